This is an optimization exercise on Yosys and OpenROAD, whose aim is a short achievable clock period and few clock cycles per item, not a production implementation. RTL that was checked went through simulation tests only; none was proved equivalent to the original. Order is by start time. A run may have started before the one above it ended, and the first run may already hold edits. Some runs may be left out. An edit can pass the tests and still lose a function that they never use. Only the layout flow was run in runs 2 to 5; the RTL was not checked for function there. No activity file was given, so power comes from the tool's default toggle rates.

$ cat design.v
`default_nettype none
package cache_pkg;
  localparam int WORD_SEL_BITS = $clog2(4);
  localparam int BEAT_IDX_BITS = $clog2(4);
  localparam int SET_IDX_BITS  = $clog2(8);
  localparam int TAG_BITS      = 30 - SET_IDX_BITS - BEAT_IDX_BITS - WORD_SEL_BITS;
  typedef logic [32-1:0]                     word_t;
  typedef logic [128-1:0]                     beat_t;
  typedef logic [30-1:0]                word_addr_t;
  typedef logic [30-WORD_SEL_BITS-1:0]  beat_addr_t;
  typedef logic [WORD_SEL_BITS-1:0]                  word_sel_t;
  typedef logic [BEAT_IDX_BITS-1:0]                  beat_idx_t;
  typedef logic [SET_IDX_BITS-1:0]                   set_idx_t;
  typedef logic [TAG_BITS-1:0]                       tag_t;
  typedef logic [SET_IDX_BITS+BEAT_IDX_BITS-1:0]     lane_idx_t;   
  typedef enum logic [2:0] {
    IDLE,
    LOOKUP,       
    READ,
    RESPOND,
    EVICT,
    FETCH_REQ,
    FETCH_WAIT
  } ctrl_state_t;
  function automatic logic [WORD_SEL_BITS-1:0] word_sel_of(input logic [30-1:0] addr);
    word_sel_of = addr[WORD_SEL_BITS-1:0];
  endfunction
  function automatic logic [BEAT_IDX_BITS-1:0] beat_of(input logic [30-1:0] addr);
    beat_of = addr[WORD_SEL_BITS +: BEAT_IDX_BITS];
  endfunction
  function automatic logic [SET_IDX_BITS-1:0] set_of(input logic [30-1:0] addr);
    set_of = addr[WORD_SEL_BITS+BEAT_IDX_BITS +: SET_IDX_BITS];
  endfunction
  function automatic logic [TAG_BITS-1:0] tag_of(input logic [30-1:0] addr);
    tag_of = addr[30-1 -: TAG_BITS];
  endfunction
endpackage
`default_nettype wire
`timescale 1ns/100ps
`default_nettype none
module cache_ram #(
  parameter int  WIDTH   = 1,
  parameter int  DEPTH   = 8
) (
  input  wire logic                     clk,
  input  wire logic                     en,
  input  wire logic                     we,
  input  wire logic [$clog2(DEPTH)-1:0] addr,
  input  wire logic [WIDTH-1:0]         wdata,
  output logic [WIDTH-1:0]              rdata
);
  logic [WIDTH-1:0] mem [DEPTH];
  always_ff @(posedge clk) begin
    if (en) begin
      if (we) begin
        mem[addr] <= wdata;
      end else begin
        rdata <= mem[addr];
      end
    end
  end
endmodule
`default_nettype wire
`timescale 1ns/100ps
`default_nettype none
module lookup_decode (
  input  wire logic                  clk,
  input  wire logic                  reset,
  input  wire logic                  cpu_req_valid,
  input  wire logic                  cpu_req_ready,
  input  wire cache_pkg::word_addr_t cpu_req_addr,
  input  wire cache_pkg::word_t      cpu_req_data,
  input  wire logic                  cpu_req_write,
  input  wire logic                  set_valid,
  input  wire logic                  set_dirty,
  input  wire logic                  fill_done,
  output cache_pkg::word_addr_t      req_addr,
  output cache_pkg::word_t           req_data,
  output logic                       req_write,
  output logic                       hit,
  output logic                       evict_needed,
  output cache_pkg::tag_t            victim_tag,
  output logic                       decision_valid
);
  logic                  accept;
  logic                  tag_match;
  cache_pkg::word_addr_t addr_q;
  assign accept = cpu_req_valid & cpu_req_ready;
  always_ff @(posedge clk) begin
    if (accept) begin
      addr_q    <= cpu_req_addr;
      req_data  <= cpu_req_data;
      req_write <= cpu_req_write;
    end
  end
  always_ff @(posedge clk) begin
    if (reset) begin
      decision_valid <= 1'b0;
    end else begin
      decision_valid <= accept;   
    end
  end
  assign req_addr = cpu_req_ready ? cpu_req_addr : addr_q;
  cache_ram #(
    .WIDTH   (cache_pkg::TAG_BITS),
    .DEPTH   (8)
  ) u_tag_ram (
    .clk   (clk),
    .en    (accept | fill_done),
    .we    (fill_done),
    .addr  (cache_pkg::set_of(req_addr)),
    .wdata (cache_pkg::tag_of(req_addr)),
    .rdata (victim_tag)   
  );
  assign tag_match = victim_tag == cache_pkg::tag_of(addr_q);
  assign hit          = set_valid & tag_match;
  assign evict_needed = set_valid & set_dirty & ~tag_match;
endmodule
`default_nettype wire
`timescale 1ns/100ps
`default_nettype none
module cache_ctrl (
  input  wire logic                  clk,
  input  wire logic                  reset,
  output logic                       cpu_req_ready,
  output logic                       cpu_resp_valid,
  output cache_pkg::word_t           cpu_resp_data,
  input  wire cache_pkg::word_addr_t req_addr,
  input  wire cache_pkg::word_t      req_data,
  input  wire logic                  req_write,
  input  wire logic                  hit,
  input  wire logic                  evict_needed,
  input  wire cache_pkg::tag_t       victim_tag,
  input  wire logic                  decision_valid,
  output logic                       set_valid,
  output logic                       set_dirty,
  output logic                       fill_done,
  output logic [4-1:0] lane_en,
  output logic [4-1:0] lane_we,
  output cache_pkg::lane_idx_t       lane_addr,
  output cache_pkg::beat_t           lane_wdata,
  input  wire cache_pkg::beat_t      lane_rdata,
  output logic                       mem_req_valid,
  input  wire logic                  mem_req_ready,
  output cache_pkg::beat_addr_t      mem_req_addr,
  output logic                       mem_req_rw,
  output logic                       mem_req_data_valid,
  input  wire logic                  mem_req_data_ready,
  output cache_pkg::beat_t           mem_req_data_bits,
  input  wire logic                  mem_resp_valid,
  input  wire cache_pkg::beat_t      mem_resp_data
);
  cache_pkg::ctrl_state_t     state;
  cache_pkg::ctrl_state_t     state_next;
  cache_pkg::beat_idx_t       beat_cnt;
  cache_pkg::beat_idx_t       beat_next;
  cache_pkg::set_idx_t        req_set;
  cache_pkg::word_sel_t       word_sel;
  cache_pkg::tag_t            line_tag;
  cache_pkg::word_t           sel_word;
  logic [8-1:0]     valid_q;
  logic [8-1:0]     dirty_q;
  logic [4-1:0] word_lane;
  logic                       last_beat;
  logic                       req_pend;
  logic                       data_pend;
  logic                       beat_done;
  logic                       issue_req;
  logic                       issue_data;
  logic                       mark_dirty;
  assign req_set   = cache_pkg::set_of(req_addr);
  assign word_sel  = cache_pkg::word_sel_of(req_addr);
  assign word_lane = 4'(1) << word_sel;   
  assign sel_word  = lane_rdata[word_sel*32 +: 32];
  assign beat_next = beat_cnt + 1'b1;
  assign last_beat = beat_cnt == cache_pkg::beat_idx_t'(4 - 1);
  assign set_valid = valid_q[req_set];
  assign set_dirty = dirty_q[req_set];
  assign cpu_req_ready  = (state == cache_pkg::IDLE) & ~decision_valid;
  assign cpu_resp_valid = state == cache_pkg::RESPOND;
  assign req_pend  = mem_req_valid & ~mem_req_ready;
  assign data_pend = mem_req_data_valid & ~mem_req_data_ready;
  assign beat_done = ~req_pend & ~data_pend;
  assign mem_req_rw        = state == cache_pkg::EVICT;
  assign line_tag          = mem_req_rw ? victim_tag : cache_pkg::tag_of(req_addr);
  assign mem_req_addr      = {line_tag, req_set, beat_cnt};
  assign mem_req_data_bits = lane_rdata;   
  always_comb begin
    state_next = state;
    lane_en    = '0;
    lane_we    = '0;
    lane_addr  = {req_set, cache_pkg::beat_of(req_addr)};
    lane_wdata = {4{req_data}};
    issue_req  = 1'b0;
    issue_data = 1'b0;
    mark_dirty = 1'b0;
    fill_done  = 1'b0;
    case (state)
      cache_pkg::IDLE: begin
        if (!decision_valid) begin
          lane_en = '1;   
        end else if (hit) begin
          if (req_write) begin
            lane_en    = word_lane;
            lane_we    = word_lane;
            mark_dirty = 1'b1;
          end
          state_next = cache_pkg::RESPOND;
        end else if (evict_needed) begin
          lane_en    = '1;
          lane_addr  = {req_set, cache_pkg::beat_idx_t'(0)};
          issue_req  = 1'b1;
          issue_data = 1'b1;
          state_next = cache_pkg::EVICT;
        end else begin
          issue_req  = 1'b1;
          state_next = cache_pkg::FETCH_REQ;
        end
      end
      cache_pkg::LOOKUP: begin
        if (req_write) begin
          lane_en    = word_lane;
          lane_we    = word_lane;
          mark_dirty = 1'b1;
          state_next = cache_pkg::RESPOND;
        end else begin
          lane_en    = '1;
          state_next = cache_pkg::READ;
        end
      end
      cache_pkg::READ: begin
        state_next = cache_pkg::RESPOND;
      end
      cache_pkg::RESPOND: begin
        state_next = cache_pkg::IDLE;
      end
      cache_pkg::EVICT: begin
        if (beat_done) begin
          issue_req = 1'b1;   
          if (last_beat) begin
            state_next = cache_pkg::FETCH_REQ;
          end else begin
            lane_en    = '1;
            lane_addr  = {req_set, beat_next};
            issue_data = 1'b1;
          end
        end
      end
      cache_pkg::FETCH_REQ: begin
        if (mem_req_ready) begin
          state_next = cache_pkg::FETCH_WAIT;
        end
      end
      cache_pkg::FETCH_WAIT: begin
        if (mem_resp_valid) begin
          lane_en    = '1;
          lane_we    = '1;
          lane_addr  = {req_set, beat_cnt};
          lane_wdata = mem_resp_data;
          if (last_beat) begin
            fill_done  = 1'b1;
            state_next = cache_pkg::LOOKUP;
          end else begin
            issue_req  = 1'b1;
            state_next = cache_pkg::FETCH_REQ;
          end
        end
      end
      default: begin
        state_next = cache_pkg::IDLE;
      end
    endcase
  end
  always_ff @(posedge clk) begin
    if (reset) begin
      state              <= cache_pkg::IDLE;
      beat_cnt           <= '0;
      valid_q            <= '0;
      dirty_q            <= '0;
      mem_req_valid      <= 1'b0;
      mem_req_data_valid <= 1'b0;
    end else begin
      state              <= state_next;
      mem_req_valid      <= issue_req | req_pend;
      mem_req_data_valid <= issue_data | data_pend;
      if ((state == cache_pkg::EVICT && beat_done) ||
          (state == cache_pkg::FETCH_WAIT && mem_resp_valid)) begin
        beat_cnt <= beat_next;
      end
      if (fill_done) begin
        valid_q[req_set] <= 1'b1;
        dirty_q[req_set] <= 1'b0;   
      end else if (mark_dirty) begin
        dirty_q[req_set] <= 1'b1;
      end
    end
  end
  always_ff @(posedge clk) begin
    if (state_next == cache_pkg::RESPOND) begin
      cpu_resp_data <= sel_word;
    end
  end
endmodule
`default_nettype wire
`timescale 1ns/100ps
`default_nettype none
module cache_top (
  input  wire logic                  clk,
  input  wire logic                  reset,
  input  wire logic                  cpu_req_valid,
  output logic                       cpu_req_ready,
  input  wire cache_pkg::word_addr_t cpu_req_addr,
  input  wire cache_pkg::word_t      cpu_req_data,
  input  wire logic                  cpu_req_write,
  output logic                       cpu_resp_valid,
  output cache_pkg::word_t           cpu_resp_data,
  output logic                       mem_req_valid,
  input  wire logic                  mem_req_ready,
  output cache_pkg::beat_addr_t      mem_req_addr,
  output logic                       mem_req_rw,
  output logic                       mem_req_data_valid,
  input  wire logic                  mem_req_data_ready,
  output cache_pkg::beat_t           mem_req_data_bits,
  input  wire logic                  mem_resp_valid,
  input  wire cache_pkg::beat_t      mem_resp_data
);
  cache_pkg::word_addr_t req_addr;
  cache_pkg::word_t      req_data;
  logic                  req_write;
  logic                  hit;
  logic                  evict_needed;
  cache_pkg::tag_t       victim_tag;
  logic                  decision_valid;
  logic set_valid;
  logic set_dirty;
  logic fill_done;
  logic [4-1:0] lane_en;
  logic [4-1:0] lane_we;
  cache_pkg::lane_idx_t       lane_addr;
  cache_pkg::beat_t           lane_wdata;
  wire cache_pkg::beat_t      lane_rdata;   
  lookup_decode u_lookup_decode (
    .clk            (clk),
    .reset          (reset),
    .cpu_req_valid  (cpu_req_valid),
    .cpu_req_ready  (cpu_req_ready),
    .cpu_req_addr   (cpu_req_addr),
    .cpu_req_data   (cpu_req_data),
    .cpu_req_write  (cpu_req_write),
    .set_valid      (set_valid),
    .set_dirty      (set_dirty),
    .fill_done      (fill_done),
    .req_addr       (req_addr),
    .req_data       (req_data),
    .req_write      (req_write),
    .hit            (hit),
    .evict_needed   (evict_needed),
    .victim_tag     (victim_tag),
    .decision_valid (decision_valid)
  );
  cache_ctrl u_cache_ctrl (
    .clk                (clk),
    .reset              (reset),
    .cpu_req_ready      (cpu_req_ready),
    .cpu_resp_valid     (cpu_resp_valid),
    .cpu_resp_data      (cpu_resp_data),
    .req_addr           (req_addr),
    .req_data           (req_data),
    .req_write          (req_write),
    .hit                (hit),
    .evict_needed       (evict_needed),
    .victim_tag         (victim_tag),
    .decision_valid     (decision_valid),
    .set_valid          (set_valid),
    .set_dirty          (set_dirty),
    .fill_done          (fill_done),
    .lane_en            (lane_en),
    .lane_we            (lane_we),
    .lane_addr          (lane_addr),
    .lane_wdata         (lane_wdata),
    .lane_rdata         (lane_rdata),
    .mem_req_valid      (mem_req_valid),
    .mem_req_ready      (mem_req_ready),
    .mem_req_addr       (mem_req_addr),
    .mem_req_rw         (mem_req_rw),
    .mem_req_data_valid (mem_req_data_valid),
    .mem_req_data_ready (mem_req_data_ready),
    .mem_req_data_bits  (mem_req_data_bits),
    .mem_resp_valid     (mem_resp_valid),
    .mem_resp_data      (mem_resp_data)
  );
  for (genvar i = 0; i < 4; i++) begin : g_lane
    cache_ram #(
      .WIDTH   (32),
      .DEPTH   (8 * 4)
    ) u_lane_ram (
      .clk   (clk),
      .en    (lane_en[i]),
      .we    (lane_we[i]),
      .addr  (lane_addr),
      .wdata (lane_wdata[i*32 +: 32]),
      .rdata (lane_rdata[i*32 +: 32])
    );
  end
endmodule
`default_nettype wire
$ cat run.sh
#!/bin/bash
# synth_recipe.tcl (not shown) runs the flow's synth.tcl, then flattens the netlist and writes it again
# the make line also repeats each setting of config.mk as NAME=value (left out here)
make -C /OpenROAD-flow-scripts/flow DESIGN_CONFIG=/design/flow/config.mk WORK_HOME=/design/flow/orfs CLKGATE_MAP_FILE= SYNTH_SCRIPT=/design/flow/synth_recipe.tcl finish
$ cat config.mk
export PLATFORM = sky130hd
export DESIGN_NAME = cache_top
export DESIGN_NICKNAME = cache_top
export VERILOG_FILES = /design/flow/design.v
export SDC_FILE = /design/flow/constraint.sdc
export NUM_CORES = 8
export LEC_CHECK = 0
export CAP_MARGIN = 20
export CORE_MARGIN = 2
export CORE_UTILIZATION = 40
export SLEW_MARGIN = 20
$ cat constraint.sdc
create_clock -name core_clock -period 6.0 [get_ports {clk}]
set_input_delay 1.2000 -clock core_clock [delete_from_list [all_inputs] [get_ports {clk}]]
set_output_delay 1.2000 -clock core_clock [all_outputs]
set_load 0.01 [all_outputs]
==> summary.md, run 1 <==
| Metric | Value |
|---|---|
| Post-synth EDFFs | `4526` |
| Syn Nets | `11700` |
| Syn Std Cell Area | `around 180000 sq um` |
| Clock transition at path regs | `around 60 ps` |
| VDD IR max | `0.636 mV` |
| Crit path DAT | `~6400 ps` |
| PostCTS Resize Cnt | `0` |
| Status | `complete, no violations` |
| Pint | `70.1 mW` |
| Critical path launch point type | `register` |
| Core Area | `around 450000 sq um` |
| Final wirelength | `around 850000 microns` |
| 1st-iter DRT viols | `25600` |
| Switching share of power | `about 40%` |
| Endpoints failing hold | `0` |
| Max-cap violation count | `0` |
| Post-route insts no fill | `between 15000 and 20000` |
| Clk network pwr share | `around a quarter` |
| Worst Setup End Kind | `register` |
| DP Worst Slack | `-196 ps` |
| IO buf count | `389` |
| Slowest CP cell | `a2111oi_0` |
| CTS Sinks | `4550` |
| CTS Buf Count | `469` |
| Layout Utilization | `between 40% and 50%` |
| Residual DRC | `0` |
| Clock Path Buffers | `4` |
| # rows | `roughly 250` |
| Syn Area/Cell | `between 15 and 20 sq um` |
| Setup WS post-layout | `370 ps` |
| Worst skew pair latency | `~1100 ps` |
| CTS tree | `done` |
| Top delay family on crit path | `simple AND/OR/NAND/NOR gates` |
| Final setup fails | `0` |
| Post-DRT Antenna Nets | `0` |
| Fill count | `~38000` |
| Crit-path cells | `or4_2 -> inv_2 -> buf_4 -> o21ai_1 -> a31o_2 -> nor4_4 -> nor3_4 -> nand2_4 -> buf_12 -> buf_4 -> a21oi_1 -> a2111oi_0 -> nand4_1 -> buf_12` |
| Buffers plus inverters on the worst setup path | `5` |
| Least-Margin Pin Slew | `around 1400 ps` |
| Dpl hpwl | `560000 microns` |
| RSZ-0062 raised after global routing | `false` |
| FFs w/ async S/R, synth | `0%` |
| I/O Pins | `between 300 and 400` |
| Largest net degree at the start of global routing | `about 140` |
| Peak Freq | `178 MHz` |
| Die width | `around 670 microns` |
| YS warnings | `4` |
| Initial Utilization | `40.1%` |
| Drt first pass iters | `19` |
| Hold_buf cts | `0` |
| Area delta synth->final | `21.5%` |
| Leak | `slightly below 70 nW` |
| Initial antenna violation count | `101` |
| PD cells | `545 nW/um^2` |
| First-pass GRT wire length | `1120000 microns` |
| Global route overflow | `0` |
| Final period util | `roughly 94%` |
| Setup tns final | `0 ps` |
| Seq/Total Area, Yosys | `between 70% and 80%` |
| Inst Count DP | `~18000` |
| Top FF cell, synth | `edfxtp_1` |
| WP data required | `about 7000 ps` |
| Vias/cell | `around 6.9` |
| Library cells used by synthesis | `92` |
| Sw Pwr | `approximately 49 mW` |
| Crit path largest cell delay | `around 670 ps` |
| Post-CTS Setup Inserts | `0` |
| Routed vias | `between 100k and 150k` |
| GR Util All Layers | `a little over a third` |
| Die area | `about 450000 sq um` |
| Max_slew headroom | `between 6 and 7%` |
| Routed length per placed instance | `between 40 and 50 microns` |
| Fin nets | `approximately 13000` |
| Crit Path Category | `reg -> reg` |
| Hold Path Class | `reg -> reg` |
| Post-route minimum period | `roughly 5600 ps` |
| Synth Register Bits | `around 4600` |
| Pwr Total | `around 120 mW` |
| Root Buffer | `clkbuf_16` |
| Share of cells above drive strength 1 | `~17%` |
| GP Congestion | `about 1.0` |
| Crit-path max FO | `15` |
| Slew Viols, Final | `0` |
| Vias in the first global route | `approximately 120k` |
| Mapped Cells | `11500` |
| Final clock skew | `87.1 ps` |
| H-tree levels | `5` |
| Die height | `between 600 and 700 microns` |
| Part of the power in combinational logic | `about two fifths` |
| Sequential Power Share | `35.3%` |
[kinds of logic (layout without fill, tap and decap cells)]
group,after synthesis,count (layout),share of synthesized area (%)
fa+ha+maj,2,2,0.0139
xor+xnor,26,26,0.127
other cells,0,96,0
flops,4550,4550,75.9
mux,60,60,0.357
simple gates,2293,2293,5.81
compound gates,3646,3646,15.6
buf+inv,896,2496,2.15
[per-stage QoR]
| step | area (sq um) | hold slack [ps] |
|---|---|---|
| after floorplan | 180000 | 444 |
| after global placement | 203000 | 483 |
| after detailed placement | 203000 | 489 |
| after CTS | 218000 | 506 |
| after global routing | 218000 | 543 |
| final | 218000 | 502 |
[registers in the layout, indices dropped and copies added, names as in the netlist, 8 cells and up, named ones only]
name,count
u_lookup_decode.u_tag_ram.mem,184
g_lane.u_lane_ram.mem,4096
g_lane.u_lane_ram.rdata,128
u_cache_ctrl.cpu_resp_data,32
u_cache_ctrl.valid_q,8
u_lookup_decode.u_tag_ram.rdata,23
u_lookup_decode.addr_q,30
u_lookup_decode.req_data,32
[final timing paths]
check | startpoint | to | slack, ps | cells after the start
hold / removal | u_cache_ctrl.valid_q[5] | u_cache_ctrl.valid_q[5] | 500 | 2
setup reg to reg | u_lookup_decode.decision_valid | g_lane[2].u_lane_ram.rdata[2] | 370 | 14
hold reg to reg | u_cache_ctrl.valid_q[5] | u_cache_ctrl.valid_q[5] | 500 | 2
setup / recovery | u_lookup_decode.decision_valid | g_lane[2].u_lane_ram.rdata[2] | 370 | 14
[synth_stat cells (14+ instances only)]
cell type  instances  area share (%)
clkbuf_1         399            0.83
a32oi_1          247             1.2
o22ai_1          255            0.89
nand3b_1          15           0.063
o221ai_1          38            0.19
a21oi_1          325            0.91
nand3_1          169            0.47
buf_2            286            0.80
buf_4             24            0.10
a221oi_1         241             1.2
nor2_1           426            0.89
o211ai_1          37            0.15
a211o_1           24            0.12
o22a_1            32            0.16
or3_1             17           0.059
dfxtp_1           24            0.27
buf_1            171            0.36
and4_1            15           0.073
nand2_1         1122             2.3
a2111oi_0         69            0.34
o2bb2ai_1         21            0.10
xor2_1            24            0.12
mux2i_1           27            0.15
a22oi_1         1344             5.6
a211oi_1          91            0.38
and2_1            14           0.049
o2111ai_1         33            0.16
a41oi_1           18           0.088
and3_1            75            0.26
a22o_1           264             1.3
nor3_1            86            0.24
nand4b_1          16           0.078
nor4_1            27           0.094
a221o_1           25            0.14
edfxtp_1        4526              76
mux2_2            33            0.21
a222oi_1         175            0.98
a32o_1            95            0.53
nand4_1          207            0.72
a31oi_1          128            0.45
o21ai_0           90            0.25
or4_1             50            0.21
[worst register-to-register path: stages (launching register included)]
cell and delay [ps]:
dfxtp_1 420, or4_2 650, inv_2 300, buf_4 340, o21ai_1 230, a31o_2 420, nor4_4 510, nor3_4 140
nand2_4 460, buf_12 280, buf_4 340, a21oi_1 90, a2111oi_0 670, nand4_1 310, buf_12 220
[cells in the final DEF, fill, tap and decap left out, types with 24 or more instances in the layout]
| master | netlist | layout |
|---|---|---|
| a2111oi_0 | 69 | 66 |
| a211o_1 | 24 | 24 |
| a211oi_1 | 91 | 91 |
| a21oi_1 | 325 | 314 |
| a221o_1 | 25 | 25 |
| a221oi_1 | 241 | 241 |
| a222oi_1 | 175 | 175 |
| a22o_1 | 264 | 264 |
| a22oi_1 | 1344 | 1344 |
| a31oi_1 | 128 | 123 |
| a32o_1 | 95 | 95 |
| a32oi_1 | 247 | 247 |
| and3_1 | 75 | 74 |
| buf_12 | 0 | 353 |
| buf_4 | 24 | 884 |
| bufinv_16 | 0 | 46 |
| clkbuf_1 | 399 | 95 |
| clkbuf_16 | 0 | 470 |
| clkdlybuf4s50_1 | 0 | 389 |
| clkinv_1 | 0 | 123 |
| clkinv_2 | 0 | 68 |
| dfxtp_1 | 24 | 24 |
| diode_2 | 0 | 96 |
| edfxtp_1 | 4526 | 4526 |
| mux2_2 | 33 | 27 |
| nand2_1 | 1122 | 1105 |
| nand3_1 | 169 | 168 |
| nand4_1 | 207 | 207 |
| nor2_1 | 426 | 292 |
| nor2_4 | 0 | 125 |
| nor3_1 | 86 | 62 |
| o2111ai_1 | 33 | 33 |
| o211ai_1 | 37 | 37 |
| o21ai_0 | 90 | 88 |
| o221ai_1 | 38 | 38 |
| o22a_1 | 32 | 32 |
| o22ai_1 | 255 | 253 |
| or4_1 | 50 | 49 |
| xor2_1 | 24 | 24 |
[final cells by class]
| class | count | area, sq um | share of cell area, % |
|---|---|---|---|
| Timing Repair Buffer | 1630 | 17700 | 8.10 |
| Inverter | 10 | 37.5 | 0.0172 |
| Tap cell | 5952 | 7450 | 3.41 |
| Clock inverter | 291 | 3020 | 1.38 |
| Multi-Input combinational cell | 6027 | 41300 | 18.9 |
| Sequential cell | 4550 | 136000 | 62.5 |
| Antenna cell | 96 | 240 | 0.110 |
| Clock buffer | 565 | 12100 | 5.55 |
[metal layers]
metal	vias to the layer above	part of all wire, %	track usage (%)
li1	50500	-	-
met1	67600	35	46.1
met2	11700	42	52.5
met3	2554	14	12.1
met4	64	8.5	25.1
met5	-	0.072	0
[power groups by stage]
stage	Sequential, mW	Clock, mW	Combinational [mW]
2_1_floorplan	40.5	0	20.4
3_3_place_gp	42.4	0	45.1
3_5_place_dp	42.4	0	45.7
4_1_cts	41.8	29.3	45.8
5_1_grt	41.8	30.5	48.1
6_report	41.9	29.3	47.7
Testbench counts, summed over its fixed seeds: cycles 107,940, ops 12,000.
==> run 2, diff against run 1 <==
==> design.v (replaced) <==
`default_nettype none
package cache_pkg;
  localparam int WORD_SEL_BITS = $clog2(4);
  localparam int BEAT_IDX_BITS = $clog2(4);
  localparam int SET_IDX_BITS  = $clog2(8);
  localparam int TAG_BITS      = 30 - SET_IDX_BITS - BEAT_IDX_BITS - WORD_SEL_BITS;
  typedef logic [32-1:0]                     word_t;
  typedef logic [128-1:0]                     beat_t;
  typedef logic [30-1:0]                word_addr_t;
  typedef logic [30-WORD_SEL_BITS-1:0]  beat_addr_t;
  typedef logic [WORD_SEL_BITS-1:0]                  word_sel_t;
  typedef logic [BEAT_IDX_BITS-1:0]                  beat_idx_t;
  typedef logic [SET_IDX_BITS-1:0]                   set_idx_t;
  typedef logic [TAG_BITS-1:0]                       tag_t;
  typedef logic [SET_IDX_BITS+BEAT_IDX_BITS-1:0]     lane_idx_t;   
  typedef enum logic [2:0] {
    IDLE,
    LOOKUP,       
    READ,
    RESPOND,
    EVICT,
    FETCH_REQ,
    FETCH_WAIT
  } ctrl_state_t;
  function automatic logic [WORD_SEL_BITS-1:0] word_sel_of(input logic [30-1:0] addr);
    word_sel_of = addr[WORD_SEL_BITS-1:0];
  endfunction
  function automatic logic [BEAT_IDX_BITS-1:0] beat_of(input logic [30-1:0] addr);
    beat_of = addr[WORD_SEL_BITS +: BEAT_IDX_BITS];
  endfunction
  function automatic logic [SET_IDX_BITS-1:0] set_of(input logic [30-1:0] addr);
    set_of = addr[WORD_SEL_BITS+BEAT_IDX_BITS +: SET_IDX_BITS];
  endfunction
  function automatic logic [TAG_BITS-1:0] tag_of(input logic [30-1:0] addr);
    tag_of = addr[30-1 -: TAG_BITS];
  endfunction
endpackage
`default_nettype wire
`timescale 1ns/100ps
`default_nettype none
module cache_ctrl (
  input  wire logic         clk,
  input  wire logic         reset,
  input  wire logic         cpu_req_valid,
  output logic              cpu_req_ready,
  input  wire logic [29:0]  cpu_req_addr,
  input  wire logic [31:0]  cpu_req_data,
  input  wire logic         cpu_req_write,
  output logic              cpu_resp_valid,
  output logic [31:0]       cpu_resp_data,
  output logic              mem_req_valid,
  input  wire logic         mem_req_ready,
  output logic [27:0]       mem_req_addr,
  output logic              mem_req_rw,
  output logic              mem_req_data_valid,
  input  wire logic         mem_req_data_ready,
  output logic [127:0]      mem_req_data_bits,
  input  wire logic         mem_resp_valid,
  input  wire logic [127:0] mem_resp_data
);
  localparam int RN = 16;   
  logic        a_v, sk_v, b_v;
  logic [29:0] a_addr, sk_addr, b_addr;
  logic [31:0] a_wd, sk_wd, b_wd;
  logic        a_wr, sk_wr, b_wr;
  logic        b_hit, b_pend, b_brdy, b_vd, b_wm;
  logic [7:0][22:0] tag_q;
  logic [7:0]       val_q, dirty_q, pend_q;
  logic [7:0][3:0]  brdy_q;
  logic [7:0][15:0] wm_q;      
  logic [31:0][127:0] arr_q;
  logic [1:0]        dv_q, rdone_q, fdone_q, ddone_q, vcap_q;
  logic [1:0][2:0]   ds_set;
  logic [1:0][22:0]  ds_tag, ds_vtag;
  logic [1:0][1:0]   ds_crit;
  logic [1:0]        ds_vd;
  logic [1:0][511:0] vbuf_q;
  logic              aptr, fptr;
  logic [1:0] rq_cnt, dq_cnt, fl_cnt;
  logic       rq_wph;
  logic [3:0] credit;
  logic [3:0] outst;
  logic        ft_arm;
  logic [2:0]  ft_set;
  logic [1:0]  ft_beat;
  logic [31:0] ft_row1h;
  logic         bc_v;
  logic [4:0]   bc_row;
  logic [127:0] bc_d;
  logic       cap_v, cap_slot;
  logic [7:0] cap_set1h;
  logic         c_ld, c_st;
  logic [127:0] c_sel;
  logic [31:0]  c_wd;
  logic [3:0]   c_rob;
  logic         e_v;
  logic [31:0]  e_d;
  logic [3:0]   e_rob;
  logic [RN-1:0][31:0] rob_d;
  logic [RN-1:0]       rob_rdy, rob_wt;
  logic [RN-1:0][4:0]  rob_row;
  logic [RN-1:0][1:0]  rob_word;
  logic [3:0]          rob_head, rob_tail;
  logic [4:0]          rob_cnt;
  logic [2:0]  b_set;
  logic [1:0]  b_beat, b_word;
  logic [22:0] b_tag;
  logic        desc_free, rob_ok;
  logic        go_hit, go_miss, go, stall;
  assign b_set  = b_addr[6:4];
  assign b_beat = b_addr[3:2];
  assign b_word = b_addr[1:0];
  assign b_tag  = b_addr[29:7];
  assign desc_free = ~dv_q[aptr];
  assign rob_ok    = rob_cnt < 5'(RN - 1);
  assign go_hit  = b_v & b_hit & rob_ok;
  assign go_miss = b_v & ~b_hit & ~b_pend & desc_free & rob_ok;
  assign go      = go_hit | go_miss;
  assign stall   = b_v & ~go;
  logic b_rd_ok, ld_wait;
  assign b_rd_ok = ~b_pend | b_brdy | b_wm;
  assign ld_wait = ~b_wr & (go_miss | (go_hit & ~b_rd_ok));
  logic fill_ev, fill_last_ev;
  assign fill_ev      = mem_resp_valid;
  assign fill_last_ev = mem_resp_valid & (fl_cnt == 2'd3);
  logic [2:0]  a_set;
  logic [1:0]  a_beat, a_word;
  logic [22:0] a_tag;
  logic [7:0]  a_tmatch;
  logic        a_hit, a_pend, a_brdy, a_vd, a_wm;
  logic        a_same, a_teq, a_weq;
  assign a_set  = a_addr[6:4];
  assign a_beat = a_addr[3:2];
  assign a_tag  = a_addr[29:7];
  assign a_word = a_addr[1:0];
  always_comb begin
    for (int s = 0; s < 8; s++) begin
      a_tmatch[s] = val_q[s] & (tag_q[s] == a_tag);
    end
  end
  assign a_same = a_set == b_set;
  assign a_teq  = a_tag == b_tag;
  assign a_weq  = a_addr[3:0] == b_addr[3:0];
  logic n_hit, n_pend, n_brdy, n_vd, n_wm;
  always_comb begin
    a_hit  = a_tmatch[a_set];
    a_pend = pend_q[a_set] & ~(fill_last_ev & (ft_set == a_set));
    a_brdy = brdy_q[a_set][a_beat] | (fill_ev & (ft_set == a_set) & (ft_beat == a_beat));
    a_vd   = val_q[a_set] & dirty_q[a_set];
    a_wm   = wm_q[a_set][a_addr[3:0]];
    n_hit  = a_hit;
    n_pend = a_pend;
    n_brdy = a_brdy;
    n_vd   = a_vd;
    n_wm   = a_wm;
    if (a_same & go_miss) begin
      n_hit  = a_teq;
      n_pend = 1'b1;
      n_brdy = 1'b0;
      n_vd   = b_wr;
      n_wm   = b_wr & a_weq;
    end else if (a_same & go_hit & b_wr) begin
      n_vd   = 1'b1;
      n_wm   = a_wm | a_weq;
    end
  end
  assign cpu_req_ready = ~sk_v;
  logic accept;
  assign accept = cpu_req_valid & ~sk_v;
  always_ff @(posedge clk) begin
    if (reset) begin
      a_v  <= 1'b0;
      sk_v <= 1'b0;
      b_v  <= 1'b0;
    end else if (stall) begin
      if (accept) sk_v <= 1'b1;
    end else begin
      b_v  <= a_v;
      a_v  <= sk_v | accept;
      sk_v <= 1'b0;
    end
  end
  always_ff @(posedge clk) begin
    if (stall) begin
      if (~sk_v) begin
        sk_addr <= cpu_req_addr;
        sk_wd   <= cpu_req_data;
        sk_wr   <= cpu_req_write;
      end
    end else if (sk_v) begin
      a_addr <= sk_addr;
      a_wd   <= sk_wd;
      a_wr   <= sk_wr;
    end else begin
      a_addr <= cpu_req_addr;
      a_wd   <= cpu_req_data;
      a_wr   <= cpu_req_write;
    end
  end
  always_ff @(posedge clk) begin
    if (stall) begin
      if (fill_last_ev & (ft_set == b_set)) b_pend <= 1'b0;
      if (fill_ev & (ft_set == b_set) & (ft_beat == b_beat)) b_brdy <= 1'b1;
    end else begin
      b_addr <= a_addr;
      b_wd   <= a_wd;
      b_wr   <= a_wr;
      b_hit  <= n_hit;
      b_pend <= n_pend;
      b_brdy <= n_brdy;
      b_vd   <= n_vd;
      b_wm   <= n_wm;
    end
  end
  logic rq_sel, fl_sel, dq_sel;
  logic rq_pend, dq_pend;
  assign rq_sel  = (dv_q[fptr] & ~rdone_q[fptr]) ? fptr : ~fptr;
  assign fl_sel  = (dv_q[fptr] & ~fdone_q[fptr]) ? fptr : ~fptr;
  assign dq_sel  = (dv_q[fptr] & ~ddone_q[fptr]) ? fptr : ~fptr;
  assign rq_pend = dv_q[rq_sel] & ~rdone_q[rq_sel];
  assign dq_pend = dv_q[dq_sel] & ~ddone_q[dq_sel] & vcap_q[dq_sel];
  logic [2:0] tc_set, tn_set;
  logic [1:0] tc_beat, tn_beat, tn_cnt;
  logic       tn_sel;
  logic [3:0] outst_n;
  assign tc_set  = ds_set[fl_sel];
  assign tc_beat = ds_crit[fl_sel] + fl_cnt;
  assign outst_n = outst + 4'(mem_req_valid & mem_req_ready & ~mem_req_rw) - 4'(mem_resp_valid);
  always_comb begin
    if (mem_resp_valid & (fl_cnt == 2'd3)) begin
      tn_sel = ~fl_sel;
      tn_cnt = 2'd0;
    end else begin
      tn_sel = fl_sel;
      tn_cnt = fl_cnt + 2'(mem_resp_valid);
    end
    tn_set  = ds_set[tn_sel];
    tn_beat = ds_crit[tn_sel] + tn_cnt;
  end
  always_ff @(posedge clk) begin
    if (reset) begin
      ft_arm <= 1'b0;
      bc_v   <= 1'b0;
    end else begin
      ft_arm <= outst_n != 4'd0;
      bc_v   <= fill_ev;
    end
    ft_set  <= tn_set;
    ft_beat <= tn_beat;
    for (int r = 0; r < 32; r++) begin
      ft_row1h[r] <= {tn_set, tn_beat} == 5'(r);
    end
    bc_row <= {ft_set, ft_beat};
    bc_d   <= mem_resp_data;
  end
  always_ff @(posedge clk) begin
    if (reset) begin
      val_q   <= '0;
      dirty_q <= '0;
      pend_q  <= '0;
    end else begin
      if (go_miss) begin
        val_q[b_set]   <= 1'b1;
        dirty_q[b_set] <= b_wr;
        pend_q[b_set]  <= 1'b1;
      end else if (go_hit & b_wr) begin
        dirty_q[b_set] <= 1'b1;
      end
      if (fill_last_ev) begin
        pend_q[ft_set] <= 1'b0;
      end
    end
  end
  always_ff @(posedge clk) begin
    if (go_miss) begin
      tag_q[b_set]  <= b_tag;
      brdy_q[b_set] <= 4'b0000;
      wm_q[b_set]   <= '0;
    end
    if (go & b_wr) begin
      wm_q[b_set][b_addr[3:0]] <= 1'b1;
    end
    if (fill_ev) begin
      brdy_q[ft_set][ft_beat] <= 1'b1;
    end
  end
  always_ff @(posedge clk) begin
    for (int r = 0; r < 32; r++) begin
      for (int w = 0; w < 4; w++) begin
        if (ft_arm && ft_row1h[r] && !wm_q[r/4][(r%4)*4+w]) begin
          arr_q[r][w*32 +: 32] <= mem_resp_data[w*32 +: 32];
        end else if (c_st && c_sel[r*4+w]) begin
          arr_q[r][w*32 +: 32] <= c_wd;
        end
      end
    end
  end
  logic [31:0] c_rd;
  always_comb begin
    c_rd = '0;
    for (int i = 0; i < 128; i++) begin
      c_rd = c_rd | ({32{c_sel[i]}} & arr_q[i/4][(i%4)*32 +: 32]);
    end
  end
  logic [511:0] vic_line;
  always_comb begin
    vic_line = '0;
    for (int s = 0; s < 8; s++) begin
      vic_line = vic_line | ({512{cap_set1h[s]}} &
                 {arr_q[s*4+3], arr_q[s*4+2], arr_q[s*4+1], arr_q[s*4]});
    end
  end
  always_ff @(posedge clk) begin
    if (reset) begin
      c_ld <= 1'b0;
      c_st <= 1'b0;
      e_v  <= 1'b0;
    end else begin
      c_ld <= go_hit & ~b_wr & b_rd_ok;
      c_st <= go & b_wr;
      e_v  <= c_ld;
    end
  end
  always_ff @(posedge clk) begin
    for (int i = 0; i < 128; i++) begin
      c_sel[i] <= b_addr[6:0] == 7'(i);
    end
    c_wd  <= b_wd;
    c_rob <= rob_tail;
    e_d   <= c_rd;
    e_rob <= c_rob;
  end
  always_ff @(posedge clk) begin
    if (reset) begin
      dv_q    <= '0;
      vcap_q  <= '0;
      aptr    <= 1'b0;
      fptr    <= 1'b0;
      cap_v   <= 1'b0;
    end else begin
      cap_v <= go_miss & b_vd;
      if (go_miss) begin
        dv_q[aptr]   <= 1'b1;
        vcap_q[aptr] <= 1'b0;
        aptr         <= ~aptr;
      end
      if (cap_v) begin
        vcap_q[cap_slot] <= 1'b1;
      end
      if (dv_q[fptr] & rdone_q[fptr] & fdone_q[fptr] & ddone_q[fptr]) begin
        dv_q[fptr] <= 1'b0;
        fptr       <= ~fptr;
      end
    end
  end
  always_ff @(posedge clk) begin
    if (desc_free) begin
      ds_set[aptr]  <= b_set;
      ds_tag[aptr]  <= b_tag;
      ds_vtag[aptr] <= tag_q[b_set];
      ds_crit[aptr] <= b_beat;
      ds_vd[aptr]   <= b_vd;
    end
    cap_slot <= aptr;
    for (int s = 0; s < 8; s++) begin
      cap_set1h[s] <= b_set == 3'(s);
    end
    if (cap_v) begin
      vbuf_q[cap_slot] <= vic_line;
    end
  end
  logic req_free;
  logic [1:0] rq_beat;
  assign req_free = ~mem_req_valid | mem_req_ready;
  assign rq_beat  = ds_crit[rq_sel] + rq_cnt;
  logic dat_acc;
  assign dat_acc = mem_req_data_valid & mem_req_data_ready;
  logic wr_issue;
  assign wr_issue = req_free & rq_pend & rq_wph & (credit != 4'd0);
  always_ff @(posedge clk) begin
    if (reset) begin
      mem_req_valid <= 1'b0;
      rq_cnt        <= 2'd0;
      rq_wph        <= 1'b0;
      rdone_q       <= '0;
      credit        <= 4'd0;
      outst         <= 4'd0;
    end else begin
      credit <= credit + 4'(dat_acc) - 4'(wr_issue);
      outst  <= outst_n;
      if (go_miss) rdone_q[aptr] <= 1'b0;
      if (req_free) begin
        if (rq_pend) begin
          if (~rq_wph) begin
            mem_req_valid <= 1'b1;
            mem_req_addr  <= {ds_tag[rq_sel], ds_set[rq_sel], rq_beat};
            mem_req_rw    <= 1'b0;
            rq_cnt        <= rq_cnt + 2'd1;
            if (rq_cnt == 2'd3) begin
              if (ds_vd[rq_sel]) rq_wph <= 1'b1;
              else rdone_q[rq_sel] <= 1'b1;
            end
          end else if (credit != 4'd0) begin
            mem_req_valid <= 1'b1;
            mem_req_addr  <= {ds_vtag[rq_sel], ds_set[rq_sel], rq_beat};
            mem_req_rw    <= 1'b1;
            rq_cnt        <= rq_cnt + 2'd1;
            if (rq_cnt == 2'd3) begin
              rq_wph          <= 1'b0;
              rdone_q[rq_sel] <= 1'b1;
            end
          end else begin
            mem_req_valid <= 1'b0;
          end
        end else begin
          mem_req_valid <= go_miss;
          mem_req_addr  <= {b_tag, b_set, b_beat};
          mem_req_rw    <= 1'b0;
          if (go_miss) rq_cnt <= 2'd1;
        end
      end
    end
  end
  logic dat_free;
  logic [1:0] dq_beat;
  assign dat_free = ~mem_req_data_valid | mem_req_data_ready;
  assign dq_beat  = ds_crit[dq_sel] + dq_cnt;
  always_ff @(posedge clk) begin
    if (reset) begin
      mem_req_data_valid <= 1'b0;
      dq_cnt             <= 2'd0;
      ddone_q            <= '0;
    end else begin
      if (go_miss) ddone_q[aptr] <= ~b_vd;
      if (dat_free) begin
        if (dq_pend) begin
          mem_req_data_valid <= 1'b1;
          mem_req_data_bits  <= vbuf_q[dq_sel][dq_beat*128 +: 128];
          dq_cnt             <= dq_cnt + 2'd1;
          if (dq_cnt == 2'd3) ddone_q[dq_sel] <= 1'b1;
        end else begin
          mem_req_data_valid <= 1'b0;
        end
      end
    end
  end
  always_ff @(posedge clk) begin
    if (reset) begin
      fl_cnt  <= 2'd0;
      fdone_q <= '0;
    end else begin
      if (go_miss) fdone_q[aptr] <= 1'b0;
      if (mem_resp_valid) begin
        fl_cnt <= fl_cnt + 2'd1;
        if (fl_cnt == 2'd3) fdone_q[fl_sel] <= 1'b1;
      end
    end
  end
  logic rob_out;
  assign rob_out = (rob_cnt != 5'd0) & rob_rdy[rob_head];
  always_ff @(posedge clk) begin
    if (reset) begin
      rob_rdy        <= '0;
      rob_wt         <= '0;
      rob_head       <= 4'd0;
      rob_tail       <= 4'd0;
      rob_cnt        <= 5'd0;
      cpu_resp_valid <= 1'b0;
    end else begin
      rob_cnt <= rob_cnt + 5'(go) - 5'(rob_out);
      if (go) begin
        rob_tail          <= rob_tail + 4'd1;
        rob_rdy[rob_tail] <= b_wr;
        rob_wt[rob_tail]  <= ld_wait;
      end
      if (e_v) rob_rdy[e_rob] <= 1'b1;
      for (int i = 0; i < RN; i++) begin
        if (bc_v && rob_wt[i] && rob_row[i] == bc_row) begin
          rob_rdy[i] <= 1'b1;
          rob_wt[i]  <= 1'b0;
        end
      end
      cpu_resp_valid <= rob_out;
      if (rob_out) begin
        rob_rdy[rob_head] <= 1'b0;
        rob_head          <= rob_head + 4'd1;
      end
    end
  end
  always_ff @(posedge clk) begin
    if (go) begin
      rob_row[rob_tail]  <= {b_set, b_beat};
      rob_word[rob_tail] <= b_word;
    end
    if (e_v) rob_d[e_rob] <= e_d;
    for (int i = 0; i < RN; i++) begin
      if (rob_wt[i] && rob_row[i] == bc_row) begin
        rob_d[i] <= bc_d[rob_word[i]*32 +: 32];
      end
    end
    cpu_resp_data <= rob_d[rob_head];
  end
endmodule
`default_nettype wire
`timescale 1ns/100ps
`default_nettype none
module cache_top (
  input  wire logic                  clk,
  input  wire logic                  reset,
  input  wire logic                  cpu_req_valid,
  output logic                       cpu_req_ready,
  input  wire cache_pkg::word_addr_t cpu_req_addr,
  input  wire cache_pkg::word_t      cpu_req_data,
  input  wire logic                  cpu_req_write,
  output logic                       cpu_resp_valid,
  output cache_pkg::word_t           cpu_resp_data,
  output logic                       mem_req_valid,
  input  wire logic                  mem_req_ready,
  output cache_pkg::beat_addr_t      mem_req_addr,
  output logic                       mem_req_rw,
  output logic                       mem_req_data_valid,
  input  wire logic                  mem_req_data_ready,
  output cache_pkg::beat_t           mem_req_data_bits,
  input  wire logic                  mem_resp_valid,
  input  wire cache_pkg::beat_t      mem_resp_data
);
  cache_ctrl u_cache_ctrl (
    .clk                (clk),
    .reset              (reset),
    .cpu_req_valid      (cpu_req_valid),
    .cpu_req_ready      (cpu_req_ready),
    .cpu_req_addr       (cpu_req_addr),
    .cpu_req_data       (cpu_req_data),
    .cpu_req_write      (cpu_req_write),
    .cpu_resp_valid     (cpu_resp_valid),
    .cpu_resp_data      (cpu_resp_data),
    .mem_req_valid      (mem_req_valid),
    .mem_req_ready      (mem_req_ready),
    .mem_req_addr       (mem_req_addr),
    .mem_req_rw         (mem_req_rw),
    .mem_req_data_valid (mem_req_data_valid),
    .mem_req_data_ready (mem_req_data_ready),
    .mem_req_data_bits  (mem_req_data_bits),
    .mem_resp_valid     (mem_resp_valid),
    .mem_resp_data      (mem_resp_data)
  );
endmodule
`default_nettype wire
--- a/config.mk
+++ b/config.mk
@@ -7,5 +7,7 @@
 export LEC_CHECK = 0
+export ABC_CLOCK_PERIOD_IN_PS = 2500
 export CAP_MARGIN = 20
 export CORE_MARGIN = 2
-export CORE_UTILIZATION = 40
+export CORE_UTILIZATION = 50
+export SETUP_SLACK_MARGIN = 3.5
 export SLEW_MARGIN = 20
==> run 2 against run 1 <==
Area after synthesis increased by 97%. Synthesized cell count increased by 120%. The flow now stops in global routing (5_1_grt).
==> summary.md, run 2 <==
| Metric | Value |
|---|---|
| Mapped Cells | `25000` |
| Synth Register Bits | `approximately 7100` |
| Most frequent cell after synthesis | `edfxtp_1` |
| H-tree levels | `6` |
| Die width | `845 microns` |
| YS warnings | `1` |
| First-pass GRT wire length | `~3800000 microns` |
| # rows | `between 300 and 400` |
| I/O Pins | `390` |
| GR Util All Layers | `between 80% and 90%` |
| FFs w/ async S/R, synth | `0%` |
| Global route overflow | `1069` |
| Post-synth EDFFs | `6383` |
| Seq/Total Area, Yosys | `around three fifths` |
| IO buf count | `slightly below 400` |
| Hold_buf cts | `0` |
| Syn Nets | `roughly 25000` |
| Vias in the first global route | `~320k` |
| Initial Utilization | `50.2%` |
| Syn Std Cell Area | `353000 sq um` |
| Dpl hpwl | `1710000 microns` |
| Root Buffer | `clkbuf_16` |
| Clock Path Buffers | `4` |
| Post-synth top area share | `a little over half` |
| Err | `[ERROR GRT-0116] Global routing finished with congestion. Check the congestion regions in the DRC Viewer.` |
| Syn Area/Cell | `roughly 14 sq um` |
| CTS Sinks | `slightly above 7000` |
| Top FF cell, synth | `edfxtp_1` |
| Die height | `roughly 840 microns` |
| Top post-synthesis cells by count | `edfxtp_1, mux2_2, a22oi_1` |
| Post-synth top area cell | `edfxtp_1` |
| Status | `aborted with a tool error` |
| Top post-synthesis cells by area | `edfxtp_1, mux2_2, mux4_2, a22oi_1, dfxtp_1` |
| Largest net degree at the start of global routing | `approximately 130` |
| CTS Buf Count | `between 700 and 800` |
| GP Congestion | `approximately 1.1` |
| Library cells used by synthesis | `~80` |
| Exit stage | `global routing (5_1_grt)` |
[run 2: metrics by stage]
stage,area (sq um),setup WS [ps],util [%],std cells
2_1_floorplan,353000,-2370,-,25000
3_3_place_gp,371000,1420,52.8,32900
3_5_place_dp,372000,1460,52.8,32900
4_1_cts,423000,2180,60.2,35700
[run 2: what timing repair did]
item,CTS
gates resized for setup,3116
setup endpoints to repair,11200
setup buffers,1206
gates cloned,153
pin swaps,323
[run 2: power by group through the flow]
stage | sequential [mW] | clock (mW) | combinational (mW)
floorplan | 60.9 | 0 | 17.1
detailed placement | 63.8 | 0 | 31.2
CTS | 62.4 | 50.2 | 35.5
global placement | 63.8 | 0 | 30.7
[run 2: how the worst min path moves through the flow]
stage / cells past startpoint / to / slack [ps]
4_1_cts: 0 / u_cache_ctrl.e_rob[2] / 340
3_5_place_dp: 0 / u_cache_ctrl.e_rob[2] / 320
3_3_place_gp: 0 / u_cache_ctrl.e_rob[2] / 320
2_1_floorplan: 0 / u_cache_ctrl.e_rob[0] / 310
[run 2: cells by family after synthesis]
| logic type | synth area share, % |
|---|---|
| DFF | 58.1 |
| buffers and inverters | 3.37 |
| muxes | 21.6 |
| adders and majority gates | 0.226 |
| xor gates and xnor gates | 0.831 |
| AOI/OAI and AO/OA | 11.7 |
| and+or+nand+nor | 4.22 |
[run 2: routing by layer]
layer / GRT overflow / track usage, %
met1: 40 / 85.4
met2: 669 / 90.7
met3: 47 / 75.4
met4: 308 / 73.9
met5: 5 / 61.7
==> run 3, diff against run 2 <==
--- a/design.v
+++ b/design.v
@@ -60,3 +60,3 @@
 );
-  localparam int RN = 16;   
+  localparam int RN = 32;   
   logic        a_v, sk_v, b_v;
@@ -65,27 +65,41 @@
   logic        a_wr, sk_wr, b_wr;
-  logic        b_hit, b_pend, b_brdy, b_vd, b_wm;
+  logic        b_hit, b_pend, b_brdy, b_vd, b_wm, b_blk, b_dsw;
   logic [7:0][22:0] tag_q;
   logic [7:0]       val_q, dirty_q, pend_q;
+  logic [7:0]       blk_q;     
+  logic [7:0]       chvd_q;    
   logic [7:0][3:0]  brdy_q;
   logic [7:0][15:0] wm_q;      
+  logic [7:0][1:0]  cur_q;     
+  logic [7:0]       dsw_v;     
+  logic [7:0][15:0] dsw_1h;    
   logic [31:0][127:0] arr_q;
-  logic [1:0]        dv_q, rdone_q, fdone_q, ddone_q, vcap_q;
-  logic [1:0][2:0]   ds_set;
-  logic [1:0][22:0]  ds_tag, ds_vtag;
-  logic [1:0][1:0]   ds_crit;
-  logic [1:0]        ds_vd;
+  logic [3:0][2:0]   ds_set;
+  logic [3:0][22:0]  ds_tag, ds_vtag;
+  logic [3:0][1:0]   ds_crit, ds_sw;
+  logic [3:0][31:0]  ds_sd;
+  logic [3:0]        ds_vd, ds_vb;
+  logic [2:0]        aptr, fptr, rq_ptr, fl_ptr;
+  logic [2:0]        dcnt;
+  logic              desc_free;
   logic [1:0][511:0] vbuf_q;
-  logic              aptr, fptr;
-  logic [1:0] rq_cnt, dq_cnt, fl_cnt;
-  logic       rq_wph;
-  logic [3:0] credit;
-  logic [3:0] outst;
+  logic [1:0]        vb_full;
+  logic              vb_w;
+  logic [1:0]        vcnt;
+  logic              vb_free;
+  logic [7:0]        dsel;      
+  logic [1:0] rq_cnt, fl_cnt;
+  logic       rq_wph, fl_last;
+  logic [4:0] credit;
+  logic [4:0] outst;
   logic        ft_arm;
   logic [2:0]  ft_set;
-  logic [1:0]  ft_beat;
+  logic [7:0]  ft_s1h;
+  logic [1:0]  ft_beat, ft_d;
   logic [31:0] ft_row1h;
   logic         bc_v;
-  logic [4:0]   bc_row;
+  logic [3:0]   bc_tag;    
   logic [127:0] bc_d;
   logic       cap_v, cap_slot;
+  logic [1:0] cap_crit;
   logic [7:0] cap_set1h;
@@ -94,12 +108,25 @@
   logic [31:0]  c_wd;
-  logic [3:0]   c_rob;
+  logic [4:0]   c_rob;
   logic         e_v;
   logic [31:0]  e_d;
-  logic [3:0]   e_rob;
+  logic [RN-1:0] e_rob1h;
   logic [RN-1:0][31:0] rob_d;
   logic [RN-1:0]       rob_rdy, rob_wt;
-  logic [RN-1:0][4:0]  rob_row;
+  logic [RN-1:0][3:0]  rob_tag;    
   logic [RN-1:0][1:0]  rob_word;
-  logic [3:0]          rob_head, rob_tail;
-  logic [4:0]          rob_cnt;
+  logic [5:0]          rob_head, rob_tail;    
+  logic [RN-1:0]       rob_t1h;               
+  logic [5:0]          rob_occ;               
+  logic                rob_ok;
+  logic fill_ev, fill_last_ev, pclr_ev, chn_ev, chn_cap, dfs_now;
+  logic ft_blk, cap_risk, dfs_risk;
+  assign ft_blk       = |(blk_q & ft_s1h);
+  assign fill_ev      = mem_resp_valid;
+  assign fill_last_ev = mem_resp_valid & fl_last;
+  assign pclr_ev      = fill_last_ev & ~ft_blk;          
+  assign chn_ev       = fill_last_ev & ft_blk;           
+  assign cap_risk     = fl_last & |(chvd_q & ft_s1h);
+  assign dfs_risk     = fl_last & |(dsw_v & ft_s1h);
+  assign chn_cap      = mem_resp_valid & cap_risk;       
+  assign dfs_now      = mem_resp_valid & dfs_risk;       
   logic [2:0]  b_set;
@@ -107,3 +134,3 @@
   logic [22:0] b_tag;
-  logic        desc_free, rob_ok;
+  logic        b_pclr, b_chained;
   logic        go_hit, go_miss, go, stall;
@@ -113,6 +140,7 @@
   assign b_tag  = b_addr[29:7];
-  assign desc_free = ~dv_q[aptr];
-  assign rob_ok    = rob_cnt < 5'(RN - 1);
-  assign go_hit  = b_v & b_hit & rob_ok;
-  assign go_miss = b_v & ~b_hit & ~b_pend & desc_free & rob_ok;
+  assign b_pclr    = pclr_ev & (ft_set == b_set);
+  assign b_chained = b_pend & ~b_pclr;
+  assign go_hit  = b_v & b_hit & rob_ok & ~(b_wr & b_blk) & ~(~b_wr & b_dsw) & ~dfs_risk;
+  assign go_miss = b_v & ~b_hit & rob_ok & desc_free & (~b_vd | vb_free)
+                 & (~b_pend | ~b_blk) & ~(b_vd & ~b_pend & cap_risk) & ~dfs_risk;
   assign go      = go_hit | go_miss;
@@ -120,13 +148,10 @@
   logic b_rd_ok, ld_wait;
-  assign b_rd_ok = ~b_pend | b_brdy | b_wm;
+  assign b_rd_ok = ~b_pend | b_brdy | (b_wm & ~b_blk);
   assign ld_wait = ~b_wr & (go_miss | (go_hit & ~b_rd_ok));
-  logic fill_ev, fill_last_ev;
-  assign fill_ev      = mem_resp_valid;
-  assign fill_last_ev = mem_resp_valid & (fl_cnt == 2'd3);
   logic [2:0]  a_set;
-  logic [1:0]  a_beat, a_word;
+  logic [1:0]  a_beat;
   logic [22:0] a_tag;
   logic [7:0]  a_tmatch;
-  logic        a_hit, a_pend, a_brdy, a_vd, a_wm;
-  logic        a_same, a_teq, a_weq;
+  logic        a_same, a_teq, a_weq, a_fs, a_chw;
+  logic        n_hit, n_pend, n_brdy, n_vd, n_wm, n_blk, n_dsw;
   assign a_set  = a_addr[6:4];
@@ -134,3 +159,2 @@
   assign a_tag  = a_addr[29:7];
-  assign a_word = a_addr[1:0];
   always_comb begin
@@ -143,14 +167,12 @@
   assign a_weq  = a_addr[3:0] == b_addr[3:0];
-  logic n_hit, n_pend, n_brdy, n_vd, n_wm;
+  assign a_fs   = ft_set == a_set;
+  assign a_chw  = dsw_v[a_set] & dsw_1h[a_set][a_addr[3:0]];
   always_comb begin
-    a_hit  = a_tmatch[a_set];
-    a_pend = pend_q[a_set] & ~(fill_last_ev & (ft_set == a_set));
-    a_brdy = brdy_q[a_set][a_beat] | (fill_ev & (ft_set == a_set) & (ft_beat == a_beat));
-    a_vd   = val_q[a_set] & dirty_q[a_set];
-    a_wm   = wm_q[a_set][a_addr[3:0]];
-    n_hit  = a_hit;
-    n_pend = a_pend;
-    n_brdy = a_brdy;
-    n_vd   = a_vd;
-    n_wm   = a_wm;
+    n_hit  = a_tmatch[a_set];
+    n_pend = pend_q[a_set] & ~(pclr_ev & a_fs);
+    n_brdy = brdy_q[a_set][a_beat] | (fill_ev & ~ft_blk & a_fs & (ft_beat == a_beat));
+    n_vd   = val_q[a_set] & dirty_q[a_set];
+    n_wm   = (chn_ev & a_fs) ? a_chw : wm_q[a_set][a_addr[3:0]];
+    n_blk  = blk_q[a_set] & ~(chn_ev & a_fs);
+    n_dsw  = a_chw & ~(chn_ev & a_fs);
     if (a_same & go_miss) begin
@@ -160,6 +182,8 @@
       n_vd   = b_wr;
-      n_wm   = b_wr & a_weq;
+      n_wm   = b_wr & a_weq & ~b_chained;
+      n_blk  = b_chained;
+      n_dsw  = b_wr & a_weq & b_chained;
     end else if (a_same & go_hit & b_wr) begin
       n_vd   = 1'b1;
-      n_wm   = a_wm | a_weq;
+      n_wm   = n_wm | a_weq;
     end
@@ -199,6 +223,13 @@
   end
+  logic b_chw;
+  assign b_chw = dsw_v[b_set] & dsw_1h[b_set][b_addr[3:0]];
   always_ff @(posedge clk) begin
     if (stall) begin
-      if (fill_last_ev & (ft_set == b_set)) b_pend <= 1'b0;
-      if (fill_ev & (ft_set == b_set) & (ft_beat == b_beat)) b_brdy <= 1'b1;
+      if (pclr_ev & (ft_set == b_set)) b_pend <= 1'b0;
+      if (fill_ev & ~ft_blk & (ft_set == b_set) & (ft_beat == b_beat)) b_brdy <= 1'b1;
+      if (chn_ev & (ft_set == b_set)) begin
+        b_blk <= 1'b0;
+        b_dsw <= 1'b0;
+        b_wm  <= b_chw;
+      end
     end else begin
@@ -212,28 +243,29 @@
       b_wm   <= n_wm;
+      b_blk  <= n_blk;
+      b_dsw  <= n_dsw;
     end
   end
-  logic rq_sel, fl_sel, dq_sel;
-  logic rq_pend, dq_pend;
-  assign rq_sel  = (dv_q[fptr] & ~rdone_q[fptr]) ? fptr : ~fptr;
-  assign fl_sel  = (dv_q[fptr] & ~fdone_q[fptr]) ? fptr : ~fptr;
-  assign dq_sel  = (dv_q[fptr] & ~ddone_q[fptr]) ? fptr : ~fptr;
-  assign rq_pend = dv_q[rq_sel] & ~rdone_q[rq_sel];
-  assign dq_pend = dv_q[dq_sel] & ~ddone_q[dq_sel] & vcap_q[dq_sel];
-  logic [2:0] tc_set, tn_set;
-  logic [1:0] tc_beat, tn_beat, tn_cnt;
-  logic       tn_sel;
-  logic [3:0] outst_n;
-  assign tc_set  = ds_set[fl_sel];
-  assign tc_beat = ds_crit[fl_sel] + fl_cnt;
-  assign outst_n = outst + 4'(mem_req_valid & mem_req_ready & ~mem_req_rw) - 4'(mem_resp_valid);
+  logic [1:0]  fl_d, fl_dn, tc_beat, ta_beat, ta_d;
+  logic [2:0]  tc_set, ta_set;
+  logic [31:0] tc_1h, ta_1h;
+  logic [4:0]  outst_n;
+  assign fl_d    = fl_ptr[1:0];
+  assign fl_dn   = fl_d + 2'd1;
+  assign outst_n = outst + 5'(mem_req_valid & mem_req_ready & ~mem_req_rw) - 5'(mem_resp_valid);
   always_comb begin
-    if (mem_resp_valid & (fl_cnt == 2'd3)) begin
-      tn_sel = ~fl_sel;
-      tn_cnt = 2'd0;
-    end else begin
-      tn_sel = fl_sel;
-      tn_cnt = fl_cnt + 2'(mem_resp_valid);
+    tc_set  = ds_set[fl_d];
+    tc_beat = ds_crit[fl_d] + fl_cnt;
+    if (fl_last) begin
+      ta_d    = fl_dn;
+      ta_set  = ds_set[fl_dn];
+      ta_beat = ds_crit[fl_dn];
+    end else begin
+      ta_d    = fl_d;
+      ta_set  = ds_set[fl_d];
+      ta_beat = ds_crit[fl_d] + fl_cnt + 2'd1;
+    end
+    for (int r = 0; r < 32; r++) begin
+      tc_1h[r] = {tc_set, tc_beat} == 5'(r);
+      ta_1h[r] = {ta_set, ta_beat} == 5'(r);
     end
-    tn_set  = ds_set[tn_sel];
-    tn_beat = ds_crit[tn_sel] + tn_cnt;
   end
@@ -244,11 +276,20 @@
     end else begin
-      ft_arm <= outst_n != 4'd0;
+      ft_arm <= outst_n != 5'd0;
       bc_v   <= fill_ev;
     end
-    ft_set  <= tn_set;
-    ft_beat <= tn_beat;
-    for (int r = 0; r < 32; r++) begin
-      ft_row1h[r] <= {tn_set, tn_beat} == 5'(r);
+    for (int i = 0; i < 8; i++) begin
+      ft_s1h[i] <= mem_resp_valid ? (ta_set == 3'(i)) : (tc_set == 3'(i));
+    end
+    if (mem_resp_valid) begin
+      ft_set   <= ta_set;
+      ft_beat  <= ta_beat;
+      ft_d     <= ta_d;
+      ft_row1h <= ta_1h;
+    end else begin
+      ft_set   <= tc_set;
+      ft_beat  <= tc_beat;
+      ft_d     <= fl_d;
+      ft_row1h <= tc_1h;
     end
-    bc_row <= {ft_set, ft_beat};
+    bc_tag <= {ft_d, ft_beat};
     bc_d   <= mem_resp_data;
@@ -260,3 +301,12 @@
       pend_q  <= '0;
-    end else begin
+      blk_q   <= '0;
+      chvd_q  <= '0;
+      dsw_v   <= '0;
+    end else begin
+      if (pclr_ev) pend_q[ft_set] <= 1'b0;
+      if (chn_ev) begin
+        blk_q[ft_set]  <= 1'b0;
+        chvd_q[ft_set] <= 1'b0;
+        dsw_v[ft_set]  <= 1'b0;
+      end
       if (go_miss) begin
@@ -265,2 +315,5 @@
         pend_q[b_set]  <= 1'b1;
+        blk_q[b_set]   <= b_chained;
+        chvd_q[b_set]  <= b_chained & b_vd;
+        dsw_v[b_set]   <= b_chained & b_wr;
       end else if (go_hit & b_wr) begin
@@ -268,8 +321,20 @@
       end
-      if (fill_last_ev) begin
-        pend_q[ft_set] <= 1'b0;
-      end
     end
   end
+  logic [15:0] b_w1h;
+  logic [7:0]  b_set1h, ft_set1h;
+  logic        st_now, wm_clr_b;
+  always_comb begin
+    for (int i = 0; i < 16; i++) b_w1h[i] = b_addr[3:0] == 4'(i);
+    for (int i = 0; i < 8; i++) begin
+      b_set1h[i]  = b_set == 3'(i);
+      ft_set1h[i] = ft_s1h[i];
+    end
+  end
+  assign st_now   = go & b_wr & ~(go_miss & b_chained);    
+  assign wm_clr_b = go_miss & ~b_chained;
   always_ff @(posedge clk) begin
+    if (fill_ev & ~ft_blk) begin
+      brdy_q[ft_set][ft_beat] <= 1'b1;
+    end
     if (go_miss) begin
@@ -277,9 +342,14 @@
       brdy_q[b_set] <= 4'b0000;
-      wm_q[b_set]   <= '0;
-    end
-    if (go & b_wr) begin
-      wm_q[b_set][b_addr[3:0]] <= 1'b1;
+      cur_q[b_set]  <= aptr[1:0];
+      dsw_1h[b_set] <= b_w1h;
     end
-    if (fill_ev) begin
-      brdy_q[ft_set][ft_beat] <= 1'b1;
+    for (int s = 0; s < 8; s++) begin
+      for (int i = 0; i < 16; i++) begin
+        if ((st_now & b_set1h[s] & b_w1h[i]) |
+            (chn_ev & ft_set1h[s] & dsw_v[s] & dsw_1h[s][i])) begin
+          wm_q[s][i] <= 1'b1;
+        end else if ((chn_ev & ft_set1h[s]) | (wm_clr_b & b_set1h[s])) begin
+          wm_q[s][i] <= 1'b0;
+        end
+      end
     end
@@ -304,3 +374,3 @@
   end
-  logic [511:0] vic_line;
+  logic [511:0] vic_line, vic_rot;
   always_comb begin
@@ -311,2 +381,8 @@
     end
+    case (cap_crit)
+      2'd0:    vic_rot = vic_line;
+      2'd1:    vic_rot = {vic_line[127:0], vic_line[511:128]};
+      2'd2:    vic_rot = {vic_line[255:0], vic_line[511:256]};
+      default: vic_rot = {vic_line[383:0], vic_line[511:384]};
+    endcase
   end
@@ -319,3 +395,3 @@
       c_ld <= go_hit & ~b_wr & b_rd_ok;
-      c_st <= go & b_wr;
+      c_st <= st_now | dfs_now;
       e_v  <= c_ld;
@@ -323,32 +399,46 @@
   end
-  always_ff @(posedge clk) begin
+  logic [127:0] b_sel1h, dfs_sel1h;
+  always_comb begin
     for (int i = 0; i < 128; i++) begin
-      c_sel[i] <= b_addr[6:0] == 7'(i);
+      b_sel1h[i]   = b_addr[6:0] == 7'(i);
+      dfs_sel1h[i] = ft_set1h[i/16] & dsw_1h[i/16][i%16];
+    end
+  end
+  always_ff @(posedge clk) begin
+    c_sel <= dfs_now ? dfs_sel1h : b_sel1h;
+    c_wd  <= dfs_now ? ds_sd[cur_q[ft_set]] : b_wd;
+    c_rob <= rob_tail[4:0];
+    for (int i = 0; i < RN; i++) begin
+      e_rob1h[i] <= c_rob == 5'(i);
     end
-    c_wd  <= b_wd;
-    c_rob <= rob_tail;
     e_d   <= c_rd;
-    e_rob <= c_rob;
   end
+  logic [1:0] ad;
+  logic       free_ev;
+  assign ad      = aptr[1:0];
+  assign free_ev = (fptr != aptr) & (fptr != rq_ptr) & (fptr != fl_ptr);
   always_ff @(posedge clk) begin
     if (reset) begin
-      dv_q    <= '0;
-      vcap_q  <= '0;
-      aptr    <= 1'b0;
-      fptr    <= 1'b0;
-      cap_v   <= 1'b0;
-    end else begin
-      cap_v <= go_miss & b_vd;
-      if (go_miss) begin
-        dv_q[aptr]   <= 1'b1;
-        vcap_q[aptr] <= 1'b0;
-        aptr         <= ~aptr;
-      end
-      if (cap_v) begin
-        vcap_q[cap_slot] <= 1'b1;
-      end
-      if (dv_q[fptr] & rdone_q[fptr] & fdone_q[fptr] & ddone_q[fptr]) begin
-        dv_q[fptr] <= 1'b0;
-        fptr       <= ~fptr;
-      end
+      aptr      <= 3'd0;
+      fptr      <= 3'd0;
+      dcnt      <= 3'd0;
+      desc_free <= 1'b1;
+      cap_v     <= 1'b0;
+    end else begin
+      if (go_miss) aptr <= aptr + 3'd1;
+      if (free_ev) fptr <= fptr + 3'd1;
+      case ({go_miss, free_ev})
+        2'b10: begin
+          dcnt      <= dcnt + 3'd1;
+          desc_free <= dcnt != 3'd3;
+        end
+        2'b01: begin
+          dcnt      <= dcnt - 3'd1;
+          desc_free <= 1'b1;
+        end
+        default: begin
+          desc_free <= dcnt != 3'd4;
+        end
+      endcase
+      cap_v <= (go_miss & b_vd & ~b_chained) | chn_cap;
     end
@@ -357,20 +447,34 @@
     if (desc_free) begin
-      ds_set[aptr]  <= b_set;
-      ds_tag[aptr]  <= b_tag;
-      ds_vtag[aptr] <= tag_q[b_set];
-      ds_crit[aptr] <= b_beat;
-      ds_vd[aptr]   <= b_vd;
-    end
-    cap_slot <= aptr;
-    for (int s = 0; s < 8; s++) begin
-      cap_set1h[s] <= b_set == 3'(s);
+      ds_set[ad]  <= b_set;
+      ds_tag[ad]  <= b_tag;
+      ds_vtag[ad] <= tag_q[b_set];
+      ds_crit[ad] <= b_beat;
+      ds_vd[ad]   <= b_vd;
+      ds_vb[ad]   <= vb_w;
+      ds_sw[ad]   <= b_word;
+      ds_sd[ad]   <= b_wd;
+    end
+    if (chn_cap) begin
+      cap_slot <= ds_vb[cur_q[ft_set]];
+      cap_crit <= ds_crit[cur_q[ft_set]];
+      for (int s = 0; s < 8; s++) begin
+        cap_set1h[s] <= ft_set == 3'(s);
+      end
+    end else begin
+      cap_slot <= vb_w;
+      cap_crit <= b_beat;
+      for (int s = 0; s < 8; s++) begin
+        cap_set1h[s] <= b_set == 3'(s);
+      end
     end
     if (cap_v) begin
-      vbuf_q[cap_slot] <= vic_line;
+      vbuf_q[cap_slot] <= vic_rot;
     end
   end
-  logic req_free;
-  logic [1:0] rq_beat;
+  logic req_free, rq_pend;
+  logic [1:0] rq_d, rq_beat;
   assign req_free = ~mem_req_valid | mem_req_ready;
-  assign rq_beat  = ds_crit[rq_sel] + rq_cnt;
+  assign rq_pend  = rq_ptr != aptr;
+  assign rq_d     = rq_ptr[1:0];
+  assign rq_beat  = ds_crit[rq_d] + rq_cnt;
   logic dat_acc;
@@ -378,3 +482,3 @@
   logic wr_issue;
-  assign wr_issue = req_free & rq_pend & rq_wph & (credit != 4'd0);
+  assign wr_issue = req_free & rq_pend & rq_wph & (credit != 5'd0);
   always_ff @(posedge clk) begin
@@ -384,9 +488,8 @@
       rq_wph        <= 1'b0;
-      rdone_q       <= '0;
-      credit        <= 4'd0;
-      outst         <= 4'd0;
+      rq_ptr        <= 3'd0;
+      credit        <= 5'd0;
+      outst         <= 5'd0;
     end else begin
-      credit <= credit + 4'(dat_acc) - 4'(wr_issue);
+      credit <= credit + 5'(dat_acc) - 5'(wr_issue);
       outst  <= outst_n;
-      if (go_miss) rdone_q[aptr] <= 1'b0;
       if (req_free) begin
@@ -395,3 +498,3 @@
             mem_req_valid <= 1'b1;
-            mem_req_addr  <= {ds_tag[rq_sel], ds_set[rq_sel], rq_beat};
+            mem_req_addr  <= {ds_tag[rq_d], ds_set[rq_d], rq_beat};
             mem_req_rw    <= 1'b0;
@@ -399,8 +502,8 @@
             if (rq_cnt == 2'd3) begin
-              if (ds_vd[rq_sel]) rq_wph <= 1'b1;
-              else rdone_q[rq_sel] <= 1'b1;
+              if (ds_vd[rq_d]) rq_wph <= 1'b1;
+              else rq_ptr <= rq_ptr + 3'd1;
             end
-          end else if (credit != 4'd0) begin
+          end else if (credit != 5'd0) begin
             mem_req_valid <= 1'b1;
-            mem_req_addr  <= {ds_vtag[rq_sel], ds_set[rq_sel], rq_beat};
+            mem_req_addr  <= {ds_vtag[rq_d], ds_set[rq_d], rq_beat};
             mem_req_rw    <= 1'b1;
@@ -408,4 +511,4 @@
             if (rq_cnt == 2'd3) begin
-              rq_wph          <= 1'b0;
-              rdone_q[rq_sel] <= 1'b1;
+              rq_wph <= 1'b0;
+              rq_ptr <= rq_ptr + 3'd1;
             end
@@ -423,6 +526,13 @@
   end
-  logic dat_free;
-  logic [1:0] dq_beat;
+  logic dat_free, dat_send, vb_done;
+  logic [127:0] dsel_beat;
   assign dat_free = ~mem_req_data_valid | mem_req_data_ready;
-  assign dq_beat  = ds_crit[dq_sel] + dq_cnt;
+  assign dat_send = dat_free & (|(dsel[3:0]) ? vb_full[0] : vb_full[1]);
+  assign vb_done  = dat_send & (dsel[3] | dsel[7]);
+  always_comb begin
+    dsel_beat = '0;
+    for (int i = 0; i < 8; i++) begin
+      dsel_beat = dsel_beat | ({128{dsel[i]}} & vbuf_q[i/4][(i%4)*128 +: 128]);
+    end
+  end
   always_ff @(posedge clk) begin
@@ -430,17 +540,28 @@
       mem_req_data_valid <= 1'b0;
-      dq_cnt             <= 2'd0;
-      ddone_q            <= '0;
-    end else begin
-      if (go_miss) ddone_q[aptr] <= ~b_vd;
-      if (dat_free) begin
-        if (dq_pend) begin
-          mem_req_data_valid <= 1'b1;
-          mem_req_data_bits  <= vbuf_q[dq_sel][dq_beat*128 +: 128];
-          dq_cnt             <= dq_cnt + 2'd1;
-          if (dq_cnt == 2'd3) ddone_q[dq_sel] <= 1'b1;
-        end else begin
-          mem_req_data_valid <= 1'b0;
+      dsel               <= 8'd1;
+      vb_full            <= 2'b00;
+      vb_w               <= 1'b0;
+      vcnt               <= 2'd0;
+      vb_free            <= 1'b1;
+    end else begin
+      if (dat_free) mem_req_data_valid <= dat_send;
+      if (dat_send) dsel <= {dsel[6:0], dsel[7]};
+      if (vb_done) vb_full[dsel[7]] <= 1'b0;
+      if (cap_v) vb_full[cap_slot] <= 1'b1;
+      if (go_miss & b_vd) vb_w <= ~vb_w;
+      case ({go_miss & b_vd, vb_done})
+        2'b10: begin
+          vcnt    <= vcnt + 2'd1;
+          vb_free <= vcnt == 2'd0;
         end
-      end
+        2'b01: begin
+          vcnt    <= vcnt - 2'd1;
+          vb_free <= 1'b1;
+        end
+        default: begin
+          vb_free <= vcnt != 2'd2;
+        end
+      endcase
     end
+    if (dat_send) mem_req_data_bits <= dsel_beat;
   end
@@ -449,9 +570,8 @@
       fl_cnt  <= 2'd0;
-      fdone_q <= '0;
-    end else begin
-      if (go_miss) fdone_q[aptr] <= 1'b0;
-      if (mem_resp_valid) begin
-        fl_cnt <= fl_cnt + 2'd1;
-        if (fl_cnt == 2'd3) fdone_q[fl_sel] <= 1'b1;
-      end
+      fl_last <= 1'b0;
+      fl_ptr  <= 3'd0;
+    end else if (mem_resp_valid) begin
+      fl_cnt  <= fl_cnt + 2'd1;
+      fl_last <= fl_cnt == 2'd2;
+      if (fl_last) fl_ptr <= fl_ptr + 3'd1;
     end
@@ -459,3 +579,3 @@
   logic rob_out;
-  assign rob_out = (rob_cnt != 5'd0) & rob_rdy[rob_head];
+  assign rob_out = rob_rdy[rob_head[4:0]];    
   always_ff @(posedge clk) begin
@@ -464,16 +584,22 @@
       rob_wt         <= '0;
-      rob_head       <= 4'd0;
-      rob_tail       <= 4'd0;
-      rob_cnt        <= 5'd0;
+      rob_head       <= 6'd0;
+      rob_tail       <= 6'd0;
+      rob_t1h        <= RN'(1);
+      rob_occ        <= 6'd0;
+      rob_ok         <= 1'b1;
       cpu_resp_valid <= 1'b0;
     end else begin
-      rob_cnt <= rob_cnt + 5'(go) - 5'(rob_out);
+      rob_occ <= rob_tail - rob_head;
+      rob_ok  <= rob_occ < 6'(RN - 3);
       if (go) begin
-        rob_tail          <= rob_tail + 4'd1;
-        rob_rdy[rob_tail] <= b_wr;
-        rob_wt[rob_tail]  <= ld_wait;
+        rob_tail <= rob_tail + 6'd1;
+        rob_t1h  <= {rob_t1h[RN-2:0], rob_t1h[RN-1]};
       end
-      if (e_v) rob_rdy[e_rob] <= 1'b1;
       for (int i = 0; i < RN; i++) begin
-        if (bc_v && rob_wt[i] && rob_row[i] == bc_row) begin
+        if (go && rob_t1h[i]) begin
+          rob_rdy[i] <= b_wr;
+          rob_wt[i]  <= ld_wait;
+        end
+        if (e_v && e_rob1h[i]) rob_rdy[i] <= 1'b1;
+        if (bc_v && rob_wt[i] && rob_tag[i] == bc_tag) begin
           rob_rdy[i] <= 1'b1;
@@ -484,4 +610,4 @@
       if (rob_out) begin
-        rob_rdy[rob_head] <= 1'b0;
-        rob_head          <= rob_head + 4'd1;
+        rob_rdy[rob_head[4:0]] <= 1'b0;
+        rob_head               <= rob_head + 6'd1;
       end
@@ -490,9 +616,10 @@
   always_ff @(posedge clk) begin
-    if (go) begin
-      rob_row[rob_tail]  <= {b_set, b_beat};
-      rob_word[rob_tail] <= b_word;
-    end
-    if (e_v) rob_d[e_rob] <= e_d;
     for (int i = 0; i < RN; i++) begin
-      if (rob_wt[i] && rob_row[i] == bc_row) begin
+      if (rob_t1h[i]) begin
+        rob_tag[i]  <= {go_miss ? aptr[1:0] : cur_q[b_set], b_beat};
+        rob_word[i] <= b_word;
+      end
+      if (e_v && e_rob1h[i]) begin
+        rob_d[i] <= e_d;
+      end else if (rob_wt[i] && rob_tag[i] == bc_tag) begin
         rob_d[i] <= bc_d[rob_word[i]*32 +: 32];
@@ -500,3 +627,3 @@
     end
-    cpu_resp_data <= rob_d[rob_head];
+    cpu_resp_data <= rob_d[rob_head[4:0]];
   end
--- a/config.mk
+++ b/config.mk
@@ -10,3 +10,3 @@
 export CORE_MARGIN = 2
-export CORE_UTILIZATION = 50
+export CORE_UTILIZATION = 33
 export SETUP_SLACK_MARGIN = 3.5
==> run 3 against run 2 <==
The flow again stops in global routing (5_1_grt). Synthesized cell count increased by 20%. Area after synthesis increased by 21%.
==> summary.md, run 3 <==
| Metric | Value |
|---|---|
| Top FF cell, synth | `edfxtp_1` |
| FFs w/ async S/R, synth | `0%` |
| # rows | `around 420` |
| Largest net degree at the start of global routing | `~190` |
| Seq/Total Area, Yosys | `between 50% and 60%` |
| Initial Utilization | `around a third` |
| Top post-synthesis cells by area | `edfxtp_1, mux2_2, mux4_2, a22oi_1, dfxtp_1` |
| I/O Pins | `slightly below 400` |
| GR Util All Layers | `62.3%` |
| Dpl hpwl | `around 2300000 microns` |
| Syn Std Cell Area | `around 430000 sq um` |
| Top post-synthesis cells by count | `edfxtp_1, mux2_2, clkbuf_1` |
| IO buf count | `about 390` |
| Post-synth EDFFs | `between 7000 and 8000` |
| Synth Register Bits | `8189` |
| H-tree levels | `6` |
| Most frequent cell after synthesis | `edfxtp_1` |
| Die height | `around 1100 microns` |
| Mapped Cells | `about 30000` |
| YS warnings | `1` |
| Err | `[ERROR GRT-0232] Routing congestion too high. Check the congestion heatmap in the GUI.` |
| CTS Sinks | `a little over 8000` |
| GP Congestion | `around 1.1` |
| Exit stage | `global routing (5_1_grt)` |
| Root Buffer | `clkbuf_16` |
| CTS Buf Count | `roughly 960` |
| Die width | `roughly 1100 microns` |
| Post-synth top area share | `around half` |
| Library cells used by synthesis | `73` |
| Global route overflow | `13` |
| Clock Path Buffers | `5` |
| Post-synth top area cell | `edfxtp_1` |
| Syn Nets | `about 30000` |
| Syn Area/Cell | `~14 sq um` |
| Status | `aborted with a tool error` |
run 3: cell count changes after synthesis, sizes merged, moves of 91 or more:
cell | previous run | this run
nand3 | 154 | 300
dfxtp | 679 | 832
mux2 | 4403 | 5205
xnor2 | 121 | 235
buf | 297 | 412
a22oi | 2857 | 3376
clkbuf | 2759 | 3440
o22ai | 6 | 97
nand2 | 1260 | 1400
nand4 | 834 | 980
edfxtp | 6383 | 7357
mux4 | 953 | 2049
inv | 61 | 325
mux2i | 521 | 183
run 3: per-stage QoR:
| step | setup WS (ps) | cells | area [sq um] |
|---|---|---|---|
| 4_1_cts | 2540 | 50800 | 570000 |
| 2_1_floorplan | -2370 | 30000 | 428000 |
| 3_3_place_gp | 263 | 45400 | 458000 |
| 3_5_place_dp | 1510 | 45500 | 459000 |
run 3: what timing repair did:
action | 4_1_cts
hold buffers | 0
gates cloned | 498
setup buffers | 3062
setup endpoints to repair | 13600
gates resized for setup | 8100
pin swaps | 1010
run 3: worst min-delay path by stage:
stage / end / cells after the start / startpoint / slack, ps
2_1_floorplan: u_cache_ctrl.bc_tag[2] / 0 / u_cache_ctrl.ft_d[0] / 310
3_5_place_dp: u_cache_ctrl.bc_tag[3] / 0 / u_cache_ctrl.ft_d[1] / 320
3_3_place_gp: u_cache_ctrl.bc_tag[3] / 0 / u_cache_ctrl.ft_d[1] / 320
4_1_cts: u_cache_ctrl.bc_d[98] / 1 / mem_resp_data[98] / 180
run 3: metal layers:
metal  GRT overflow  track usage [%]
met1              0             65.3
met2              0             72.0
met3              3             52.6
met4             10             55.0
met5              0             38.5
run 3: cells by family after synthesis:
kind of cell | after synthesis | share of synthesized area, %
multiplexers | 7437 | 24.9
flip-flops | 8189 | 55.5
XOR/XNOR | 406 | 0.831
AND/OR/NAND/NOR | 3472 | 3.98
AO/OA/AOI/OAI | 6213 | 10.9
adder cells (fa/ha/maj) | 59 | 0.180
buffers and inverters | 4180 | 3.68
run 3: power groups by stage:
stage               Sequential (mW)  Combinational [mW]  Clock, mW
floorplan                      70.8                21.3          0
global placement               74.7                38.8          0
detailed placement             74.3                40.1          0
CTS                            72.7                53.3       62.3
==> run 4, diff against run 3 <==
--- a/config.mk
+++ b/config.mk
@@ -10,3 +10,3 @@
 export CORE_MARGIN = 2
-export CORE_UTILIZATION = 33
+export CORE_UTILIZATION = 28
 export SETUP_SLACK_MARGIN = 3.5
==> run 4 against run 3 <==
The run again fails in global routing (5_1_grt). Area after synthesis unchanged. Synthesized cell count is the same.
==> summary.md, run 4 <==
| Metric | Value |
|---|---|
| Status | `aborted with a tool error` |
| Exit stage | `global routing (5_1_grt)` |
| Err | `[ERROR GRT-0232] Routing congestion too high. Check the congestion heatmap in the GUI.` |
| Top FF cell, synth | `edfxtp_1` |
| Post-synth top area cell | `edfxtp_1` |
| YS warnings | `1` |
| Seq/Total Area, Yosys | `around 56%` |
| Die height | `approximately 1200 microns` |
| Top post-synthesis cells by area | `edfxtp_1, mux2_2, mux4_2, a22oi_1, dfxtp_1` |
| FFs w/ async S/R, synth | `0%` |
| Largest net degree at the start of global routing | `about 190` |
| Post-synth EDFFs | `around 7400` |
| Initial Utilization | `28.0%` |
| CTS Buf Count | `around 930` |
| I/O Pins | `390` |
| H-tree levels | `6` |
| GR Util All Layers | `about half` |
| Post-synth top area share | `between 50% and 60%` |
| Synth Register Bits | `between 8000 and 9000` |
| Die width | `approximately 1200 microns` |
| Root Buffer | `clkbuf_16` |
| # rows | `approximately 450` |
| Most frequent cell after synthesis | `edfxtp_1` |
| IO buf count | `~390` |
| Top post-synthesis cells by count | `edfxtp_1, mux2_2, clkbuf_1` |
| CTS Sinks | `a little over 8000` |
| GP Congestion | `1.11` |
| Syn Area/Cell | `around 14 sq um` |
| Inst Count DP | `roughly 49000` |
| Mapped Cells | `between 20000 and 30000` |
| Syn Std Cell Area | `~430000 sq um` |
| Global route overflow | `1` |
| Clock Path Buffers | `5` |
| Dpl hpwl | `between 2000000 and 2500000 microns` |
| DP Area | `462000 sq um` |
| Library cells used by synthesis | `73` |
| Syn Nets | `approximately 30000` |
[run 4: cell counts after synthesis]
Identical to the previous run, type by type.
[run 4: how the worst max path moves through the flow]
stage	start	endpoint	slack, ps	cells after the start
floorplan	u_cache_ctrl.cap_v	register	-2370	1
global placement	mem_resp_valid	u_cache_ctrl.ft_arm	1210	12
detailed placement	mem_resp_valid	u_cache_ctrl.wm_q[103]	1310	10
CTS	u_cache_ctrl.mem_req_data_bits[28]	mem_req_data_bits[28]	2160	1
[run 4: logic make-up after synthesis]
group / after synthesis / share of synthesized area, %
flip-flops: 8189 / 55.5
multiplexers: 7437 / 24.9
AND/OR/NAND/NOR: 3472 / 3.98
AO/OA/AOI/OAI: 6213 / 10.9
XOR/XNOR: 406 / 0.831
buffers and inverters: 4180 / 3.68
adder cells (fa/ha/maj): 59 / 0.180
[run 4: power groups by stage]
stage	clock, mW	combinational [mW]	sequential (mW)
floorplan	0	21.3	70.8
CTS	60.4	49.8	72.8
detailed placement	0	39.1	74.5
global placement	0	38.5	74.4
[run 4: repair_timing]
| item | 4_1_cts |
|---|---|
| pin swaps | 1047 |
| setup buffers | 2413 |
| endpoints found under the setup margin | 13800 |
| gates cloned | 436 |
| hold buffers | 0 |
| gates resized for setup | 5911 |
[run 4: stage by stage]
stage	utilization (%)	setup WS, ps	TNS [ps]	hold slack (ps)
2_1_floorplan	-	-2370	-1777110	310
3_3_place_gp	30.2	1210	0	337
3_5_place_dp	30.2	1310	0	353
4_1_cts	36.1	2160	0	357
[run 4: layer usage]
metal / overflow / track usage [%]
met1: 0 / 52.2
met2: 0 / 60.2
met3: 1 / 44.9
met4: 0 / 45.1
met5: 0 / 32.4
==> run 5, diff against run 4 <==
--- a/design.v
+++ b/design.v
@@ -60,3 +60,4 @@
 );
-  localparam int RN = 32;   
+  localparam int RN = 32;            
+  localparam int RB = $clog2(RN);
   logic        a_v, sk_v, b_v;
@@ -89,3 +90,5 @@
   logic              vb_free;
-  logic [7:0]        dsel;      
+  logic [1:0][1:0]   vb_crit;   
+  logic              vb_r;      
+  logic [1:0]        vb_cnt;    
   logic [1:0] rq_cnt, fl_cnt;
@@ -94,3 +97,2 @@
   logic [4:0] outst;
-  logic        ft_arm;
   logic [2:0]  ft_set;
@@ -98,3 +100,3 @@
   logic [1:0]  ft_beat, ft_d;
-  logic [31:0] ft_row1h;
+  logic [31:0] ft_row1h;    
   logic         bc_v;
@@ -106,5 +108,6 @@
   logic         c_ld, c_st;
-  logic [127:0] c_sel;
+  logic [31:0]  c_rsel;     
+  logic [3:0]   c_lsel;     
   logic [31:0]  c_wd;
-  logic [4:0]   c_rob;
+  logic [RB-1:0] c_rob;
   logic         e_v;
@@ -116,5 +119,5 @@
   logic [RN-1:0][1:0]  rob_word;
-  logic [5:0]          rob_head, rob_tail;    
+  logic [RB:0]         rob_head, rob_tail;    
   logic [RN-1:0]       rob_t1h;               
-  logic [5:0]          rob_occ;               
+  logic [RB:0]         rob_occ;               
   logic                rob_ok;
@@ -209,5 +212,5 @@
       if (~sk_v) begin
-        sk_addr <= cpu_req_addr;
-        sk_wd   <= cpu_req_data;
-        sk_wr   <= cpu_req_write;
+        sk_addr <= cpu_req_addr & {30{cpu_req_valid}};
+        sk_wd   <= cpu_req_data & {32{cpu_req_valid}};
+        sk_wr   <= cpu_req_write & cpu_req_valid;
       end
@@ -253,3 +256,3 @@
   assign fl_dn   = fl_d + 2'd1;
-  assign outst_n = outst + 5'(mem_req_valid & mem_req_ready & ~mem_req_rw) - 5'(mem_resp_valid);
+  assign outst_n = outst + 5'(mem_req_valid & mem_req_ready & ~rq_rw_h) - 5'(mem_resp_valid);
   always_comb begin
@@ -273,7 +276,8 @@
     if (reset) begin
-      ft_arm <= 1'b0;
-      bc_v   <= 1'b0;
+      ft_row1h <= '0;
+      bc_v     <= 1'b0;
     end else begin
-      ft_arm <= outst_n != 5'd0;
-      bc_v   <= fill_ev;
+      if (outst_n == 5'd0) ft_row1h <= '0;
+      else ft_row1h <= mem_resp_valid ? ta_1h : tc_1h;
+      bc_v     <= fill_ev;
     end
@@ -286,3 +290,2 @@
       ft_d     <= ta_d;
-      ft_row1h <= ta_1h;
     end else begin
@@ -291,6 +294,5 @@
       ft_d     <= fl_d;
-      ft_row1h <= tc_1h;
     end
     bc_tag <= {ft_d, ft_beat};
-    bc_d   <= mem_resp_data;
+    bc_d   <= mem_resp_data & {128{mem_resp_valid}};    
   end
@@ -359,5 +361,5 @@
       for (int w = 0; w < 4; w++) begin
-        if (ft_arm && ft_row1h[r] && !wm_q[r/4][(r%4)*4+w]) begin
+        if (ft_row1h[r] && !wm_q[r/4][(r%4)*4+w]) begin
           arr_q[r][w*32 +: 32] <= mem_resp_data[w*32 +: 32];
-        end else if (c_st && c_sel[r*4+w]) begin
+        end else if (c_st && c_rsel[r] && c_lsel[w]) begin
           arr_q[r][w*32 +: 32] <= c_wd;
@@ -367,10 +369,15 @@
   end
-  logic [31:0] c_rd;
+  logic [127:0] c_beat;
+  logic [31:0]  c_rd;
   always_comb begin
+    c_beat = '0;
+    for (int r = 0; r < 32; r++) begin
+      c_beat = c_beat | ({128{c_rsel[r]}} & arr_q[r]);
+    end
     c_rd = '0;
-    for (int i = 0; i < 128; i++) begin
-      c_rd = c_rd | ({32{c_sel[i]}} & arr_q[i/4][(i%4)*32 +: 32]);
+    for (int w = 0; w < 4; w++) begin
+      c_rd = c_rd | ({32{c_lsel[w]}} & c_beat[w*32 +: 32]);
     end
   end
-  logic [511:0] vic_line, vic_rot;
+  logic [511:0] vic_line;
   always_comb begin
@@ -381,8 +388,2 @@
     end
-    case (cap_crit)
-      2'd0:    vic_rot = vic_line;
-      2'd1:    vic_rot = {vic_line[127:0], vic_line[511:128]};
-      2'd2:    vic_rot = {vic_line[255:0], vic_line[511:256]};
-      default: vic_rot = {vic_line[383:0], vic_line[511:384]};
-    endcase
   end
@@ -399,7 +400,12 @@
   end
-  logic [127:0] b_sel1h, dfs_sel1h;
+  logic [31:0] b_rsel1h, dfs_rsel1h;
+  logic [3:0]  b_lsel1h, dfs_lsel1h;
   always_comb begin
-    for (int i = 0; i < 128; i++) begin
-      b_sel1h[i]   = b_addr[6:0] == 7'(i);
-      dfs_sel1h[i] = ft_set1h[i/16] & dsw_1h[i/16][i%16];
+    for (int r = 0; r < 32; r++) begin
+      b_rsel1h[r]   = b_addr[6:2] == 5'(r);
+      dfs_rsel1h[r] = ft_set1h[r/4] & |(dsw_1h[r/4][(r%4)*4 +: 4]);
+    end
+    for (int w = 0; w < 4; w++) begin
+      b_lsel1h[w]   = b_addr[1:0] == 2'(w);
+      dfs_lsel1h[w] = dsw_1h[ft_set][w] | dsw_1h[ft_set][4+w] | dsw_1h[ft_set][8+w] | dsw_1h[ft_set][12+w];
     end
@@ -407,7 +413,8 @@
   always_ff @(posedge clk) begin
-    c_sel <= dfs_now ? dfs_sel1h : b_sel1h;
+    c_rsel <= dfs_now ? dfs_rsel1h : b_rsel1h;
+    c_lsel <= dfs_now ? dfs_lsel1h : b_lsel1h;
     c_wd  <= dfs_now ? ds_sd[cur_q[ft_set]] : b_wd;
-    c_rob <= rob_tail[4:0];
+    c_rob <= rob_tail[RB-1:0];
     for (int i = 0; i < RN; i++) begin
-      e_rob1h[i] <= c_rob == 5'(i);
+      e_rob1h[i] <= c_rob == RB'(i);
     end
@@ -470,5 +477,8 @@
     if (cap_v) begin
-      vbuf_q[cap_slot] <= vic_rot;
+      vbuf_q[cap_slot]  <= vic_line;
+      vb_crit[cap_slot] <= cap_crit;
     end
   end
+  logic        rq_ld, rq_rw_n, rq_rw_h;
+  logic [27:0] rq_addr_n, rq_addr_h;
   logic req_free, rq_pend;
@@ -498,4 +508,2 @@
             mem_req_valid <= 1'b1;
-            mem_req_addr  <= {ds_tag[rq_d], ds_set[rq_d], rq_beat};
-            mem_req_rw    <= 1'b0;
             rq_cnt        <= rq_cnt + 2'd1;
@@ -507,4 +515,2 @@
             mem_req_valid <= 1'b1;
-            mem_req_addr  <= {ds_vtag[rq_d], ds_set[rq_d], rq_beat};
-            mem_req_rw    <= 1'b1;
             rq_cnt        <= rq_cnt + 2'd1;
@@ -519,4 +525,2 @@
           mem_req_valid <= go_miss;
-          mem_req_addr  <= {b_tag, b_set, b_beat};
-          mem_req_rw    <= 1'b0;
           if (go_miss) rq_cnt <= 2'd1;
@@ -526,7 +530,38 @@
   end
+  always_comb begin
+    rq_ld = req_free;
+    if (~rq_pend) begin
+      rq_addr_n = {b_tag, b_set, b_beat};
+      rq_rw_n   = 1'b0;
+    end else if (~rq_wph) begin
+      rq_addr_n = {ds_tag[rq_d], ds_set[rq_d], rq_beat};
+      rq_rw_n   = 1'b0;
+    end else begin
+      rq_addr_n = {ds_vtag[rq_d], ds_set[rq_d], rq_beat};
+      rq_rw_n   = 1'b1;
+    end
+  end
+  always_ff @(posedge clk) begin
+    if (reset) begin
+      rq_addr_h <= '0;
+      rq_rw_h   <= 1'b0;
+    end else if (rq_ld) begin
+      rq_addr_h <= rq_addr_n;
+      rq_rw_h   <= rq_rw_n;
+    end
+    mem_req_addr <= rq_ld ? rq_addr_n : rq_addr_h;
+    mem_req_rw   <= rq_ld ? rq_rw_n : rq_rw_h;
+  end
   logic dat_free, dat_send, vb_done;
-  logic [127:0] dsel_beat;
+  logic         vb_r_n;
+  logic [1:0]   vb_cnt_n, crit_n, dbeat_n;
+  logic [7:0]   dsel;        
+  logic [127:0] dsel_beat, dbits_h;
   assign dat_free = ~mem_req_data_valid | mem_req_data_ready;
-  assign dat_send = dat_free & (|(dsel[3:0]) ? vb_full[0] : vb_full[1]);
-  assign vb_done  = dat_send & (dsel[3] | dsel[7]);
+  assign dat_send = dat_free & vb_full[vb_r];
+  assign vb_done  = dat_send & (vb_cnt == 2'd3);
+  assign vb_r_n   = vb_done ? ~vb_r : vb_r;
+  assign vb_cnt_n = vb_cnt + 2'(dat_send);
+  assign crit_n   = (cap_v && cap_slot == vb_r_n) ? cap_crit : vb_crit[vb_r_n];
+  assign dbeat_n  = crit_n + vb_cnt_n;
   always_comb begin
@@ -540,2 +575,4 @@
       mem_req_data_valid <= 1'b0;
+      vb_r               <= 1'b0;
+      vb_cnt             <= 2'd0;
       dsel               <= 8'd1;
@@ -547,4 +584,8 @@
       if (dat_free) mem_req_data_valid <= dat_send;
-      if (dat_send) dsel <= {dsel[6:0], dsel[7]};
-      if (vb_done) vb_full[dsel[7]] <= 1'b0;
+      vb_cnt <= vb_cnt_n;
+      for (int i = 0; i < 8; i++) dsel[i] <= {vb_r_n, dbeat_n} == 3'(i);
+      if (vb_done) begin
+        vb_r          <= ~vb_r;
+        vb_full[vb_r] <= 1'b0;
+      end
       if (cap_v) vb_full[cap_slot] <= 1'b1;
@@ -565,3 +606,5 @@
     end
-    if (dat_send) mem_req_data_bits <= dsel_beat;
+    if (reset) dbits_h <= '0;
+    else if (dat_send) dbits_h <= dsel_beat;
+    mem_req_data_bits <= dat_send ? dsel_beat : dbits_h;
   end
@@ -579,3 +622,3 @@
   logic rob_out;
-  assign rob_out = rob_rdy[rob_head[4:0]];    
+  assign rob_out = rob_rdy[rob_head[RB-1:0]];    
   always_ff @(posedge clk) begin
@@ -584,6 +627,6 @@
       rob_wt         <= '0;
-      rob_head       <= 6'd0;
-      rob_tail       <= 6'd0;
+      rob_head       <= '0;
+      rob_tail       <= '0;
       rob_t1h        <= RN'(1);
-      rob_occ        <= 6'd0;
+      rob_occ        <= '0;
       rob_ok         <= 1'b1;
@@ -592,5 +635,5 @@
       rob_occ <= rob_tail - rob_head;
-      rob_ok  <= rob_occ < 6'(RN - 3);
+      rob_ok  <= rob_occ < (RB+1)'(RN - 3);
       if (go) begin
-        rob_tail <= rob_tail + 6'd1;
+        rob_tail <= rob_tail + 1'b1;
         rob_t1h  <= {rob_t1h[RN-2:0], rob_t1h[RN-1]};
@@ -610,4 +653,4 @@
       if (rob_out) begin
-        rob_rdy[rob_head[4:0]] <= 1'b0;
-        rob_head               <= rob_head + 6'd1;
+        rob_rdy[rob_head[RB-1:0]] <= 1'b0;
+        rob_head                  <= rob_head + 1'b1;
       end
@@ -627,3 +670,3 @@
     end
-    cpu_resp_data <= rob_d[rob_head[4:0]];
+    cpu_resp_data <= rob_d[rob_head[RB-1:0]];
   end
--- a/config.mk
+++ b/config.mk
@@ -9,5 +9,8 @@
 export CAP_MARGIN = 20
+export CELL_PAD_IN_SITES_DETAIL_PLACEMENT = 1
 export CORE_MARGIN = 2
-export CORE_UTILIZATION = 28
+export CORE_UTILIZATION = 40
+export PLACE_DENSITY = 0.46
 export SETUP_SLACK_MARGIN = 3.5
 export SLEW_MARGIN = 20
+export TNS_END_PERCENT = 10
==> run 5 against run 4 <==
The run now finishes clean. Synthesized cell count decreased by 0.16%. Area after synthesis decreased by 2.0%.
==> summary.md, run 5 <==
| Metric | Value |
|---|---|
| Status | `complete, no violations` |
| GP Congestion | `approximately 0.96` |
| Dpl hpwl | `roughly 1400000 microns` |
| Crit path DAT | `between 4000 and 5000 ps` |
| Top FF cell, synth | `edfxtp_1` |
| CTS Sinks | `a little over 8000` |
| Peak Freq | `just under 300 MHz` |
| Vias/cell | `approximately 7.6` |
| YS warnings | `1` |
| Mapped Cells | `approximately 30000` |
| CTS Buf Count | `940` |
| GR Util All Layers | `about 45%` |
| I/O Pins | `390` |
| Least-Margin Pin Slew | `around 1400 ps` |
| Initial antenna violation count | `365` |
| Most frequent cell after synthesis | `edfxtp_1` |
| Die width | `slightly above 1000 microns` |
| Leading cell type in the layout, fill and taps excluded | `edfxtp_1` |
| Fill count | `101000` |
| Largest net degree at the start of global routing | `~120` |
| Syn Std Cell Area | `between 400000 and 500000 sq um` |
| Top post-synthesis cells by count | `edfxtp_1, mux2_2, a22oi_1` |
| Post-DRT Antenna Nets | `0` |
| Post-synth top area cell | `edfxtp_1` |
| Critical path launch point type | `register` |
| Global route overflow | `0` |
| Seq/Total Area, Yosys | `56.6%` |
| Clock Path Buffers | `5` |
| Hold Path Class | `reg -> reg` |
| VDD IR max | `around 0.33 mV` |
| R2R Setup Slk | `2530 ps` |
| Crit Path Category | `reg -> reg` |
| Routed vias | `342000` |
| Syn Nets | `approximately 30000` |
| Post-route insts no fill | `44800` |
| Root Buffer | `clkbuf_16` |
| H-tree levels | `6` |
| 1st-iter DRT viols | `about 73000` |
| Routed length per placed instance | `approximately 55 microns` |
| Area delta synth->final | `17.1%` |
| Worst Setup End Kind | `register` |
| Post-route minimum period | `about 3500 ps` |
| Inst Count DP | `41600` |
| Setup tns final | `0 ps` |
| Endpoints failing hold | `0` |
| Final clock skew | `slightly below 100 ps` |
| CTS tree | `done` |
| Fin area | `between 400000 and 500000 sq um` |
| Top delay family on crit path | `compound AO/OA/AOI/OAI gates` |
| WP data required | `around 6900 ps` |
| Vias in the first global route | `~320k` |
| Clock transition at path regs | `approximately 70 ps` |
| First-pass GRT wire length | `about 3200000 microns` |
| FFs w/ async S/R, synth | `0%` |
| Crit-path max FO | `15` |
| Synth Register Bits | `just over 8000` |
| Slowest CP cell | `o41ai_4` |
| Die height | `1030 microns` |
| Final period util | `57.8%` |
| Post-synth top area share | `between 50% and 60%` |
| Syn Area/Cell | `between 10 and 15 sq um` |
| IO buf count | `between 300 and 400` |
| Share of cells above drive strength 1 | `approximately two fifths` |
| # rows | `around 380` |
| Core Area | `roughly 1000000 sq um` |
| Top post-synthesis cells by area | `edfxtp_1, mux2_2, mux4_2, a22oi_1, dfxtp_1` |
| Leak | `roughly 160 nW` |
| Drt first pass iters | `9` |
| Max_slew headroom | `around 7.7%` |
| Max-cap violation count | `0` |
| Crit path largest cell delay | `670 ps` |
| Area taken by multi-input logic gates | `175000 sq um` |
| Register area | `around 240000 sq um` |
| Most frequent cells in the layout | `edfxtp_1, mux2_2, a22oi_1` |
| Buffers plus inverters on the worst setup path | `4` |
| Post-synth EDFFs | `7204` |
| Worst skew pair latency | `between 1000 and 1500 ps` |
| Library cells used by synthesis | `79` |
| Final hold slack | `407 ps` |
| PD cells | `359 nW/um^2` |
| Slew Viols, Final | `0` |
| Final wirelength | `around 2500000 microns` |
| Initial Utilization | `between 40% and 50%` |
| Residual DRC | `0` |
| RSZ-0062 raised after global routing | `true` |
| Fin nets | `29700` |
| Layout Utilization | `between 40% and 50%` |
| Crit-path cells | `buf_4 -> buf_12 -> buf_16 -> a221oi_2 -> nand3_1 -> o41ai_4 -> buf_6 -> nand4_1` |
| Die area | `about 1100000 sq um` |
| Final setup fails | `0` |
| DP Area | `approximately 440000 sq um` |
run 5: cell types whose count changed after synthesis, moves of 153 or more:
cell / before / now
o41ai_1: 1 / 176
a22o_1: 942 / 767
a22oi_1: 3376 / 3751
nand2_1: 1400 / 1199
dfxtp_1: 832 / 1056
and2_1: 12 / 218
a221oi_1: 736 / 577
edfxtp_1: 7357 / 7204
mux4_2: 2049 / 1554
run 5: path summary, 6_finish.rpt:
check / from / to / cells after the start
min reg2reg: u_cache_ctrl.rob_tail[0] / u_cache_ctrl.c_rob[0] / 0
max: u_cache_ctrl.c_rsel[27] / u_cache_ctrl.e_d[0] / 8
max reg2reg: u_cache_ctrl.c_rsel[27] / u_cache_ctrl.e_d[0] / 8
min: u_cache_ctrl.rob_tail[0] / u_cache_ctrl.c_rob[0] / 0
run 5: cell families after synthesis:
group / share of synthesized area (%)
multiplexers: 22.7
AND/OR/NAND/NOR: 4.25
adder cells (fa/ha/maj): 0.192
buffers and inverters: 3.78
AO/OA/AOI/OAI: 11.6
flip-flops: 56.6
XOR/XNOR: 0.856
run 5: area by class of cell:
| type | instances | share of cell area [%] |
|---|---|---|
| Sequential cell | 8260 | 48.5 |
| Timing Repair Buffer | 2390 | 5.48 |
| Tap cell | 14000 | 3.56 |
| Inverter | 332 | 0.279 |
| Clock buffer | 1294 | 5.36 |
| Antenna cell | 522 | 0.266 |
| Clock inverter | 481 | 0.953 |
| Multi-Input combinational cell | 17500 | 35.6 |
| Timing Repair inverter | 4 | 0.00713 |
run 5: where the power goes:
| group | switching, mW | internal, mW |
|---|---|---|
| Combinational | 27.6 | 14.7 |
| Sequential | 4.89 | 69.2 |
| Clock | 26.4 | 33.7 |
run 5: per-stage QoR:
| stage | power (mW) | setup WS [ps] |
|---|---|---|
| after floorplan | 92.5 | -2610 |
| after global placement | 111 | 1100 |
| after detailed placement | 112 | 1090 |
| after CTS | 173 | 2730 |
| after global routing | 178 | 2700 |
| final | 177 | 2530 |
run 5: what timing repair did:
action                      CTS  global route
resized for setup          1825           547
setup buffers               368           349
cloned                      103            41
setup endpoints to repair  9397          8169
hold buffers                  0             0
pin swaps                   189           121
run 5: layer usage:
layer  routed length, microns  track usage [%]
met1                   883000             58.0
met2                  1000000             61.8
met3                   377000             16.2
met4                   215000             30.8
met5                     1760          0.00895
==> run 6, diff against run 5 <==
--- a/design.v
+++ b/design.v
@@ -90,3 +90,3 @@
   logic              vb_free;
-  logic [1:0][1:0]   vb_crit;   
+  logic [1:0][3:0]   vb_pos;    
   logic              vb_r;      
@@ -101,4 +101,3 @@
   logic [31:0] ft_row1h;    
-  logic         bc_v;
-  logic [3:0]   bc_tag;    
+  logic [RN-1:0] bc_hit;   
   logic [127:0] bc_d;
@@ -277,3 +276,2 @@
       ft_row1h <= '0;
-      bc_v     <= 1'b0;
     end else begin
@@ -281,3 +279,2 @@
       else ft_row1h <= mem_resp_valid ? ta_1h : tc_1h;
-      bc_v     <= fill_ev;
     end
@@ -295,3 +292,2 @@
     end
-    bc_tag <= {ft_d, ft_beat};
     bc_d   <= mem_resp_data & {128{mem_resp_valid}};    
@@ -478,3 +474,2 @@
       vbuf_q[cap_slot]  <= vic_line;
-      vb_crit[cap_slot] <= cap_crit;
     end
@@ -555,4 +550,2 @@
   logic dat_free, dat_send, vb_done;
-  logic         vb_r_n;
-  logic [1:0]   vb_cnt_n, crit_n, dbeat_n;
   logic [7:0]   dsel;        
@@ -562,6 +555,3 @@
   assign vb_done  = dat_send & (vb_cnt == 2'd3);
-  assign vb_r_n   = vb_done ? ~vb_r : vb_r;
-  assign vb_cnt_n = vb_cnt + 2'(dat_send);
-  assign crit_n   = (cap_v && cap_slot == vb_r_n) ? cap_crit : vb_crit[vb_r_n];
-  assign dbeat_n  = crit_n + vb_cnt_n;
+  assign dsel     = vb_r ? {vb_pos[1], 4'b0000} : {4'b0000, vb_pos[0]};
   always_comb begin
@@ -577,3 +567,2 @@
       vb_cnt             <= 2'd0;
-      dsel               <= 8'd1;
       vb_full            <= 2'b00;
@@ -584,4 +573,6 @@
       if (dat_free) mem_req_data_valid <= dat_send;
-      vb_cnt <= vb_cnt_n;
-      for (int i = 0; i < 8; i++) dsel[i] <= {vb_r_n, dbeat_n} == 3'(i);
+      if (dat_send) begin
+        vb_cnt         <= vb_cnt + 2'd1;
+        vb_pos[vb_r]   <= {vb_pos[vb_r][2:0], vb_pos[vb_r][3]};
+      end
       if (vb_done) begin
@@ -590,3 +581,6 @@
       end
-      if (cap_v) vb_full[cap_slot] <= 1'b1;
+      if (cap_v) begin
+        vb_full[cap_slot] <= 1'b1;
+        for (int b = 0; b < 4; b++) vb_pos[cap_slot][b] <= cap_crit == 2'(b);
+      end
       if (go_miss & b_vd) vb_w <= ~vb_w;
@@ -623,2 +617,4 @@
   assign rob_out = rob_rdy[rob_head[RB-1:0]];    
+  logic [3:0] new_tag;
+  assign new_tag = {go_miss ? aptr[1:0] : cur_q[b_set], b_beat};
   always_ff @(posedge clk) begin
@@ -646,3 +642,3 @@
         if (e_v && e_rob1h[i]) rob_rdy[i] <= 1'b1;
-        if (bc_v && rob_wt[i] && rob_tag[i] == bc_tag) begin
+        if (bc_hit[i]) begin
           rob_rdy[i] <= 1'b1;
@@ -661,3 +657,3 @@
       if (rob_t1h[i]) begin
-        rob_tag[i]  <= {go_miss ? aptr[1:0] : cur_q[b_set], b_beat};
+        rob_tag[i]  <= new_tag;
         rob_word[i] <= b_word;
@@ -666,3 +662,3 @@
         rob_d[i] <= e_d;
-      end else if (rob_wt[i] && rob_tag[i] == bc_tag) begin
+      end else if (bc_hit[i]) begin
         rob_d[i] <= bc_d[rob_word[i]*32 +: 32];
@@ -670,2 +666,6 @@
     end
+    for (int i = 0; i < RN; i++) begin
+      bc_hit[i] <= fill_ev & ((rob_wt[i] & (rob_tag[i] == {ft_d, ft_beat})) |
+                              (go & rob_t1h[i] & ld_wait & (new_tag == {ft_d, ft_beat})));
+    end
     cpu_resp_data <= rob_d[rob_head[RB-1:0]];
--- a/config.mk
+++ b/config.mk
@@ -11,4 +11,4 @@
 export CORE_MARGIN = 2
-export CORE_UTILIZATION = 40
-export PLACE_DENSITY = 0.46
+export CORE_UTILIZATION = 36
+export PLACE_DENSITY = 0.42
 export SETUP_SLACK_MARGIN = 3.5
==> run 6 against run 5 <==
Clock power is 3.7% higher. Routed wire length is 2.9% higher. Clock-buffer cell count is 31 higher. Non-clock buffer count is 251 higher. Critical path type unchanged.
==> summary.md, run 6 <==
| Metric | Value |
|---|---|
| Slew Viols, Final | `0` |
| Post-synth top area cell | `edfxtp_1` |
| Initial Utilization | `a little over a third` |
| Critical path launch point type | `register` |
| Routed length per placed instance | `54.6 microns` |
| Fin nets | `about 30000` |
| Hold_buf cts | `0` |
| Seq/Total Area, Yosys | `a little under three fifths` |
| Root Buffer | `clkbuf_16` |
| Die width | `between 1000 and 1500 microns` |
| Syn Std Cell Area | `420000 sq um` |
| Syn Area/Cell | `14.1 sq um` |
| Inst Count DP | `43400` |
| Clock Path Buffers | `5` |
| Post-DRT Antenna Nets | `0` |
| FFs w/ async S/R, synth | `0%` |
| Share of cells above drive strength 1 | `roughly 40%` |
| GR Util All Layers | `~41%` |
| Post-route minimum period | `3400 ps` |
| Max-cap violation count | `0` |
| Die area | `about 1200000 sq um` |
| First-pass GRT wire length | `about 3200000 microns` |
| Final wirelength | `about 2600000 microns` |
| Peak Freq | `between 200 and 300 MHz` |
| Post-synth EDFFs | `around 7200` |
| Drt first pass iters | `7` |
| Leading cell type in the layout, fill and taps excluded | `edfxtp_1` |
| RSZ-0062 raised after global routing | `true` |
| Top post-synthesis cells by area | `edfxtp_1, mux2_2, mux4_2, a22oi_1, dfxtp_1` |
| DP Area | `approximately 450000 sq um` |
| Routed vias | `about 340k` |
| Dpl hpwl | `between 1000000 and 1500000 microns` |
| Global route overflow | `0` |
| Hold Path Class | `in -> reg` |
| Fin area | `498000 sq um` |
| Final clock skew | `roughly 90 ps` |
| Leak | `between 150 and 200 nW` |
| Endpoints failing hold | `0` |
| Least-Margin Pin Slew | `approximately 1400 ps` |
| Top FF cell, synth | `edfxtp_1` |
| Largest net degree at the start of global routing | `~130` |
| Layout Utilization | `42.8%` |
| Post-route insts no fill | `between 40000 and 50000` |
| Crit Path Category | `reg -> reg` |
| Most frequent cell after synthesis | `edfxtp_1` |
| WP data required | `6970 ps` |
| Library cells used by synthesis | `83` |
| PD cells | `~350 nW/um^2` |
| CTS tree | `done` |
| I/O Pins | `390` |
| CTS Sinks | `about 8300` |
| Post-synth top area share | `approximately 52%` |
| Most frequent cells in the layout | `edfxtp_1, mux2_2, a22oi_1` |
| Area delta synth->final | `18.5%` |
| Mapped Cells | `~30000` |
| VDD IR max | `about 0.28 mV` |
| Die height | `between 1000 and 1500 microns` |
| Vias/cell | `between 7 and 8` |
| Final setup fails | `0` |
| Crit path DAT | `4370 ps` |
| IO buf count | `a little under 400` |
| Final period util | `a little under three fifths` |
| Worst Setup End Kind | `register` |
| Synth Register Bits | `just over 8000` |
| YS warnings | `1` |
| Syn Nets | `roughly 30000` |
| Status | `complete, no violations` |
| Top post-synthesis cells by count | `edfxtp_1, mux2_2, a22oi_1` |
| Worst skew pair latency | `1310 ps` |
| Core Area | `1160000 sq um` |
| GP Congestion | `0.942` |
| Max_slew headroom | `under 10%` |
| CTS Buf Count | `~970` |
| H-tree levels | `6` |
| Vias in the first global route | `~320k` |
| Residual DRC | `0` |
| # rows | `~400` |
| Clock transition at path regs | `approximately 60 ps` |
| Crit-path max FO | `15` |
| 1st-iter DRT viols | `roughly 66000` |
| Initial antenna violation count | `373` |
-- run 6: changes by cell type in the layout (fill, tap and decap cells not counted), sizes merged, moves of 63 or more --
cell    before   now
a21o        71     8
a22oi     3751  3645
and2       226   395
buf       2113  2382
diode      522   596
inv        352   442
mux2      5204  5270
nand2b     143    53
nor2b      186    36
nor3        37   121
o21ai      610   478
o221ai       6   101
-- run 6: timing repair --
item | CTS | global route
gates cloned | 70 | 54
resized for setup | 1618 | 886
endpoints found under the setup margin | 9677 | 8932
pin swaps | 197 | 177
setup buffers | 502 | 346
-- run 6: logic make-up (layout without fill, tap and decap cells) --
kind of cell | after synthesis | in the layout | synth area share, %
muxes | 7005 | 7005 | 22.9
adders and majority gates | 60 | 60 | 0.186
DFF | 8283 | 8283 | 56.6
other | 0 | 596 | 0
xor gates and xnor gates | 408 | 408 | 0.851
AOI/OAI and AO/OA | 6345 | 6347 | 11.4
and+or+nand+nor | 3572 | 3612 | 4.23
buffers and inverters | 4223 | 4937 | 3.81
-- run 6: final cells by class --
| type | count | area, sq um |
|---|---|---|
| timing repair buffer | 2641 | 29200 |
| clock buffer | 1325 | 27300 |
| clock inverter | 509 | 5160 |
| tap | 15500 | 19400 |
| antenna | 596 | 1490 |
| timing repair inverter | 6 | 47.5 |
| inverter | 456 | 1860 |
| fill | 115000 | 665000 |
| multi-input combinational | 17400 | 174000 |
| sequential | 8283 | 239000 |
-- run 6: power by group --
part           total [mW]  internal, mW  leakage, nW  switching [mW]
combinational        38.4          13.3         76.6            25.0
clock                62.4          35.3         15.9            27.1
sequential           72.4          68.3         74.9            4.08
-- run 6: worst paths after layout --
kind                            cells past startpoint                     end                    start  slack, ps
worst max register to register                      5    u_cache_ctrl.e_d[19]  u_cache_ctrl.c_rsel[13]       2600
worst max-delay path                                5    u_cache_ctrl.e_d[19]  u_cache_ctrl.c_rsel[13]       2600
worst min-delay path                                2  u_cache_ctrl.vb_cnt[1]                    reset        300
worst min register to register                      0   u_cache_ctrl.b_wd[26]    u_cache_ctrl.a_wd[26]        420
-- run 6: worst max-delay path: stages, from the launching register on --
cell	delay [ps]
dfxtp_4	450
buf_16	220
a22oi_1	260
nand4_1	220
o41ai_4	1260
nand4_1	560
-- run 6: metal layers --
metal,global-route usage [%],vias up,wire [microns]
met5,0,-,1820
met4,26.3,168,199000
met2,58.0,30300,1050000
li1,-,121000,-
met1,54.3,180000,957000
met3,13.2,7056,347000
-- run 6: stage by stage --
| step | worst slack [ps] | hold WS, ps | TNS [ps] | power, mW |
|---|---|---|---|---|
| detailed placement | 725 | 406 | 0 | 107 |
| floorplan | -2660 | 379 | -2784310 | 89.5 |
| global route | 2780 | 313 | 0 | 176 |
| global placement | 486 | 402 | 0 | 106 |
| finish | 2600 | 298 | 0 | 173 |
| CTS | 2710 | 261 | 0 | 171 |
Testbench counts for the RTL of run 6, summed over its fixed seeds: cycles 17,476, ops 12,000.
==> run 7, diff against run 6 <==
==> flow/run.sh (new file) <==
#!/bin/bash
# The standard layout (standard.sh, the standard flow's own ORFS flow) with two changes:
# the port buffers are regular buffers instead of the delay buffers that
# buffer_ports picks by default, and timing repair may resize a cell to any
# drive strength (not only to cells of the same footprint).
set -euo pipefail
bash standard.sh MATCH_CELL_FOOTPRINT=0 \
  "BUFFER_PORTS_ARGS=-buffer_cell sky130_fd_sc_hd__buf_4" \
  finish > standard_make.log 2>&1
==> standard.sh (new file) <==
#!/bin/bash
# synth_recipe.tcl (not shown) runs the flow's synth.tcl, then flattens the netlist and writes it again
# the make line also repeats each setting of config.mk as NAME=value (left out here)
make -C /OpenROAD-flow-scripts/flow DESIGN_CONFIG=/design/flow/config.mk WORK_HOME=/design/flow/orfs CLKGATE_MAP_FILE= SYNTH_SCRIPT=/design/flow/synth_recipe.tcl "${@:-finish}"
--- a/config.mk
+++ b/config.mk
@@ -11,4 +11,4 @@
 export CORE_MARGIN = 2
-export CORE_UTILIZATION = 36
-export PLACE_DENSITY = 0.42
+export CORE_UTILIZATION = 40
+export PLACE_DENSITY = 0.46
 export SETUP_SLACK_MARGIN = 3.5
removed: run.sh
==> run 7 against run 6 <==
Register-to-register slack gained 50 ps. Fmax increased by 1.5%. Design area fell by 1.3%. Critical path depth grew 2. Core utilization up 4.1 points. Largest cell class unchanged.
==> summary.md, run 7 <==
| Metric | Value |
|---|---|
| Status | `complete, no violations` |
| Routed length per placed instance | `around 54 microns` |
| Top post-synthesis cells by area | `edfxtp_1, mux2_2, mux4_2, a22oi_1, dfxtp_1` |
| Crit path largest cell delay | `~800 ps` |
| Seq/Total Area, Yosys | `56.6%` |
| FFs w/ async S/R, synth | `0%` |
| Syn Nets | `just over 30000` |
| Dpl hpwl | `around 1400000 microns` |
| Mapped Cells | `~30000` |
| Routed vias | `about 340k` |
| First-pass GRT wire length | `a little over 3000000 microns` |
| Final hold slack | `about 250 ps` |
| R2R Setup Slk | `between 2000 and 3000 ps` |
| Worst Setup End Kind | `register` |
| Die area | `around 1100000 sq um` |
| Root Buffer | `clkbuf_16` |
| CTS Sinks | `approximately 8300` |
| Least-Margin Pin Slew | `around 1400 ps` |
| Beginning of the worst hold path | `cpu_req_data[4]` |
| Endpoints failing hold | `0` |
| Hold Path Class | `in -> reg` |
| Slowest CP cell | `o41ai_2` |
| Final clock skew | `roughly 110 ps` |
| Drt first pass iters | `10` |
| Slew Viols, Final | `0` |
| CTS Buf Count | `roughly 950` |
| Crit path DAT | `approximately 4300 ps` |
| Post-synth top area cell | `edfxtp_1` |
| Syn Std Cell Area | `420000 sq um` |
| Syn Area/Cell | `14.1 sq um` |
| Crit Path Category | `reg -> reg` |
| Die width | `~1000 microns` |
| Max_slew headroom | `4.35%` |
| Final wirelength | `roughly 2400000 microns` |
| Library cells used by synthesis | `between 80 and 90` |
| R2r endpoint | `u_cache_ctrl.e_d[10]` |
| Top post-synthesis cells by count | `edfxtp_1, mux2_2, a22oi_1` |
| Share of cells above drive strength 1 | `approximately two fifths` |
| Clock Path Buffers | `5` |
| Final setup fails | `0` |
| Buffers plus inverters on the worst setup path | `3` |
| Most frequent cells in the layout | `edfxtp_1, mux2_2, a22oi_1` |
| Core Area | `around 1000000 sq um` |
| WP data required | `between 6000 and 7000 ps` |
| Hold_buf cts | `0` |
| Final period util | `55.8%` |
| Fin nets | `about 30000` |
| Setup tns final | `0 ps` |
| Crit-path cells | `buf_12 -> buf_4 -> buf_4 -> a22oi_1 -> nand4_1 -> o41ai_2 -> nand4_1` |
| H-tree levels | `6` |
| Leading cell type in the layout, fill and taps excluded | `edfxtp_1` |
| CP Launch Point | `u_cache_ctrl.c_rsel[18]` |
| Initial antenna violation count | `297` |
| I/O Pins | `390` |
| Peak Freq | `299 MHz` |
| GR Util All Layers | `a little over two fifths` |
| Post-DRT Antenna Nets | `0` |
| Synth Register Bits | `~8300` |
| Largest net degree at the start of global routing | `119` |
| Post-synth top area share | `51.5%` |
| YS warnings | `1` |
| 1st-iter DRT viols | `slightly below 70000` |
| Initial Utilization | `40.1%` |
| Critical path launch point type | `register` |
| Top FF cell, synth | `edfxtp_1` |
| Worst R2R Path Depth | `7` |
| Max-cap violation count | `0` |
| PD cells | `~350 nW/um^2` |
| Die height | `1030 microns` |
| Area delta synth->final | `16.9%` |
| Clock transition at path regs | `around 60 ps` |
| Fill count | `about 100k` |
| Crit-path max FO | `12` |
| Top delay family on crit path | `compound AO/OA/AOI/OAI gates` |
| Residual DRC | `0` |
| IO buf count | `approximately 390` |
| RSZ-0062 raised after global routing | `true` |
| Post-synth EDFFs | `just over 7000` |
| Vias in the first global route | `~320k` |
| Critical Path End | `u_cache_ctrl.e_d[10]` |
| # rows | `around 380` |
| Leak | `165 nW` |
| FF-to-FF Start | `u_cache_ctrl.c_rsel[18]` |
| Most frequent cell after synthesis | `edfxtp_1` |
| Levels on crit path | `7` |
| Vias/cell | `7.56` |
| GP Congestion | `0.976` |
| Post-route minimum period | `about 3300 ps` |
| Worst skew pair latency | `1280 ps` |
| CTS tree | `done` |
| VDD IR max | `roughly 0.28 mV` |
| Global route overflow | `0` |
[run 7: cell types whose count changed in the layout (fill, tap and decap cells not counted), sizes merged, moves of 30 or more]
cell	delta
clkinv	-49
dlygate4sd2	-66
inv	+30
clkbuf	+53
clkdlybuf4s50	-136
diode	-222
bufbuf	-33
buf	-51
[run 7: worst min path at each step]
| stage | to | cells past startpoint |
|---|---|---|
| 5_1_grt | u_cache_ctrl.sk_wd[25] | 2 |
| 3_5_place_dp | u_cache_ctrl.c_rob[4] | 0 |
| 3_3_place_gp | u_cache_ctrl.b_wd[17] | 0 |
| 6_report | u_cache_ctrl.sk_wd[4] | 2 |
| 4_1_cts | u_cache_ctrl.sk_wd[16] | 2 |
| 2_1_floorplan | u_cache_ctrl.c_rob[4] | 0 |
[run 7: final cells by class]
cell class / count / area [sq um] / share of cell area [%]
Inverter: 456 / 1830 / 0.372
Tap cell: 14000 / 17500 / 3.56
Sequential cell: 8283 / 239000 / 48.6
Clock buffer: 1309 / 26700 / 5.43
Clock inverter: 493 / 5390 / 1.10
Multi-Input combinational cell: 17400 / 174000 / 35.4
Timing Repair inverter: 4 / 50.0 / 0.0102
Antenna cell: 374 / 936 / 0.191
Timing Repair Buffer: 2422 / 26300 / 5.35
[run 7: power by group]
group	leakage [nW]	switching (mW)	internal, mW	total (mW)
clock	15.8	26.4	35.5	61.9
combinational	74.4	24.3	12.9	37.2
sequential	74.9	4.07	68.3	72.4
[run 7: cells by family after synthesis]
logic type               share of synthesized area [%]
buffers and inverters                             3.81
XOR/XNOR                                         0.851
AND/OR/NAND/NOR                                   4.23
flip-flops                                        56.6
AO/OA/AOI/OAI                                     11.4
multiplexers                                      22.9
adder cells (fa/ha/maj)                          0.186
[run 7: routing by layer]
metal | share of wire [%] | global-route usage (%) | vias to the layer above | wire length (microns)
met5 | 0.064 | 0.0358 | - | 1560
met4 | 8.0 | 26.7 | 156 | 195000
met3 | 15 | 15.5 | 7880 | 368000
met2 | 40 | 59.5 | 32700 | 976000
met1 | 37 | 57.0 | 177000 | 887000
li1 | - | - | 120000 | -
[run 7: what timing repair did]
item	in CTS	in global routing
gates resized for setup	830	803
setup endpoints to repair	8305	6124
setup buffers	412	333
pin swaps	162	159
endpoints found under the hold margin	0	0
gates cloned	55	70
[run 7: metrics by stage]
| stage | utilization [%] | cell area [sq um] | power, mW | setup slack (ps) | cells |
|---|---|---|---|---|---|
| finish | 46.9 | 491000 | 172 | 2650 | 44700 |
| global route | 46.8 | 490000 | 174 | 2800 | 44500 |
| CTS | 46.0 | 482000 | 168 | 2750 | 44000 |
| detailed placement | 42.1 | 441000 | 106 | 1600 | 41700 |
| global placement | 42.0 | 441000 | 105 | 1620 | 41700 |
| floorplan | - | 420000 | 89.5 | -2630 | 29900 |
==> run 8, diff against run 7 <==
--- a/design.v
+++ b/design.v
@@ -66,5 +66,6 @@
   logic        a_wr, sk_wr, b_wr;
-  logic        b_hit, b_pend, b_brdy, b_vd, b_wm, b_blk, b_dsw;
+  logic        b_hit, b_pend, b_brdy, b_vd, b_wm, b_blk, b_dsw, b_chn;
   logic [7:0][22:0] tag_q;
   logic [7:0]       val_q, dirty_q, pend_q;
+  logic [7:0]       chn_q;     
   logic [7:0]       blk_q;     
@@ -111,2 +112,6 @@
   logic [RB-1:0] c_rob;
+  logic         d_v;        
+  logic [127:0] d_beat;
+  logic [3:0]   d_lsel;
+  logic [RB-1:0] d_rob;
   logic         e_v;
@@ -123,8 +128,8 @@
   logic fill_ev, fill_last_ev, pclr_ev, chn_ev, chn_cap, dfs_now;
-  logic ft_blk, cap_risk, dfs_risk;
-  assign ft_blk       = |(blk_q & ft_s1h);
+  logic ft_chn, cap_risk, dfs_risk;
+  assign ft_chn       = |(chn_q & ft_s1h);
   assign fill_ev      = mem_resp_valid;
   assign fill_last_ev = mem_resp_valid & fl_last;
-  assign pclr_ev      = fill_last_ev & ~ft_blk;          
-  assign chn_ev       = fill_last_ev & ft_blk;           
+  assign pclr_ev      = fill_last_ev & ~ft_chn;          
+  assign chn_ev       = fill_last_ev & ft_chn;           
   assign cap_risk     = fl_last & |(chvd_q & ft_s1h);
@@ -146,3 +151,3 @@
   assign go_miss = b_v & ~b_hit & rob_ok & desc_free & (~b_vd | vb_free)
-                 & (~b_pend | ~b_blk) & ~(b_vd & ~b_pend & cap_risk) & ~dfs_risk;
+                 & (~b_pend | ~b_chn) & ~(b_vd & ~b_pend & cap_risk) & ~dfs_risk;
   assign go      = go_hit | go_miss;
@@ -157,3 +162,3 @@
   logic        a_same, a_teq, a_weq, a_fs, a_chw;
-  logic        n_hit, n_pend, n_brdy, n_vd, n_wm, n_blk, n_dsw;
+  logic        n_hit, n_pend, n_brdy, n_vd, n_wm, n_blk, n_dsw, n_chn;
   assign a_set  = a_addr[6:4];
@@ -174,6 +179,7 @@
     n_pend = pend_q[a_set] & ~(pclr_ev & a_fs);
-    n_brdy = brdy_q[a_set][a_beat] | (fill_ev & ~ft_blk & a_fs & (ft_beat == a_beat));
+    n_brdy = brdy_q[a_set][a_beat] | (fill_ev & ~ft_chn & a_fs & (ft_beat == a_beat));
     n_vd   = val_q[a_set] & dirty_q[a_set];
-    n_wm   = (chn_ev & a_fs) ? a_chw : wm_q[a_set][a_addr[3:0]];
+    n_wm   = (chn_ev & a_fs & blk_q[a_set]) ? a_chw : wm_q[a_set][a_addr[3:0]];
     n_blk  = blk_q[a_set] & ~(chn_ev & a_fs);
+    n_chn  = chn_q[a_set] & ~(chn_ev & a_fs);
     n_dsw  = a_chw & ~(chn_ev & a_fs);
@@ -184,5 +190,6 @@
       n_vd   = b_wr;
-      n_wm   = b_wr & a_weq & ~b_chained;
-      n_blk  = b_chained;
-      n_dsw  = b_wr & a_weq & b_chained;
+      n_wm   = b_wr & a_weq & ~(b_chained & b_vd);
+      n_blk  = b_chained & b_vd;
+      n_chn  = b_chained;
+      n_dsw  = b_wr & a_weq & b_chained & b_vd;
     end else if (a_same & go_hit & b_wr) begin
@@ -230,7 +237,8 @@
       if (pclr_ev & (ft_set == b_set)) b_pend <= 1'b0;
-      if (fill_ev & ~ft_blk & (ft_set == b_set) & (ft_beat == b_beat)) b_brdy <= 1'b1;
+      if (fill_ev & ~ft_chn & (ft_set == b_set) & (ft_beat == b_beat)) b_brdy <= 1'b1;
       if (chn_ev & (ft_set == b_set)) begin
         b_blk <= 1'b0;
+        b_chn <= 1'b0;
         b_dsw <= 1'b0;
-        b_wm  <= b_chw;
+        if (b_blk) b_wm <= b_chw;
       end
@@ -246,2 +254,3 @@
       b_blk  <= n_blk;
+      b_chn  <= n_chn;
       b_dsw  <= n_dsw;
@@ -300,2 +309,3 @@
       blk_q   <= '0;
+      chn_q   <= '0;
       chvd_q  <= '0;
@@ -306,2 +316,3 @@
         blk_q[ft_set]  <= 1'b0;
+        chn_q[ft_set]  <= 1'b0;
         chvd_q[ft_set] <= 1'b0;
@@ -313,5 +324,6 @@
         pend_q[b_set]  <= 1'b1;
-        blk_q[b_set]   <= b_chained;
+        blk_q[b_set]   <= b_chained & b_vd;
+        chn_q[b_set]   <= b_chained;
         chvd_q[b_set]  <= b_chained & b_vd;
-        dsw_v[b_set]   <= b_chained & b_wr;
+        dsw_v[b_set]   <= b_chained & b_vd & b_wr;
       end else if (go_hit & b_wr) begin
@@ -331,6 +343,6 @@
   end
-  assign st_now   = go & b_wr & ~(go_miss & b_chained);    
+  assign st_now   = go & b_wr & ~(go_miss & b_chained & b_vd);    
   assign wm_clr_b = go_miss & ~b_chained;
   always_ff @(posedge clk) begin
-    if (fill_ev & ~ft_blk) begin
+    if (fill_ev & ~ft_chn) begin
       brdy_q[ft_set][ft_beat] <= 1'b1;
@@ -348,3 +360,3 @@
           wm_q[s][i] <= 1'b1;
-        end else if ((chn_ev & ft_set1h[s]) | (wm_clr_b & b_set1h[s])) begin
+        end else if ((chn_ev & ft_set1h[s] & blk_q[s]) | (wm_clr_b & b_set1h[s])) begin
           wm_q[s][i] <= 1'b0;
@@ -366,3 +378,3 @@
   logic [127:0] c_beat;
-  logic [31:0]  c_rd;
+  logic [31:0]  d_rd;
   always_comb begin
@@ -372,5 +384,5 @@
     end
-    c_rd = '0;
+    d_rd = '0;
     for (int w = 0; w < 4; w++) begin
-      c_rd = c_rd | ({32{c_lsel[w]}} & c_beat[w*32 +: 32]);
+      d_rd = d_rd | ({32{d_lsel[w]}} & d_beat[w*32 +: 32]);
     end
@@ -388,2 +400,3 @@
       c_ld <= 1'b0;
+      d_v  <= 1'b0;
       c_st <= 1'b0;
@@ -393,3 +406,4 @@
       c_st <= st_now | dfs_now;
-      e_v  <= c_ld;
+      d_v  <= c_ld;
+      e_v  <= d_v;
     end
@@ -414,5 +428,8 @@
     for (int i = 0; i < RN; i++) begin
-      e_rob1h[i] <= c_rob == RB'(i);
+      e_rob1h[i] <= d_rob == RB'(i);
     end
-    e_d   <= c_rd;
+    d_beat <= c_beat;
+    d_lsel <= c_lsel;
+    d_rob  <= c_rob;
+    e_d    <= d_rd;
   end
@@ -487,2 +504,5 @@
   logic wr_issue;
+  logic [4:0] credit_p1, credit_m1;
+  assign credit_p1 = credit + 5'd1;
+  assign credit_m1 = credit - 5'd1;
   assign wr_issue = req_free & rq_pend & rq_wph & (credit != 5'd0);
@@ -497,3 +517,7 @@
     end else begin
-      credit <= credit + 5'(dat_acc) - 5'(wr_issue);
+      case ({dat_acc, wr_issue})
+        2'b10:   credit <= credit_p1;
+        2'b01:   credit <= credit_m1;
+        default: credit <= credit;
+      endcase
       outst  <= outst_n;
==> run 8 against run 7 <==
The layout now fails its checks (slew limit). Design area down 0.59%. Register-to-register slack worse by 140 ps. Cell count up 0.37%. Clock power up 1%. Fmax down 4.0%. Total power up 1.3%. Routed wire length up 0.95%.
==> summary.md, run 8 <==
| Metric | Value |
|---|---|
| WP data required | `7100 ps` |
| Crit path DAT | `between 4000 and 5000 ps` |
| Post-synth EDFFs | `7209` |
| Post-synth top area cell | `edfxtp_1` |
| Residual DRC | `0` |
| Final wirelength | `approximately 2500000 microns` |
| Die height | `around 1000 microns` |
| First-pass GRT wire length | `approximately 3100000 microns` |
| Hold Path Class | `in -> reg` |
| Simple-gate share of the synthesized area | `4.57%` |
| Leading cell type in the layout, fill and taps excluded | `edfxtp_1` |
| Slew Viols, Final | `9` |
| YS warnings | `1` |
| FFs w/ async S/R, synth | `0%` |
| Syn Std Cell Area | `approximately 420000 sq um` |
| Seq/Total Area, Yosys | `between 50 and 60%` |
| Synth Register Bits | `approximately 8400` |
| Peak Freq | `roughly 290 MHz` |
| Largest net degree at the start of global routing | `150` |
| Critical path launch point type | `register` |
| Mux cell area share after synthesis | `between 20% and 30%` |
| Crit-path max FO | `20` |
| Core Area | `approximately 1100000 sq um` |
| Most frequent cell after synthesis | `edfxtp_1` |
| GP Congestion | `around 0.95` |
| Top post-synthesis cells by area | `edfxtp_1, mux2_2, mux4_2, a22oi_1, dfxtp_1` |
| Root Buffer | `clkbuf_16` |
| Max_slew headroom | `-1.17%` |
| Worst Setup End Kind | `register` |
| Die width | `1030 microns` |
| Least-Margin Pin Slew | `1520 ps` |
| I/O Pins | `390` |
| Final hold slack | `187 ps` |
| Die area | `between 1000000 and 1500000 sq um` |
| GR Util All Layers | `around 44%` |
| Share of cells above drive strength 1 | `a little under two fifths` |
| XOR/XNOR share of the synthesized area | `less than 1%` |
| Final setup fails | `0` |
| VDD IR max | `approximately 0.28 mV` |
| Syn Area/Cell | `around 14 sq um` |
| Final clock skew | `roughly 120 ps` |
| Synthesized-area fraction occupied by adder cells | `0.178%` |
| Final period util | `58.1%` |
| RSZ-0062 raised after global routing | `true` |
| Hold_buf cts | `0` |
| Routed length per placed instance | `roughly 55 microns` |
| Drt first pass iters | `10` |
| H-tree levels | `6` |
| Fail Reasons | `slew limit` |
| Vias in the first global route | `around 320k` |
| Layout Utilization | `around 46%` |
| Global route overflow | `0` |
| CTS Buf Count | `~960` |
| Library cells used by synthesis | `71` |
| Vias/cell | `~7.6` |
| Most frequent cells in the layout | `edfxtp_1, mux2_2, a22oi_1` |
| CTS Sinks | `approximately 8400` |
| CTS tree | `done` |
| Post-route insts no fill | `between 40000 and 50000` |
| Top FF cell, synth | `edfxtp_1` |
| Leak | `~160 nW` |
| Worst skew pair latency | `approximately 1300 ps` |
| Routed vias | `~340k` |
| Area delta synth->final | `15.3%` |
| Post-route minimum period | `approximately 3500 ps` |
| Post-DRT Antenna Nets | `0` |
| Dpl hpwl | `between 1000000 and 1500000 microns` |
| Fin nets | `approximately 30000` |
| Post-synth top area share | `between 50% and 60%` |
| Syn Nets | `between 30000 and 40000` |
| PD cells | `356 nW/um^2` |
| Initial antenna violation count | `310` |
| Max-cap violation count | `0` |
| Crit Path Category | `reg -> reg` |
| Inst Count DP | `41900` |
| Mapped Cells | `30200` |
| Clock transition at path regs | `approximately 60 ps` |
| Status | `failed layout checks` |
| Top post-synthesis cells by count | `edfxtp_1, mux2_2, a22oi_1` |
| Largest family of logic cells by synthesized area | `multiplexers` |
| Endpoints failing hold | `0` |
| Setup tns final | `0 ps` |
| IO buf count | `389` |
| 1st-iter DRT viols | `69100` |
| DP Area | `around 440000 sq um` |
| Clock Path Buffers | `5` |
| Fin area | `just under 500000 sq um` |
| Fill count | `between 100k and 150k` |
| # rows | `378` |
| Compound-Gate Fraction of Synth Area | `~11%` |
| Initial Utilization | `about 40%` |
==> run 8: cell count changes after synthesis, moves of 98 or more <==
| cell | change |
|---|---|
| o21ai_0 | +213 |
| o41ai_1 | -139 |
| nand3_1 | +131 |
| dfxtp_1 | +146 |
| or4_1 | +133 |
| buf_1 | -308 |
| clkbuf_1 | +454 |
| inv_1 | -98 |
| a22oi_1 | +155 |
==> run 8: logic make-up (layout without fill, tap and decap cells) <==
| kind of cell | after synthesis | count (layout) |
|---|---|---|
| AOI/OAI and AO/OA | 6375 | 6376 |
| xor gates and xnor gates | 406 | 406 |
| adders and majority gates | 58 | 58 |
| buffers and inverters | 4217 | 4206 |
| DFF | 8430 | 8430 |
| muxes | 6954 | 6954 |
| other | 0 | 584 |
| and+or+nand+nor | 3790 | 3826 |
==> run 8: worst max-delay path: stages, from the launching register on <==
cell and delay [ps]:
dfxtp_4 820, buf_4 630, buf_4 730, a22oi_1 200, nand4_1 160, or4_1 570
==> run 8: final cells by class <==
cell class / count / area (sq um) / area share (%)
flip-flops and latches: 8430 / 242000 / 49.5
clock inverters: 481 / 5030 / 1.03
repair inverters: 3 / 33.8 / 0.00692
well taps: 14100 / 17600 / 3.60
multi-input cells: 17600 / 173000 / 35.4
clock buffers: 1346 / 27500 / 5.64
inverters: 358 / 1510 / 0.309
repair buffers: 2018 / 20500 / 4.20
diodes: 584 / 1460 / 0.299
==> run 8: path summary, 6_finish.rpt <==
path         cells past startpoint  slack [ps]              startpoint                 endpoint
max                              5        2510  u_cache_ctrl.c_rsel[9]  u_cache_ctrl.d_beat[54]
min reg2reg                      0         330   u_cache_ctrl.c_rob[4]    u_cache_ctrl.d_rob[4]
min                              2         190        cpu_req_data[11]   u_cache_ctrl.sk_wd[11]
max reg2reg                      5        2510  u_cache_ctrl.c_rsel[9]  u_cache_ctrl.d_beat[54]
==> run 8: through the flow <==
step / worst slack [ps] / power [mW]
final: 2510 / 174
after global routing: 2690 / 176
after CTS: 2690 / 170
after floorplan: -2630 / 90.9
after detailed placement: 1710 / 108
after global placement: 1660 / 107
==> run 8: timing repair <==
action,CTS,global route
gates resized for setup,999,608
pin swaps,183,85
gates cloned,57,37
hold endpoints to repair,0,0
setup endpoints to repair,8618,8764
setup buffers,218,290
==> run 8: layer usage <==
layer	vias up	routed length [microns]	track usage, %
met1	179000	896000	57.1
met3	7931	358000	16.1
met2	32200	994000	60.4
met4	112	201000	29.2
li1	120000	-	-
met5	-	996	0
==> run 8: power breakdown <==
| group | internal [mW] | leakage (nW) | switching (mW) |
|---|---|---|---|
| sequential | 69.8 | 76.2 | 5.45 |
| clock | 35.6 | 16.0 | 26.9 |
| combinational | 12.3 | 70.5 | 23.7 |
| total | 118 | 163 | 56.0 |
Testbench counts for the RTL of run 8, summed over its fixed seeds: cycles 17,076, ops 12,000.
==> run 9, diff against run 8 <==
--- a/config.mk
+++ b/config.mk
@@ -11,4 +11,4 @@
 export CORE_MARGIN = 2
-export CORE_UTILIZATION = 40
-export PLACE_DENSITY = 0.46
+export CORE_UTILIZATION = 46
+export PLACE_DENSITY = 0.52
 export SETUP_SLACK_MARGIN = 3.5
==> run 9 against run 8 <==
Now clean on timing, DRC and antenna. Die area down 13%. Register-to-register slack better by 140 ps. Critical path depth down 2. Design area down 1.3%. Non-clock buffer count down 152. Clock skew down 11 ps. Routed wire length down 3.7%. Clock-buffer cell count down 54. Sequential power about the same. Fmax up 4.1%. Area after synthesis unchanged. Critical path type unchanged.
==> summary.md, run 9 <==
| Metric | Value |
|---|---|
| Crit Path Category | `reg -> reg` |
| Crit-path max FO | `32` |
| Max_slew headroom | `5.23%` |
| RSZ-0062 raised after global routing | `true` |
| Top post-synthesis cells by count | `edfxtp_1, mux2_2, a22oi_1` |
| Clock Path Buffers | `5` |
| Post-route minimum period | `approximately 3300 ps` |
| Endpoints failing hold | `0` |
| Syn Std Cell Area | `423000 sq um` |
| Pwr Total | `~170 mW` |
| Peak Freq | `299 MHz` |
| Drt first pass iters | `10` |
| Slew Viols, Final | `0` |
| Crit-path cells | `nand2b_4 -> buf_4 -> nand2_4` |
| Global route overflow | `0` |
| Most frequent cells in the layout | `edfxtp_1, mux2_2, a22oi_1` |
| Seq/Total Area, Yosys | `a little under three fifths` |
| First-pass GRT wire length | `just over 3000000 microns` |
| Library cells used by synthesis | `71` |
| VDD IR max | `around 0.3 mV` |
| Top FF cell, synth | `edfxtp_1` |
| Initial antenna violation count | `about 320` |
| Final period util | `a little under three fifths` |
| Vias in the first global route | `between 300k and 400k` |
| I/O Pins | `390` |
| Setup tns final | `0 ps` |
| Final clock skew | `around 100 ps` |
| Leading cell type in the layout, fill and taps excluded | `edfxtp_1` |
| Routed length per placed instance | `approximately 55 microns` |
| Post-DRT Antenna Nets | `0` |
| Area delta synth->final | `13.8%` |
| Inst Count DP | `~40000` |
| FFs w/ async S/R, synth | `0%` |
| Share of cells above drive strength 1 | `a little under two fifths` |
| H-tree levels | `6` |
| Critical path launch point type | `register` |
| CTS tree | `done` |
| GR Util All Layers | `48.5%` |
| Slowest CP cell | `nand2_4` |
| Post-synth top area cell | `edfxtp_1` |
| Syn Nets | `30500` |
| Fin nets | `29500` |
| YS warnings | `1` |
| GP Congestion | `slightly below 1` |
| Layout Utilization | `52.5%` |
| Least-Margin Pin Slew | `approximately 1400 ps` |
| Crit path DAT | `4000 ps` |
| Most frequent cell after synthesis | `edfxtp_1` |
| Dpl hpwl | `1330000 microns` |
| Crit path largest cell delay | `880 ps` |
| Post-synth EDFFs | `7209` |
| Vias/cell | `~8` |
| CTS Buf Count | `roughly 940` |
| Die height | `between 900 and 1000 microns` |
| PD cells | `~360 nW/um^2` |
| Buffers plus inverters on the worst setup path | `1` |
| Synth Register Bits | `about 8400` |
| Initial Utilization | `between 40% and 50%` |
| Worst skew pair latency | `1260 ps` |
| Fill count | `86500` |
| Final hold slack | `307 ps` |
| Mapped Cells | `between 30000 and 40000` |
| Final setup fails | `0` |
| Area taken by multi-input logic gates | `172000 sq um` |
| Root Buffer | `clkbuf_16` |
| Core Area | `918000 sq um` |
| Leak | `about 160 nW` |
| 1st-iter DRT viols | `75400` |
| CTS Sinks | `between 8000 and 9000` |
| Largest net degree at the start of global routing | `156` |
| Final wirelength | `around 2400000 microns` |
| Routed vias | `343000` |
| Die width | `between 900 and 1000 microns` |
| Top delay family on crit path | `simple AND/OR/NAND/NOR gates` |
| Hold Path Class | `in -> reg` |
| Clock transition at path regs | `60 ps` |
| Top post-synthesis cells by area | `edfxtp_1, mux2_2, mux4_2, a22oi_1, dfxtp_1` |
| IO buf count | `~390` |
| Max-cap violation count | `0` |
| Residual DRC | `0` |
| Worst Setup End Kind | `register` |
| Post-synth top area share | `51.1%` |
| WP data required | `between 6000 and 7000 ps` |
| Register area | `between 200000 and 250000 sq um` |
| Post-route insts no fill | `42800` |
| Status | `complete, no violations` |
| Syn Area/Cell | `~14 sq um` |
| # rows | `352` |
| Die area | `between 900000 and 1000000 sq um` |
run 9: cell counts after synthesis:
No cell type changed its count.
run 9: worst register-to-register path: cells and delay by family, from the launching register on:
kind	cells	cell delay [ps]
buffers and inverters	1	830
AND/OR/NAND/NOR	2	1470
flip-flops	1	460
run 9: cell type report:
type	count	area share, %
flip-flops and latches	8430	50.1
multi-input cells	17600	35.6
clock buffers	1292	5.49
repair buffers	1866	3.95
well taps	12200	3.17
clock inverters	456	1.08
inverters	358	0.311
diodes	537	0.279
repair inverters	3	0.00701
run 9: per-layer routing:
layer	wire [microns]	track usage (%)	vias up
met5	1990	1.24	-
met4	220000	34.9	158
met3	400000	22.5	9807
met2	928000	65.1	36500
met1	809000	61.1	177000
li1	-	-	120000
run 9: final timing paths:
path / depth (start not counted) / slack [ps] / from / endpoint
max: 3 / 2650 / u_cache_ctrl.ft_row1h[3] / u_cache_ctrl.arr_q[428]
min: 2 / 310 / cpu_req_addr[2] / u_cache_ctrl.sk_addr[2]
max reg2reg: 3 / 2650 / u_cache_ctrl.ft_row1h[3] / u_cache_ctrl.arr_q[428]
min reg2reg: 0 / 330 / u_cache_ctrl.c_rob[2] / u_cache_ctrl.d_rob[2]
run 9: cell families after synthesis:
family          after synthesis  share of synthesized area, %
compound gates             6375                          11.1
flops                      8430                          56.9
fa+ha+maj                    58                         0.178
mux                        6954                          22.7
buf+inv                    4217                          3.74
xor+xnor                    406                         0.840
simple gates               3790                          4.57
run 9: what timing repair did:
item | CTS | global route
setup buffers | 184 | 241
endpoints found under the setup margin | 8434 | 8096
pin swaps | 66 | 64
gates resized for setup | 628 | 419
gates cloned | 47 | 32
hold endpoints to repair | 0 | 0
hold buffers | 0 | 0
run 9: power breakdown:
part / internal [mW] / switching [mW]
Combinational: 12.0 / 23.1
Clock: 35.1 / 26.5
Sequential: 69.8 / 5.54
Total: 117 / 55.1
run 9: through the flow:
stage / setup WS, ps / cell area (sq um)
floorplan: -2630 / 424000
global placement: 1800 / 439000
detailed placement: 1810 / 439000
CTS: 2790 / 476000
global route: 2790 / 481000
finish: 2650 / 482000
==> run 10, diff against run 9 <==
--- a/design.v
+++ b/design.v
@@ -74,2 +74,3 @@
   logic [7:0][15:0] wm_q;      
+  logic [7:0][15:0] wm_d;
   logic [7:0][1:0]  cur_q;     
@@ -101,3 +102,3 @@
   logic [1:0]  ft_beat, ft_d;
-  logic [31:0] ft_row1h;    
+  logic [127:0] fe_q;      
   logic [RN-1:0] bc_hit;   
@@ -107,3 +108,4 @@
   logic [7:0] cap_set1h;
-  logic         c_ld, c_st;
+  logic         c_ld;
+  logic [127:0] c_we;       
   logic [31:0]  c_rsel;     
@@ -125,2 +127,3 @@
   logic [RN-1:0]       rob_t1h;               
+  logic [RN-1:0]       rob_h1h;               
   logic [RB:0]         rob_occ;               
@@ -265,2 +268,7 @@
   assign outst_n = outst + 5'(mem_req_valid & mem_req_ready & ~rq_rw_h) - 5'(mem_resp_valid);
+  logic rd_acc, arm_n;
+  assign rd_acc = mem_req_valid & mem_req_ready & ~rq_rw_h;
+  assign arm_n  = (rd_acc & ~mem_resp_valid) |
+                  (~rd_acc & mem_resp_valid & (outst != 5'd1)) |
+                  (~(rd_acc ^ mem_resp_valid) & (outst != 5'd0));
   always_comb begin
@@ -284,6 +292,3 @@
     if (reset) begin
-      ft_row1h <= '0;
     end else begin
-      if (outst_n == 5'd0) ft_row1h <= '0;
-      else ft_row1h <= mem_resp_valid ? ta_1h : tc_1h;
     end
@@ -355,2 +360,5 @@
     end
+    wm_q <= wm_d;
+  end
+  always_comb begin
     for (int s = 0; s < 8; s++) begin
@@ -359,5 +367,25 @@
             (chn_ev & ft_set1h[s] & dsw_v[s] & dsw_1h[s][i])) begin
-          wm_q[s][i] <= 1'b1;
+          wm_d[s][i] = 1'b1;
         end else if ((chn_ev & ft_set1h[s] & blk_q[s]) | (wm_clr_b & b_set1h[s])) begin
-          wm_q[s][i] <= 1'b0;
+          wm_d[s][i] = 1'b0;
+        end else begin
+          wm_d[s][i] = wm_q[s][i];
+        end
+      end
+    end
+  end
+  logic [31:0] row_n;
+  always_comb begin
+    row_n = arm_n ? (mem_resp_valid ? ta_1h : tc_1h) : '0;
+  end
+  always_ff @(posedge clk) begin
+    if (reset) begin
+      fe_q <= '0;
+      c_we <= '0;
+    end else begin
+      for (int r = 0; r < 32; r++) begin
+        for (int w = 0; w < 4; w++) begin
+          fe_q[r*4+w] <= row_n[r] & ~(wm_q[r/4][(r%4)*4+w] & ~(chn_ev & ft_set1h[r/4] & blk_q[r/4]));
+          c_we[r*4+w] <= (dfs_now & dfs_rsel1h[r] & dfs_lsel1h[w]) |
+                         (~dfs_now & st_now & b_rsel1h[r] & b_lsel1h[w]);
         end
@@ -369,6 +397,6 @@
       for (int w = 0; w < 4; w++) begin
-        if (ft_row1h[r] && !wm_q[r/4][(r%4)*4+w]) begin
-          arr_q[r][w*32 +: 32] <= mem_resp_data[w*32 +: 32];
-        end else if (c_st && c_rsel[r] && c_lsel[w]) begin
+        if (c_we[r*4+w]) begin
           arr_q[r][w*32 +: 32] <= c_wd;
+        end else if (fe_q[r*4+w]) begin
+          arr_q[r][w*32 +: 32] <= mem_resp_data[w*32 +: 32];
         end
@@ -401,3 +429,2 @@
       d_v  <= 1'b0;
-      c_st <= 1'b0;
       e_v  <= 1'b0;
@@ -405,3 +432,2 @@
       c_ld <= go_hit & ~b_wr & b_rd_ok;
-      c_st <= st_now | dfs_now;
       d_v  <= c_ld;
@@ -579,3 +605,16 @@
   assign vb_done  = dat_send & (vb_cnt == 2'd3);
-  assign dsel     = vb_r ? {vb_pos[1], 4'b0000} : {4'b0000, vb_pos[0]};
+  logic       vb_r_n;
+  logic [1:0][3:0] vb_pos_n;
+  always_comb begin
+    vb_r_n = vb_done ? ~vb_r : vb_r;
+    for (int k = 0; k < 2; k++) begin
+      if (cap_v && cap_slot == 1'(k)) begin
+        for (int b = 0; b < 4; b++) vb_pos_n[k][b] = cap_crit == 2'(b);
+      end else if (dat_send && vb_r == 1'(k)) begin
+        vb_pos_n[k] = {vb_pos[k][2:0], vb_pos[k][3]};
+      end else begin
+        vb_pos_n[k] = vb_pos[k];
+      end
+    end
+  end
   always_comb begin
@@ -591,2 +630,3 @@
       vb_cnt             <= 2'd0;
+      dsel               <= '0;
       vb_full            <= 2'b00;
@@ -597,14 +637,8 @@
       if (dat_free) mem_req_data_valid <= dat_send;
-      if (dat_send) begin
-        vb_cnt         <= vb_cnt + 2'd1;
-        vb_pos[vb_r]   <= {vb_pos[vb_r][2:0], vb_pos[vb_r][3]};
-      end
-      if (vb_done) begin
-        vb_r          <= ~vb_r;
-        vb_full[vb_r] <= 1'b0;
-      end
-      if (cap_v) begin
-        vb_full[cap_slot] <= 1'b1;
-        for (int b = 0; b < 4; b++) vb_pos[cap_slot][b] <= cap_crit == 2'(b);
-      end
+      if (dat_send) vb_cnt <= vb_cnt + 2'd1;
+      vb_pos <= vb_pos_n;
+      vb_r   <= vb_r_n;
+      dsel   <= vb_r_n ? {vb_pos_n[1], 4'b0000} : {4'b0000, vb_pos_n[0]};
+      if (vb_done) vb_full[vb_r] <= 1'b0;
+      if (cap_v) vb_full[cap_slot] <= 1'b1;
       if (go_miss & b_vd) vb_w <= ~vb_w;
@@ -640,3 +674,8 @@
   logic rob_out;
-  assign rob_out = rob_rdy[rob_head[RB-1:0]];    
+  assign rob_out = |(rob_rdy & rob_h1h);    
+  logic [31:0] rob_head_d;
+  always_comb begin
+    rob_head_d = '0;
+    for (int i = 0; i < RN; i++) rob_head_d = rob_head_d | ({32{rob_h1h[i]}} & rob_d[i]);
+  end
   logic [3:0] new_tag;
@@ -648,2 +687,3 @@
       rob_head       <= '0;
+      rob_h1h        <= RN'(1);
       rob_tail       <= '0;
@@ -673,4 +713,5 @@
       if (rob_out) begin
-        rob_rdy[rob_head[RB-1:0]] <= 1'b0;
-        rob_head                  <= rob_head + 1'b1;
+        for (int i = 0; i < RN; i++) if (rob_h1h[i]) rob_rdy[i] <= 1'b0;
+        rob_head <= rob_head + 1'b1;
+        rob_h1h  <= {rob_h1h[RN-2:0], rob_h1h[RN-1]};
       end
@@ -694,3 +735,3 @@
     end
-    cpu_resp_data <= rob_d[rob_head[RB-1:0]];
+    cpu_resp_data <= rob_head_d;
   end
==> flow/run.sh (replaced) <==
#!/bin/bash
# The standard layout (standard.sh, the standard flow's own ORFS flow) with three changes:
# the port buffers are regular buffers instead of the delay buffers that
# buffer_ports picks by default, timing repair may resize a cell to any drive
# strength (not only to cells of the same footprint), and before detailed
# placement each flip-flop that drives an output port is moved half way
# towards that port's buffer (flow/outflops.tcl).
set -euo pipefail
export OUTFLOP_ALPHA=0.5
bash standard.sh MATCH_CELL_FOOTPRINT=0 \
  "BUFFER_PORTS_ARGS=-buffer_cell sky130_fd_sc_hd__buf_4" \
  "PRE_DETAIL_PLACE_TCL=$PWD/flow/outflops.tcl" \
  finish > standard_make.log 2>&1
==> flow/outflops.tcl (new file) <==
# Move each flip-flop that drives an output port (through its port buffer)
# part of the way from the cell that drives its data input towards that
# buffer (OUTFLOP_ALPHA, 0 = unmoved, 1 = at the buffer). Runs before
# detailed placement, which legalizes the moved cells.
set block [ord::get_db_block]
set moved 0
set alpha [expr {[info exists ::env(OUTFLOP_ALPHA)] ? $::env(OUTFLOP_ALPHA) : 0.6}]
foreach bt [$block getBTerms] {
  if {[$bt getIoType] != "OUTPUT"} continue
  set pnet [$bt getNet]
  if {$pnet == "NULL"} continue
  set buf ""
  foreach it [$pnet getITerms] { if {[$it isOutputSignal]} { set buf [$it getInst] } }
  if {$buf == ""} continue
  set innet ""
  foreach it [$buf getITerms] { if {[$it isInputSignal] && [$it getNet] != "NULL" && [[$it getNet] getSigType] == "SIGNAL"} { set innet [$it getNet] } }
  if {$innet == ""} continue
  # only a net between one flop and the port buffer
  if {[llength [$innet getITerms]] != 2} continue
  set ff ""
  foreach it [$innet getITerms] { if {[$it isOutputSignal]} { set ff [$it getInst] } }
  if {$ff == ""} continue
  if {![regexp {df|edf} [[$ff getMaster] getName]]} continue
  if {[$ff getPlacementStatus] != "PLACED"} continue
  # the cell that drives the flop's data input
  set dnet ""
  foreach it [$ff getITerms] { if {[[$it getMTerm] getName] == "D"} { set dnet [$it getNet] } }
  set bl [$buf getLocation]
  set x [lindex $bl 0]; set y [lindex $bl 1]
  if {$dnet != "" && $dnet != "NULL"} {
    foreach it [$dnet getITerms] {
      if {[$it isOutputSignal]} {
        set dl [[$it getInst] getLocation]
        set x [expr {int([lindex $dl 0] + $alpha * ($x - [lindex $dl 0]))}]
        set y [expr {int([lindex $dl 1] + $alpha * ($y - [lindex $dl 1]))}]
      }
    }
  }
  $ff setLocation $x $y
  incr moved
}
puts "outflops: moved $moved flip-flops towards their port buffers"
# legalized by the detailed placement that follows
--- a/config.mk
+++ b/config.mk
@@ -8,3 +8,3 @@
 export ABC_CLOCK_PERIOD_IN_PS = 2500
-export CAP_MARGIN = 20
+export CAP_MARGIN = 30
 export CELL_PAD_IN_SITES_DETAIL_PLACEMENT = 1
@@ -12,5 +12,7 @@
 export CORE_UTILIZATION = 46
+export CTS_CLUSTER_DIAMETER = 80
+export CTS_CLUSTER_SIZE = 30
 export PLACE_DENSITY = 0.52
 export SETUP_SLACK_MARGIN = 3.5
-export SLEW_MARGIN = 20
+export SLEW_MARGIN = 40
 export TNS_END_PERCENT = 10
==> run 10 against run 9 <==
The layout now fails its checks (antenna rules). Routed wire length rose by 5.2%. Area after synthesis increased by 1.0%. Sequential share of layout area rose by 1.5 points. Clock skew down 26 ps. Critical path depth rose by 2. Global-route usage increased by 1.8 points. Critical path type unchanged. Highest routed layer unchanged.
==> summary.md, run 10 <==
| Metric | Value |
|---|---|
| Status | `failed layout checks` |
| Fail Reasons | `antenna rules` |
| H-tree levels | `6` |
| Fin nets | `29900` |
| GP Congestion | `0.999` |
| Critical path launch point type | `register` |
| Area delta synth->final | `12.0%` |
| Slowest CP cell | `dfxtp_4` |
| Post-synth top area share | `about half` |
| Residual DRC | `0` |
| Register area | `~250000 sq um` |
| Initial Utilization | `between 40% and 50%` |
| Seq/Total Area, Yosys | `~58%` |
| R2R Setup Slk | `2580 ps` |
| Global route overflow | `0` |
| Crit-path max FO | `48` |
| Post-DRT Antenna Nets | `7` |
| Worst skew pair latency | `between 1000 and 1500 ps` |
| Switching share of power | `roughly a third` |
| Crit Path Category | `reg -> reg` |
| Endpoints failing hold | `0` |
| Peak Freq | `just under 300 MHz` |
| # rows | `354` |
| Leading cell type in the layout, fill and taps excluded | `edfxtp_1` |
| Final setup fails | `0` |
| Setup tns final | `0 ps` |
| Clk network pwr share | `30.8%` |
| Most frequent cells in the layout | `edfxtp_1, mux2_2, a22oi_1` |
| Clock Path Buffers | `5` |
| Share of cells above drive strength 1 | `35.9%` |
| Synth Register Bits | `a little under 9000` |
| Hold Path Class | `reg -> reg` |
| FF-to-FF Start | `u_cache_ctrl.c_rsel[5]` |
| CTS tree | `done` |
| RSZ-0062 raised after global routing | `true` |
| Most frequent cell after synthesis | `edfxtp_1` |
| Syn Std Cell Area | `around 430000 sq um` |
| Syn Nets | `just over 30000` |
| Core Area | `between 900000 and 1000000 sq um` |
| Vias/cell | `a little over 8` |
| YS warnings | `1` |
| Buffers plus inverters on the worst setup path | `2` |
| Crit-path cells | `buf_12 -> buf_4 -> a22oi_1 -> nand4_1 -> or4_1` |
| Max_slew headroom | `17.6%` |
| GR Util All Layers | `about half` |
| Slew Viols, Final | `0` |
| Layout Utilization | `51.6%` |
| Least-Margin Pin Slew | `around 1200 ps` |
| I/O Pins | `390` |
| VDD IR max | `around 0.25 mV` |
| IO buf count | `approximately 390` |
| WP data required | `between 6000 and 7000 ps` |
| Max-cap violation count | `0` |
| First-pass GRT wire length | `3170000 microns` |
| Final period util | `57.1%` |
| Beginning of the worst hold path | `u_cache_ctrl.c_rob[4]` |
| Top FF cell, synth | `edfxtp_1` |
| CTS Sinks | `about 8700` |
| Sequential Power Share | `between 40 and 50%` |
| Clock transition at path regs | `approximately 110 ps` |
| Top delay family on crit path | `buffers and inverters` |
| Leak | `155 nW` |
| Library cells used by synthesis | `just under 80` |
| Hold_buf cts | `0` |
| Syn Area/Cell | `between 10 and 15 sq um` |
| Die width | `just under 1000 microns` |
| Die area | `938000 sq um` |
| Pint | `101 mW` |
| Dpl hpwl | `roughly 1400000 microns` |
| Final clock skew | `between 70 and 80 ps` |
| Top post-synthesis cells by count | `edfxtp_1, mux2_2, a22oi_1` |
| Routed length per placed instance | `57.7 microns` |
| Top post-synthesis cells by area | `edfxtp_1, mux2_2, a22oi_1, dfxtp_1, mux4_2` |
| Post-synth top area cell | `edfxtp_1` |
| CTS Buf Count | `between 500 and 600` |
| Fill count | `a little under 90000` |
| Part of the power in combinational logic | `between 10% and 20%` |
| Crit path DAT | `between 4000 and 5000 ps` |
| PD cells | `between 300 and 400 nW/um^2` |
| Area taken by multi-input logic gates | `~170000 sq um` |
| Routed vias | `358000` |
| Worst Setup End Kind | `register` |
| Post-synth EDFFs | `7209` |
| Mapped Cells | `approximately 31000` |
| Pwr Total | `around 150 mW` |
| Initial antenna violation count | `412` |
| Sw Pwr | `50.9 mW` |
| Vias in the first global route | `approximately 330k` |
| Die height | `between 900 and 1000 microns` |
| Final wirelength | `roughly 2500000 microns` |
| Crit path largest cell delay | `840 ps` |
| Largest net degree at the start of global routing | `136` |
| FFs w/ async S/R, synth | `0%` |
| Post-route minimum period | `3420 ps` |
| Root Buffer | `clkbuf_16` |
| 1st-iter DRT viols | `~82000` |
| CP Launch Point | `u_cache_ctrl.c_rsel[5]` |
| Drt first pass iters | `12` |
run 10: timing repair:
action / in CTS / in global routing
setup endpoints to repair: 4806 / 4474
resized for setup: 396 / 776
pin swaps: 81 / 136
setup buffers: 147 / 251
cloned: 58 / 37
run 10: final cells by class:
type	count	share of cell area (%)
timing repair inverter	4	0.00992
sequential	8693	51.6
multi-input combinational	18000	35.6
tap	12300	3.21
inverter	326	0.281
clock buffer	654	3.24
antenna	648	0.338
timing repair buffer	2039	4.65
clock inverter	380	0.983
run 10: power by group through the flow:
stage	combinational, mW	clock (mW)	sequential (mW)
final	29.4	46.7	75.6
after floorplan	14.3	0	72.6
after global routing	29.3	48.0	75.5
after global placement	23.9	0	76.7
after CTS	25.9	46.2	75.0
after detailed placement	25.0	0	76.4
run 10: path summary, 6_finish.rpt:
kind | to | cells after the start
max | u_cache_ctrl.d_beat[72] | 5
min | u_cache_ctrl.d_rob[4] | 0
max reg2reg | u_cache_ctrl.d_beat[72] | 5
min reg2reg | u_cache_ctrl.d_rob[4] | 0
run 10: cell families after synthesis:
family / share of synthesized area (%)
muxes: 20.7
and+or+nand+nor: 4.72
DFF: 57.5
buffers and inverters: 3.74
adders and majority gates: 0.177
AOI/OAI and AO/OA: 12.2
xor gates and xnor gates: 0.831
run 10: metal layers:
layer	vias to the layer above	wire length (microns)	GRT usage [%]
met5	-	2320	1.00
met4	180	222000	34.3
met3	10700	457000	26.5
met2	41500	961000	66.5
met1	184000	839000	63.1
li1	122000	-	-
run 10: per-stage QoR:
step	setup slack, ps	instances	hold WS, ps	area (sq um)
floorplan	-2630	30900	310	428000
global placement	1510	40700	312	443000
detailed placement	1210	40800	316	446000
CTS	2880	42000	302	471000
global route	2870	42700	340	478000
finish	2580	43000	326	479000
Testbench counts for the RTL of run 10, summed over its fixed seeds: cycles 17,076, ops 12,000.
==> run 11, diff against run 10 <==
--- a/design.v
+++ b/design.v
@@ -144,2 +144,3 @@
   logic [22:0] b_tag;
+  logic [22:0] b_vtag;    
   logic        b_pclr, b_chained;
@@ -249,2 +250,3 @@
       b_addr <= a_addr;
+      b_vtag <= (a_same & go_miss) ? b_tag : tag_q[a_set];
       b_wd   <= a_wd;
@@ -495,3 +497,3 @@
       ds_tag[ad]  <= b_tag;
-      ds_vtag[ad] <= tag_q[b_set];
+      ds_vtag[ad] <= b_vtag;
       ds_crit[ad] <= b_beat;
==> flow/run.sh (replaced) <==
#!/bin/bash
# The standard layout (standard.sh, the standard flow's own ORFS flow) with three changes:
# the port buffers are regular buffers instead of the delay buffers that
# buffer_ports picks by default, timing repair may resize a cell to any drive
# strength (not only to cells of the same footprint), and antenna repair after
# detailed routing may take up to 10 rounds instead of 5.
set -euo pipefail
bash standard.sh MATCH_CELL_FOOTPRINT=0 \
  "BUFFER_PORTS_ARGS=-buffer_cell sky130_fd_sc_hd__buf_4" \
  MAX_REPAIR_ANTENNAS_ITER_DRT=10 \
  finish > standard_make.log 2>&1
removed: flow/outflops.tcl
==> run 11 against run 10 <==
Now clean on timing, DRC and antenna. Combinational power is 1% higher. Non-clock buffer count is 160 lower. Critical path depth stayed put. Via count is 0.95% lower. Sequential power is 0.8% higher. First-iteration DRC count is 7.1% lower. Die area is 0.25% higher. Critical endpoint is now u_cache_ctrl.d_beat[21]. Largest cell class unchanged.
==> summary.md, run 11 <==
| Metric | Value |
|---|---|
| Status | `complete, no violations` |
| Share of cells above drive strength 1 | `a little over a third` |
| Seq/Total Area, Yosys | `about 58%` |
| Layout Utilization | `51.3%` |
| Least-Margin Pin Slew | `~1300 ps` |
| Post-synth top area cell | `edfxtp_1` |
| Syn Nets | `around 32000` |
| Final period util | `54.2%` |
| Endpoints failing hold | `0` |
| Mux cell area share after synthesis | `slightly above 20%` |
| Library cells used by synthesis | `75` |
| Routed vias | `roughly 350k` |
| Final clock skew | `about 88 ps` |
| Die area | `~940000 sq um` |
| Dpl hpwl | `1450000 microns` |
| Top delay family on crit path | `buffers and inverters` |
| WP data required | `about 7000 ps` |
| Top FF cell, synth | `edfxtp_1` |
| Peak Freq | `slightly above 300 MHz` |
| Crit Path Category | `reg -> reg` |
| Slowest CP cell | `dfxtp_4` |
| CTS Sinks | `8716` |
| Initial Utilization | `between 40% and 50%` |
| Worst Setup End Kind | `register` |
| PD cells | `approximately 320 nW/um^2` |
| Clk network pwr share | `30.4%` |
| Max-cap violation count | `0` |
| Synth Register Bits | `between 8000 and 9000` |
| Post-DRT Antenna Nets | `0` |
| Compound-Gate Fraction of Synth Area | `12.1%` |
| 1st-iter DRT viols | `approximately 76000` |
| Leading cell type in the layout, fill and taps excluded | `edfxtp_1` |
| IO buf count | `389` |
| Vias/cell | `around 8` |
| Hold_buf cts | `0` |
| I/O Pins | `approximately 400` |
| Syn Std Cell Area | `between 400000 and 500000 sq um` |
| # rows | `about 350` |
| Clock transition at path regs | `roughly 100 ps` |
| Top post-synthesis cells by count | `edfxtp_1, mux2_2, a22oi_1` |
| Initial antenna violation count | `360` |
| Post-synth top area share | `between 50% and 60%` |
| Fill count | `88400` |
| Clock Path Buffers | `5` |
| Most frequent cell after synthesis | `edfxtp_1` |
| Largest net degree at the start of global routing | `~160` |
| Crit path largest cell delay | `about 960 ps` |
| Switching share of power | `around a third` |
| Post-synth EDFFs | `around 7200` |
| CTS Buf Count | `578` |
| Largest family of logic cells by synthesized area | `multiplexers` |
| Routed length per placed instance | `approximately 58 microns` |
| Critical path launch point type | `register` |
| Final setup fails | `0` |
| FFs w/ async S/R, synth | `0%` |
| GP Congestion | `slightly above 1` |
| Inst Count DP | `about 41000` |
| Final wirelength | `between 2000000 and 2500000 microns` |
| VDD IR max | `0.237 mV` |
| Simple-gate share of the synthesized area | `under 10%` |
| Setup tns final | `0 ps` |
| Top post-synthesis cells by area | `edfxtp_1, mux2_2, a22oi_1, dfxtp_1, mux4_2` |
| GR Util All Layers | `between 50 and 60%` |
| Crit-path max FO | `20` |
| Crit path top cell by count | `buf_4` |
| Die width | `970 microns` |
| Fin nets | `roughly 30000` |
| XOR/XNOR share of the synthesized area | `0.829%` |
| Crit-path cells | `buf_4 -> buf_4 -> a22oi_1 -> nand4_1 -> or4_1` |
| Synthesized-area fraction occupied by adder cells | `less than 1%` |
| Max_slew headroom | `between 10% and 20%` |
| Post-route insts no fill | `43000` |
| Sw Pwr | `52.1 mW` |
| Buffers plus inverters on the worst setup path | `2` |
| H-tree levels | `6` |
| Residual DRC | `0` |
| Mapped Cells | `~31000` |
| CTS tree | `done` |
| RSZ-0062 raised after global routing | `true` |
| Hold Path Class | `reg -> reg` |
| Sequential Power Share | `~50%` |
| Core Area | `929000 sq um` |
| Global route overflow | `0` |
| Area delta synth->final | `11.0%` |
| Pint | `approximately 100 mW` |
| YS warnings | `1` |
| Post-route minimum period | `~3300 ps` |
| Drt first pass iters | `9` |
| Die height | `roughly 970 microns` |
| Root Buffer | `clkbuf_16` |
| Vias in the first global route | `roughly 330k` |
| Crit path DAT | `between 4000 and 5000 ps` |
| Pwr Total | `roughly 150 mW` |
| Most frequent cells in the layout | `edfxtp_1, mux2_2, a22oi_1` |
| Part of the power in combinational logic | `19.6%` |
| Leak | `between 150 and 200 nW` |
| Worst skew pair latency | `between 1000 and 1500 ps` |
| Syn Area/Cell | `around 14 sq um` |
| Slew Viols, Final | `0` |
| First-pass GRT wire length | `3180000 microns` |
-- run 11: final timing paths --
check / startpoint / slack, ps / cells past startpoint / to
setup / recovery: u_cache_ctrl.c_rsel[27] / 2750 / 5 / u_cache_ctrl.d_beat[21]
hold / removal: u_cache_ctrl.c_lsel[0] / 340 / 0 / u_cache_ctrl.d_lsel[0]
setup reg to reg: u_cache_ctrl.c_rsel[27] / 2750 / 5 / u_cache_ctrl.d_beat[21]
hold reg to reg: u_cache_ctrl.c_lsel[0] / 340 / 0 / u_cache_ctrl.d_lsel[0]
-- run 11: final cells by class --
type	count	area, sq um	area share, %
flip-flops and latches	8716	248000	52.2
diodes	468	1170	0.246
repair inverters	2	22.5	0.00473
multi-input cells	18100	169000	35.5
repair buffers	1879	20300	4.26
clock inverters	389	4680	0.982
well taps	12300	15400	3.23
clock buffers	648	15400	3.23
inverters	501	1960	0.412
-- run 11: power groups by stage --
| stage | logic (mW) | registers [mW] | clock network, mW |
|---|---|---|---|
| after floorplan | 14.8 | 72.9 | 0 |
| after global placement | 24.8 | 77.2 | 0 |
| after global routing | 29.8 | 76.1 | 47.7 |
| after CTS | 26.8 | 75.7 | 45.9 |
| final | 29.8 | 76.2 | 46.3 |
| after detailed placement | 25.7 | 77.1 | 0 |
-- run 11: logic make-up after synthesis --
group / count (synthesis)
buf+inv: 4426
xor+xnor: 406
flops: 8716
mux: 6643
simple gates: 3947
compound gates: 7058
fa+ha+maj: 57
-- run 11: stage by stage --
| step | worst slack, ps | instance area, sq um | hold WS [ps] |
|---|---|---|---|
| floorplan | -2630 | 429000 | 310 |
| detailed placement | 1510 | 446000 | 314 |
| finish | 2750 | 476000 | 336 |
| global placement | 1310 | 444000 | 311 |
| CTS | 2870 | 470000 | 298 |
| global route | 2810 | 475000 | 342 |
-- run 11: worst register-to-register path: stages (launching register included) --
cell and delay (ps):
dfxtp_4 960, buf_4 850, buf_4 560, a22oi_1 160, nand4_1 120, or4_1 450
-- run 11: routing by layer --
metal  GRT usage [%]  share of wire (%)  up-vias  wire, microns
li1                -                  -   122000              -
met1            62.4                 34   182000         834000
met2            68.2                 40    39100         989000
met3            21.9                 17    10800         411000
met4            39.9                9.8      191         243000
met5            1.69               0.13        -           3150
-- run 11: what timing repair did --
item,4_1_cts,5_1_grt
gates cloned,32,27
setup buffers,113,201
pin swaps,51,49
resized for setup,555,479
setup endpoints to repair,4803,4979
Testbench counts for the RTL of run 11, summed over its fixed seeds: cycles 17,076, ops 12,000.
==> run 12, diff against run 11 <==
--- a/design.v
+++ b/design.v
@@ -110,3 +110,3 @@
   logic [127:0] c_we;       
-  logic [31:0]  c_rsel;     
+  logic [1:0][31:0] c_rsel;   
   logic [3:0]   c_lsel;     
@@ -412,3 +412,3 @@
     for (int r = 0; r < 32; r++) begin
-      c_beat = c_beat | ({128{c_rsel[r]}} & arr_q[r]);
+      c_beat = c_beat | {{64{c_rsel[1][r]}} & arr_q[r][127:64], {64{c_rsel[0][r]}} & arr_q[r][63:0]};
     end
@@ -451,3 +451,4 @@
   always_ff @(posedge clk) begin
-    c_rsel <= dfs_now ? dfs_rsel1h : b_rsel1h;
+    c_rsel[0] <= b_rsel1h & {32{~b_addr[1]}};
+    c_rsel[1] <= b_rsel1h & {32{b_addr[1]}};
     c_lsel <= dfs_now ? dfs_lsel1h : b_lsel1h;
==> flow/run.sh (replaced) <==
#!/bin/bash
# The standard layout (standard.sh, the standard flow's own ORFS flow) with four changes:
# the port buffers are regular buffers instead of the delay buffers that
# buffer_ports picks by default; timing repair may resize a cell to any drive
# strength (not only to cells of the same footprint); before detailed
# placement each output port's buffer is moved next to its port and the
# flip-flop that drives it most of the way there (flow/outflops.tcl); and
# antenna repair after detailed routing may take up to 10 rounds instead of 5.
set -euo pipefail
export OUTFLOP_ALPHA=0.7
bash standard.sh MATCH_CELL_FOOTPRINT=0 \
  "BUFFER_PORTS_ARGS=-buffer_cell sky130_fd_sc_hd__buf_4" \
  "PRE_DETAIL_PLACE_TCL=$PWD/flow/outflops.tcl" \
  MAX_REPAIR_ANTENNAS_ITER_DRT=10 \
  finish > standard_make.log 2>&1
==> flow/outflops.tcl (new file) <==
# Move each output port's buffer next to the port, and the flip-flop that
# drives it part of the way from the cell that drives the flip-flop's data
# input towards the port (OUTFLOP_ALPHA, 0 = unmoved, 1 = at the port). Runs
# before detailed placement, which legalizes the moved cells.
set block [ord::get_db_block]
set core [$block getCoreArea]
set cx0 [$core xMin]; set cx1 [expr {[$core xMax] - 20000}]
set cy0 [$core yMin]; set cy1 [expr {[$core yMax] - 3000}]
set moved 0
set alpha [expr {[info exists ::env(OUTFLOP_ALPHA)] ? $::env(OUTFLOP_ALPHA) : 0.6}]
foreach bt [$block getBTerms] {
  if {[$bt getIoType] != "OUTPUT"} continue
  set pnet [$bt getNet]
  if {$pnet == "NULL"} continue
  set buf ""
  foreach it [$pnet getITerms] { if {[$it isOutputSignal]} { set buf [$it getInst] } }
  if {$buf == ""} continue
  set innet ""
  foreach it [$buf getITerms] { if {[$it isInputSignal] && [$it getNet] != "NULL" && [[$it getNet] getSigType] == "SIGNAL"} { set innet [$it getNet] } }
  if {$innet == ""} continue
  # only a net between one flop and the port buffer
  if {[llength [$innet getITerms]] != 2} continue
  set ff ""
  foreach it [$innet getITerms] { if {[$it isOutputSignal]} { set ff [$it getInst] } }
  if {$ff == ""} continue
  if {![regexp {df|edf} [[$ff getMaster] getName]]} continue
  if {[$ff getPlacementStatus] != "PLACED"} continue
  # the cell that drives the flop's data input
  set dnet ""
  foreach it [$ff getITerms] { if {[[$it getMTerm] getName] == "D"} { set dnet [$it getNet] } }
  set pb [$bt getBBox]
  set x [expr {max($cx0, min($cx1, ([$pb xMin] + [$pb xMax]) / 2))}]
  set y [expr {max($cy0, min($cy1, ([$pb yMin] + [$pb yMax]) / 2))}]
  $buf setLocation $x $y
  if {$dnet != "" && $dnet != "NULL"} {
    foreach it [$dnet getITerms] {
      if {[$it isOutputSignal]} {
        set dl [[$it getInst] getLocation]
        set x [expr {int([lindex $dl 0] + $alpha * ($x - [lindex $dl 0]))}]
        set y [expr {int([lindex $dl 1] + $alpha * ($y - [lindex $dl 1]))}]
      }
    }
  }
  $ff setLocation [expr {max($cx0, min($cx1, $x))}] [expr {max($cy0, min($cy1, $y))}]
  incr moved
}
puts "outflops: moved $moved port buffers and flip-flops towards their ports"
# legalized by the detailed placement that follows
==> run 12 against run 11 <==
Core utilization grew 0.18 points. Area after synthesis grew 0.24%. Design area grew 0.78%. Critical path depth is the same. Critical endpoint is now u_cache_ctrl.d_beat[19]. Largest power group unchanged.
==> summary.md, run 12 <==
| Metric | Value |
|---|---|
| Status | `complete, no violations` |
| CTS tree | `done` |
| Global route overflow | `0` |
| I/O Pins | `between 300 and 400` |
| Routed vias | `about 360k` |
| Die height | `971 microns` |
| Initial Utilization | `a little under half` |
| Die area | `roughly 940000 sq um` |
| First-pass GRT wire length | `3150000 microns` |
| YS warnings | `1` |
| RSZ-0062 raised after global routing | `true` |
| # rows | `around 360` |
| Critical Path End | `u_cache_ctrl.d_beat[19]` |
| Crit-path max FO | `45` |
| Dpl hpwl | `between 1000000 and 1500000 microns` |
| Pint | `roughly 100 mW` |
| R2r endpoint | `u_cache_ctrl.d_beat[19]` |
| Library cells used by synthesis | `100` |
| Hold Path Class | `reg -> reg` |
| GR Util All Layers | `49.7%` |
| IO buf count | `389` |
| Clock Path Buffers | `5` |
| Leading cell type in the layout, fill and taps excluded | `edfxtp_1` |
| Setup tns final | `0 ps` |
| Crit Path Category | `reg -> reg` |
| Slew Viols, Final | `0` |
| Mapped Cells | `around 31000` |
| Crit path DAT | `4000 ps` |
| FFs w/ async S/R, synth | `0%` |
| Synth Register Bits | `about 9000` |
| WP data required | `around 6900 ps` |
| R2R Setup Slk | `2850 ps` |
| Share of cells above drive strength 1 | `between 30% and 40%` |
| Largest net degree at the start of global routing | `approximately 140` |
| Top delay family on crit path | `simple AND/OR/NAND/NOR gates` |
| Post-synth top area cell | `edfxtp_1` |
| CTS Buf Count | `roughly 570` |
| Levels on crit path | `5` |
| Worst R2R Path Depth | `5` |
| Top FF cell, synth | `edfxtp_1` |
| Post-route minimum period | `~3200 ps` |
| Top post-synthesis cells by area | `edfxtp_1, mux2_2, a22oi_1, dfxtp_1, mux4_2` |
| CTS Sinks | `between 8000 and 9000` |
| Max_slew headroom | `14.5%` |
| Die width | `about 970 microns` |
| Clk network pwr share | `between 30% and 40%` |
| Max-cap violation count | `0` |
| VDD IR max | `around 0.26 mV` |
| Hold_buf cts | `0` |
| Crit-path cells | `buf_12 -> a22o_1 -> a221oi_1 -> nand3_1 -> or4_1` |
| Vias in the first global route | `~330k` |
| Sw Pwr | `approximately 49 mW` |
| Post-synth EDFFs | `~7200` |
| H-tree levels | `6` |
| Root Buffer | `clkbuf_16` |
| Final wirelength | `approximately 2400000 microns` |
| Buffers plus inverters on the worst setup path | `1` |
| Syn Nets | `31400` |
| Least-Margin Pin Slew | `~1300 ps` |
| Final period util | `a little over half` |
| Endpoints failing hold | `0` |
| PD cells | `311 nW/um^2` |
| Peak Freq | `317 MHz` |
| Post-synth top area share | `50.5%` |
| Vias/cell | `~8` |
| Residual DRC | `0` |
| Clock transition at path regs | `around 90 ps` |
| Fin nets | `30100` |
| Initial antenna violation count | `approximately 410` |
| Final hold slack | `around 330 ps` |
| Critical path launch point type | `register` |
| 1st-iter DRT viols | `81100` |
| Beginning of the worst hold path | `u_cache_ctrl.c_lsel[2]` |
| Core Area | `933000 sq um` |
| Routed length per placed instance | `roughly 56 microns` |
| Syn Area/Cell | `around 14 sq um` |
| Final setup fails | `0` |
| Final clock skew | `roughly 70 ps` |
| Drt first pass iters | `13` |
| Slowest CP cell | `or4_1` |
| FF-to-FF Start | `u_cache_ctrl.c_rsel[21]` |
| Post-DRT Antenna Nets | `0` |
| Worst skew pair latency | `1160 ps` |
| Syn Std Cell Area | `430000 sq um` |
| Leak | `156 nW` |
| CP Launch Point | `u_cache_ctrl.c_rsel[21]` |
| Worst Setup End Kind | `register` |
| Top post-synthesis cells by count | `edfxtp_1, mux2_2, a22oi_1` |
| Area delta synth->final | `11.6%` |
| Switching share of power | `between 30% and 40%` |
| Most frequent cells in the layout | `edfxtp_1, mux2_2, a22oi_1` |
| Seq/Total Area, Yosys | `a little under three fifths` |
| GP Congestion | `1.02` |
| Crit path largest cell delay | `just under 900 ps` |
| Sequential Power Share | `about half` |
| Part of the power in combinational logic | `between 10% and 20%` |
| Most frequent cell after synthesis | `edfxtp_1` |
==> run 12: metal layers <==
metal  global-route usage, %  routed length, microns
met5                    1.54                    3370
met4                    35.4                  217000
met3                    23.0                  421000
met2                    66.7                  971000
met1                    62.9                  837000
==> run 12: kinds of logic (layout without fill, tap and decap cells) <==
| logic type | after synthesis | count (layout) | share of synthesized area, % |
|---|---|---|---|
| xor gates and xnor gates | 408 | 408 | 0.833 |
| buffers and inverters | 4330 | 3448 | 3.86 |
| DFF | 8748 | 8748 | 57.6 |
| and+or+nand+nor | 3838 | 3846 | 4.67 |
| adders and majority gates | 58 | 58 | 0.176 |
| AOI/OAI and AO/OA | 7120 | 7127 | 12.3 |
| other | 0 | 597 | 0 |
| muxes | 6662 | 6663 | 20.6 |
==> run 12: repair_timing <==
action | in CTS | in global routing
setup buffers | 235 | 180
resized for setup | 651 | 484
setup endpoints to repair | 4996 | 4934
cloned | 41 | 21
pin swaps | 65 | 44
==> run 12: power groups by stage <==
stage	logic, mW	registers, mW	clock network (mW)
2_1_floorplan	13.7	72.8	0
3_3_place_gp	22.6	76.3	0
3_5_place_dp	23.4	76.2	0
4_1_cts	24.9	74.7	45.8
5_1_grt	27.7	75.2	47.7
6_report	27.7	75.2	46.2
==> run 12: through the flow <==
step | utilization (%) | setup WS, ps | total power [mW] | cell area [sq um] | std cells
final | 51.4 | 2850 | 149 | 480000 | 43400
after global routing | 51.3 | 2910 | 150 | 479000 | 43000
after CTS | 50.7 | 2940 | 145 | 473000 | 42600
after detailed placement | 47.9 | 689 | 99.6 | 447000 | 41300
after global placement | 47.7 | 1500 | 98.9 | 445000 | 41200
after floorplan | - | -2630 | 86.5 | 430000 | 31200
==> run 12: final cells by class <==
type	count	area, sq um
Tap cell	12500	15600
Antenna cell	597	1490
Inverter	428	1710
Clock inverter	394	4850
Multi-Input combinational cell	18100	171000
Timing Repair inverter	5	58.8
Fill cell	88700	453000
Sequential cell	8748	249000
Clock buffer	631	15000
Timing Repair Buffer	1990	21400
==> run 12: worst min-delay path by stage <==
stage	end	cells after the start
after detailed placement	u_cache_ctrl.d_rob[1]	0
after CTS	u_cache_ctrl.sk_addr[28]	2
after global placement	u_cache_ctrl.d_lsel[2]	0
after floorplan	u_cache_ctrl.d_lsel[0]	0
final	u_cache_ctrl.d_lsel[2]	0
after global routing	u_cache_ctrl.d_lsel[1]	0
Testbench counts for the RTL of run 12, summed over its fixed seeds: cycles 17,076, ops 12,000.
==> run 13, diff against run 12 <==
==> flow/run.sh (replaced) <==
#!/bin/bash
# The standard layout (standard.sh, the standard flow's own ORFS flow) with three changes:
# the port buffers are regular buffers instead of the delay buffers that
# buffer_ports picks by default, timing repair may resize a cell to any drive
# strength (not only to cells of the same footprint), and antenna repair after
# detailed routing may take up to 10 rounds instead of 5.
set -euo pipefail
bash standard.sh MATCH_CELL_FOOTPRINT=0 \
  "BUFFER_PORTS_ARGS=-buffer_cell sky130_fd_sc_hd__buf_4" \
  MAX_REPAIR_ANTENNAS_ITER_DRT=10 \
  finish > standard_make.log 2>&1
--- a/config.mk
+++ b/config.mk
@@ -12,4 +12,2 @@
 export CORE_UTILIZATION = 46
-export CTS_CLUSTER_DIAMETER = 80
-export CTS_CLUSTER_SIZE = 30
 export PLACE_DENSITY = 0.52
removed: flow/outflops.tcl
==> run 13 against run 12 <==
Via count up 0.52%. Critical path type unchanged. Synthesized cell count unchanged. Worst setup slack worse by 130 ps. Clock-buffer cell count up 810. Flip-flop and latch count unchanged. Highest routed layer unchanged. Clock skew up 29 ps.
==> summary.md, run 13 <==
| Metric | Value |
|---|---|
| Dpl hpwl | `1410000 microns` |
| Least-Margin Pin Slew | `~1300 ps` |
| Sw Pwr | `50.8 mW` |
| Top post-synthesis cells by area | `edfxtp_1, mux2_2, a22oi_1, dfxtp_1, mux4_2` |
| YS warnings | `1` |
| Top delay family on crit path | `buffers and inverters` |
| Most frequent cells in the layout | `edfxtp_1, mux2_2, a22oi_1` |
| Clock Path Buffers | `5` |
| Part of the power in combinational logic | `16.5%` |
| Sequential Power Share | `between 40% and 50%` |
| Crit path top cell by count | `buf_4` |
| Hold Path Class | `in -> reg` |
| Peak Freq | `approximately 300 MHz` |
| Final wirelength | `2460000 microns` |
| Final setup fails | `0` |
| Post-DRT Antenna Nets | `0` |
| Vias in the first global route | `approximately 330k` |
| Top FF cell, synth | `edfxtp_1` |
| Clock transition at path regs | `roughly 60 ps` |
| Crit path DAT | `4280 ps` |
| Post-synth top area share | `around half` |
| DP Area | `around 450000 sq um` |
| Hold_buf cts | `0` |
| Status | `complete, no violations` |
| Inst Count DP | `around 41000` |
| Buffers plus inverters on the worst setup path | `2` |
| Residual DRC | `0` |
| Vias/cell | `a little over 8` |
| Post-route insts no fill | `~44000` |
| Most frequent cell after synthesis | `edfxtp_1` |
| Die width | `slightly below 1000 microns` |
| RSZ-0062 raised after global routing | `true` |
| # rows | `355` |
| WP data required | `~7000 ps` |
| Clk network pwr share | `roughly 38%` |
| I/O Pins | `around 400` |
| Leak | `between 150 and 200 nW` |
| Slew Viols, Final | `0` |
| First-pass GRT wire length | `3170000 microns` |
| Fill count | `roughly 90000` |
| Worst Setup End Kind | `register` |
| CTS Sinks | `roughly 8700` |
| Die height | `971 microns` |
| Routed vias | `358000` |
| Leading cell type in the layout, fill and taps excluded | `edfxtp_1` |
| H-tree levels | `6` |
| FFs w/ async S/R, synth | `0%` |
| PD cells | `336 nW/um^2` |
| Post-synth EDFFs | `a little over 7000` |
| GR Util All Layers | `50.0%` |
| Fin area | `~500000 sq um` |
| Crit path largest cell delay | `~900 ps` |
| Area delta synth->final | `14.1%` |
| Routed length per placed instance | `roughly 56 microns` |
| Crit-path max FO | `20` |
| Syn Nets | `between 30000 and 40000` |
| IO buf count | `389` |
| Max_slew headroom | `approximately 14%` |
| Critical path launch point type | `register` |
| Share of cells above drive strength 1 | `a little over a third` |
| Post-route minimum period | `approximately 3300 ps` |
| Die area | `around 940000 sq um` |
| Global route overflow | `0` |
| VDD IR max | `roughly 0.30 mV` |
| Mapped Cells | `31200` |
| Final clock skew | `a little under 100 ps` |
| Seq/Total Area, Yosys | `about 58%` |
| Top post-synthesis cells by count | `edfxtp_1, mux2_2, a22oi_1` |
| Largest net degree at the start of global routing | `roughly 140` |
| Syn Std Cell Area | `430000 sq um` |
| Library cells used by synthesis | `100` |
| Max-cap violation count | `0` |
| Root Buffer | `clkbuf_16` |
| Fin nets | `between 30000 and 40000` |
| Endpoints failing hold | `0` |
| Syn Area/Cell | `about 14 sq um` |
| Initial antenna violation count | `between 300 and 400` |
| Pwr Total | `approximately 160 mW` |
| Slowest CP cell | `dfxtp_4` |
| Worst skew pair latency | `around 1200 ps` |
| Switching share of power | `about 31%` |
| Initial Utilization | `46.1%` |
| CTS tree | `done` |
| Core Area | `approximately 930000 sq um` |
| 1st-iter DRT viols | `slightly below 80000` |
| Final period util | `between 50% and 60%` |
| Crit Path Category | `reg -> reg` |
| Final hold slack | `around 300 ps` |
| Crit-path cells | `buf_4 -> buf_4 -> a22oi_1 -> nand4_1 -> or4_1` |
| Post-synth top area cell | `edfxtp_1` |
| CTS Buf Count | `between 900 and 1000` |
| Synth Register Bits | `between 8000 and 9000` |
| Drt first pass iters | `12` |
| GP Congestion | `~1` |
| Pint | `114 mW` |
-- run 13: power groups by stage --
| stage | clock network, mW | logic (mW) | registers (mW) |
|---|---|---|---|
| 2_1_floorplan | 0 | 13.7 | 72.8 |
| 3_3_place_gp | 0 | 22.6 | 76.3 |
| 3_5_place_dp | 0 | 23.3 | 76.3 |
| 4_1_cts | 61.9 | 24.9 | 74.9 |
| 5_1_grt | 64.0 | 27.3 | 75.3 |
| 6_report | 62.3 | 27.3 | 75.4 |
-- run 13: cell families after synthesis --
group | count (synthesis) | synth area share [%]
flops | 8748 | 57.6
compound gates | 7120 | 12.3
mux | 6662 | 20.6
buf+inv | 4330 | 3.86
simple gates | 3838 | 4.67
xor+xnor | 408 | 0.833
fa+ha+maj | 58 | 0.176
-- run 13: through the flow --
stage / setup TNS, ps / worst slack, ps / util (%)
6_report: 0 / 2720 / 52.6
4_1_cts: 0 / 2840 / 52.0
3_5_place_dp: 0 / 1370 / 47.9
2_1_floorplan: -2777060 / -2630 / -
3_3_place_gp: 0 / 1500 / 47.7
5_1_grt: 0 / 2830 / 52.5
-- run 13: path summary, 6_finish.rpt --
path,start,endpoint,slack (ps),depth (start not counted)
max,u_cache_ctrl.c_rsel[11],u_cache_ctrl.d_beat[34],2720,5
min reg2reg,u_cache_ctrl.c_lsel[3],u_cache_ctrl.d_lsel[3],300,0
min,cpu_req_addr[7],u_cache_ctrl.sk_addr[7],300,2
max reg2reg,u_cache_ctrl.c_rsel[11],u_cache_ctrl.d_beat[34],2720,5
-- run 13: area by class of cell --
| class | instances | area [sq um] | share of cell area [%] |
|---|---|---|---|
| clock buffer | 1441 | 28400 | 5.78 |
| tap | 12500 | 15600 | 3.19 |
| multi-input combinational | 18100 | 170000 | 34.7 |
| timing repair buffer | 1945 | 20400 | 4.15 |
| sequential | 8748 | 249000 | 50.8 |
| clock inverter | 362 | 3730 | 0.759 |
| inverter | 428 | 1710 | 0.349 |
| timing repair inverter | 5 | 56.3 | 0.0115 |
| antenna | 570 | 1430 | 0.291 |
-- run 13: metal layers --
layer,vias to the layer above,wire length [microns],global-route usage (%)
li1,123000,-,-
met1,183000,837000,62.9
met2,40700,970000,66.5
met3,10600,424000,23.9
met4,214,221000,36.4
met5,-,3440,1.29
-- run 13: what timing repair did --
action	4_1_cts	5_1_grt
hold endpoints to repair	0	0
setup endpoints to repair	4987	4886
pin swaps	97	56
gates resized for setup	737	450
setup buffers	222	153
cloned	41	16
-- run 13: worst register-to-register path, cell delays in order, from the launching register on --
cell	delay, ps
dfxtp_4	900
buf_4	720
buf_4	670
a22oi_1	200
nand4_1	120
or4_1	460

==> static timing again, ports no longer ideal <==
The flow's constraints put no driver on any port. The routed layouts listed below were extracted and timed again, unchanged, in two steps. Step 1: set_driving_cell puts a clkbuf_16 on clk and a buf_2 on each other input, an assumption about the parent block. Step 2 also shifts input and output timing later by t, the mid clock arrival at the registers, as if the neighbouring blocks saw the same clock. Slacks: ideal / step 1 / step 2; pairs: ideal / step 1.
| run | t, ns | setup WS [ns] | worst data-port slew with drivers (ns) |
|---|---|---|---|
| run 1 | 1.159 | 0.370 / 0.370 / -0.411 | 0.34 |
| run 5 | 1.411 | 2.530 / 2.530 / 2.018 | 0.81 |
| run 6 | 1.434 | 2.602 / 2.602 / 1.944 | 0.71 |
| run 7 | 1.394 | 2.653 / 2.600 / 2.175 | 0.74 |
| run 8 | 1.434 | 2.513 / 2.495 / 2.070 | 0.84 |
| run 9 | 1.372 | 2.651 / 2.558 / 1.914 | 0.84 |
| run 10 | 1.286 | 2.576 / 2.576 / 1.883 | 0.78 |
| run 11 | 1.280 | 2.746 / 2.645 / 1.763 | 0.67 |
| run 12 | 1.278 | 2.849 / 2.849 / 1.920 | 0.51 |
| run 13 | 1.343 | 2.716 / 2.602 / 2.040 | 0.52 |
With both steps, setup timing fails in run 1, where it was met with ideal ports. For run 11, which loses most, drivers alone change the setup slack by -0.101 ns; drivers and shift together by -0.983 ns.
